From an optimization exercise on the open Yosys and OpenROAD flow, aimed at a short achievable clock period and few clock cycles per item; shortcuts taken in it are not production practice. Only simulation tests tie the RTL to the original design; equivalence was not proved. Runs are listed by start time; runs that overlapped did not see each other's results, and the first one shown may already differ from the original design. Not every run is shown, and edits may drop behaviour that the tests do not exercise. Power and IR drop assume default switching activity.

`run.sh`:
```
#!/bin/bash
# synth_recipe.tcl (not shown) runs the flow's synth.tcl, then flattens the netlist and writes it again
# the make line also repeats each setting of config.mk as NAME=value (left out here)
make -C /OpenROAD-flow-scripts/flow DESIGN_CONFIG=/design/flow/config.mk WORK_HOME=/design/flow/orfs CLKGATE_MAP_FILE= SYNTH_SCRIPT=/design/flow/synth_recipe.tcl finish
```
`config.mk`:
```
export PLATFORM = sky130hd
export DESIGN_NAME = hand_landmark_gesture_tracker_unit
export DESIGN_NICKNAME = hand_landmark_gesture_tracker_unit
export VERILOG_FILES = /design/flow/design.v
export SDC_FILE = /design/flow/constraint.sdc
export NUM_CORES = 4
export LEC_CHECK = 0
export CAP_MARGIN = 20
export CORE_MARGIN = 2
export CORE_UTILIZATION = 40
export SLEW_MARGIN = 20
```
`constraint.sdc`:
```
create_clock -name core_clock -period 13.0 [get_ports {clk_i}]
set_input_delay 2.6000 -clock core_clock [delete_from_list [all_inputs] [get_ports {clk_i}]]
set_output_delay 2.6000 -clock core_clock [all_outputs]
set_load 0.01 [all_outputs]
```
`design.v`:
```
package hlgt_pkg;
  localparam int NUM_POINTS    = 21;
  localparam int COORD_BITS_DEF = 14;
  localparam int POINT_IDX_W   = 5;
  localparam int CFG_IDX_W     = 3;
  localparam int CFG_DATA_W    = 12;
  localparam int DIM_W         = 12;
  localparam int RADIUS_W      = 14;
  localparam int FINGER_W      = 3;
  localparam int MISS_W        = 8;
  localparam int WEIGHT_W      = 4;
  localparam logic [DIM_W-1:0]    FRAME_W_RST  = 12'd640;
  localparam logic [DIM_W-1:0]    FRAME_H_RST  = 12'd480;
  localparam logic [WEIGHT_W-1:0] WEIGHT_RST   = 4'd3;
  localparam logic [MISS_W-1:0]   MISS_LIM_RST = 8'd3;
  localparam logic [DIM_W-1:0]    MIN_SPAN_RST = 12'd20;
  localparam logic [WEIGHT_W-1:0] WEIGHT_MAX   = 4'd10;
  localparam logic [MISS_W-1:0]   MISS_MAX     = 8'd255;
  localparam logic [RADIUS_W-1:0] RADIUS_MAX   = 14'd16383;
  localparam logic [19:0] DIV10_MUL   = 20'hCCCCD;
  localparam int          DIV10_SHIFT = 23;
  localparam logic [15:0] DIV5_MUL    = 16'hCCCD;
  localparam int          DIV5_SHIFT  = 18;
  localparam int SQ_STEPS = 6;
  localparam logic [CFG_IDX_W-1:0] CFG_FRAME_W  = 3'd0;
  localparam logic [CFG_IDX_W-1:0] CFG_FRAME_H  = 3'd1;
  localparam logic [CFG_IDX_W-1:0] CFG_WEIGHT   = 3'd2;
  localparam logic [CFG_IDX_W-1:0] CFG_MISS_LIM = 3'd3;
  localparam logic [CFG_IDX_W-1:0] CFG_MIN_SPAN = 3'd4;
  typedef enum logic [1:0] {
    FUNC_POINT   = 2'd0,
    FUNC_NO_HAND = 2'd1,
    FUNC_FAILED  = 2'd2,
    FUNC_UNUSED  = 2'd3
  } func_e;
  typedef enum logic [3:0] {
    ST_IDLE,
    ST_READ,
    ST_MUL,
    ST_WRITE,
    ST_SWEEP,
    ST_SQ,
    ST_GEST,
    ST_SQRT,
    ST_PAD,
    ST_OUT
  } state_e;
  typedef struct packed {
    logic load;
    logic clear;
    logic miss_inc;
    logic rd_point;
    logic mul;
    logic wr_point;
    logic sweep_init;
    logic sweep;
    logic sq_init;
    logic sq_step;
    logic gesture;
    logic sqrt_step;
    logic pad;
    logic out_load;
  } cmd_t;
  typedef struct packed {
    logic last;
    logic sweep_done;
    logic sq_done;
    logic erase_now;
    logic sqrt_done;
    logic out_free;
  } stat_t;
endpackage
import hlgt_pkg::*;
module hand_landmark_gesture_tracker_unit
#(
  parameter int COORD_BITS = COORD_BITS_DEF
) (
  input  logic                          clk_i,
  input  logic                          rst_ni,
  input  logic                          cfg_we_i,
  input  logic [CFG_IDX_W-1:0]          cfg_index_i,
  input  logic [CFG_DATA_W-1:0]         cfg_data_i,
  input  logic                          in_valid_i,
  output logic                          in_stall_o,
  input  logic [1:0]                    func_i,
  input  logic [POINT_IDX_W-1:0]        point_index_i,
  input  logic signed [COORD_BITS-1:0]  point_x_i,
  input  logic signed [COORD_BITS-1:0]  point_y_i,
  input  logic                          last_i,
  output logic                          out_valid_o,
  input  logic                          out_stall_i,
  output logic                          hand_detected_o,
  output logic                          painting_o,
  output logic                          erasing_o,
  output logic [FINGER_W-1:0]           finger_count_o,
  output logic signed [COORD_BITS-1:0]  eraser_x_o,
  output logic signed [COORD_BITS-1:0]  eraser_y_o,
  output logic [RADIUS_W-1:0]           eraser_radius_o,
  output logic                          track_valid_o,
  output logic [DIM_W-1:0]              search_x_o,
  output logic [DIM_W-1:0]              search_y_o,
  output logic [DIM_W-1:0]              search_w_o,
  output logic [DIM_W-1:0]              search_h_o
);
  localparam int RES_W = 97;
  localparam int OUT_DEPTH = 8;
  logic [11:0] cfg_w_q, cfg_h_q, cfg_span_q;
  logic [3:0]  cfg_wt_q;
  logic [7:0]  cfg_lim_q;
  logic [3:0]  w_old_q, w_new_q;
  logic [11:0] wm1_q, hm1_q;
  logic        w_zero_q, h_zero_q;
  always_ff @(posedge clk_i or negedge rst_ni) begin
    if (!rst_ni) begin
      cfg_w_q    <= FRAME_W_RST;
      cfg_h_q    <= FRAME_H_RST;
      cfg_wt_q   <= WEIGHT_RST;
      cfg_lim_q  <= MISS_LIM_RST;
      cfg_span_q <= MIN_SPAN_RST;
    end else if (cfg_we_i) begin
      case (cfg_index_i)
        CFG_FRAME_W:  cfg_w_q    <= cfg_data_i[11:0];
        CFG_FRAME_H:  cfg_h_q    <= cfg_data_i[11:0];
        CFG_WEIGHT:   cfg_wt_q   <= cfg_data_i[3:0];
        CFG_MISS_LIM: cfg_lim_q  <= cfg_data_i[7:0];
        CFG_MIN_SPAN: cfg_span_q <= cfg_data_i[11:0];
        default: ;
      endcase
    end
  end
  always_ff @(posedge clk_i) begin
    w_old_q  <= (cfg_wt_q > 4'd10) ? 4'd10 : cfg_wt_q;
    w_new_q  <= (cfg_wt_q > 4'd10) ? 4'd0 : 4'd10 - cfg_wt_q;
    wm1_q    <= cfg_w_q - 12'd1;
    hm1_q    <= cfg_h_q - 12'd1;
    w_zero_q <= (cfg_w_q == 12'd0);
    h_zero_q <= (cfg_h_q == 12'd0);
  end
  logic alive_q;
  always_ff @(posedge clk_i or negedge rst_ni) begin
    if (!rst_ni) alive_q <= 1'b0;
    else alive_q <= 1'b1;
  end
  logic        in_stall_q;
  logic [1:0]  wait_q;
  logic [3:0]  used_q;
  logic        acc, acc_res, take, hazard;
  logic        s1_v, s1_last, s1_st;
  logic [1:0]  s1_func;
  logic [4:0]  s1_idx;
  logic signed [13:0] s1_x, s1_y;
  logic        fire1;
  logic        s2_v, s2_st, s3_v, s3_st, s4_v, s4_st;
  logic [4:0]  s2_idx, s3_idx, s4_idx;
  logic        out_valid_q;
  logic [1:0]  wait_n;
  logic [3:0]  used_n;
  assign in_stall_o = in_stall_q;
  assign acc     = in_valid_i && !in_stall_q;
  assign acc_res = acc && ((func_i == 2'd1) || (func_i == 2'd2) || ((func_i == 2'd0) && last_i));
  assign take    = out_valid_q && !out_stall_i;
  assign hazard  = acc && (func_i == 2'd0) && (point_index_i < 5'd21) &&
                   ((s1_v && s1_st && (s1_idx == point_index_i)) ||
                    (s2_v && s2_st && (s2_idx == point_index_i)) ||
                    (s3_v && s3_st && (s3_idx == point_index_i)));
  assign wait_n  = hazard ? 2'd3 : ((wait_q != 2'd0) ? wait_q - 2'd1 : 2'd0);
  assign used_n  = used_q + {3'd0, acc_res} - {3'd0, take};
  assign fire1   = s1_v && (wait_q == 2'd0);
  always_ff @(posedge clk_i or negedge rst_ni) begin
    if (!rst_ni) in_stall_q <= 1'b1;
    else in_stall_q <= !alive_q || (wait_n != 2'd0) || (used_n >= 4'(OUT_DEPTH));
  end
  always_ff @(posedge clk_i) begin
    if (!alive_q) begin
      wait_q     <= 2'd0;
      used_q     <= 4'd0;
      s1_v       <= 1'b0;
    end else begin
      wait_q     <= wait_n;
      used_q     <= used_n;
      s1_v       <= acc || (s1_v && !fire1);
    end
  end
  always_ff @(posedge clk_i) begin
    if (!in_stall_q) begin
      s1_func <= func_i;
      s1_idx  <= point_index_i;
      s1_x    <= point_x_i;
      s1_y    <= point_y_i;
      s1_last <= last_i;
      s1_st   <= (func_i == 2'd0) && (point_index_i < 5'd21);
    end
  end
  logic signed [13:0] mem_x [21];
  logic signed [13:0] mem_y [21];
  logic [20:0] vf_q, vb_q;
  logic [7:0]  miss_q, miss_sat;
  logic        f_fin, f_nh, f_fl, f_drop, f_clr, f_res, f_take;
  assign f_fin    = (s1_func == 2'd0) && s1_last;
  assign f_nh     = (s1_func == 2'd1);
  assign f_fl     = (s1_func == 2'd2);
  assign miss_sat = (miss_q == 8'd255) ? 8'd255 : miss_q + 8'd1;
  assign f_drop   = f_fl && (miss_sat > cfg_lim_q);
  assign f_clr    = f_nh || f_drop;
  assign f_res    = f_fin || f_nh || f_fl;
  assign f_take   = (miss_q != 8'd0) || !vf_q[s1_idx];
  always_ff @(posedge clk_i) begin
    if (!alive_q) begin
      miss_q <= 8'd0;
      vf_q   <= '0;
      s2_v   <= 1'b0;
    end else begin
      s2_v <= fire1;
      if (fire1) begin
        if (f_fl) miss_q <= miss_sat;
        else if (f_fin) miss_q <= 8'd0;
        if (f_clr) vf_q <= '0;
        else if (s1_st) vf_q[s1_idx] <= 1'b1;
      end
    end
  end
  logic signed [13:0] s2_x, s2_y, s2_ox, s2_oy;
  logic s2_take, s2_fin, s2_clr, s2_res;
  always_ff @(posedge clk_i) begin
    s2_st   <= s1_st;
    s2_idx  <= s1_idx;
    s2_x    <= s1_x;
    s2_y    <= s1_y;
    s2_ox   <= mem_x[s1_idx];
    s2_oy   <= mem_y[s1_idx];
    s2_take <= f_take;
    s2_fin  <= f_fin;
    s2_clr  <= f_clr;
    s2_res  <= f_res;
  end
  wire [18:0] wsxr_1 = w_old_q[0] ? (19'($signed(s2_ox)) << 0) : 19'd0;
  wire [18:0] wsxr_2 = w_new_q[0] ? (19'($signed(s2_x)) << 0) : 19'd0;
  wire [18:0] wsxr_3 = w_old_q[1] ? (19'($signed(s2_ox)) << 1) : 19'd0;
  wire [18:0] wsxr_4 = w_new_q[1] ? (19'($signed(s2_x)) << 1) : 19'd0;
  wire [18:0] wsxr_5 = w_old_q[2] ? (19'($signed(s2_ox)) << 2) : 19'd0;
  wire [18:0] wsxr_6 = w_new_q[2] ? (19'($signed(s2_x)) << 2) : 19'd0;
  wire [18:0] wsxr_7 = w_old_q[3] ? (19'($signed(s2_ox)) << 3) : 19'd0;
  wire [18:0] wsxr_8 = w_new_q[3] ? (19'($signed(s2_x)) << 3) : 19'd0;
  wire [18:0] wsxs_9 = wsxr_1 ^ wsxr_2 ^ wsxr_3;
  wire [18:0] wsxc_10 = {((wsxr_1[17:0] & wsxr_2[17:0]) | (wsxr_1[17:0] & wsxr_3[17:0]) | (wsxr_2[17:0] & wsxr_3[17:0])), 1'b0};
  wire [18:0] wsxs_11 = wsxr_4 ^ wsxr_5 ^ wsxr_6;
  wire [18:0] wsxc_12 = {((wsxr_4[17:0] & wsxr_5[17:0]) | (wsxr_4[17:0] & wsxr_6[17:0]) | (wsxr_5[17:0] & wsxr_6[17:0])), 1'b0};
  wire [18:0] wsxs_13 = wsxs_9 ^ wsxc_10 ^ wsxs_11;
  wire [18:0] wsxc_14 = {((wsxs_9[17:0] & wsxc_10[17:0]) | (wsxs_9[17:0] & wsxs_11[17:0]) | (wsxc_10[17:0] & wsxs_11[17:0])), 1'b0};
  wire [18:0] wsxs_15 = wsxc_12 ^ wsxr_7 ^ wsxr_8;
  wire [18:0] wsxc_16 = {((wsxc_12[17:0] & wsxr_7[17:0]) | (wsxc_12[17:0] & wsxr_8[17:0]) | (wsxr_7[17:0] & wsxr_8[17:0])), 1'b0};
  wire [18:0] wsxs_17 = wsxs_13 ^ wsxc_14 ^ wsxs_15;
  wire [18:0] wsxc_18 = {((wsxs_13[17:0] & wsxc_14[17:0]) | (wsxs_13[17:0] & wsxs_15[17:0]) | (wsxc_14[17:0] & wsxs_15[17:0])), 1'b0};
  wire [18:0] wsxs_19 = wsxs_17 ^ wsxc_18 ^ wsxc_16;
  wire [18:0] wsxc_20 = {((wsxs_17[17:0] & wsxc_18[17:0]) | (wsxs_17[17:0] & wsxc_16[17:0]) | (wsxc_18[17:0] & wsxc_16[17:0])), 1'b0};
  wire [18:0] s2_sum_x = wsxs_19 + wsxc_20;
  wire [18:0] wsyr_21 = w_old_q[0] ? (19'($signed(s2_oy)) << 0) : 19'd0;
  wire [18:0] wsyr_22 = w_new_q[0] ? (19'($signed(s2_y)) << 0) : 19'd0;
  wire [18:0] wsyr_23 = w_old_q[1] ? (19'($signed(s2_oy)) << 1) : 19'd0;
  wire [18:0] wsyr_24 = w_new_q[1] ? (19'($signed(s2_y)) << 1) : 19'd0;
  wire [18:0] wsyr_25 = w_old_q[2] ? (19'($signed(s2_oy)) << 2) : 19'd0;
  wire [18:0] wsyr_26 = w_new_q[2] ? (19'($signed(s2_y)) << 2) : 19'd0;
  wire [18:0] wsyr_27 = w_old_q[3] ? (19'($signed(s2_oy)) << 3) : 19'd0;
  wire [18:0] wsyr_28 = w_new_q[3] ? (19'($signed(s2_y)) << 3) : 19'd0;
  wire [18:0] wsys_29 = wsyr_21 ^ wsyr_22 ^ wsyr_23;
  wire [18:0] wsyc_30 = {((wsyr_21[17:0] & wsyr_22[17:0]) | (wsyr_21[17:0] & wsyr_23[17:0]) | (wsyr_22[17:0] & wsyr_23[17:0])), 1'b0};
  wire [18:0] wsys_31 = wsyr_24 ^ wsyr_25 ^ wsyr_26;
  wire [18:0] wsyc_32 = {((wsyr_24[17:0] & wsyr_25[17:0]) | (wsyr_24[17:0] & wsyr_26[17:0]) | (wsyr_25[17:0] & wsyr_26[17:0])), 1'b0};
  wire [18:0] wsys_33 = wsys_29 ^ wsyc_30 ^ wsys_31;
  wire [18:0] wsyc_34 = {((wsys_29[17:0] & wsyc_30[17:0]) | (wsys_29[17:0] & wsys_31[17:0]) | (wsyc_30[17:0] & wsys_31[17:0])), 1'b0};
  wire [18:0] wsys_35 = wsyc_32 ^ wsyr_27 ^ wsyr_28;
  wire [18:0] wsyc_36 = {((wsyc_32[17:0] & wsyr_27[17:0]) | (wsyc_32[17:0] & wsyr_28[17:0]) | (wsyr_27[17:0] & wsyr_28[17:0])), 1'b0};
  wire [18:0] wsys_37 = wsys_33 ^ wsyc_34 ^ wsys_35;
  wire [18:0] wsyc_38 = {((wsys_33[17:0] & wsyc_34[17:0]) | (wsys_33[17:0] & wsys_35[17:0]) | (wsyc_34[17:0] & wsys_35[17:0])), 1'b0};
  wire [18:0] wsys_39 = wsys_37 ^ wsyc_38 ^ wsyc_36;
  wire [18:0] wsyc_40 = {((wsys_37[17:0] & wsyc_38[17:0]) | (wsys_37[17:0] & wsyc_36[17:0]) | (wsyc_38[17:0] & wsyc_36[17:0])), 1'b0};
  wire [18:0] s2_sum_y = wsys_39 + wsyc_40;
  logic signed [18:0] s3_sx, s3_sy;
  logic signed [13:0] s3_x, s3_y;
  logic s3_take, s3_fin, s3_clr, s3_res;
  always_ff @(posedge clk_i) begin
    if (!alive_q) s3_v <= 1'b0;
    else s3_v <= s2_v;
  end
  always_ff @(posedge clk_i) begin
    s3_sx   <= s2_sum_x;
    s3_sy   <= s2_sum_y;
    s3_st   <= s2_st;
    s3_idx  <= s2_idx;
    s3_x    <= s2_x;
    s3_y    <= s2_y;
    s3_take <= s2_take;
    s3_fin  <= s2_fin;
    s3_clr  <= s2_clr;
    s3_res  <= s2_res;
  end
  wire [35:0] dvxr_41 = (36'($signed(s3_sx)) << 0);
  wire [35:0] dvxr_42 = (36'($signed(s3_sx)) << 2);
  wire [35:0] dvxr_43 = (36'($signed(s3_sx)) << 3);
  wire [35:0] dvxr_44 = (36'($signed(s3_sx)) << 6);
  wire [35:0] dvxr_45 = (36'($signed(s3_sx)) << 7);
  wire [35:0] dvxr_46 = (36'($signed(s3_sx)) << 10);
  wire [35:0] dvxr_47 = (36'($signed(s3_sx)) << 11);
  wire [35:0] dvxr_48 = (36'($signed(s3_sx)) << 14);
  wire [35:0] dvxr_49 = (36'($signed(s3_sx)) << 15);
  wire [35:0] dvxr_50 = s3_sx[18] ? 36'd4295455541 : 36'd4294983680;
  wire [35:0] dvxs_51 = dvxr_41 ^ dvxr_42 ^ dvxr_43;
  wire [35:0] dvxc_52 = {((dvxr_41[34:0] & dvxr_42[34:0]) | (dvxr_41[34:0] & dvxr_43[34:0]) | (dvxr_42[34:0] & dvxr_43[34:0])), 1'b0};
  wire [35:0] dvxs_53 = dvxr_44 ^ dvxr_45 ^ dvxr_46;
  wire [35:0] dvxc_54 = {((dvxr_44[34:0] & dvxr_45[34:0]) | (dvxr_44[34:0] & dvxr_46[34:0]) | (dvxr_45[34:0] & dvxr_46[34:0])), 1'b0};
  wire [35:0] dvxs_55 = dvxr_47 ^ dvxr_48 ^ dvxr_49;
  wire [35:0] dvxc_56 = {((dvxr_47[34:0] & dvxr_48[34:0]) | (dvxr_47[34:0] & dvxr_49[34:0]) | (dvxr_48[34:0] & dvxr_49[34:0])), 1'b0};
  wire [35:0] dvxs_57 = dvxs_51 ^ dvxc_52 ^ dvxs_53;
  wire [35:0] dvxc_58 = {((dvxs_51[34:0] & dvxc_52[34:0]) | (dvxs_51[34:0] & dvxs_53[34:0]) | (dvxc_52[34:0] & dvxs_53[34:0])), 1'b0};
  wire [35:0] dvxs_59 = dvxc_54 ^ dvxs_55 ^ dvxc_56;
  wire [35:0] dvxc_60 = {((dvxc_54[34:0] & dvxs_55[34:0]) | (dvxc_54[34:0] & dvxc_56[34:0]) | (dvxs_55[34:0] & dvxc_56[34:0])), 1'b0};
  wire [35:0] dvxs_61 = dvxs_57 ^ dvxc_58 ^ dvxs_59;
  wire [35:0] dvxc_62 = {((dvxs_57[34:0] & dvxc_58[34:0]) | (dvxs_57[34:0] & dvxs_59[34:0]) | (dvxc_58[34:0] & dvxs_59[34:0])), 1'b0};
  wire [35:0] dvxs_63 = dvxs_61 ^ dvxc_62 ^ dvxc_60;
  wire [35:0] dvxc_64 = {((dvxs_61[34:0] & dvxc_62[34:0]) | (dvxs_61[34:0] & dvxc_60[34:0]) | (dvxc_62[34:0] & dvxc_60[34:0])), 1'b0};
  wire [35:0] dvxs_65 = dvxs_63 ^ dvxc_64 ^ dvxr_50;
  wire [35:0] dvxc_66 = {((dvxs_63[34:0] & dvxc_64[34:0]) | (dvxs_63[34:0] & dvxr_50[34:0]) | (dvxc_64[34:0] & dvxr_50[34:0])), 1'b0};
  wire [35:0] s3_ra_x = dvxs_65;
  wire [35:0] s3_rb_x = dvxc_66;
  wire [35:0] dvyr_67 = (36'($signed(s3_sy)) << 0);
  wire [35:0] dvyr_68 = (36'($signed(s3_sy)) << 2);
  wire [35:0] dvyr_69 = (36'($signed(s3_sy)) << 3);
  wire [35:0] dvyr_70 = (36'($signed(s3_sy)) << 6);
  wire [35:0] dvyr_71 = (36'($signed(s3_sy)) << 7);
  wire [35:0] dvyr_72 = (36'($signed(s3_sy)) << 10);
  wire [35:0] dvyr_73 = (36'($signed(s3_sy)) << 11);
  wire [35:0] dvyr_74 = (36'($signed(s3_sy)) << 14);
  wire [35:0] dvyr_75 = (36'($signed(s3_sy)) << 15);
  wire [35:0] dvyr_76 = s3_sy[18] ? 36'd4295455541 : 36'd4294983680;
  wire [35:0] dvys_77 = dvyr_67 ^ dvyr_68 ^ dvyr_69;
  wire [35:0] dvyc_78 = {((dvyr_67[34:0] & dvyr_68[34:0]) | (dvyr_67[34:0] & dvyr_69[34:0]) | (dvyr_68[34:0] & dvyr_69[34:0])), 1'b0};
  wire [35:0] dvys_79 = dvyr_70 ^ dvyr_71 ^ dvyr_72;
  wire [35:0] dvyc_80 = {((dvyr_70[34:0] & dvyr_71[34:0]) | (dvyr_70[34:0] & dvyr_72[34:0]) | (dvyr_71[34:0] & dvyr_72[34:0])), 1'b0};
  wire [35:0] dvys_81 = dvyr_73 ^ dvyr_74 ^ dvyr_75;
  wire [35:0] dvyc_82 = {((dvyr_73[34:0] & dvyr_74[34:0]) | (dvyr_73[34:0] & dvyr_75[34:0]) | (dvyr_74[34:0] & dvyr_75[34:0])), 1'b0};
  wire [35:0] dvys_83 = dvys_77 ^ dvyc_78 ^ dvys_79;
  wire [35:0] dvyc_84 = {((dvys_77[34:0] & dvyc_78[34:0]) | (dvys_77[34:0] & dvys_79[34:0]) | (dvyc_78[34:0] & dvys_79[34:0])), 1'b0};
  wire [35:0] dvys_85 = dvyc_80 ^ dvys_81 ^ dvyc_82;
  wire [35:0] dvyc_86 = {((dvyc_80[34:0] & dvys_81[34:0]) | (dvyc_80[34:0] & dvyc_82[34:0]) | (dvys_81[34:0] & dvyc_82[34:0])), 1'b0};
  wire [35:0] dvys_87 = dvys_83 ^ dvyc_84 ^ dvys_85;
  wire [35:0] dvyc_88 = {((dvys_83[34:0] & dvyc_84[34:0]) | (dvys_83[34:0] & dvys_85[34:0]) | (dvyc_84[34:0] & dvys_85[34:0])), 1'b0};
  wire [35:0] dvys_89 = dvys_87 ^ dvyc_88 ^ dvyc_86;
  wire [35:0] dvyc_90 = {((dvys_87[34:0] & dvyc_88[34:0]) | (dvys_87[34:0] & dvyc_86[34:0]) | (dvyc_88[34:0] & dvyc_86[34:0])), 1'b0};
  wire [35:0] dvys_91 = dvys_89 ^ dvyc_90 ^ dvyr_76;
  wire [35:0] dvyc_92 = {((dvys_89[34:0] & dvyc_90[34:0]) | (dvys_89[34:0] & dvyr_76[34:0]) | (dvyc_90[34:0] & dvyr_76[34:0])), 1'b0};
  wire [35:0] s3_ra_y = dvys_91;
  wire [35:0] s3_rb_y = dvyc_92;
  logic [35:0] s4_ra_x, s4_rb_x, s4_ra_y, s4_rb_y;
  logic signed [13:0] s4_x, s4_y;
  logic s4_take, s4_fin, s4_clr, s4_res;
  always_ff @(posedge clk_i) begin
    if (!alive_q) s4_v <= 1'b0;
    else s4_v <= s3_v;
  end
  always_ff @(posedge clk_i) begin
    s4_ra_x <= s3_ra_x;
    s4_rb_x <= s3_rb_x;
    s4_ra_y <= s3_ra_y;
    s4_rb_y <= s3_rb_y;
    s4_st   <= s3_st;
    s4_idx  <= s3_idx;
    s4_x    <= s3_x;
    s4_y    <= s3_y;
    s4_take <= s3_take;
    s4_fin  <= s3_fin;
    s4_clr  <= s3_clr;
    s4_res  <= s3_res;
  end
  wire [35:0] s4_px = s4_ra_x + s4_rb_x;
  wire [35:0] s4_py = s4_ra_y + s4_rb_y;
  wire signed [13:0] s4_qx = {~s4_px[32], s4_px[31:19]};
  wire signed [13:0] s4_qy = {~s4_py[32], s4_py[31:19]};
  wire signed [13:0] s4_nx = s4_take ? s4_x : s4_qx;
  wire signed [13:0] s4_ny = s4_take ? s4_y : s4_qy;
  always_ff @(posedge clk_i) begin
    if (s4_v && s4_st) begin
      mem_x[s4_idx] <= s4_nx;
      mem_y[s4_idx] <= s4_ny;
    end
  end
  logic s5_v, s5_fin, s5_clr, s5_res;
  always_ff @(posedge clk_i) begin
    if (!alive_q) begin
      vb_q <= '0;
      s5_v <= 1'b0;
    end else begin
      s5_v <= s4_v && s4_res;
      if (s4_v && s4_clr) vb_q <= '0;
      else if (s4_v && s4_st) vb_q[s4_idx] <= 1'b1;
    end
  end
  always_ff @(posedge clk_i) begin
    s5_fin <= s4_fin;
    s5_clr <= s4_clr;
  end
  logic signed [13:0] px [21];
  logic signed [13:0] py [21];
  logic [11:0] tx [21];
  logic [11:0] ty [21];
  always_comb begin
    for (int i = 0; i < 21; i++) begin
      px[i] = vb_q[i] ? mem_x[i] : 14'sd0;
      py[i] = vb_q[i] ? mem_y[i] : 14'sd0;
      tx[i] = (mem_x[i][13] || w_zero_q) ? 12'd0 :
              ((mem_x[i][12:0] > {1'b0, wm1_q}) ? wm1_q : mem_x[i][11:0]);
      ty[i] = (mem_y[i][13] || h_zero_q) ? 12'd0 :
              ((mem_y[i][12:0] > {1'b0, hm1_q}) ? hm1_q : mem_y[i][11:0]);
    end
  end
  wire signed [14:0] ad42x_p = 15'(px[4]) - 15'(px[2]);
  wire signed [14:0] ad42x_n = 15'(px[2]) - 15'(px[4]);
  wire [13:0] ad42x = ad42x_p[14] ? ad42x_n[13:0] : ad42x_p[13:0];
  wire signed [14:0] ad42y_p = 15'(py[4]) - 15'(py[2]);
  wire signed [14:0] ad42y_n = 15'(py[2]) - 15'(py[4]);
  wire [13:0] ad42y = ad42y_p[14] ? ad42y_n[13:0] : ad42y_p[13:0];
  wire signed [14:0] ad32x_p = 15'(px[3]) - 15'(px[2]);
  wire signed [14:0] ad32x_n = 15'(px[2]) - 15'(px[3]);
  wire [13:0] ad32x = ad32x_p[14] ? ad32x_n[13:0] : ad32x_p[13:0];
  wire signed [14:0] ad32y_p = 15'(py[3]) - 15'(py[2]);
  wire signed [14:0] ad32y_n = 15'(py[2]) - 15'(py[3]);
  wire [13:0] ad32y = ad32y_p[14] ? ad32y_n[13:0] : ad32y_p[13:0];
  wire signed [14:0] ad09x_p = 15'(px[0]) - 15'(px[9]);
  wire signed [14:0] ad09x_n = 15'(px[9]) - 15'(px[0]);
  wire [13:0] ad09x = ad09x_p[14] ? ad09x_n[13:0] : ad09x_p[13:0];
  wire signed [14:0] ad09y_p = 15'(py[0]) - 15'(py[9]);
  wire signed [14:0] ad09y_n = 15'(py[9]) - 15'(py[0]);
  wire [13:0] ad09y = ad09y_p[14] ? ad09y_n[13:0] : ad09y_p[13:0];
  wire [11:0] mnx_93 = ((vb_q[0] ? tx[0] : 12'hFFF) < (vb_q[1] ? tx[1] : 12'hFFF)) ? (vb_q[0] ? tx[0] : 12'hFFF) : (vb_q[1] ? tx[1] : 12'hFFF);
  wire [11:0] mnx_94 = ((vb_q[2] ? tx[2] : 12'hFFF) < (vb_q[3] ? tx[3] : 12'hFFF)) ? (vb_q[2] ? tx[2] : 12'hFFF) : (vb_q[3] ? tx[3] : 12'hFFF);
  wire [11:0] mnx_95 = ((vb_q[4] ? tx[4] : 12'hFFF) < (vb_q[5] ? tx[5] : 12'hFFF)) ? (vb_q[4] ? tx[4] : 12'hFFF) : (vb_q[5] ? tx[5] : 12'hFFF);
  wire [11:0] mnx_96 = ((vb_q[6] ? tx[6] : 12'hFFF) < (vb_q[7] ? tx[7] : 12'hFFF)) ? (vb_q[6] ? tx[6] : 12'hFFF) : (vb_q[7] ? tx[7] : 12'hFFF);
  wire [11:0] mnx_97 = ((vb_q[8] ? tx[8] : 12'hFFF) < (vb_q[9] ? tx[9] : 12'hFFF)) ? (vb_q[8] ? tx[8] : 12'hFFF) : (vb_q[9] ? tx[9] : 12'hFFF);
  wire [11:0] mnx_98 = ((vb_q[10] ? tx[10] : 12'hFFF) < (vb_q[11] ? tx[11] : 12'hFFF)) ? (vb_q[10] ? tx[10] : 12'hFFF) : (vb_q[11] ? tx[11] : 12'hFFF);
  wire [11:0] mnx_99 = ((vb_q[12] ? tx[12] : 12'hFFF) < (vb_q[13] ? tx[13] : 12'hFFF)) ? (vb_q[12] ? tx[12] : 12'hFFF) : (vb_q[13] ? tx[13] : 12'hFFF);
  wire [11:0] mnx_100 = ((vb_q[14] ? tx[14] : 12'hFFF) < (vb_q[15] ? tx[15] : 12'hFFF)) ? (vb_q[14] ? tx[14] : 12'hFFF) : (vb_q[15] ? tx[15] : 12'hFFF);
  wire [11:0] mnx_101 = ((vb_q[16] ? tx[16] : 12'hFFF) < (vb_q[17] ? tx[17] : 12'hFFF)) ? (vb_q[16] ? tx[16] : 12'hFFF) : (vb_q[17] ? tx[17] : 12'hFFF);
  wire [11:0] mnx_102 = ((vb_q[18] ? tx[18] : 12'hFFF) < (vb_q[19] ? tx[19] : 12'hFFF)) ? (vb_q[18] ? tx[18] : 12'hFFF) : (vb_q[19] ? tx[19] : 12'hFFF);
  wire [11:0] mnx_103 = ((vb_q[20] ? tx[20] : 12'hFFF) < cfg_w_q) ? (vb_q[20] ? tx[20] : 12'hFFF) : cfg_w_q;
  wire [11:0] mxx_104 = ((vb_q[0] ? tx[0] : 12'h000) > (vb_q[1] ? tx[1] : 12'h000)) ? (vb_q[0] ? tx[0] : 12'h000) : (vb_q[1] ? tx[1] : 12'h000);
  wire [11:0] mxx_105 = ((vb_q[2] ? tx[2] : 12'h000) > (vb_q[3] ? tx[3] : 12'h000)) ? (vb_q[2] ? tx[2] : 12'h000) : (vb_q[3] ? tx[3] : 12'h000);
  wire [11:0] mxx_106 = ((vb_q[4] ? tx[4] : 12'h000) > (vb_q[5] ? tx[5] : 12'h000)) ? (vb_q[4] ? tx[4] : 12'h000) : (vb_q[5] ? tx[5] : 12'h000);
  wire [11:0] mxx_107 = ((vb_q[6] ? tx[6] : 12'h000) > (vb_q[7] ? tx[7] : 12'h000)) ? (vb_q[6] ? tx[6] : 12'h000) : (vb_q[7] ? tx[7] : 12'h000);
  wire [11:0] mxx_108 = ((vb_q[8] ? tx[8] : 12'h000) > (vb_q[9] ? tx[9] : 12'h000)) ? (vb_q[8] ? tx[8] : 12'h000) : (vb_q[9] ? tx[9] : 12'h000);
  wire [11:0] mxx_109 = ((vb_q[10] ? tx[10] : 12'h000) > (vb_q[11] ? tx[11] : 12'h000)) ? (vb_q[10] ? tx[10] : 12'h000) : (vb_q[11] ? tx[11] : 12'h000);
  wire [11:0] mxx_110 = ((vb_q[12] ? tx[12] : 12'h000) > (vb_q[13] ? tx[13] : 12'h000)) ? (vb_q[12] ? tx[12] : 12'h000) : (vb_q[13] ? tx[13] : 12'h000);
  wire [11:0] mxx_111 = ((vb_q[14] ? tx[14] : 12'h000) > (vb_q[15] ? tx[15] : 12'h000)) ? (vb_q[14] ? tx[14] : 12'h000) : (vb_q[15] ? tx[15] : 12'h000);
  wire [11:0] mxx_112 = ((vb_q[16] ? tx[16] : 12'h000) > (vb_q[17] ? tx[17] : 12'h000)) ? (vb_q[16] ? tx[16] : 12'h000) : (vb_q[17] ? tx[17] : 12'h000);
  wire [11:0] mxx_113 = ((vb_q[18] ? tx[18] : 12'h000) > (vb_q[19] ? tx[19] : 12'h000)) ? (vb_q[18] ? tx[18] : 12'h000) : (vb_q[19] ? tx[19] : 12'h000);
  wire [11:0] mny_114 = ((vb_q[0] ? ty[0] : 12'hFFF) < (vb_q[1] ? ty[1] : 12'hFFF)) ? (vb_q[0] ? ty[0] : 12'hFFF) : (vb_q[1] ? ty[1] : 12'hFFF);
  wire [11:0] mny_115 = ((vb_q[2] ? ty[2] : 12'hFFF) < (vb_q[3] ? ty[3] : 12'hFFF)) ? (vb_q[2] ? ty[2] : 12'hFFF) : (vb_q[3] ? ty[3] : 12'hFFF);
  wire [11:0] mny_116 = ((vb_q[4] ? ty[4] : 12'hFFF) < (vb_q[5] ? ty[5] : 12'hFFF)) ? (vb_q[4] ? ty[4] : 12'hFFF) : (vb_q[5] ? ty[5] : 12'hFFF);
  wire [11:0] mny_117 = ((vb_q[6] ? ty[6] : 12'hFFF) < (vb_q[7] ? ty[7] : 12'hFFF)) ? (vb_q[6] ? ty[6] : 12'hFFF) : (vb_q[7] ? ty[7] : 12'hFFF);
  wire [11:0] mny_118 = ((vb_q[8] ? ty[8] : 12'hFFF) < (vb_q[9] ? ty[9] : 12'hFFF)) ? (vb_q[8] ? ty[8] : 12'hFFF) : (vb_q[9] ? ty[9] : 12'hFFF);
  wire [11:0] mny_119 = ((vb_q[10] ? ty[10] : 12'hFFF) < (vb_q[11] ? ty[11] : 12'hFFF)) ? (vb_q[10] ? ty[10] : 12'hFFF) : (vb_q[11] ? ty[11] : 12'hFFF);
  wire [11:0] mny_120 = ((vb_q[12] ? ty[12] : 12'hFFF) < (vb_q[13] ? ty[13] : 12'hFFF)) ? (vb_q[12] ? ty[12] : 12'hFFF) : (vb_q[13] ? ty[13] : 12'hFFF);
  wire [11:0] mny_121 = ((vb_q[14] ? ty[14] : 12'hFFF) < (vb_q[15] ? ty[15] : 12'hFFF)) ? (vb_q[14] ? ty[14] : 12'hFFF) : (vb_q[15] ? ty[15] : 12'hFFF);
  wire [11:0] mny_122 = ((vb_q[16] ? ty[16] : 12'hFFF) < (vb_q[17] ? ty[17] : 12'hFFF)) ? (vb_q[16] ? ty[16] : 12'hFFF) : (vb_q[17] ? ty[17] : 12'hFFF);
  wire [11:0] mny_123 = ((vb_q[18] ? ty[18] : 12'hFFF) < (vb_q[19] ? ty[19] : 12'hFFF)) ? (vb_q[18] ? ty[18] : 12'hFFF) : (vb_q[19] ? ty[19] : 12'hFFF);
  wire [11:0] mny_124 = ((vb_q[20] ? ty[20] : 12'hFFF) < cfg_h_q) ? (vb_q[20] ? ty[20] : 12'hFFF) : cfg_h_q;
  wire [11:0] mxy_125 = ((vb_q[0] ? ty[0] : 12'h000) > (vb_q[1] ? ty[1] : 12'h000)) ? (vb_q[0] ? ty[0] : 12'h000) : (vb_q[1] ? ty[1] : 12'h000);
  wire [11:0] mxy_126 = ((vb_q[2] ? ty[2] : 12'h000) > (vb_q[3] ? ty[3] : 12'h000)) ? (vb_q[2] ? ty[2] : 12'h000) : (vb_q[3] ? ty[3] : 12'h000);
  wire [11:0] mxy_127 = ((vb_q[4] ? ty[4] : 12'h000) > (vb_q[5] ? ty[5] : 12'h000)) ? (vb_q[4] ? ty[4] : 12'h000) : (vb_q[5] ? ty[5] : 12'h000);
  wire [11:0] mxy_128 = ((vb_q[6] ? ty[6] : 12'h000) > (vb_q[7] ? ty[7] : 12'h000)) ? (vb_q[6] ? ty[6] : 12'h000) : (vb_q[7] ? ty[7] : 12'h000);
  wire [11:0] mxy_129 = ((vb_q[8] ? ty[8] : 12'h000) > (vb_q[9] ? ty[9] : 12'h000)) ? (vb_q[8] ? ty[8] : 12'h000) : (vb_q[9] ? ty[9] : 12'h000);
  wire [11:0] mxy_130 = ((vb_q[10] ? ty[10] : 12'h000) > (vb_q[11] ? ty[11] : 12'h000)) ? (vb_q[10] ? ty[10] : 12'h000) : (vb_q[11] ? ty[11] : 12'h000);
  wire [11:0] mxy_131 = ((vb_q[12] ? ty[12] : 12'h000) > (vb_q[13] ? ty[13] : 12'h000)) ? (vb_q[12] ? ty[12] : 12'h000) : (vb_q[13] ? ty[13] : 12'h000);
  wire [11:0] mxy_132 = ((vb_q[14] ? ty[14] : 12'h000) > (vb_q[15] ? ty[15] : 12'h000)) ? (vb_q[14] ? ty[14] : 12'h000) : (vb_q[15] ? ty[15] : 12'h000);
  wire [11:0] mxy_133 = ((vb_q[16] ? ty[16] : 12'h000) > (vb_q[17] ? ty[17] : 12'h000)) ? (vb_q[16] ? ty[16] : 12'h000) : (vb_q[17] ? ty[17] : 12'h000);
  wire [11:0] mxy_134 = ((vb_q[18] ? ty[18] : 12'h000) > (vb_q[19] ? ty[19] : 12'h000)) ? (vb_q[18] ? ty[18] : 12'h000) : (vb_q[19] ? ty[19] : 12'h000);
  logic [13:0] s6_ad [6];
  logic s6_ind, s6_mid, s6_ring, s6_pinky, s6_down3;
  logic signed [13:0] s6_p9x, s6_p9y;
  logic [11:0] s6_mnx [11];
  logic [11:0] s6_mxx [11];
  logic [11:0] s6_mny [11];
  logic [11:0] s6_mxy [11];
  always_ff @(posedge clk_i) begin
    s6_ad[0] <= ad42x; s6_ad[1] <= ad42y;
    s6_ad[2] <= ad32x; s6_ad[3] <= ad32y;
    s6_ad[4] <= ad09x; s6_ad[5] <= ad09y;
    s6_ind   <= py[8] < py[6];
    s6_mid   <= py[12] < py[10];
    s6_ring  <= py[16] < py[14];
    s6_pinky <= py[20] < py[18];
    s6_down3 <= (py[12] > py[10]) && (py[16] > py[14]) && (py[20] > py[18]);
    s6_p9x   <= px[9];
    s6_p9y   <= py[9];
    s6_mnx[0] <= mnx_93;
    s6_mnx[1] <= mnx_94;
    s6_mnx[2] <= mnx_95;
    s6_mnx[3] <= mnx_96;
    s6_mnx[4] <= mnx_97;
    s6_mnx[5] <= mnx_98;
    s6_mnx[6] <= mnx_99;
    s6_mnx[7] <= mnx_100;
    s6_mnx[8] <= mnx_101;
    s6_mnx[9] <= mnx_102;
    s6_mnx[10] <= mnx_103;
    s6_mxx[0] <= mxx_104;
    s6_mxx[1] <= mxx_105;
    s6_mxx[2] <= mxx_106;
    s6_mxx[3] <= mxx_107;
    s6_mxx[4] <= mxx_108;
    s6_mxx[5] <= mxx_109;
    s6_mxx[6] <= mxx_110;
    s6_mxx[7] <= mxx_111;
    s6_mxx[8] <= mxx_112;
    s6_mxx[9] <= mxx_113;
    s6_mxx[10] <= (vb_q[20] ? tx[20] : 12'h000);
    s6_mny[0] <= mny_114;
    s6_mny[1] <= mny_115;
    s6_mny[2] <= mny_116;
    s6_mny[3] <= mny_117;
    s6_mny[4] <= mny_118;
    s6_mny[5] <= mny_119;
    s6_mny[6] <= mny_120;
    s6_mny[7] <= mny_121;
    s6_mny[8] <= mny_122;
    s6_mny[9] <= mny_123;
    s6_mny[10] <= mny_124;
    s6_mxy[0] <= mxy_125;
    s6_mxy[1] <= mxy_126;
    s6_mxy[2] <= mxy_127;
    s6_mxy[3] <= mxy_128;
    s6_mxy[4] <= mxy_129;
    s6_mxy[5] <= mxy_130;
    s6_mxy[6] <= mxy_131;
    s6_mxy[7] <= mxy_132;
    s6_mxy[8] <= mxy_133;
    s6_mxy[9] <= mxy_134;
    s6_mxy[10] <= (vb_q[20] ? ty[20] : 12'h000);
  end
  wire [29:0] d42r_135 = ({30{s6_ad[0][0]}} & ((30'(s6_ad[0] >> 1) << 2) | (30'd1 << 0)));
  wire [29:0] d42r_136 = ({30{s6_ad[0][1]}} & ((30'(s6_ad[0] >> 2) << 4) | (30'd1 << 2)));
  wire [29:0] d42r_137 = ({30{s6_ad[0][2]}} & ((30'(s6_ad[0] >> 3) << 6) | (30'd1 << 4)));
  wire [29:0] d42r_138 = ({30{s6_ad[0][3]}} & ((30'(s6_ad[0] >> 4) << 8) | (30'd1 << 6)));
  wire [29:0] d42r_139 = ({30{s6_ad[0][4]}} & ((30'(s6_ad[0] >> 5) << 10) | (30'd1 << 8)));
  wire [29:0] d42r_140 = ({30{s6_ad[0][5]}} & ((30'(s6_ad[0] >> 6) << 12) | (30'd1 << 10)));
  wire [29:0] d42r_141 = ({30{s6_ad[0][6]}} & ((30'(s6_ad[0] >> 7) << 14) | (30'd1 << 12)));
  wire [29:0] d42r_142 = ({30{s6_ad[0][7]}} & ((30'(s6_ad[0] >> 8) << 16) | (30'd1 << 14)));
  wire [29:0] d42r_143 = ({30{s6_ad[0][8]}} & ((30'(s6_ad[0] >> 9) << 18) | (30'd1 << 16)));
  wire [29:0] d42r_144 = ({30{s6_ad[0][9]}} & ((30'(s6_ad[0] >> 10) << 20) | (30'd1 << 18)));
  wire [29:0] d42r_145 = ({30{s6_ad[0][10]}} & ((30'(s6_ad[0] >> 11) << 22) | (30'd1 << 20)));
  wire [29:0] d42r_146 = ({30{s6_ad[0][11]}} & ((30'(s6_ad[0] >> 12) << 24) | (30'd1 << 22)));
  wire [29:0] d42r_147 = ({30{s6_ad[0][12]}} & ((30'(s6_ad[0] >> 13) << 26) | (30'd1 << 24)));
  wire [29:0] d42r_148 = ({30{s6_ad[0][13]}} & (30'd1 << 26));
  wire [29:0] d42r_149 = ({30{s6_ad[1][0]}} & ((30'(s6_ad[1] >> 1) << 2) | (30'd1 << 0)));
  wire [29:0] d42r_150 = ({30{s6_ad[1][1]}} & ((30'(s6_ad[1] >> 2) << 4) | (30'd1 << 2)));
  wire [29:0] d42r_151 = ({30{s6_ad[1][2]}} & ((30'(s6_ad[1] >> 3) << 6) | (30'd1 << 4)));
  wire [29:0] d42r_152 = ({30{s6_ad[1][3]}} & ((30'(s6_ad[1] >> 4) << 8) | (30'd1 << 6)));
  wire [29:0] d42r_153 = ({30{s6_ad[1][4]}} & ((30'(s6_ad[1] >> 5) << 10) | (30'd1 << 8)));
  wire [29:0] d42r_154 = ({30{s6_ad[1][5]}} & ((30'(s6_ad[1] >> 6) << 12) | (30'd1 << 10)));
  wire [29:0] d42r_155 = ({30{s6_ad[1][6]}} & ((30'(s6_ad[1] >> 7) << 14) | (30'd1 << 12)));
  wire [29:0] d42r_156 = ({30{s6_ad[1][7]}} & ((30'(s6_ad[1] >> 8) << 16) | (30'd1 << 14)));
  wire [29:0] d42r_157 = ({30{s6_ad[1][8]}} & ((30'(s6_ad[1] >> 9) << 18) | (30'd1 << 16)));
  wire [29:0] d42r_158 = ({30{s6_ad[1][9]}} & ((30'(s6_ad[1] >> 10) << 20) | (30'd1 << 18)));
  wire [29:0] d42r_159 = ({30{s6_ad[1][10]}} & ((30'(s6_ad[1] >> 11) << 22) | (30'd1 << 20)));
  wire [29:0] d42r_160 = ({30{s6_ad[1][11]}} & ((30'(s6_ad[1] >> 12) << 24) | (30'd1 << 22)));
  wire [29:0] d42r_161 = ({30{s6_ad[1][12]}} & ((30'(s6_ad[1] >> 13) << 26) | (30'd1 << 24)));
  wire [29:0] d42r_162 = ({30{s6_ad[1][13]}} & (30'd1 << 26));
  wire [29:0] d42s_163 = d42r_135 ^ d42r_136 ^ d42r_137;
  wire [29:0] d42c_164 = {((d42r_135[28:0] & d42r_136[28:0]) | (d42r_135[28:0] & d42r_137[28:0]) | (d42r_136[28:0] & d42r_137[28:0])), 1'b0};
  wire [29:0] d42s_165 = d42r_138 ^ d42r_139 ^ d42r_140;
  wire [29:0] d42c_166 = {((d42r_138[28:0] & d42r_139[28:0]) | (d42r_138[28:0] & d42r_140[28:0]) | (d42r_139[28:0] & d42r_140[28:0])), 1'b0};
  wire [29:0] d42s_167 = d42r_141 ^ d42r_142 ^ d42r_143;
  wire [29:0] d42c_168 = {((d42r_141[28:0] & d42r_142[28:0]) | (d42r_141[28:0] & d42r_143[28:0]) | (d42r_142[28:0] & d42r_143[28:0])), 1'b0};
  wire [29:0] d42s_169 = d42r_144 ^ d42r_145 ^ d42r_146;
  wire [29:0] d42c_170 = {((d42r_144[28:0] & d42r_145[28:0]) | (d42r_144[28:0] & d42r_146[28:0]) | (d42r_145[28:0] & d42r_146[28:0])), 1'b0};
  wire [29:0] d42s_171 = d42r_147 ^ d42r_148 ^ d42r_149;
  wire [29:0] d42c_172 = {((d42r_147[28:0] & d42r_148[28:0]) | (d42r_147[28:0] & d42r_149[28:0]) | (d42r_148[28:0] & d42r_149[28:0])), 1'b0};
  wire [29:0] d42s_173 = d42r_150 ^ d42r_151 ^ d42r_152;
  wire [29:0] d42c_174 = {((d42r_150[28:0] & d42r_151[28:0]) | (d42r_150[28:0] & d42r_152[28:0]) | (d42r_151[28:0] & d42r_152[28:0])), 1'b0};
  wire [29:0] d42s_175 = d42r_153 ^ d42r_154 ^ d42r_155;
  wire [29:0] d42c_176 = {((d42r_153[28:0] & d42r_154[28:0]) | (d42r_153[28:0] & d42r_155[28:0]) | (d42r_154[28:0] & d42r_155[28:0])), 1'b0};
  wire [29:0] d42s_177 = d42r_156 ^ d42r_157 ^ d42r_158;
  wire [29:0] d42c_178 = {((d42r_156[28:0] & d42r_157[28:0]) | (d42r_156[28:0] & d42r_158[28:0]) | (d42r_157[28:0] & d42r_158[28:0])), 1'b0};
  wire [29:0] d42s_179 = d42r_159 ^ d42r_160 ^ d42r_161;
  wire [29:0] d42c_180 = {((d42r_159[28:0] & d42r_160[28:0]) | (d42r_159[28:0] & d42r_161[28:0]) | (d42r_160[28:0] & d42r_161[28:0])), 1'b0};
  wire [29:0] d42s_181 = d42s_163 ^ d42c_164 ^ d42s_165;
  wire [29:0] d42c_182 = {((d42s_163[28:0] & d42c_164[28:0]) | (d42s_163[28:0] & d42s_165[28:0]) | (d42c_164[28:0] & d42s_165[28:0])), 1'b0};
  wire [29:0] d42s_183 = d42c_166 ^ d42s_167 ^ d42c_168;
  wire [29:0] d42c_184 = {((d42c_166[28:0] & d42s_167[28:0]) | (d42c_166[28:0] & d42c_168[28:0]) | (d42s_167[28:0] & d42c_168[28:0])), 1'b0};
  wire [29:0] d42s_185 = d42s_169 ^ d42c_170 ^ d42s_171;
  wire [29:0] d42c_186 = {((d42s_169[28:0] & d42c_170[28:0]) | (d42s_169[28:0] & d42s_171[28:0]) | (d42c_170[28:0] & d42s_171[28:0])), 1'b0};
  wire [29:0] d42s_187 = d42c_172 ^ d42s_173 ^ d42c_174;
  wire [29:0] d42c_188 = {((d42c_172[28:0] & d42s_173[28:0]) | (d42c_172[28:0] & d42c_174[28:0]) | (d42s_173[28:0] & d42c_174[28:0])), 1'b0};
  wire [29:0] d42s_189 = d42s_175 ^ d42c_176 ^ d42s_177;
  wire [29:0] d42c_190 = {((d42s_175[28:0] & d42c_176[28:0]) | (d42s_175[28:0] & d42s_177[28:0]) | (d42c_176[28:0] & d42s_177[28:0])), 1'b0};
  wire [29:0] d42s_191 = d42c_178 ^ d42s_179 ^ d42c_180;
  wire [29:0] d42c_192 = {((d42c_178[28:0] & d42s_179[28:0]) | (d42c_178[28:0] & d42c_180[28:0]) | (d42s_179[28:0] & d42c_180[28:0])), 1'b0};
  wire [29:0] d42s_193 = d42s_181 ^ d42c_182 ^ d42s_183;
  wire [29:0] d42c_194 = {((d42s_181[28:0] & d42c_182[28:0]) | (d42s_181[28:0] & d42s_183[28:0]) | (d42c_182[28:0] & d42s_183[28:0])), 1'b0};
  wire [29:0] d42s_195 = d42c_184 ^ d42s_185 ^ d42c_186;
  wire [29:0] d42c_196 = {((d42c_184[28:0] & d42s_185[28:0]) | (d42c_184[28:0] & d42c_186[28:0]) | (d42s_185[28:0] & d42c_186[28:0])), 1'b0};
  wire [29:0] d42s_197 = d42s_187 ^ d42c_188 ^ d42s_189;
  wire [29:0] d42c_198 = {((d42s_187[28:0] & d42c_188[28:0]) | (d42s_187[28:0] & d42s_189[28:0]) | (d42c_188[28:0] & d42s_189[28:0])), 1'b0};
  wire [29:0] d42s_199 = d42c_190 ^ d42s_191 ^ d42c_192;
  wire [29:0] d42c_200 = {((d42c_190[28:0] & d42s_191[28:0]) | (d42c_190[28:0] & d42c_192[28:0]) | (d42s_191[28:0] & d42c_192[28:0])), 1'b0};
  wire [29:0] d42s_201 = d42s_193 ^ d42c_194 ^ d42s_195;
  wire [29:0] d42c_202 = {((d42s_193[28:0] & d42c_194[28:0]) | (d42s_193[28:0] & d42s_195[28:0]) | (d42c_194[28:0] & d42s_195[28:0])), 1'b0};
  wire [29:0] d42s_203 = d42c_196 ^ d42s_197 ^ d42c_198;
  wire [29:0] d42c_204 = {((d42c_196[28:0] & d42s_197[28:0]) | (d42c_196[28:0] & d42c_198[28:0]) | (d42s_197[28:0] & d42c_198[28:0])), 1'b0};
  wire [29:0] d42s_205 = d42s_199 ^ d42c_200 ^ d42r_162;
  wire [29:0] d42c_206 = {((d42s_199[28:0] & d42c_200[28:0]) | (d42s_199[28:0] & d42r_162[28:0]) | (d42c_200[28:0] & d42r_162[28:0])), 1'b0};
  wire [29:0] d42s_207 = d42s_201 ^ d42c_202 ^ d42s_203;
  wire [29:0] d42c_208 = {((d42s_201[28:0] & d42c_202[28:0]) | (d42s_201[28:0] & d42s_203[28:0]) | (d42c_202[28:0] & d42s_203[28:0])), 1'b0};
  wire [29:0] d42s_209 = d42c_204 ^ d42s_205 ^ d42c_206;
  wire [29:0] d42c_210 = {((d42c_204[28:0] & d42s_205[28:0]) | (d42c_204[28:0] & d42c_206[28:0]) | (d42s_205[28:0] & d42c_206[28:0])), 1'b0};
  wire [29:0] d32r_211 = ({30{s6_ad[2][0]}} & ((30'(s6_ad[2] >> 1) << 2) | (30'd1 << 0)));
  wire [29:0] d32r_212 = ({30{s6_ad[2][1]}} & ((30'(s6_ad[2] >> 2) << 4) | (30'd1 << 2)));
  wire [29:0] d32r_213 = ({30{s6_ad[2][2]}} & ((30'(s6_ad[2] >> 3) << 6) | (30'd1 << 4)));
  wire [29:0] d32r_214 = ({30{s6_ad[2][3]}} & ((30'(s6_ad[2] >> 4) << 8) | (30'd1 << 6)));
  wire [29:0] d32r_215 = ({30{s6_ad[2][4]}} & ((30'(s6_ad[2] >> 5) << 10) | (30'd1 << 8)));
  wire [29:0] d32r_216 = ({30{s6_ad[2][5]}} & ((30'(s6_ad[2] >> 6) << 12) | (30'd1 << 10)));
  wire [29:0] d32r_217 = ({30{s6_ad[2][6]}} & ((30'(s6_ad[2] >> 7) << 14) | (30'd1 << 12)));
  wire [29:0] d32r_218 = ({30{s6_ad[2][7]}} & ((30'(s6_ad[2] >> 8) << 16) | (30'd1 << 14)));
  wire [29:0] d32r_219 = ({30{s6_ad[2][8]}} & ((30'(s6_ad[2] >> 9) << 18) | (30'd1 << 16)));
  wire [29:0] d32r_220 = ({30{s6_ad[2][9]}} & ((30'(s6_ad[2] >> 10) << 20) | (30'd1 << 18)));
  wire [29:0] d32r_221 = ({30{s6_ad[2][10]}} & ((30'(s6_ad[2] >> 11) << 22) | (30'd1 << 20)));
  wire [29:0] d32r_222 = ({30{s6_ad[2][11]}} & ((30'(s6_ad[2] >> 12) << 24) | (30'd1 << 22)));
  wire [29:0] d32r_223 = ({30{s6_ad[2][12]}} & ((30'(s6_ad[2] >> 13) << 26) | (30'd1 << 24)));
  wire [29:0] d32r_224 = ({30{s6_ad[2][13]}} & (30'd1 << 26));
  wire [29:0] d32r_225 = ({30{s6_ad[3][0]}} & ((30'(s6_ad[3] >> 1) << 2) | (30'd1 << 0)));
  wire [29:0] d32r_226 = ({30{s6_ad[3][1]}} & ((30'(s6_ad[3] >> 2) << 4) | (30'd1 << 2)));
  wire [29:0] d32r_227 = ({30{s6_ad[3][2]}} & ((30'(s6_ad[3] >> 3) << 6) | (30'd1 << 4)));
  wire [29:0] d32r_228 = ({30{s6_ad[3][3]}} & ((30'(s6_ad[3] >> 4) << 8) | (30'd1 << 6)));
  wire [29:0] d32r_229 = ({30{s6_ad[3][4]}} & ((30'(s6_ad[3] >> 5) << 10) | (30'd1 << 8)));
  wire [29:0] d32r_230 = ({30{s6_ad[3][5]}} & ((30'(s6_ad[3] >> 6) << 12) | (30'd1 << 10)));
  wire [29:0] d32r_231 = ({30{s6_ad[3][6]}} & ((30'(s6_ad[3] >> 7) << 14) | (30'd1 << 12)));
  wire [29:0] d32r_232 = ({30{s6_ad[3][7]}} & ((30'(s6_ad[3] >> 8) << 16) | (30'd1 << 14)));
  wire [29:0] d32r_233 = ({30{s6_ad[3][8]}} & ((30'(s6_ad[3] >> 9) << 18) | (30'd1 << 16)));
  wire [29:0] d32r_234 = ({30{s6_ad[3][9]}} & ((30'(s6_ad[3] >> 10) << 20) | (30'd1 << 18)));
  wire [29:0] d32r_235 = ({30{s6_ad[3][10]}} & ((30'(s6_ad[3] >> 11) << 22) | (30'd1 << 20)));
  wire [29:0] d32r_236 = ({30{s6_ad[3][11]}} & ((30'(s6_ad[3] >> 12) << 24) | (30'd1 << 22)));
  wire [29:0] d32r_237 = ({30{s6_ad[3][12]}} & ((30'(s6_ad[3] >> 13) << 26) | (30'd1 << 24)));
  wire [29:0] d32r_238 = ({30{s6_ad[3][13]}} & (30'd1 << 26));
  wire [29:0] d32s_239 = d32r_211 ^ d32r_212 ^ d32r_213;
  wire [29:0] d32c_240 = {((d32r_211[28:0] & d32r_212[28:0]) | (d32r_211[28:0] & d32r_213[28:0]) | (d32r_212[28:0] & d32r_213[28:0])), 1'b0};
  wire [29:0] d32s_241 = d32r_214 ^ d32r_215 ^ d32r_216;
  wire [29:0] d32c_242 = {((d32r_214[28:0] & d32r_215[28:0]) | (d32r_214[28:0] & d32r_216[28:0]) | (d32r_215[28:0] & d32r_216[28:0])), 1'b0};
  wire [29:0] d32s_243 = d32r_217 ^ d32r_218 ^ d32r_219;
  wire [29:0] d32c_244 = {((d32r_217[28:0] & d32r_218[28:0]) | (d32r_217[28:0] & d32r_219[28:0]) | (d32r_218[28:0] & d32r_219[28:0])), 1'b0};
  wire [29:0] d32s_245 = d32r_220 ^ d32r_221 ^ d32r_222;
  wire [29:0] d32c_246 = {((d32r_220[28:0] & d32r_221[28:0]) | (d32r_220[28:0] & d32r_222[28:0]) | (d32r_221[28:0] & d32r_222[28:0])), 1'b0};
  wire [29:0] d32s_247 = d32r_223 ^ d32r_224 ^ d32r_225;
  wire [29:0] d32c_248 = {((d32r_223[28:0] & d32r_224[28:0]) | (d32r_223[28:0] & d32r_225[28:0]) | (d32r_224[28:0] & d32r_225[28:0])), 1'b0};
  wire [29:0] d32s_249 = d32r_226 ^ d32r_227 ^ d32r_228;
  wire [29:0] d32c_250 = {((d32r_226[28:0] & d32r_227[28:0]) | (d32r_226[28:0] & d32r_228[28:0]) | (d32r_227[28:0] & d32r_228[28:0])), 1'b0};
  wire [29:0] d32s_251 = d32r_229 ^ d32r_230 ^ d32r_231;
  wire [29:0] d32c_252 = {((d32r_229[28:0] & d32r_230[28:0]) | (d32r_229[28:0] & d32r_231[28:0]) | (d32r_230[28:0] & d32r_231[28:0])), 1'b0};
  wire [29:0] d32s_253 = d32r_232 ^ d32r_233 ^ d32r_234;
  wire [29:0] d32c_254 = {((d32r_232[28:0] & d32r_233[28:0]) | (d32r_232[28:0] & d32r_234[28:0]) | (d32r_233[28:0] & d32r_234[28:0])), 1'b0};
  wire [29:0] d32s_255 = d32r_235 ^ d32r_236 ^ d32r_237;
  wire [29:0] d32c_256 = {((d32r_235[28:0] & d32r_236[28:0]) | (d32r_235[28:0] & d32r_237[28:0]) | (d32r_236[28:0] & d32r_237[28:0])), 1'b0};
  wire [29:0] d32s_257 = d32s_239 ^ d32c_240 ^ d32s_241;
  wire [29:0] d32c_258 = {((d32s_239[28:0] & d32c_240[28:0]) | (d32s_239[28:0] & d32s_241[28:0]) | (d32c_240[28:0] & d32s_241[28:0])), 1'b0};
  wire [29:0] d32s_259 = d32c_242 ^ d32s_243 ^ d32c_244;
  wire [29:0] d32c_260 = {((d32c_242[28:0] & d32s_243[28:0]) | (d32c_242[28:0] & d32c_244[28:0]) | (d32s_243[28:0] & d32c_244[28:0])), 1'b0};
  wire [29:0] d32s_261 = d32s_245 ^ d32c_246 ^ d32s_247;
  wire [29:0] d32c_262 = {((d32s_245[28:0] & d32c_246[28:0]) | (d32s_245[28:0] & d32s_247[28:0]) | (d32c_246[28:0] & d32s_247[28:0])), 1'b0};
  wire [29:0] d32s_263 = d32c_248 ^ d32s_249 ^ d32c_250;
  wire [29:0] d32c_264 = {((d32c_248[28:0] & d32s_249[28:0]) | (d32c_248[28:0] & d32c_250[28:0]) | (d32s_249[28:0] & d32c_250[28:0])), 1'b0};
  wire [29:0] d32s_265 = d32s_251 ^ d32c_252 ^ d32s_253;
  wire [29:0] d32c_266 = {((d32s_251[28:0] & d32c_252[28:0]) | (d32s_251[28:0] & d32s_253[28:0]) | (d32c_252[28:0] & d32s_253[28:0])), 1'b0};
  wire [29:0] d32s_267 = d32c_254 ^ d32s_255 ^ d32c_256;
  wire [29:0] d32c_268 = {((d32c_254[28:0] & d32s_255[28:0]) | (d32c_254[28:0] & d32c_256[28:0]) | (d32s_255[28:0] & d32c_256[28:0])), 1'b0};
  wire [29:0] d32s_269 = d32s_257 ^ d32c_258 ^ d32s_259;
  wire [29:0] d32c_270 = {((d32s_257[28:0] & d32c_258[28:0]) | (d32s_257[28:0] & d32s_259[28:0]) | (d32c_258[28:0] & d32s_259[28:0])), 1'b0};
  wire [29:0] d32s_271 = d32c_260 ^ d32s_261 ^ d32c_262;
  wire [29:0] d32c_272 = {((d32c_260[28:0] & d32s_261[28:0]) | (d32c_260[28:0] & d32c_262[28:0]) | (d32s_261[28:0] & d32c_262[28:0])), 1'b0};
  wire [29:0] d32s_273 = d32s_263 ^ d32c_264 ^ d32s_265;
  wire [29:0] d32c_274 = {((d32s_263[28:0] & d32c_264[28:0]) | (d32s_263[28:0] & d32s_265[28:0]) | (d32c_264[28:0] & d32s_265[28:0])), 1'b0};
  wire [29:0] d32s_275 = d32c_266 ^ d32s_267 ^ d32c_268;
  wire [29:0] d32c_276 = {((d32c_266[28:0] & d32s_267[28:0]) | (d32c_266[28:0] & d32c_268[28:0]) | (d32s_267[28:0] & d32c_268[28:0])), 1'b0};
  wire [29:0] d32s_277 = d32s_269 ^ d32c_270 ^ d32s_271;
  wire [29:0] d32c_278 = {((d32s_269[28:0] & d32c_270[28:0]) | (d32s_269[28:0] & d32s_271[28:0]) | (d32c_270[28:0] & d32s_271[28:0])), 1'b0};
  wire [29:0] d32s_279 = d32c_272 ^ d32s_273 ^ d32c_274;
  wire [29:0] d32c_280 = {((d32c_272[28:0] & d32s_273[28:0]) | (d32c_272[28:0] & d32c_274[28:0]) | (d32s_273[28:0] & d32c_274[28:0])), 1'b0};
  wire [29:0] d32s_281 = d32s_275 ^ d32c_276 ^ d32r_238;
  wire [29:0] d32c_282 = {((d32s_275[28:0] & d32c_276[28:0]) | (d32s_275[28:0] & d32r_238[28:0]) | (d32c_276[28:0] & d32r_238[28:0])), 1'b0};
  wire [29:0] d32s_283 = d32s_277 ^ d32c_278 ^ d32s_279;
  wire [29:0] d32c_284 = {((d32s_277[28:0] & d32c_278[28:0]) | (d32s_277[28:0] & d32s_279[28:0]) | (d32c_278[28:0] & d32s_279[28:0])), 1'b0};
  wire [29:0] d32s_285 = d32c_280 ^ d32s_281 ^ d32c_282;
  wire [29:0] d32c_286 = {((d32c_280[28:0] & d32s_281[28:0]) | (d32c_280[28:0] & d32c_282[28:0]) | (d32s_281[28:0] & d32c_282[28:0])), 1'b0};
  wire [29:0] d09r_287 = ({30{s6_ad[4][0]}} & ((30'(s6_ad[4] >> 1) << 2) | (30'd1 << 0)));
  wire [29:0] d09r_288 = ({30{s6_ad[4][1]}} & ((30'(s6_ad[4] >> 2) << 4) | (30'd1 << 2)));
  wire [29:0] d09r_289 = ({30{s6_ad[4][2]}} & ((30'(s6_ad[4] >> 3) << 6) | (30'd1 << 4)));
  wire [29:0] d09r_290 = ({30{s6_ad[4][3]}} & ((30'(s6_ad[4] >> 4) << 8) | (30'd1 << 6)));
  wire [29:0] d09r_291 = ({30{s6_ad[4][4]}} & ((30'(s6_ad[4] >> 5) << 10) | (30'd1 << 8)));
  wire [29:0] d09r_292 = ({30{s6_ad[4][5]}} & ((30'(s6_ad[4] >> 6) << 12) | (30'd1 << 10)));
  wire [29:0] d09r_293 = ({30{s6_ad[4][6]}} & ((30'(s6_ad[4] >> 7) << 14) | (30'd1 << 12)));
  wire [29:0] d09r_294 = ({30{s6_ad[4][7]}} & ((30'(s6_ad[4] >> 8) << 16) | (30'd1 << 14)));
  wire [29:0] d09r_295 = ({30{s6_ad[4][8]}} & ((30'(s6_ad[4] >> 9) << 18) | (30'd1 << 16)));
  wire [29:0] d09r_296 = ({30{s6_ad[4][9]}} & ((30'(s6_ad[4] >> 10) << 20) | (30'd1 << 18)));
  wire [29:0] d09r_297 = ({30{s6_ad[4][10]}} & ((30'(s6_ad[4] >> 11) << 22) | (30'd1 << 20)));
  wire [29:0] d09r_298 = ({30{s6_ad[4][11]}} & ((30'(s6_ad[4] >> 12) << 24) | (30'd1 << 22)));
  wire [29:0] d09r_299 = ({30{s6_ad[4][12]}} & ((30'(s6_ad[4] >> 13) << 26) | (30'd1 << 24)));
  wire [29:0] d09r_300 = ({30{s6_ad[4][13]}} & (30'd1 << 26));
  wire [29:0] d09r_301 = ({30{s6_ad[5][0]}} & ((30'(s6_ad[5] >> 1) << 2) | (30'd1 << 0)));
  wire [29:0] d09r_302 = ({30{s6_ad[5][1]}} & ((30'(s6_ad[5] >> 2) << 4) | (30'd1 << 2)));
  wire [29:0] d09r_303 = ({30{s6_ad[5][2]}} & ((30'(s6_ad[5] >> 3) << 6) | (30'd1 << 4)));
  wire [29:0] d09r_304 = ({30{s6_ad[5][3]}} & ((30'(s6_ad[5] >> 4) << 8) | (30'd1 << 6)));
  wire [29:0] d09r_305 = ({30{s6_ad[5][4]}} & ((30'(s6_ad[5] >> 5) << 10) | (30'd1 << 8)));
  wire [29:0] d09r_306 = ({30{s6_ad[5][5]}} & ((30'(s6_ad[5] >> 6) << 12) | (30'd1 << 10)));
  wire [29:0] d09r_307 = ({30{s6_ad[5][6]}} & ((30'(s6_ad[5] >> 7) << 14) | (30'd1 << 12)));
  wire [29:0] d09r_308 = ({30{s6_ad[5][7]}} & ((30'(s6_ad[5] >> 8) << 16) | (30'd1 << 14)));
  wire [29:0] d09r_309 = ({30{s6_ad[5][8]}} & ((30'(s6_ad[5] >> 9) << 18) | (30'd1 << 16)));
  wire [29:0] d09r_310 = ({30{s6_ad[5][9]}} & ((30'(s6_ad[5] >> 10) << 20) | (30'd1 << 18)));
  wire [29:0] d09r_311 = ({30{s6_ad[5][10]}} & ((30'(s6_ad[5] >> 11) << 22) | (30'd1 << 20)));
  wire [29:0] d09r_312 = ({30{s6_ad[5][11]}} & ((30'(s6_ad[5] >> 12) << 24) | (30'd1 << 22)));
  wire [29:0] d09r_313 = ({30{s6_ad[5][12]}} & ((30'(s6_ad[5] >> 13) << 26) | (30'd1 << 24)));
  wire [29:0] d09r_314 = ({30{s6_ad[5][13]}} & (30'd1 << 26));
  wire [29:0] d09s_315 = d09r_287 ^ d09r_288 ^ d09r_289;
  wire [29:0] d09c_316 = {((d09r_287[28:0] & d09r_288[28:0]) | (d09r_287[28:0] & d09r_289[28:0]) | (d09r_288[28:0] & d09r_289[28:0])), 1'b0};
  wire [29:0] d09s_317 = d09r_290 ^ d09r_291 ^ d09r_292;
  wire [29:0] d09c_318 = {((d09r_290[28:0] & d09r_291[28:0]) | (d09r_290[28:0] & d09r_292[28:0]) | (d09r_291[28:0] & d09r_292[28:0])), 1'b0};
  wire [29:0] d09s_319 = d09r_293 ^ d09r_294 ^ d09r_295;
  wire [29:0] d09c_320 = {((d09r_293[28:0] & d09r_294[28:0]) | (d09r_293[28:0] & d09r_295[28:0]) | (d09r_294[28:0] & d09r_295[28:0])), 1'b0};
  wire [29:0] d09s_321 = d09r_296 ^ d09r_297 ^ d09r_298;
  wire [29:0] d09c_322 = {((d09r_296[28:0] & d09r_297[28:0]) | (d09r_296[28:0] & d09r_298[28:0]) | (d09r_297[28:0] & d09r_298[28:0])), 1'b0};
  wire [29:0] d09s_323 = d09r_299 ^ d09r_300 ^ d09r_301;
  wire [29:0] d09c_324 = {((d09r_299[28:0] & d09r_300[28:0]) | (d09r_299[28:0] & d09r_301[28:0]) | (d09r_300[28:0] & d09r_301[28:0])), 1'b0};
  wire [29:0] d09s_325 = d09r_302 ^ d09r_303 ^ d09r_304;
  wire [29:0] d09c_326 = {((d09r_302[28:0] & d09r_303[28:0]) | (d09r_302[28:0] & d09r_304[28:0]) | (d09r_303[28:0] & d09r_304[28:0])), 1'b0};
  wire [29:0] d09s_327 = d09r_305 ^ d09r_306 ^ d09r_307;
  wire [29:0] d09c_328 = {((d09r_305[28:0] & d09r_306[28:0]) | (d09r_305[28:0] & d09r_307[28:0]) | (d09r_306[28:0] & d09r_307[28:0])), 1'b0};
  wire [29:0] d09s_329 = d09r_308 ^ d09r_309 ^ d09r_310;
  wire [29:0] d09c_330 = {((d09r_308[28:0] & d09r_309[28:0]) | (d09r_308[28:0] & d09r_310[28:0]) | (d09r_309[28:0] & d09r_310[28:0])), 1'b0};
  wire [29:0] d09s_331 = d09r_311 ^ d09r_312 ^ d09r_313;
  wire [29:0] d09c_332 = {((d09r_311[28:0] & d09r_312[28:0]) | (d09r_311[28:0] & d09r_313[28:0]) | (d09r_312[28:0] & d09r_313[28:0])), 1'b0};
  wire [29:0] d09s_333 = d09s_315 ^ d09c_316 ^ d09s_317;
  wire [29:0] d09c_334 = {((d09s_315[28:0] & d09c_316[28:0]) | (d09s_315[28:0] & d09s_317[28:0]) | (d09c_316[28:0] & d09s_317[28:0])), 1'b0};
  wire [29:0] d09s_335 = d09c_318 ^ d09s_319 ^ d09c_320;
  wire [29:0] d09c_336 = {((d09c_318[28:0] & d09s_319[28:0]) | (d09c_318[28:0] & d09c_320[28:0]) | (d09s_319[28:0] & d09c_320[28:0])), 1'b0};
  wire [29:0] d09s_337 = d09s_321 ^ d09c_322 ^ d09s_323;
  wire [29:0] d09c_338 = {((d09s_321[28:0] & d09c_322[28:0]) | (d09s_321[28:0] & d09s_323[28:0]) | (d09c_322[28:0] & d09s_323[28:0])), 1'b0};
  wire [29:0] d09s_339 = d09c_324 ^ d09s_325 ^ d09c_326;
  wire [29:0] d09c_340 = {((d09c_324[28:0] & d09s_325[28:0]) | (d09c_324[28:0] & d09c_326[28:0]) | (d09s_325[28:0] & d09c_326[28:0])), 1'b0};
  wire [29:0] d09s_341 = d09s_327 ^ d09c_328 ^ d09s_329;
  wire [29:0] d09c_342 = {((d09s_327[28:0] & d09c_328[28:0]) | (d09s_327[28:0] & d09s_329[28:0]) | (d09c_328[28:0] & d09s_329[28:0])), 1'b0};
  wire [29:0] d09s_343 = d09c_330 ^ d09s_331 ^ d09c_332;
  wire [29:0] d09c_344 = {((d09c_330[28:0] & d09s_331[28:0]) | (d09c_330[28:0] & d09c_332[28:0]) | (d09s_331[28:0] & d09c_332[28:0])), 1'b0};
  wire [29:0] d09s_345 = d09s_333 ^ d09c_334 ^ d09s_335;
  wire [29:0] d09c_346 = {((d09s_333[28:0] & d09c_334[28:0]) | (d09s_333[28:0] & d09s_335[28:0]) | (d09c_334[28:0] & d09s_335[28:0])), 1'b0};
  wire [29:0] d09s_347 = d09c_336 ^ d09s_337 ^ d09c_338;
  wire [29:0] d09c_348 = {((d09c_336[28:0] & d09s_337[28:0]) | (d09c_336[28:0] & d09c_338[28:0]) | (d09s_337[28:0] & d09c_338[28:0])), 1'b0};
  wire [29:0] d09s_349 = d09s_339 ^ d09c_340 ^ d09s_341;
  wire [29:0] d09c_350 = {((d09s_339[28:0] & d09c_340[28:0]) | (d09s_339[28:0] & d09s_341[28:0]) | (d09c_340[28:0] & d09s_341[28:0])), 1'b0};
  wire [29:0] d09s_351 = d09c_342 ^ d09s_343 ^ d09c_344;
  wire [29:0] d09c_352 = {((d09c_342[28:0] & d09s_343[28:0]) | (d09c_342[28:0] & d09c_344[28:0]) | (d09s_343[28:0] & d09c_344[28:0])), 1'b0};
  wire [29:0] d09s_353 = d09s_345 ^ d09c_346 ^ d09s_347;
  wire [29:0] d09c_354 = {((d09s_345[28:0] & d09c_346[28:0]) | (d09s_345[28:0] & d09s_347[28:0]) | (d09c_346[28:0] & d09s_347[28:0])), 1'b0};
  wire [29:0] d09s_355 = d09c_348 ^ d09s_349 ^ d09c_350;
  wire [29:0] d09c_356 = {((d09c_348[28:0] & d09s_349[28:0]) | (d09c_348[28:0] & d09c_350[28:0]) | (d09s_349[28:0] & d09c_350[28:0])), 1'b0};
  wire [29:0] d09s_357 = d09s_351 ^ d09c_352 ^ d09r_314;
  wire [29:0] d09c_358 = {((d09s_351[28:0] & d09c_352[28:0]) | (d09s_351[28:0] & d09r_314[28:0]) | (d09c_352[28:0] & d09r_314[28:0])), 1'b0};
  wire [29:0] d09s_359 = d09s_353 ^ d09c_354 ^ d09s_355;
  wire [29:0] d09c_360 = {((d09s_353[28:0] & d09c_354[28:0]) | (d09s_353[28:0] & d09s_355[28:0]) | (d09c_354[28:0] & d09s_355[28:0])), 1'b0};
  wire [29:0] d09s_361 = d09c_356 ^ d09s_357 ^ d09c_358;
  wire [29:0] d09c_362 = {((d09c_356[28:0] & d09s_357[28:0]) | (d09c_356[28:0] & d09c_358[28:0]) | (d09s_357[28:0] & d09c_358[28:0])), 1'b0};
  wire [11:0] mnx_363 = (s6_mnx[0] < s6_mnx[1]) ? s6_mnx[0] : s6_mnx[1];
  wire [11:0] mnx_364 = (s6_mnx[2] < s6_mnx[3]) ? s6_mnx[2] : s6_mnx[3];
  wire [11:0] mnx_365 = (s6_mnx[4] < s6_mnx[5]) ? s6_mnx[4] : s6_mnx[5];
  wire [11:0] mnx_366 = (s6_mnx[6] < s6_mnx[7]) ? s6_mnx[6] : s6_mnx[7];
  wire [11:0] mnx_367 = (s6_mnx[8] < s6_mnx[9]) ? s6_mnx[8] : s6_mnx[9];
  wire [11:0] mnx_368 = (mnx_363 < mnx_364) ? mnx_363 : mnx_364;
  wire [11:0] mnx_369 = (mnx_365 < mnx_366) ? mnx_365 : mnx_366;
  wire [11:0] mnx_370 = (mnx_367 < s6_mnx[10]) ? mnx_367 : s6_mnx[10];
  wire [11:0] mxx_371 = (s6_mxx[0] > s6_mxx[1]) ? s6_mxx[0] : s6_mxx[1];
  wire [11:0] mxx_372 = (s6_mxx[2] > s6_mxx[3]) ? s6_mxx[2] : s6_mxx[3];
  wire [11:0] mxx_373 = (s6_mxx[4] > s6_mxx[5]) ? s6_mxx[4] : s6_mxx[5];
  wire [11:0] mxx_374 = (s6_mxx[6] > s6_mxx[7]) ? s6_mxx[6] : s6_mxx[7];
  wire [11:0] mxx_375 = (s6_mxx[8] > s6_mxx[9]) ? s6_mxx[8] : s6_mxx[9];
  wire [11:0] mxx_376 = (mxx_371 > mxx_372) ? mxx_371 : mxx_372;
  wire [11:0] mxx_377 = (mxx_373 > mxx_374) ? mxx_373 : mxx_374;
  wire [11:0] mxx_378 = (mxx_375 > s6_mxx[10]) ? mxx_375 : s6_mxx[10];
  wire [11:0] mny_379 = (s6_mny[0] < s6_mny[1]) ? s6_mny[0] : s6_mny[1];
  wire [11:0] mny_380 = (s6_mny[2] < s6_mny[3]) ? s6_mny[2] : s6_mny[3];
  wire [11:0] mny_381 = (s6_mny[4] < s6_mny[5]) ? s6_mny[4] : s6_mny[5];
  wire [11:0] mny_382 = (s6_mny[6] < s6_mny[7]) ? s6_mny[6] : s6_mny[7];
  wire [11:0] mny_383 = (s6_mny[8] < s6_mny[9]) ? s6_mny[8] : s6_mny[9];
  wire [11:0] mny_384 = (mny_379 < mny_380) ? mny_379 : mny_380;
  wire [11:0] mny_385 = (mny_381 < mny_382) ? mny_381 : mny_382;
  wire [11:0] mny_386 = (mny_383 < s6_mny[10]) ? mny_383 : s6_mny[10];
  wire [11:0] mxy_387 = (s6_mxy[0] > s6_mxy[1]) ? s6_mxy[0] : s6_mxy[1];
  wire [11:0] mxy_388 = (s6_mxy[2] > s6_mxy[3]) ? s6_mxy[2] : s6_mxy[3];
  wire [11:0] mxy_389 = (s6_mxy[4] > s6_mxy[5]) ? s6_mxy[4] : s6_mxy[5];
  wire [11:0] mxy_390 = (s6_mxy[6] > s6_mxy[7]) ? s6_mxy[6] : s6_mxy[7];
  wire [11:0] mxy_391 = (s6_mxy[8] > s6_mxy[9]) ? s6_mxy[8] : s6_mxy[9];
  wire [11:0] mxy_392 = (mxy_387 > mxy_388) ? mxy_387 : mxy_388;
  wire [11:0] mxy_393 = (mxy_389 > mxy_390) ? mxy_389 : mxy_390;
  wire [11:0] mxy_394 = (mxy_391 > s6_mxy[10]) ? mxy_391 : s6_mxy[10];
  logic [29:0] s7_d42 [4];
  logic [29:0] s7_d32 [4];
  logic [29:0] s7_d09 [4];
  logic [11:0] s7_mnx [3];
  logic [11:0] s7_mxx [3];
  logic [11:0] s7_mny [3];
  logic [11:0] s7_mxy [3];
  always_ff @(posedge clk_i) begin
    s7_d42[0] <= d42s_207;
    s7_d42[1] <= d42c_208;
    s7_d42[2] <= d42s_209;
    s7_d42[3] <= d42c_210;
    s7_d32[0] <= d32s_283;
    s7_d32[1] <= d32c_284;
    s7_d32[2] <= d32s_285;
    s7_d32[3] <= d32c_286;
    s7_d09[0] <= d09s_359;
    s7_d09[1] <= d09c_360;
    s7_d09[2] <= d09s_361;
    s7_d09[3] <= d09c_362;
    s7_mnx[0] <= mnx_368;
    s7_mnx[1] <= mnx_369;
    s7_mnx[2] <= mnx_370;
    s7_mxx[0] <= mxx_376;
    s7_mxx[1] <= mxx_377;
    s7_mxx[2] <= mxx_378;
    s7_mny[0] <= mny_384;
    s7_mny[1] <= mny_385;
    s7_mny[2] <= mny_386;
    s7_mxy[0] <= mxy_392;
    s7_mxy[1] <= mxy_393;
    s7_mxy[2] <= mxy_394;
  end
  wire [29:0] d42br_395 = s7_d42[0];
  wire [29:0] d42br_396 = s7_d42[1];
  wire [29:0] d42br_397 = s7_d42[2];
  wire [29:0] d42br_398 = s7_d42[3];
  wire [29:0] d42bs_399 = d42br_395 ^ d42br_396 ^ d42br_397;
  wire [29:0] d42bc_400 = {((d42br_395[28:0] & d42br_396[28:0]) | (d42br_395[28:0] & d42br_397[28:0]) | (d42br_396[28:0] & d42br_397[28:0])), 1'b0};
  wire [29:0] d42bs_401 = d42bs_399 ^ d42bc_400 ^ d42br_398;
  wire [29:0] d42bc_402 = {((d42bs_399[28:0] & d42bc_400[28:0]) | (d42bs_399[28:0] & d42br_398[28:0]) | (d42bc_400[28:0] & d42br_398[28:0])), 1'b0};
  wire [29:0] s7_d42_f = d42bs_401 + d42bc_402;
  wire [29:0] d32br_403 = s7_d32[0];
  wire [29:0] d32br_404 = s7_d32[1];
  wire [29:0] d32br_405 = s7_d32[2];
  wire [29:0] d32br_406 = s7_d32[3];
  wire [29:0] d32bs_407 = d32br_403 ^ d32br_404 ^ d32br_405;
  wire [29:0] d32bc_408 = {((d32br_403[28:0] & d32br_404[28:0]) | (d32br_403[28:0] & d32br_405[28:0]) | (d32br_404[28:0] & d32br_405[28:0])), 1'b0};
  wire [29:0] d32bs_409 = d32bs_407 ^ d32bc_408 ^ d32br_406;
  wire [29:0] d32bc_410 = {((d32bs_407[28:0] & d32bc_408[28:0]) | (d32bs_407[28:0] & d32br_406[28:0]) | (d32bc_408[28:0] & d32br_406[28:0])), 1'b0};
  wire [29:0] s7_d32_f = d32bs_409 + d32bc_410;
  wire [29:0] d09br_411 = s7_d09[0];
  wire [29:0] d09br_412 = s7_d09[1];
  wire [29:0] d09br_413 = s7_d09[2];
  wire [29:0] d09br_414 = s7_d09[3];
  wire [29:0] d09bs_415 = d09br_411 ^ d09br_412 ^ d09br_413;
  wire [29:0] d09bc_416 = {((d09br_411[28:0] & d09br_412[28:0]) | (d09br_411[28:0] & d09br_413[28:0]) | (d09br_412[28:0] & d09br_413[28:0])), 1'b0};
  wire [29:0] d09bs_417 = d09bs_415 ^ d09bc_416 ^ d09br_414;
  wire [29:0] d09bc_418 = {((d09bs_415[28:0] & d09bc_416[28:0]) | (d09bs_415[28:0] & d09br_414[28:0]) | (d09bc_416[28:0] & d09br_414[28:0])), 1'b0};
  wire [29:0] s7_d09_f = d09bs_417 + d09bc_418;
  wire [11:0] mnx_419 = (s7_mnx[0] < s7_mnx[1]) ? s7_mnx[0] : s7_mnx[1];
  wire [11:0] mnx_420 = (mnx_419 < s7_mnx[2]) ? mnx_419 : s7_mnx[2];
  wire [11:0] mxx_421 = (s7_mxx[0] > s7_mxx[1]) ? s7_mxx[0] : s7_mxx[1];
  wire [11:0] mxx_422 = (mxx_421 > s7_mxx[2]) ? mxx_421 : s7_mxx[2];
  wire [11:0] mny_423 = (s7_mny[0] < s7_mny[1]) ? s7_mny[0] : s7_mny[1];
  wire [11:0] mny_424 = (mny_423 < s7_mny[2]) ? mny_423 : s7_mny[2];
  wire [11:0] mxy_425 = (s7_mxy[0] > s7_mxy[1]) ? s7_mxy[0] : s7_mxy[1];
  wire [11:0] mxy_426 = (mxy_425 > s7_mxy[2]) ? mxy_425 : s7_mxy[2];
  logic [29:0] s8_d42, s8_d32, s8_d09;
  logic [11:0] s8_mnx, s8_mxx, s8_mny, s8_mxy;
  always_ff @(posedge clk_i) begin
    s8_d42 <= s7_d42_f;
    s8_d32 <= s7_d32_f;
    s8_d09 <= s7_d09_f;
    s8_mnx <= mnx_420;
    s8_mxx <= mxx_422;
    s8_mny <= mny_424;
    s8_mxy <= mxy_426;
  end
  wire [11:0] s8_bw = s8_mxx - s8_mnx;
  wire [11:0] s8_bh = s8_mxy - s8_mny;
  wire        s8_tv = (s8_mxx > s8_mnx) && (s8_mxy > s8_mny) && (s8_bw > cfg_span_q);
  wire [35:0] thr_427 = (36'(s8_d32) << 4);
  wire [35:0] thr_428 = ~(36'(s8_d42) << 4);
  wire [35:0] thr_429 = ~(36'(s8_d42) << 3);
  wire [35:0] thr_430 = ~(36'(s8_d42));
  wire [35:0] thr_431 = 36'd3;
  wire [35:0] ths_432 = thr_427 ^ thr_428 ^ thr_429;
  wire [35:0] thc_433 = {((thr_427[34:0] & thr_428[34:0]) | (thr_427[34:0] & thr_429[34:0]) | (thr_428[34:0] & thr_429[34:0])), 1'b0};
  wire [35:0] ths_434 = ths_432 ^ thc_433 ^ thr_430;
  wire [35:0] thc_435 = {((ths_432[34:0] & thc_433[34:0]) | (ths_432[34:0] & thr_430[34:0]) | (thc_433[34:0] & thr_430[34:0])), 1'b0};
  wire [35:0] ths_436 = ths_434 ^ thc_435 ^ thr_431;
  wire [35:0] thc_437 = {((ths_434[34:0] & thc_435[34:0]) | (ths_434[34:0] & thr_431[34:0]) | (thc_435[34:0] & thr_431[34:0])), 1'b0};
  logic [35:0] s9_tha, s9_thb;
  logic [11:0] s9_bx, s9_by, s9_bw, s9_bh;
  logic        s9_tv;
  always_ff @(posedge clk_i) begin
    s9_tha <= ths_436;
    s9_thb <= thc_437;
    s9_bx  <= s8_mnx;
    s9_by  <= s8_mny;
    s9_bw  <= s8_bw;
    s9_bh  <= s8_bh;
    s9_tv  <= s8_tv;
  end
  wire [35:0] s9_ths = s9_tha + s9_thb;
  wire        s9_thumb = s9_ths[35];
  wire [27:0] pdwr_438 = (28'(s9_bw) << 0);
  wire [27:0] pdwr_439 = (28'(s9_bw) << 2);
  wire [27:0] pdwr_440 = (28'(s9_bw) << 3);
  wire [27:0] pdwr_441 = (28'(s9_bw) << 6);
  wire [27:0] pdwr_442 = (28'(s9_bw) << 7);
  wire [27:0] pdwr_443 = (28'(s9_bw) << 10);
  wire [27:0] pdwr_444 = (28'(s9_bw) << 11);
  wire [27:0] pdws_445 = pdwr_438 ^ pdwr_439 ^ pdwr_440;
  wire [27:0] pdwc_446 = {((pdwr_438[26:0] & pdwr_439[26:0]) | (pdwr_438[26:0] & pdwr_440[26:0]) | (pdwr_439[26:0] & pdwr_440[26:0])), 1'b0};
  wire [27:0] pdws_447 = pdwr_441 ^ pdwr_442 ^ pdwr_443;
  wire [27:0] pdwc_448 = {((pdwr_441[26:0] & pdwr_442[26:0]) | (pdwr_441[26:0] & pdwr_443[26:0]) | (pdwr_442[26:0] & pdwr_443[26:0])), 1'b0};
  wire [27:0] pdws_449 = pdws_445 ^ pdwc_446 ^ pdws_447;
  wire [27:0] pdwc_450 = {((pdws_445[26:0] & pdwc_446[26:0]) | (pdws_445[26:0] & pdws_447[26:0]) | (pdwc_446[26:0] & pdws_447[26:0])), 1'b0};
  wire [27:0] pdws_451 = pdws_449 ^ pdwc_450 ^ pdwc_448;
  wire [27:0] pdwc_452 = {((pdws_449[26:0] & pdwc_450[26:0]) | (pdws_449[26:0] & pdwc_448[26:0]) | (pdwc_450[26:0] & pdwc_448[26:0])), 1'b0};
  wire [27:0] pdws_453 = pdws_451 ^ pdwc_452 ^ pdwr_444;
  wire [27:0] pdwc_454 = {((pdws_451[26:0] & pdwc_452[26:0]) | (pdws_451[26:0] & pdwr_444[26:0]) | (pdwc_452[26:0] & pdwr_444[26:0])), 1'b0};
  wire [27:0] s9_pa_w = pdws_453;
  wire [27:0] s9_pb_w = pdwc_454;
  wire [27:0] pdhr_455 = (28'(s9_bh) << 0);
  wire [27:0] pdhr_456 = (28'(s9_bh) << 2);
  wire [27:0] pdhr_457 = (28'(s9_bh) << 3);
  wire [27:0] pdhr_458 = (28'(s9_bh) << 6);
  wire [27:0] pdhr_459 = (28'(s9_bh) << 7);
  wire [27:0] pdhr_460 = (28'(s9_bh) << 10);
  wire [27:0] pdhr_461 = (28'(s9_bh) << 11);
  wire [27:0] pdhs_462 = pdhr_455 ^ pdhr_456 ^ pdhr_457;
  wire [27:0] pdhc_463 = {((pdhr_455[26:0] & pdhr_456[26:0]) | (pdhr_455[26:0] & pdhr_457[26:0]) | (pdhr_456[26:0] & pdhr_457[26:0])), 1'b0};
  wire [27:0] pdhs_464 = pdhr_458 ^ pdhr_459 ^ pdhr_460;
  wire [27:0] pdhc_465 = {((pdhr_458[26:0] & pdhr_459[26:0]) | (pdhr_458[26:0] & pdhr_460[26:0]) | (pdhr_459[26:0] & pdhr_460[26:0])), 1'b0};
  wire [27:0] pdhs_466 = pdhs_462 ^ pdhc_463 ^ pdhs_464;
  wire [27:0] pdhc_467 = {((pdhs_462[26:0] & pdhc_463[26:0]) | (pdhs_462[26:0] & pdhs_464[26:0]) | (pdhc_463[26:0] & pdhs_464[26:0])), 1'b0};
  wire [27:0] pdhs_468 = pdhs_466 ^ pdhc_467 ^ pdhc_465;
  wire [27:0] pdhc_469 = {((pdhs_466[26:0] & pdhc_467[26:0]) | (pdhs_466[26:0] & pdhc_465[26:0]) | (pdhc_467[26:0] & pdhc_465[26:0])), 1'b0};
  wire [27:0] pdhs_470 = pdhs_468 ^ pdhc_469 ^ pdhr_461;
  wire [27:0] pdhc_471 = {((pdhs_468[26:0] & pdhc_469[26:0]) | (pdhs_468[26:0] & pdhr_461[26:0]) | (pdhc_469[26:0] & pdhr_461[26:0])), 1'b0};
  wire [27:0] s9_pa_h = pdhs_470;
  wire [27:0] s9_pb_h = pdhc_471;
  logic [27:0] s10_pa_w, s10_pb_w, s10_pa_h, s10_pb_h;
  logic [11:0] s10_bx, s10_by, s10_bw, s10_bh;
  logic        s10_tv, s10_thumb;
  always_ff @(posedge clk_i) begin
    s10_pa_w  <= s9_pa_w;
    s10_pb_w  <= s9_pb_w;
    s10_pa_h  <= s9_pa_h;
    s10_pb_h  <= s9_pb_h;
    s10_bx    <= s9_bx;
    s10_by    <= s9_by;
    s10_bw    <= s9_bw;
    s10_bh    <= s9_bh;
    s10_tv    <= s9_tv;
    s10_thumb <= s9_thumb;
  end
  wire [27:0] s10_padw = s10_pa_w + s10_pb_w;
  wire [27:0] s10_padh = s10_pa_h + s10_pb_h;
  wire [26:0] sqrem_8 = s8_d09[28:2];
  wire [26:0] sqroot_8 = 27'd0;
  wire [26:0] sqt_472 = sqroot_8 | (27'd1 << 26);
  wire [27:0] sqg_473 = {1'b0, sqrem_8} - {1'b0, sqt_472};
  wire [26:0] sqr_474 = sqg_473[27] ? sqrem_8 : sqg_473[26:0];
  wire [26:0] sqo_475 = sqg_473[27] ? (sqroot_8 >> 1) : ((sqroot_8 >> 1) | (27'd1 << 26));
  logic [26:0] sqrem_9, sqroot_9;
  always_ff @(posedge clk_i) begin
    sqrem_9  <= sqr_474;
    sqroot_9 <= sqo_475;
  end
  wire [26:0] sqt_476 = sqroot_9 | (27'd1 << 24);
  wire [27:0] sqg_477 = {1'b0, sqrem_9} - {1'b0, sqt_476};
  wire [26:0] sqr_478 = sqg_477[27] ? sqrem_9 : sqg_477[26:0];
  wire [26:0] sqo_479 = sqg_477[27] ? (sqroot_9 >> 1) : ((sqroot_9 >> 1) | (27'd1 << 24));
  logic [26:0] sqrem_10, sqroot_10;
  always_ff @(posedge clk_i) begin
    sqrem_10  <= sqr_478;
    sqroot_10 <= sqo_479;
  end
  wire [26:0] sqt_480 = sqroot_10 | (27'd1 << 22);
  wire [27:0] sqg_481 = {1'b0, sqrem_10} - {1'b0, sqt_480};
  wire [26:0] sqr_482 = sqg_481[27] ? sqrem_10 : sqg_481[26:0];
  wire [26:0] sqo_483 = sqg_481[27] ? (sqroot_10 >> 1) : ((sqroot_10 >> 1) | (27'd1 << 22));
  logic [26:0] sqrem_11, sqroot_11;
  always_ff @(posedge clk_i) begin
    sqrem_11  <= sqr_482;
    sqroot_11 <= sqo_483;
  end
  wire [26:0] sqt_484 = sqroot_11 | (27'd1 << 20);
  wire [27:0] sqg_485 = {1'b0, sqrem_11} - {1'b0, sqt_484};
  wire [26:0] sqr_486 = sqg_485[27] ? sqrem_11 : sqg_485[26:0];
  wire [26:0] sqo_487 = sqg_485[27] ? (sqroot_11 >> 1) : ((sqroot_11 >> 1) | (27'd1 << 20));
  logic [26:0] sqrem_12, sqroot_12;
  always_ff @(posedge clk_i) begin
    sqrem_12  <= sqr_486;
    sqroot_12 <= sqo_487;
  end
  wire [26:0] sqt_488 = sqroot_12 | (27'd1 << 18);
  wire [27:0] sqg_489 = {1'b0, sqrem_12} - {1'b0, sqt_488};
  wire [26:0] sqr_490 = sqg_489[27] ? sqrem_12 : sqg_489[26:0];
  wire [26:0] sqo_491 = sqg_489[27] ? (sqroot_12 >> 1) : ((sqroot_12 >> 1) | (27'd1 << 18));
  logic [26:0] sqrem_13, sqroot_13;
  always_ff @(posedge clk_i) begin
    sqrem_13  <= sqr_490;
    sqroot_13 <= sqo_491;
  end
  wire [26:0] sqt_492 = sqroot_13 | (27'd1 << 16);
  wire [27:0] sqg_493 = {1'b0, sqrem_13} - {1'b0, sqt_492};
  wire [26:0] sqr_494 = sqg_493[27] ? sqrem_13 : sqg_493[26:0];
  wire [26:0] sqo_495 = sqg_493[27] ? (sqroot_13 >> 1) : ((sqroot_13 >> 1) | (27'd1 << 16));
  logic [26:0] sqrem_14, sqroot_14;
  always_ff @(posedge clk_i) begin
    sqrem_14  <= sqr_494;
    sqroot_14 <= sqo_495;
  end
  wire [26:0] sqt_496 = sqroot_14 | (27'd1 << 14);
  wire [27:0] sqg_497 = {1'b0, sqrem_14} - {1'b0, sqt_496};
  wire [26:0] sqr_498 = sqg_497[27] ? sqrem_14 : sqg_497[26:0];
  wire [26:0] sqo_499 = sqg_497[27] ? (sqroot_14 >> 1) : ((sqroot_14 >> 1) | (27'd1 << 14));
  logic [26:0] sqrem_15, sqroot_15;
  always_ff @(posedge clk_i) begin
    sqrem_15  <= sqr_498;
    sqroot_15 <= sqo_499;
  end
  wire [26:0] sqt_500 = sqroot_15 | (27'd1 << 12);
  wire [27:0] sqg_501 = {1'b0, sqrem_15} - {1'b0, sqt_500};
  wire [26:0] sqr_502 = sqg_501[27] ? sqrem_15 : sqg_501[26:0];
  wire [26:0] sqo_503 = sqg_501[27] ? (sqroot_15 >> 1) : ((sqroot_15 >> 1) | (27'd1 << 12));
  logic [26:0] sqrem_16, sqroot_16;
  always_ff @(posedge clk_i) begin
    sqrem_16  <= sqr_502;
    sqroot_16 <= sqo_503;
  end
  wire [26:0] sqt_504 = sqroot_16 | (27'd1 << 10);
  wire [27:0] sqg_505 = {1'b0, sqrem_16} - {1'b0, sqt_504};
  wire [26:0] sqr_506 = sqg_505[27] ? sqrem_16 : sqg_505[26:0];
  wire [26:0] sqo_507 = sqg_505[27] ? (sqroot_16 >> 1) : ((sqroot_16 >> 1) | (27'd1 << 10));
  logic [26:0] sqrem_17, sqroot_17;
  always_ff @(posedge clk_i) begin
    sqrem_17  <= sqr_506;
    sqroot_17 <= sqo_507;
  end
  wire [26:0] sqt_508 = sqroot_17 | (27'd1 << 8);
  wire [27:0] sqg_509 = {1'b0, sqrem_17} - {1'b0, sqt_508};
  wire [26:0] sqr_510 = sqg_509[27] ? sqrem_17 : sqg_509[26:0];
  wire [26:0] sqo_511 = sqg_509[27] ? (sqroot_17 >> 1) : ((sqroot_17 >> 1) | (27'd1 << 8));
  logic [26:0] sqrem_18, sqroot_18;
  always_ff @(posedge clk_i) begin
    sqrem_18  <= sqr_510;
    sqroot_18 <= sqo_511;
  end
  wire [26:0] sqt_512 = sqroot_18 | (27'd1 << 6);
  wire [27:0] sqg_513 = {1'b0, sqrem_18} - {1'b0, sqt_512};
  wire [26:0] sqr_514 = sqg_513[27] ? sqrem_18 : sqg_513[26:0];
  wire [26:0] sqo_515 = sqg_513[27] ? (sqroot_18 >> 1) : ((sqroot_18 >> 1) | (27'd1 << 6));
  logic [26:0] sqrem_19, sqroot_19;
  always_ff @(posedge clk_i) begin
    sqrem_19  <= sqr_514;
    sqroot_19 <= sqo_515;
  end
  wire [26:0] sqt_516 = sqroot_19 | (27'd1 << 4);
  wire [27:0] sqg_517 = {1'b0, sqrem_19} - {1'b0, sqt_516};
  wire [26:0] sqr_518 = sqg_517[27] ? sqrem_19 : sqg_517[26:0];
  wire [26:0] sqo_519 = sqg_517[27] ? (sqroot_19 >> 1) : ((sqroot_19 >> 1) | (27'd1 << 4));
  logic [26:0] sqrem_20, sqroot_20;
  always_ff @(posedge clk_i) begin
    sqrem_20  <= sqr_518;
    sqroot_20 <= sqo_519;
  end
  wire [26:0] sqt_520 = sqroot_20 | (27'd1 << 2);
  wire [27:0] sqg_521 = {1'b0, sqrem_20} - {1'b0, sqt_520};
  wire [26:0] sqr_522 = sqg_521[27] ? sqrem_20 : sqg_521[26:0];
  wire [26:0] sqo_523 = sqg_521[27] ? (sqroot_20 >> 1) : ((sqroot_20 >> 1) | (27'd1 << 2));
  logic [26:0] sqrem_21, sqroot_21;
  always_ff @(posedge clk_i) begin
    sqrem_21  <= sqr_522;
    sqroot_21 <= sqo_523;
  end
  wire [26:0] sqt_524 = sqroot_21 | (27'd1 << 0);
  wire [27:0] sqg_525 = {1'b0, sqrem_21} - {1'b0, sqt_524};
  wire [26:0] sqr_526 = sqg_525[27] ? sqrem_21 : sqg_525[26:0];
  wire [26:0] sqo_527 = sqg_525[27] ? (sqroot_21 >> 1) : ((sqroot_21 >> 1) | (27'd1 << 0));
  logic [26:0] sqrem_22, sqroot_22;
  always_ff @(posedge clk_i) begin
    sqrem_22  <= sqr_526;
    sqroot_22 <= sqo_527;
  end
  logic cv_6;
  always_ff @(posedge clk_i) begin
    if (!alive_q) cv_6 <= 1'b0;
    else cv_6 <= s5_v;
  end
  logic cv_7;
  always_ff @(posedge clk_i) begin
    if (!alive_q) cv_7 <= 1'b0;
    else cv_7 <= cv_6;
  end
  logic cv_8;
  always_ff @(posedge clk_i) begin
    if (!alive_q) cv_8 <= 1'b0;
    else cv_8 <= cv_7;
  end
  logic cv_9;
  always_ff @(posedge clk_i) begin
    if (!alive_q) cv_9 <= 1'b0;
    else cv_9 <= cv_8;
  end
  logic cv_10;
  always_ff @(posedge clk_i) begin
    if (!alive_q) cv_10 <= 1'b0;
    else cv_10 <= cv_9;
  end
  logic cv_11;
  always_ff @(posedge clk_i) begin
    if (!alive_q) cv_11 <= 1'b0;
    else cv_11 <= cv_10;
  end
  logic cv_12;
  always_ff @(posedge clk_i) begin
    if (!alive_q) cv_12 <= 1'b0;
    else cv_12 <= cv_11;
  end
  logic cv_13;
  always_ff @(posedge clk_i) begin
    if (!alive_q) cv_13 <= 1'b0;
    else cv_13 <= cv_12;
  end
  logic cv_14;
  always_ff @(posedge clk_i) begin
    if (!alive_q) cv_14 <= 1'b0;
    else cv_14 <= cv_13;
  end
  logic cv_15;
  always_ff @(posedge clk_i) begin
    if (!alive_q) cv_15 <= 1'b0;
    else cv_15 <= cv_14;
  end
  logic cv_16;
  always_ff @(posedge clk_i) begin
    if (!alive_q) cv_16 <= 1'b0;
    else cv_16 <= cv_15;
  end
  logic cv_17;
  always_ff @(posedge clk_i) begin
    if (!alive_q) cv_17 <= 1'b0;
    else cv_17 <= cv_16;
  end
  logic cv_18;
  always_ff @(posedge clk_i) begin
    if (!alive_q) cv_18 <= 1'b0;
    else cv_18 <= cv_17;
  end
  logic cv_19;
  always_ff @(posedge clk_i) begin
    if (!alive_q) cv_19 <= 1'b0;
    else cv_19 <= cv_18;
  end
  logic cv_20;
  always_ff @(posedge clk_i) begin
    if (!alive_q) cv_20 <= 1'b0;
    else cv_20 <= cv_19;
  end
  logic cv_21;
  always_ff @(posedge clk_i) begin
    if (!alive_q) cv_21 <= 1'b0;
    else cv_21 <= cv_20;
  end
  logic cv_22;
  always_ff @(posedge clk_i) begin
    if (!alive_q) cv_22 <= 1'b0;
    else cv_22 <= cv_21;
  end
  logic [0:0] c6_fin, c7_fin, c8_fin, c9_fin, c10_fin, c11_fin, c12_fin, c13_fin, c14_fin, c15_fin, c16_fin, c17_fin, c18_fin, c19_fin, c20_fin, c21_fin, c22_fin;
  always_ff @(posedge clk_i) begin
    c6_fin <= s5_fin;
    c7_fin <= c6_fin;
    c8_fin <= c7_fin;
    c9_fin <= c8_fin;
    c10_fin <= c9_fin;
    c11_fin <= c10_fin;
    c12_fin <= c11_fin;
    c13_fin <= c12_fin;
    c14_fin <= c13_fin;
    c15_fin <= c14_fin;
    c16_fin <= c15_fin;
    c17_fin <= c16_fin;
    c18_fin <= c17_fin;
    c19_fin <= c18_fin;
    c20_fin <= c19_fin;
    c21_fin <= c20_fin;
    c22_fin <= c21_fin;
  end
  logic [0:0] c6_clr, c7_clr, c8_clr, c9_clr, c10_clr, c11_clr, c12_clr, c13_clr, c14_clr, c15_clr, c16_clr, c17_clr, c18_clr, c19_clr, c20_clr, c21_clr, c22_clr;
  always_ff @(posedge clk_i) begin
    c6_clr <= s5_clr;
    c7_clr <= c6_clr;
    c8_clr <= c7_clr;
    c9_clr <= c8_clr;
    c10_clr <= c9_clr;
    c11_clr <= c10_clr;
    c12_clr <= c11_clr;
    c13_clr <= c12_clr;
    c14_clr <= c13_clr;
    c15_clr <= c14_clr;
    c16_clr <= c15_clr;
    c17_clr <= c16_clr;
    c18_clr <= c17_clr;
    c19_clr <= c18_clr;
    c20_clr <= c19_clr;
    c21_clr <= c20_clr;
    c22_clr <= c21_clr;
  end
  logic [2:0] c6_gest, c7_gest, c8_gest, c9_gest, c10_gest, c11_gest, c12_gest, c13_gest, c14_gest, c15_gest, c16_gest, c17_gest, c18_gest, c19_gest, c20_gest, c21_gest, c22_gest;
  assign c6_gest = {s6_ind && s6_down3, !s6_ind && s6_down3, 1'b0};
  always_ff @(posedge clk_i) begin
    c7_gest <= c6_gest;
    c8_gest <= c7_gest;
    c9_gest <= c8_gest;
    c10_gest <= c9_gest;
    c11_gest <= c10_gest;
    c12_gest <= c11_gest;
    c13_gest <= c12_gest;
    c14_gest <= c13_gest;
    c15_gest <= c14_gest;
    c16_gest <= c15_gest;
    c17_gest <= c16_gest;
    c18_gest <= c17_gest;
    c19_gest <= c18_gest;
    c20_gest <= c19_gest;
    c21_gest <= c20_gest;
    c22_gest <= c21_gest;
  end
  logic [2:0] c6_cnt4, c7_cnt4, c8_cnt4, c9_cnt4, c10_cnt4, c11_cnt4, c12_cnt4, c13_cnt4, c14_cnt4, c15_cnt4, c16_cnt4, c17_cnt4, c18_cnt4, c19_cnt4, c20_cnt4, c21_cnt4, c22_cnt4;
  assign c6_cnt4 = 3'(s6_ind) + 3'(s6_mid) + 3'(s6_ring) + 3'(s6_pinky);
  always_ff @(posedge clk_i) begin
    c7_cnt4 <= c6_cnt4;
    c8_cnt4 <= c7_cnt4;
    c9_cnt4 <= c8_cnt4;
    c10_cnt4 <= c9_cnt4;
    c11_cnt4 <= c10_cnt4;
    c12_cnt4 <= c11_cnt4;
    c13_cnt4 <= c12_cnt4;
    c14_cnt4 <= c13_cnt4;
    c15_cnt4 <= c14_cnt4;
    c16_cnt4 <= c15_cnt4;
    c17_cnt4 <= c16_cnt4;
    c18_cnt4 <= c17_cnt4;
    c19_cnt4 <= c18_cnt4;
    c20_cnt4 <= c19_cnt4;
    c21_cnt4 <= c20_cnt4;
    c22_cnt4 <= c21_cnt4;
  end
  logic [13:0] c6_p9x, c7_p9x, c8_p9x, c9_p9x, c10_p9x, c11_p9x, c12_p9x, c13_p9x, c14_p9x, c15_p9x, c16_p9x, c17_p9x, c18_p9x, c19_p9x, c20_p9x, c21_p9x, c22_p9x;
  assign c6_p9x = s6_p9x;
  always_ff @(posedge clk_i) begin
    c7_p9x <= c6_p9x;
    c8_p9x <= c7_p9x;
    c9_p9x <= c8_p9x;
    c10_p9x <= c9_p9x;
    c11_p9x <= c10_p9x;
    c12_p9x <= c11_p9x;
    c13_p9x <= c12_p9x;
    c14_p9x <= c13_p9x;
    c15_p9x <= c14_p9x;
    c16_p9x <= c15_p9x;
    c17_p9x <= c16_p9x;
    c18_p9x <= c17_p9x;
    c19_p9x <= c18_p9x;
    c20_p9x <= c19_p9x;
    c21_p9x <= c20_p9x;
    c22_p9x <= c21_p9x;
  end
  logic [13:0] c6_p9y, c7_p9y, c8_p9y, c9_p9y, c10_p9y, c11_p9y, c12_p9y, c13_p9y, c14_p9y, c15_p9y, c16_p9y, c17_p9y, c18_p9y, c19_p9y, c20_p9y, c21_p9y, c22_p9y;
  assign c6_p9y = s6_p9y;
  always_ff @(posedge clk_i) begin
    c7_p9y <= c6_p9y;
    c8_p9y <= c7_p9y;
    c9_p9y <= c8_p9y;
    c10_p9y <= c9_p9y;
    c11_p9y <= c10_p9y;
    c12_p9y <= c11_p9y;
    c13_p9y <= c12_p9y;
    c14_p9y <= c13_p9y;
    c15_p9y <= c14_p9y;
    c16_p9y <= c15_p9y;
    c17_p9y <= c16_p9y;
    c18_p9y <= c17_p9y;
    c19_p9y <= c18_p9y;
    c20_p9y <= c19_p9y;
    c21_p9y <= c20_p9y;
    c22_p9y <= c21_p9y;
  end
  logic [2:0] c11_fing, c12_fing, c13_fing, c14_fing, c15_fing, c16_fing, c17_fing, c18_fing, c19_fing, c20_fing, c21_fing, c22_fing;
  always_ff @(posedge clk_i) begin
    c11_fing <= c10_cnt4 + 3'(s10_thumb);
    c12_fing <= c11_fing;
    c13_fing <= c12_fing;
    c14_fing <= c13_fing;
    c15_fing <= c14_fing;
    c16_fing <= c15_fing;
    c17_fing <= c16_fing;
    c18_fing <= c17_fing;
    c19_fing <= c18_fing;
    c20_fing <= c19_fing;
    c21_fing <= c20_fing;
    c22_fing <= c21_fing;
  end
  logic [11:0] c11_bx, c12_bx, c13_bx, c14_bx, c15_bx, c16_bx, c17_bx, c18_bx, c19_bx, c20_bx, c21_bx, c22_bx;
  always_ff @(posedge clk_i) begin
    c11_bx <= s10_bx;
    c12_bx <= c11_bx;
    c13_bx <= c12_bx;
    c14_bx <= c13_bx;
    c15_bx <= c14_bx;
    c16_bx <= c15_bx;
    c17_bx <= c16_bx;
    c18_bx <= c17_bx;
    c19_bx <= c18_bx;
    c20_bx <= c19_bx;
    c21_bx <= c20_bx;
    c22_bx <= c21_bx;
  end
  logic [11:0] c11_by, c12_by, c13_by, c14_by, c15_by, c16_by, c17_by, c18_by, c19_by, c20_by, c21_by, c22_by;
  always_ff @(posedge clk_i) begin
    c11_by <= s10_by;
    c12_by <= c11_by;
    c13_by <= c12_by;
    c14_by <= c13_by;
    c15_by <= c14_by;
    c16_by <= c15_by;
    c17_by <= c16_by;
    c18_by <= c17_by;
    c19_by <= c18_by;
    c20_by <= c19_by;
    c21_by <= c20_by;
    c22_by <= c21_by;
  end
  logic [11:0] c11_bw, c12_bw, c13_bw, c14_bw, c15_bw, c16_bw, c17_bw, c18_bw, c19_bw, c20_bw, c21_bw, c22_bw;
  always_ff @(posedge clk_i) begin
    c11_bw <= s10_bw;
    c12_bw <= c11_bw;
    c13_bw <= c12_bw;
    c14_bw <= c13_bw;
    c15_bw <= c14_bw;
    c16_bw <= c15_bw;
    c17_bw <= c16_bw;
    c18_bw <= c17_bw;
    c19_bw <= c18_bw;
    c20_bw <= c19_bw;
    c21_bw <= c20_bw;
    c22_bw <= c21_bw;
  end
  logic [11:0] c11_bh, c12_bh, c13_bh, c14_bh, c15_bh, c16_bh, c17_bh, c18_bh, c19_bh, c20_bh, c21_bh, c22_bh;
  always_ff @(posedge clk_i) begin
    c11_bh <= s10_bh;
    c12_bh <= c11_bh;
    c13_bh <= c12_bh;
    c14_bh <= c13_bh;
    c15_bh <= c14_bh;
    c16_bh <= c15_bh;
    c17_bh <= c16_bh;
    c18_bh <= c17_bh;
    c19_bh <= c18_bh;
    c20_bh <= c19_bh;
    c21_bh <= c20_bh;
    c22_bh <= c21_bh;
  end
  logic [11:0] c11_pw, c12_pw, c13_pw, c14_pw, c15_pw, c16_pw, c17_pw, c18_pw, c19_pw, c20_pw, c21_pw, c22_pw;
  always_ff @(posedge clk_i) begin
    c11_pw <= s10_padw[23:12];
    c12_pw <= c11_pw;
    c13_pw <= c12_pw;
    c14_pw <= c13_pw;
    c15_pw <= c14_pw;
    c16_pw <= c15_pw;
    c17_pw <= c16_pw;
    c18_pw <= c17_pw;
    c19_pw <= c18_pw;
    c20_pw <= c19_pw;
    c21_pw <= c20_pw;
    c22_pw <= c21_pw;
  end
  logic [11:0] c11_ph, c12_ph, c13_ph, c14_ph, c15_ph, c16_ph, c17_ph, c18_ph, c19_ph, c20_ph, c21_ph, c22_ph;
  always_ff @(posedge clk_i) begin
    c11_ph <= s10_padh[23:12];
    c12_ph <= c11_ph;
    c13_ph <= c12_ph;
    c14_ph <= c13_ph;
    c15_ph <= c14_ph;
    c16_ph <= c15_ph;
    c17_ph <= c16_ph;
    c18_ph <= c17_ph;
    c19_ph <= c18_ph;
    c20_ph <= c19_ph;
    c21_ph <= c20_ph;
    c22_ph <= c21_ph;
  end
  logic [0:0] c11_tv, c12_tv, c13_tv, c14_tv, c15_tv, c16_tv, c17_tv, c18_tv, c19_tv, c20_tv, c21_tv, c22_tv;
  always_ff @(posedge clk_i) begin
    c11_tv <= s10_tv;
    c12_tv <= c11_tv;
    c13_tv <= c12_tv;
    c14_tv <= c13_tv;
    c15_tv <= c14_tv;
    c16_tv <= c15_tv;
    c17_tv <= c16_tv;
    c18_tv <= c17_tv;
    c19_tv <= c18_tv;
    c20_tv <= c19_tv;
    c21_tv <= c20_tv;
    c22_tv <= c21_tv;
  end
  logic        det_q, paint_q, erase_q, tv_q;
  logic [2:0]  fing_q;
  logic signed [13:0] ctr_x_q, ctr_y_q;
  logic [13:0] rad_q;
  logic [11:0] bx_q, by_q, bw_q, bh_q, pw_q, ph_q;
  logic        r1_v;
  wire c_erase = c22_gest[1];
  always_ff @(posedge clk_i) begin
    if (!alive_q) begin
      det_q <= 1'b0; paint_q <= 1'b0; erase_q <= 1'b0; tv_q <= 1'b0;
      fing_q <= 3'd0; ctr_x_q <= 14'sd0; ctr_y_q <= 14'sd0; rad_q <= 14'd0;
      bx_q <= 12'd0; by_q <= 12'd0; bw_q <= 12'd0; bh_q <= 12'd0; pw_q <= 12'd0; ph_q <= 12'd0;
      r1_v <= 1'b0;
    end else begin
      r1_v <= cv_22;
      if (cv_22 && c22_fin) begin
        det_q   <= 1'b1;
        paint_q <= c22_gest[2];
        erase_q <= c_erase;
        fing_q  <= c22_fing;
        if (c_erase) begin
          ctr_x_q <= c22_p9x;
          ctr_y_q <= c22_p9y;
          rad_q   <= sqroot_22[13:0];
        end else begin
          rad_q   <= 14'd0;
        end
        tv_q <= c22_tv;
        if (c22_tv) begin
          bx_q <= c22_bx; by_q <= c22_by; bw_q <= c22_bw; bh_q <= c22_bh;
          pw_q <= c22_pw; ph_q <= c22_ph;
        end
      end else if (cv_22 && c22_clr) begin
        det_q   <= 1'b0;
        paint_q <= 1'b0;
        erase_q <= 1'b0;
        tv_q    <= 1'b0;
      end
    end
  end
  logic        r2_v;
  logic        r2_det, r2_paint, r2_erase, r2_tv;
  logic [2:0]  r2_fing;
  logic signed [13:0] r2_ex, r2_ey;
  logic [13:0] r2_rad;
  logic [11:0] r2_sx, r2_sy;
  logic [14:0] r2_ew, r2_eh;
  wire  [12:0] r1_sxs = {1'b0, bx_q} - {1'b0, pw_q};
  wire  [12:0] r1_sys = {1'b0, by_q} - {1'b0, ph_q};
  always_ff @(posedge clk_i) begin
    if (!alive_q) r2_v <= 1'b0;
    else r2_v <= r1_v;
  end
  always_ff @(posedge clk_i) begin
    r2_det   <= det_q;
    r2_paint <= det_q && paint_q;
    r2_erase <= det_q && erase_q;
    r2_tv    <= tv_q;
    r2_fing  <= fing_q;
    r2_ex    <= ctr_x_q;
    r2_ey    <= ctr_y_q;
    r2_rad   <= (det_q && erase_q) ? rad_q : 14'd0;
    r2_sx    <= r1_sxs[12] ? 12'd0 : r1_sxs[11:0];
    r2_sy    <= r1_sys[12] ? 12'd0 : r1_sys[11:0];
    r2_ew    <= {3'd0, bw_q} + {2'd0, pw_q, 1'b0};
    r2_eh    <= {3'd0, bh_q} + {2'd0, ph_q, 1'b0};
  end
  wire [14:0] r2_aw = {3'd0, cfg_w_q} - {3'd0, r2_sx};
  wire [14:0] r2_ah = {3'd0, cfg_h_q} - {3'd0, r2_sy};
  wire [14:0] r2_sw = ($signed(r2_aw) < $signed(r2_ew)) ? r2_aw : r2_ew;
  wire [14:0] r2_sh = ($signed(r2_ah) < $signed(r2_eh)) ? r2_ah : r2_eh;
  wire [RES_W-1:0] r2_res = {r2_det, r2_paint, r2_erase, r2_fing, r2_ex, r2_ey, r2_rad, r2_tv,
                             r2_tv ? r2_sx : 12'd0, r2_tv ? r2_sy : 12'd0,
                             (r2_tv && !r2_sw[14]) ? r2_sw[11:0] : 12'd0,
                             (r2_tv && !r2_sh[14]) ? r2_sh[11:0] : 12'd0};
  logic [RES_W-1:0] fifo_q [OUT_DEPTH];
  logic [2:0] wr_ptr_q, rd_ptr_q;
  logic [3:0] cnt_q;
  logic [RES_W-1:0] out_q;
  wire  load_out = alive_q && !out_valid_q && (cnt_q != 4'd0);
  always_ff @(posedge clk_i) begin
    if (r2_v) fifo_q[wr_ptr_q] <= r2_res;
    if (load_out) out_q <= fifo_q[rd_ptr_q];
  end
  always_ff @(posedge clk_i or negedge rst_ni) begin
    if (!rst_ni) out_valid_q <= 1'b0;
    else if (load_out) out_valid_q <= 1'b1;
    else if (!out_stall_i) out_valid_q <= 1'b0;
  end
  always_ff @(posedge clk_i) begin
    if (!alive_q) begin
      wr_ptr_q    <= 3'd0;
      rd_ptr_q    <= 3'd0;
      cnt_q       <= 4'd0;
    end else begin
      if (r2_v) wr_ptr_q <= wr_ptr_q + 3'd1;
      if (load_out) rd_ptr_q <= rd_ptr_q + 3'd1;
      cnt_q <= cnt_q + {3'd0, r2_v} - {3'd0, load_out};
    end
  end
  assign out_valid_o = out_valid_q;
  assign {hand_detected_o, painting_o, erasing_o, finger_count_o, eraser_x_o, eraser_y_o,
          eraser_radius_o, track_valid_o, search_x_o, search_y_o, search_w_o, search_h_o} = out_q;
endmodule
```
==> results of run 1 <==
per-stage QoR:
stage	hold WS [ns]	util, %	power [uW]
2_1_floorplan	0.310	-	38600
3_3_place_gp	0.310	41.9	45500
3_5_place_dp	0.312	41.9	45800
4_1_cts	0.261	45.0	64400
5_1_grt	0.274	45.1	68500
6_report	0.287	45.1	63600
routing by layer:
layer  vias to the layer above  track usage (%)
met3                      1335             3.44
met4                        18             9.45
met5                         -                0
li1                      82604                -
met2                      5482             35.2
met1                     87388             31.0
synthesized netlist by cell type, types with 246 or more instances:
master	count	area, um^2
sky130_fd_sc_hd__a21o_1	563	4230
sky130_fd_sc_hd__o21ai_0	1038	5190
sky130_fd_sc_hd__mux2_2	577	6500
sky130_fd_sc_hd__ha_1	2766	34600
sky130_fd_sc_hd__dfxtp_1	3965	79400
sky130_fd_sc_hd__a21oi_1	888	4440
sky130_fd_sc_hd__inv_1	2419	9080
sky130_fd_sc_hd__nand2_1	1275	4790
sky130_fd_sc_hd__nand4_1	280	1750
sky130_fd_sc_hd__nor2_1	1198	4500
sky130_fd_sc_hd__clkbuf_1	593	2230
sky130_fd_sc_hd__mux4_2	479	10800
sky130_fd_sc_hd__edfxtp_1	1806	54200
sky130_fd_sc_hd__mux2i_1	769	7700
sky130_fd_sc_hd__xnor2_1	289	2530
sky130_fd_sc_hd__fa_1	1028	20600
sky130_fd_sc_hd__and2_1	783	4900
sky130_fd_sc_hd__nor3_1	246	1230
cells by family after synthesis:
kind of cell | synth area share [%]
AO/OA/AOI/OAI | 7.82
buffers and inverters | 4.31
adder cells (fa/ha/maj) | 19.9
flip-flops | 48.6
multiplexers | 8.99
other | 0.00135
XOR/XNOR | 1.47
AND/OR/NAND/NOR | 8.98
power groups by stage:
| stage | clock network, uW | logic [uW] | registers, uW |
|---|---|---|---|
| 2_1_floorplan | 0 | 16000 | 22600 |
| 3_3_place_gp | 0 | 22400 | 23100 |
| 3_5_place_dp | 0 | 22700 | 23100 |
| 4_1_cts | 18600 | 23000 | 22800 |
| 5_1_grt | 19300 | 26200 | 22900 |
| 6_report | 18200 | 22700 | 22700 |
flip-flops by register name, summed over array words and instances (netlist names), 97 cells and up:
name and cells:
s6_mnx 132, s6_mxx 132, out_q 97, s6_mny 132, s6_mxy 132, mem_y 448, fifo_q 776, mem_x 448
worst register-to-register path: cells and delay by family, from the launching register on:
| family | cells | cell delay (ns) |
|---|---|---|
| AO/OA/AOI/OAI | 6 | 2.30 |
| buffers and inverters | 4 | 1.52 |
| AND/OR/NAND/NOR | 8 | 1.31 |
| flip-flops | 1 | 0.84 |
| adder cells (fa/ha/maj) | 2 | 0.68 |
| multiplexers | 1 | 0.24 |
worst paths after layout:
path,end,slack (ns)
worst min-delay path,c10_p9x[6],0.29
worst max register to register,s6_mxy[2][3],5.96
min in group asynchronous,out_valid_q,1.52
max in group asynchronous,cfg_wt_q[3],10.30
worst min register to register,c10_p9x[6],0.29
worst max-delay path,s6_mxy[2][3],5.96
final cells by class:
class                   instances  share of cell area (%)
repair buffers                449                    1.23
diodes                        138                   0.110
inverters                    2421                    2.91
flip-flops and latches       5822                    43.2
well taps                    9240                    3.70
multi-input cells           14572                    42.1
clock buffers                 829                    5.52
clock inverters               307                    1.30
==> results.sh, run 1 <==
export IMPL_slew_violations=0
export IMPL_setup_viol_count_final=0
export IMPL_top_routing_layer_in_use="met5"
export IMPL_post_cts_buffers=0
export IMPL_dr_wl_met2_um=358000
export IMPL_worstRegToRegCells=21
export IMPL_multiInputGateArea_um2=132000
export IMPL_first_global_vias=175967
export IMPL_critPathBufInv=4
export IMPL_drt_drc_violations_left=0
export IMPL_holdCritPathClass="reg -> reg"
export IMPL_placement_stage_cell_area_um2=291000
export IMPL_whs_path_depth=0
export IMPL_postSynthNetCount=27403
export IMPL_vias=176827
export IMPL_dpl_cell_count=32499
export IMPL_clockBufferDepth=4
export IMPL_initial_antenna_violation_count=100
export IMPL_seqCellArea_um2=135000
export IMPL_p_clk_share_pct=28.6
export IMPL_tritoncts="built"
export IMPL_syn_instance_count=23553
export IMPL_power_ir_vdd_worst_uv=286
export IMPL_globalRouteOverflowTotal=0
export IMPL_synthesis_area_um2=278000
export IMPL_rsz0062_at_grt="false"
export IMPL_yosys_warnings=17
export IMPL_max_clock_freq_mhz=142
export IMPL_numCtsBuffers=614
export IMPL_yosys_most_used_dff="sky130_fd_sc_hd__dfxtp_1"
export IMPL_final_cell_count_no_fill=33778
export IMPL_cp_max_fo=22
export IMPL_firstDrtPassIters=6
export IMPL_synth_yosys_seq_area_share_pct=48.6
export IMPL_number_of_enable_type_register_cells_in_the_synthesized_netlist=1806
export IMPL_floorplan_core_area_um2=693000
export IMPL_endpoints_failing_hold=0
export IMPL_combPwrFrac_pct=35.6
export IMPL_worstSkewPairLatency_ns=1.10
export IMPL_syn_to_final_growth_pct=12.6
export IMPL_post_route_worst_setup_slack_ns=5.96
export IMPL_critPathKind="reg -> reg"
export IMPL_standard_cell_rows=306
export IMPL_required_ns=13.93
export IMPL_wirelength_met1_um=357000
export IMPL_initial_utilization_pct=40.1
export IMPL_count_of_state_elements_after_synthesis=5822
export IMPL_cp_arrival_ns=7.97
export IMPL_timing_rr_start="hm1_q[8]"
export IMPL_fp_dieArea_um2=701000
export IMPL_power_density_nw_per_um2=203
export IMPL_max_stage_delay_ns=0.86
export IMPL_cts_num_sinks=5822
export IMPL_summed_negative_setup_slack_over_all_endpoints_ns=0
export IMPL_grt_first_pass_wirelength_um=1180000
export IMPL_crit_path_end_kind="flop"
export IMPL_power_static_leakage_uw=0.136
export IMPL_number_of_port_buffers=154
export IMPL_tightest_slew_ns=1.32
export IMPL_drt_wl_total_um=806000
export IMPL_floorplan_die_width_um=837
export IMPL_vias_per_std_cell=5.23
export IMPL_layout_common_cells="sky130_fd_sc_hd__dfxtp_1 (3950), sky130_fd_sc_hd__ha_1 (2766), sky130_fd_sc_hd__inv_1 (2412), sky130_fd_sc_hd__edfxtp_1 (1806), sky130_fd_sc_hd__nand2_1 (1273)"
export IMPL_detailedPlace_worstSlack_ns=6.08
export IMPL_cp_num_cells=21
export IMPL_timing_slew_headroom_pct=9.76
export IMPL_fin_crit_sh_pct=54.2
export IMPL_final_net_count=27730
export IMPL_floorplan_die_height_um=837
export IMPL_number_of_antenna_violating_nets_in_the_routed_design=0
export IMPL_sequentialPowerShare_pct=35.7
export IMPL_postSynthAreaPerCell_um2=11.8
export IMPL_met3WireLength_um=52200
export IMPL_post_route_min_period_ns=7.04
export IMPL_place_hpwl_um=607000
export IMPL_post_cts_hold_buffer_count=0
export IMPL_crit_start="hm1_q[8]"
export IMPL_io_pin_count=155
export IMPL_root_buffer_master="sky130_fd_sc_hd__clkbuf_16"
export IMPL_outcome="timing/DRC/antenna clean"
export IMPL_power_share_switching_pct=34.7
export IMPL_switching_power_uw=22000
export IMPL_finish_instance_area_um2=313000
export IMPL_wire_per_inst_um=23.9
export IMPL_number_of_gates_given_a_new_drive_strength_after_cts=0
export IMPL_maximum_number_of_pins_on_one_net_before_global_route_repair=78
export IMPL_internal_portion_of_total_power_uw=41600
export IMPL_track_usage_pct=22.4
export IMPL_crit_path_top_delay_cell="sky130_fd_sc_hd__o31a_1"
export IMPL_worst_setup_hold_path_clk_slew_ns=0.07
export IMPL_ctsHtreeMaxLevel=6
export IMPL_share_of_post_route_cells_with_drive_strength_above_1_pct=11.3
export IMPL_hold_start="c9_p9x[6]"
export IMPL_crit_chain="buf_4 -> inv_1 -> buf_4 -> ha_1 -> nand4_1 -> nor2_1 -> inv_1 -> o221ai_1 -> o31a_1 -> mux2i_1 -> or2_2 -> ha_1 -> nor2b_1 -> o21ai_0 -> nand2b_1 -> a21oi_1 -> nor3_1 -> a2111oi_0 -> nor2_2 -> nand2_1 -> o21ai_0"
export IMPL_final_common_cell="sky130_fd_sc_hd__dfxtp_1"
export IMPL_critPathLaunchType="flop"
export IMPL_max_cap_violations=0
export IMPL_synth_lib_cells_used_distinct=97
export IMPL_filler_cell_count=63067
export IMPL_initialDrtViolationCount=14547
export IMPL_synthArstFlopShare_pct=0.876
export IMPL_routabilityCongestion=0.969
export IMPL_clock_skew_ns=0.0561
export IMPL_timing_critical_path_max_delay_family="compound AO/OA/AOI/OAI gates"
Testbench counts, summed over its fixed seeds: cycles 15,209, items 15,000.
==> inputs of run 2 (changes only) <==
--- a/design.v
+++ b/design.v
@@ -963,127 +963,92 @@
   wire [27:0] sqg_473 = {1'b0, sqrem_8} - {1'b0, sqt_472};
   wire [26:0] sqr_474 = sqg_473[27] ? sqrem_8 : sqg_473[26:0];
   wire [26:0] sqo_475 = sqg_473[27] ? (sqroot_8 >> 1) : ((sqroot_8 >> 1) | (27'd1 << 26));
+  wire [26:0] sqt_476 = sqo_475 | (27'd1 << 24);
+  wire [27:0] sqg_477 = {1'b0, sqr_474} - {1'b0, sqt_476};
+  wire [26:0] sqr_478 = sqg_477[27] ? sqr_474 : sqg_477[26:0];
+  wire [26:0] sqo_479 = sqg_477[27] ? (sqo_475 >> 1) : ((sqo_475 >> 1) | (27'd1 << 24));
   logic [26:0] sqrem_9, sqroot_9;
   always_ff @(posedge clk_i) begin
-    sqrem_9  <= sqr_474;
-    sqroot_9 <= sqo_475;
+    sqrem_9  <= sqr_478;
+    sqroot_9 <= sqo_479;
   end
-  wire [26:0] sqt_476 = sqroot_9 | (27'd1 << 24);
-  wire [27:0] sqg_477 = {1'b0, sqrem_9} - {1'b0, sqt_476};
-  wire [26:0] sqr_478 = sqg_477[27] ? sqrem_9 : sqg_477[26:0];
-  wire [26:0] sqo_479 = sqg_477[27] ? (sqroot_9 >> 1) : ((sqroot_9 >> 1) | (27'd1 << 24));
+  wire [26:0] sqt_480 = sqroot_9 | (27'd1 << 22);
+  wire [27:0] sqg_481 = {1'b0, sqrem_9} - {1'b0, sqt_480};
+  wire [26:0] sqr_482 = sqg_481[27] ? sqrem_9 : sqg_481[26:0];
+  wire [26:0] sqo_483 = sqg_481[27] ? (sqroot_9 >> 1) : ((sqroot_9 >> 1) | (27'd1 << 22));
+  wire [26:0] sqt_484 = sqo_483 | (27'd1 << 20);
+  wire [27:0] sqg_485 = {1'b0, sqr_482} - {1'b0, sqt_484};
+  wire [26:0] sqr_486 = sqg_485[27] ? sqr_482 : sqg_485[26:0];
+  wire [26:0] sqo_487 = sqg_485[27] ? (sqo_483 >> 1) : ((sqo_483 >> 1) | (27'd1 << 20));
   logic [26:0] sqrem_10, sqroot_10;
   always_ff @(posedge clk_i) begin
-    sqrem_10  <= sqr_478;
-    sqroot_10 <= sqo_479;
+    sqrem_10  <= sqr_486;
+    sqroot_10 <= sqo_487;
   end
-  wire [26:0] sqt_480 = sqroot_10 | (27'd1 << 22);
-  wire [27:0] sqg_481 = {1'b0, sqrem_10} - {1'b0, sqt_480};
-  wire [26:0] sqr_482 = sqg_481[27] ? sqrem_10 : sqg_481[26:0];
-  wire [26:0] sqo_483 = sqg_481[27] ? (sqroot_10 >> 1) : ((sqroot_10 >> 1) | (27'd1 << 22));
+  wire [26:0] sqt_488 = sqroot_10 | (27'd1 << 18);
+  wire [27:0] sqg_489 = {1'b0, sqrem_10} - {1'b0, sqt_488};
+  wire [26:0] sqr_490 = sqg_489[27] ? sqrem_10 : sqg_489[26:0];
+  wire [26:0] sqo_491 = sqg_489[27] ? (sqroot_10 >> 1) : ((sqroot_10 >> 1) | (27'd1 << 18));
+  wire [26:0] sqt_492 = sqo_491 | (27'd1 << 16);
+  wire [27:0] sqg_493 = {1'b0, sqr_490} - {1'b0, sqt_492};
+  wire [26:0] sqr_494 = sqg_493[27] ? sqr_490 : sqg_493[26:0];
+  wire [26:0] sqo_495 = sqg_493[27] ? (sqo_491 >> 1) : ((sqo_491 >> 1) | (27'd1 << 16));
   logic [26:0] sqrem_11, sqroot_11;
   always_ff @(posedge clk_i) begin
-    sqrem_11  <= sqr_482;
-    sqroot_11 <= sqo_483;
+    sqrem_11  <= sqr_494;
+    sqroot_11 <= sqo_495;
   end
-  wire [26:0] sqt_484 = sqroot_11 | (27'd1 << 20);
-  wire [27:0] sqg_485 = {1'b0, sqrem_11} - {1'b0, sqt_484};
-  wire [26:0] sqr_486 = sqg_485[27] ? sqrem_11 : sqg_485[26:0];
-  wire [26:0] sqo_487 = sqg_485[27] ? (sqroot_11 >> 1) : ((sqroot_11 >> 1) | (27'd1 << 20));
+  wire [26:0] sqt_496 = sqroot_11 | (27'd1 << 14);
+  wire [27:0] sqg_497 = {1'b0, sqrem_11} - {1'b0, sqt_496};
+  wire [26:0] sqr_498 = sqg_497[27] ? sqrem_11 : sqg_497[26:0];
+  wire [26:0] sqo_499 = sqg_497[27] ? (sqroot_11 >> 1) : ((sqroot_11 >> 1) | (27'd1 << 14));
+  wire [26:0] sqt_500 = sqo_499 | (27'd1 << 12);
+  wire [27:0] sqg_501 = {1'b0, sqr_498} - {1'b0, sqt_500};
+  wire [26:0] sqr_502 = sqg_501[27] ? sqr_498 : sqg_501[26:0];
+  wire [26:0] sqo_503 = sqg_501[27] ? (sqo_499 >> 1) : ((sqo_499 >> 1) | (27'd1 << 12));
   logic [26:0] sqrem_12, sqroot_12;
   always_ff @(posedge clk_i) begin
-    sqrem_12  <= sqr_486;
-    sqroot_12 <= sqo_487;
+    sqrem_12  <= sqr_502;
+    sqroot_12 <= sqo_503;
   end
-  wire [26:0] sqt_488 = sqroot_12 | (27'd1 << 18);
-  wire [27:0] sqg_489 = {1'b0, sqrem_12} - {1'b0, sqt_488};
-  wire [26:0] sqr_490 = sqg_489[27] ? sqrem_12 : sqg_489[26:0];
-  wire [26:0] sqo_491 = sqg_489[27] ? (sqroot_12 >> 1) : ((sqroot_12 >> 1) | (27'd1 << 18));
+  wire [26:0] sqt_504 = sqroot_12 | (27'd1 << 10);
+  wire [27:0] sqg_505 = {1'b0, sqrem_12} - {1'b0, sqt_504};
+  wire [26:0] sqr_506 = sqg_505[27] ? sqrem_12 : sqg_505[26:0];
+  wire [26:0] sqo_507 = sqg_505[27] ? (sqroot_12 >> 1) : ((sqroot_12 >> 1) | (27'd1 << 10));
+  wire [26:0] sqt_508 = sqo_507 | (27'd1 << 8);
+  wire [27:0] sqg_509 = {1'b0, sqr_506} - {1'b0, sqt_508};
+  wire [26:0] sqr_510 = sqg_509[27] ? sqr_506 : sqg_509[26:0];
+  wire [26:0] sqo_511 = sqg_509[27] ? (sqo_507 >> 1) : ((sqo_507 >> 1) | (27'd1 << 8));
   logic [26:0] sqrem_13, sqroot_13;
   always_ff @(posedge clk_i) begin
-    sqrem_13  <= sqr_490;
-    sqroot_13 <= sqo_491;
+    sqrem_13  <= sqr_510;
+    sqroot_13 <= sqo_511;
   end
-  wire [26:0] sqt_492 = sqroot_13 | (27'd1 << 16);
-  wire [27:0] sqg_493 = {1'b0, sqrem_13} - {1'b0, sqt_492};
-  wire [26:0] sqr_494 = sqg_493[27] ? sqrem_13 : sqg_493[26:0];
-  wire [26:0] sqo_495 = sqg_493[27] ? (sqroot_13 >> 1) : ((sqroot_13 >> 1) | (27'd1 << 16));
+  wire [26:0] sqt_512 = sqroot_13 | (27'd1 << 6);
+  wire [27:0] sqg_513 = {1'b0, sqrem_13} - {1'b0, sqt_512};
+  wire [26:0] sqr_514 = sqg_513[27] ? sqrem_13 : sqg_513[26:0];
+  wire [26:0] sqo_515 = sqg_513[27] ? (sqroot_13 >> 1) : ((sqroot_13 >> 1) | (27'd1 << 6));
+  wire [26:0] sqt_516 = sqo_515 | (27'd1 << 4);
+  wire [27:0] sqg_517 = {1'b0, sqr_514} - {1'b0, sqt_516};
+  wire [26:0] sqr_518 = sqg_517[27] ? sqr_514 : sqg_517[26:0];
+  wire [26:0] sqo_519 = sqg_517[27] ? (sqo_515 >> 1) : ((sqo_515 >> 1) | (27'd1 << 4));
   logic [26:0] sqrem_14, sqroot_14;
   always_ff @(posedge clk_i) begin
-    sqrem_14  <= sqr_494;
-    sqroot_14 <= sqo_495;
+    sqrem_14  <= sqr_518;
+    sqroot_14 <= sqo_519;
   end
-  wire [26:0] sqt_496 = sqroot_14 | (27'd1 << 14);
-  wire [27:0] sqg_497 = {1'b0, sqrem_14} - {1'b0, sqt_496};
-  wire [26:0] sqr_498 = sqg_497[27] ? sqrem_14 : sqg_497[26:0];
-  wire [26:0] sqo_499 = sqg_497[27] ? (sqroot_14 >> 1) : ((sqroot_14 >> 1) | (27'd1 << 14));
+  wire [26:0] sqt_520 = sqroot_14 | (27'd1 << 2);
+  wire [27:0] sqg_521 = {1'b0, sqrem_14} - {1'b0, sqt_520};
+  wire [26:0] sqr_522 = sqg_521[27] ? sqrem_14 : sqg_521[26:0];
+  wire [26:0] sqo_523 = sqg_521[27] ? (sqroot_14 >> 1) : ((sqroot_14 >> 1) | (27'd1 << 2));
+  wire [26:0] sqt_524 = sqo_523 | (27'd1 << 0);
+  wire [27:0] sqg_525 = {1'b0, sqr_522} - {1'b0, sqt_524};
+  wire [26:0] sqr_526 = sqg_525[27] ? sqr_522 : sqg_525[26:0];
+  wire [26:0] sqo_527 = sqg_525[27] ? (sqo_523 >> 1) : ((sqo_523 >> 1) | (27'd1 << 0));
   logic [26:0] sqrem_15, sqroot_15;
   always_ff @(posedge clk_i) begin
-    sqrem_15  <= sqr_498;
-    sqroot_15 <= sqo_499;
-  end
-  wire [26:0] sqt_500 = sqroot_15 | (27'd1 << 12);
-  wire [27:0] sqg_501 = {1'b0, sqrem_15} - {1'b0, sqt_500};
-  wire [26:0] sqr_502 = sqg_501[27] ? sqrem_15 : sqg_501[26:0];
-  wire [26:0] sqo_503 = sqg_501[27] ? (sqroot_15 >> 1) : ((sqroot_15 >> 1) | (27'd1 << 12));
-  logic [26:0] sqrem_16, sqroot_16;
-  always_ff @(posedge clk_i) begin
-    sqrem_16  <= sqr_502;
-    sqroot_16 <= sqo_503;
-  end
-  wire [26:0] sqt_504 = sqroot_16 | (27'd1 << 10);
-  wire [27:0] sqg_505 = {1'b0, sqrem_16} - {1'b0, sqt_504};
-  wire [26:0] sqr_506 = sqg_505[27] ? sqrem_16 : sqg_505[26:0];
-  wire [26:0] sqo_507 = sqg_505[27] ? (sqroot_16 >> 1) : ((sqroot_16 >> 1) | (27'd1 << 10));
-  logic [26:0] sqrem_17, sqroot_17;
-  always_ff @(posedge clk_i) begin
-    sqrem_17  <= sqr_506;
-    sqroot_17 <= sqo_507;
-  end
-  wire [26:0] sqt_508 = sqroot_17 | (27'd1 << 8);
-  wire [27:0] sqg_509 = {1'b0, sqrem_17} - {1'b0, sqt_508};
-  wire [26:0] sqr_510 = sqg_509[27] ? sqrem_17 : sqg_509[26:0];
-  wire [26:0] sqo_511 = sqg_509[27] ? (sqroot_17 >> 1) : ((sqroot_17 >> 1) | (27'd1 << 8));
-  logic [26:0] sqrem_18, sqroot_18;
-  always_ff @(posedge clk_i) begin
-    sqrem_18  <= sqr_510;
-    sqroot_18 <= sqo_511;
-  end
-  wire [26:0] sqt_512 = sqroot_18 | (27'd1 << 6);
-  wire [27:0] sqg_513 = {1'b0, sqrem_18} - {1'b0, sqt_512};
-  wire [26:0] sqr_514 = sqg_513[27] ? sqrem_18 : sqg_513[26:0];
-  wire [26:0] sqo_515 = sqg_513[27] ? (sqroot_18 >> 1) : ((sqroot_18 >> 1) | (27'd1 << 6));
-  logic [26:0] sqrem_19, sqroot_19;
-  always_ff @(posedge clk_i) begin
-    sqrem_19  <= sqr_514;
-    sqroot_19 <= sqo_515;
-  end
-  wire [26:0] sqt_516 = sqroot_19 | (27'd1 << 4);
-  wire [27:0] sqg_517 = {1'b0, sqrem_19} - {1'b0, sqt_516};
-  wire [26:0] sqr_518 = sqg_517[27] ? sqrem_19 : sqg_517[26:0];
-  wire [26:0] sqo_519 = sqg_517[27] ? (sqroot_19 >> 1) : ((sqroot_19 >> 1) | (27'd1 << 4));
-  logic [26:0] sqrem_20, sqroot_20;
-  always_ff @(posedge clk_i) begin
-    sqrem_20  <= sqr_518;
-    sqroot_20 <= sqo_519;
-  end
-  wire [26:0] sqt_520 = sqroot_20 | (27'd1 << 2);
-  wire [27:0] sqg_521 = {1'b0, sqrem_20} - {1'b0, sqt_520};
-  wire [26:0] sqr_522 = sqg_521[27] ? sqrem_20 : sqg_521[26:0];
-  wire [26:0] sqo_523 = sqg_521[27] ? (sqroot_20 >> 1) : ((sqroot_20 >> 1) | (27'd1 << 2));
-  logic [26:0] sqrem_21, sqroot_21;
-  always_ff @(posedge clk_i) begin
-    sqrem_21  <= sqr_522;
-    sqroot_21 <= sqo_523;
-  end
-  wire [26:0] sqt_524 = sqroot_21 | (27'd1 << 0);
-  wire [27:0] sqg_525 = {1'b0, sqrem_21} - {1'b0, sqt_524};
-  wire [26:0] sqr_526 = sqg_525[27] ? sqrem_21 : sqg_525[26:0];
-  wire [26:0] sqo_527 = sqg_525[27] ? (sqroot_21 >> 1) : ((sqroot_21 >> 1) | (27'd1 << 0));
-  logic [26:0] sqrem_22, sqroot_22;
-  always_ff @(posedge clk_i) begin
-    sqrem_22  <= sqr_526;
-    sqroot_22 <= sqo_527;
+    sqrem_15  <= sqr_526;
+    sqroot_15 <= sqo_527;
   end
   logic cv_6;
   always_ff @(posedge clk_i) begin
@@ -1135,42 +1100,7 @@
     if (!alive_q) cv_15 <= 1'b0;
     else cv_15 <= cv_14;
   end
-  logic cv_16;
-  always_ff @(posedge clk_i) begin
-    if (!alive_q) cv_16 <= 1'b0;
-    else cv_16 <= cv_15;
-  end
-  logic cv_17;
-  always_ff @(posedge clk_i) begin
-    if (!alive_q) cv_17 <= 1'b0;
-    else cv_17 <= cv_16;
-  end
-  logic cv_18;
-  always_ff @(posedge clk_i) begin
-    if (!alive_q) cv_18 <= 1'b0;
-    else cv_18 <= cv_17;
-  end
-  logic cv_19;
-  always_ff @(posedge clk_i) begin
-    if (!alive_q) cv_19 <= 1'b0;
-    else cv_19 <= cv_18;
-  end
-  logic cv_20;
-  always_ff @(posedge clk_i) begin
-    if (!alive_q) cv_20 <= 1'b0;
-    else cv_20 <= cv_19;
-  end
-  logic cv_21;
-  always_ff @(posedge clk_i) begin
-    if (!alive_q) cv_21 <= 1'b0;
-    else cv_21 <= cv_20;
-  end
-  logic cv_22;
-  always_ff @(posedge clk_i) begin
-    if (!alive_q) cv_22 <= 1'b0;
-    else cv_22 <= cv_21;
-  end
-  logic [0:0] c6_fin, c7_fin, c8_fin, c9_fin, c10_fin, c11_fin, c12_fin, c13_fin, c14_fin, c15_fin, c16_fin, c17_fin, c18_fin, c19_fin, c20_fin, c21_fin, c22_fin;
+  logic [0:0] c6_fin, c7_fin, c8_fin, c9_fin, c10_fin, c11_fin, c12_fin, c13_fin, c14_fin, c15_fin;
   always_ff @(posedge clk_i) begin
     c6_fin <= s5_fin;
     c7_fin <= c6_fin;
@@ -1182,15 +1112,8 @@
     c13_fin <= c12_fin;
     c14_fin <= c13_fin;
     c15_fin <= c14_fin;
-    c16_fin <= c15_fin;
-    c17_fin <= c16_fin;
-    c18_fin <= c17_fin;
-    c19_fin <= c18_fin;
-    c20_fin <= c19_fin;
-    c21_fin <= c20_fin;
-    c22_fin <= c21_fin;
   end
-  logic [0:0] c6_clr, c7_clr, c8_clr, c9_clr, c10_clr, c11_clr, c12_clr, c13_clr, c14_clr, c15_clr, c16_clr, c17_clr, c18_clr, c19_clr, c20_clr, c21_clr, c22_clr;
+  logic [0:0] c6_clr, c7_clr, c8_clr, c9_clr, c10_clr, c11_clr, c12_clr, c13_clr, c14_clr, c15_clr;
   always_ff @(posedge clk_i) begin
     c6_clr <= s5_clr;
     c7_clr <= c6_clr;
@@ -1202,15 +1125,8 @@
     c13_clr <= c12_clr;
     c14_clr <= c13_clr;
     c15_clr <= c14_clr;
-    c16_clr <= c15_clr;
-    c17_clr <= c16_clr;
-    c18_clr <= c17_clr;
-    c19_clr <= c18_clr;
-    c20_clr <= c19_clr;
-    c21_clr <= c20_clr;
-    c22_clr <= c21_clr;
   end
-  logic [2:0] c6_gest, c7_gest, c8_gest, c9_gest, c10_gest, c11_gest, c12_gest, c13_gest, c14_gest, c15_gest, c16_gest, c17_gest, c18_gest, c19_gest, c20_gest, c21_gest, c22_gest;
+  logic [2:0] c6_gest, c7_gest, c8_gest, c9_gest, c10_gest, c11_gest, c12_gest, c13_gest, c14_gest, c15_gest;
   assign c6_gest = {s6_ind && s6_down3, !s6_ind && s6_down3, 1'b0};
   always_ff @(posedge clk_i) begin
     c7_gest <= c6_gest;
@@ -1222,15 +1138,8 @@
     c13_gest <= c12_gest;
     c14_gest <= c13_gest;
     c15_gest <= c14_gest;
-    c16_gest <= c15_gest;
-    c17_gest <= c16_gest;
-    c18_gest <= c17_gest;
-    c19_gest <= c18_gest;
-    c20_gest <= c19_gest;
-    c21_gest <= c20_gest;
-    c22_gest <= c21_gest;
   end
-  logic [2:0] c6_cnt4, c7_cnt4, c8_cnt4, c9_cnt4, c10_cnt4, c11_cnt4, c12_cnt4, c13_cnt4, c14_cnt4, c15_cnt4, c16_cnt4, c17_cnt4, c18_cnt4, c19_cnt4, c20_cnt4, c21_cnt4, c22_cnt4;
+  logic [2:0] c6_cnt4, c7_cnt4, c8_cnt4, c9_cnt4, c10_cnt4, c11_cnt4, c12_cnt4, c13_cnt4, c14_cnt4, c15_cnt4;
   assign c6_cnt4 = 3'(s6_ind) + 3'(s6_mid) + 3'(s6_ring) + 3'(s6_pinky);
   always_ff @(posedge clk_i) begin
     c7_cnt4 <= c6_cnt4;
@@ -1242,15 +1151,8 @@
     c13_cnt4 <= c12_cnt4;
     c14_cnt4 <= c13_cnt4;
     c15_cnt4 <= c14_cnt4;
-    c16_cnt4 <= c15_cnt4;
-    c17_cnt4 <= c16_cnt4;
-    c18_cnt4 <= c17_cnt4;
-    c19_cnt4 <= c18_cnt4;
-    c20_cnt4 <= c19_cnt4;
-    c21_cnt4 <= c20_cnt4;
-    c22_cnt4 <= c21_cnt4;
   end
-  logic [13:0] c6_p9x, c7_p9x, c8_p9x, c9_p9x, c10_p9x, c11_p9x, c12_p9x, c13_p9x, c14_p9x, c15_p9x, c16_p9x, c17_p9x, c18_p9x, c19_p9x, c20_p9x, c21_p9x, c22_p9x;
+  logic [13:0] c6_p9x, c7_p9x, c8_p9x, c9_p9x, c10_p9x, c11_p9x, c12_p9x, c13_p9x, c14_p9x, c15_p9x;
   assign c6_p9x = s6_p9x;
   always_ff @(posedge clk_i) begin
     c7_p9x <= c6_p9x;
@@ -1262,15 +1164,8 @@
     c13_p9x <= c12_p9x;
     c14_p9x <= c13_p9x;
     c15_p9x <= c14_p9x;
-    c16_p9x <= c15_p9x;
-    c17_p9x <= c16_p9x;
-    c18_p9x <= c17_p9x;
-    c19_p9x <= c18_p9x;
-    c20_p9x <= c19_p9x;
-    c21_p9x <= c20_p9x;
-    c22_p9x <= c21_p9x;
   end
-  logic [13:0] c6_p9y, c7_p9y, c8_p9y, c9_p9y, c10_p9y, c11_p9y, c12_p9y, c13_p9y, c14_p9y, c15_p9y, c16_p9y, c17_p9y, c18_p9y, c19_p9y, c20_p9y, c21_p9y, c22_p9y;
+  logic [13:0] c6_p9y, c7_p9y, c8_p9y, c9_p9y, c10_p9y, c11_p9y, c12_p9y, c13_p9y, c14_p9y, c15_p9y;
   assign c6_p9y = s6_p9y;
   always_ff @(posedge clk_i) begin
     c7_p9y <= c6_p9y;
@@ -1282,133 +1177,70 @@
     c13_p9y <= c12_p9y;
     c14_p9y <= c13_p9y;
     c15_p9y <= c14_p9y;
-    c16_p9y <= c15_p9y;
-    c17_p9y <= c16_p9y;
-    c18_p9y <= c17_p9y;
-    c19_p9y <= c18_p9y;
-    c20_p9y <= c19_p9y;
-    c21_p9y <= c20_p9y;
-    c22_p9y <= c21_p9y;
   end
-  logic [2:0] c11_fing, c12_fing, c13_fing, c14_fing, c15_fing, c16_fing, c17_fing, c18_fing, c19_fing, c20_fing, c21_fing, c22_fing;
+  logic [2:0] c11_fing, c12_fing, c13_fing, c14_fing, c15_fing;
   always_ff @(posedge clk_i) begin
     c11_fing <= c10_cnt4 + 3'(s10_thumb);
     c12_fing <= c11_fing;
     c13_fing <= c12_fing;
     c14_fing <= c13_fing;
     c15_fing <= c14_fing;
-    c16_fing <= c15_fing;
-    c17_fing <= c16_fing;
-    c18_fing <= c17_fing;
-    c19_fing <= c18_fing;
-    c20_fing <= c19_fing;
-    c21_fing <= c20_fing;
-    c22_fing <= c21_fing;
   end
-  logic [11:0] c11_bx, c12_bx, c13_bx, c14_bx, c15_bx, c16_bx, c17_bx, c18_bx, c19_bx, c20_bx, c21_bx, c22_bx;
+  logic [11:0] c11_bx, c12_bx, c13_bx, c14_bx, c15_bx;
   always_ff @(posedge clk_i) begin
     c11_bx <= s10_bx;
     c12_bx <= c11_bx;
     c13_bx <= c12_bx;
     c14_bx <= c13_bx;
     c15_bx <= c14_bx;
-    c16_bx <= c15_bx;
-    c17_bx <= c16_bx;
-    c18_bx <= c17_bx;
-    c19_bx <= c18_bx;
-    c20_bx <= c19_bx;
-    c21_bx <= c20_bx;
-    c22_bx <= c21_bx;
   end
-  logic [11:0] c11_by, c12_by, c13_by, c14_by, c15_by, c16_by, c17_by, c18_by, c19_by, c20_by, c21_by, c22_by;
+  logic [11:0] c11_by, c12_by, c13_by, c14_by, c15_by;
   always_ff @(posedge clk_i) begin
     c11_by <= s10_by;
     c12_by <= c11_by;
     c13_by <= c12_by;
     c14_by <= c13_by;
     c15_by <= c14_by;
-    c16_by <= c15_by;
-    c17_by <= c16_by;
-    c18_by <= c17_by;
-    c19_by <= c18_by;
-    c20_by <= c19_by;
-    c21_by <= c20_by;
-    c22_by <= c21_by;
   end
-  logic [11:0] c11_bw, c12_bw, c13_bw, c14_bw, c15_bw, c16_bw, c17_bw, c18_bw, c19_bw, c20_bw, c21_bw, c22_bw;
+  logic [11:0] c11_bw, c12_bw, c13_bw, c14_bw, c15_bw;
   always_ff @(posedge clk_i) begin
     c11_bw <= s10_bw;
     c12_bw <= c11_bw;
     c13_bw <= c12_bw;
     c14_bw <= c13_bw;
     c15_bw <= c14_bw;
-    c16_bw <= c15_bw;
-    c17_bw <= c16_bw;
-    c18_bw <= c17_bw;
-    c19_bw <= c18_bw;
-    c20_bw <= c19_bw;
-    c21_bw <= c20_bw;
-    c22_bw <= c21_bw;
   end
-  logic [11:0] c11_bh, c12_bh, c13_bh, c14_bh, c15_bh, c16_bh, c17_bh, c18_bh, c19_bh, c20_bh, c21_bh, c22_bh;
+  logic [11:0] c11_bh, c12_bh, c13_bh, c14_bh, c15_bh;
   always_ff @(posedge clk_i) begin
     c11_bh <= s10_bh;
     c12_bh <= c11_bh;
     c13_bh <= c12_bh;
     c14_bh <= c13_bh;
     c15_bh <= c14_bh;
-    c16_bh <= c15_bh;
-    c17_bh <= c16_bh;
-    c18_bh <= c17_bh;
-    c19_bh <= c18_bh;
-    c20_bh <= c19_bh;
-    c21_bh <= c20_bh;
-    c22_bh <= c21_bh;
   end
-  logic [11:0] c11_pw, c12_pw, c13_pw, c14_pw, c15_pw, c16_pw, c17_pw, c18_pw, c19_pw, c20_pw, c21_pw, c22_pw;
+  logic [11:0] c11_pw, c12_pw, c13_pw, c14_pw, c15_pw;
   always_ff @(posedge clk_i) begin
     c11_pw <= s10_padw[23:12];
     c12_pw <= c11_pw;
     c13_pw <= c12_pw;
     c14_pw <= c13_pw;
     c15_pw <= c14_pw;
-    c16_pw <= c15_pw;
-    c17_pw <= c16_pw;
-    c18_pw <= c17_pw;
-    c19_pw <= c18_pw;
-    c20_pw <= c19_pw;
-    c21_pw <= c20_pw;
-    c22_pw <= c21_pw;
   end
-  logic [11:0] c11_ph, c12_ph, c13_ph, c14_ph, c15_ph, c16_ph, c17_ph, c18_ph, c19_ph, c20_ph, c21_ph, c22_ph;
+  logic [11:0] c11_ph, c12_ph, c13_ph, c14_ph, c15_ph;
   always_ff @(posedge clk_i) begin
     c11_ph <= s10_padh[23:12];
     c12_ph <= c11_ph;
     c13_ph <= c12_ph;
     c14_ph <= c13_ph;
     c15_ph <= c14_ph;
-    c16_ph <= c15_ph;
-    c17_ph <= c16_ph;
-    c18_ph <= c17_ph;
-    c19_ph <= c18_ph;
-    c20_ph <= c19_ph;
-    c21_ph <= c20_ph;
-    c22_ph <= c21_ph;
   end
-  logic [0:0] c11_tv, c12_tv, c13_tv, c14_tv, c15_tv, c16_tv, c17_tv, c18_tv, c19_tv, c20_tv, c21_tv, c22_tv;
+  logic [0:0] c11_tv, c12_tv, c13_tv, c14_tv, c15_tv;
   always_ff @(posedge clk_i) begin
     c11_tv <= s10_tv;
     c12_tv <= c11_tv;
     c13_tv <= c12_tv;
     c14_tv <= c13_tv;
     c15_tv <= c14_tv;
-    c16_tv <= c15_tv;
-    c17_tv <= c16_tv;
-    c18_tv <= c17_tv;
-    c19_tv <= c18_tv;
-    c20_tv <= c19_tv;
-    c21_tv <= c20_tv;
-    c22_tv <= c21_tv;
   end
   logic        det_q, paint_q, erase_q, tv_q;
   logic [2:0]  fing_q;
@@ -1416,7 +1248,7 @@
   logic [13:0] rad_q;
   logic [11:0] bx_q, by_q, bw_q, bh_q, pw_q, ph_q;
   logic        r1_v;
-  wire c_erase = c22_gest[1];
+  wire c_erase = c15_gest[1];
   always_ff @(posedge clk_i) begin
     if (!alive_q) begin
       det_q <= 1'b0; paint_q <= 1'b0; erase_q <= 1'b0; tv_q <= 1'b0;
@@ -1424,25 +1256,25 @@
       bx_q <= 12'd0; by_q <= 12'd0; bw_q <= 12'd0; bh_q <= 12'd0; pw_q <= 12'd0; ph_q <= 12'd0;
       r1_v <= 1'b0;
     end else begin
-      r1_v <= cv_22;
-      if (cv_22 && c22_fin) begin
+      r1_v <= cv_15;
+      if (cv_15 && c15_fin) begin
         det_q   <= 1'b1;
-        paint_q <= c22_gest[2];
+        paint_q <= c15_gest[2];
         erase_q <= c_erase;
-        fing_q  <= c22_fing;
+        fing_q  <= c15_fing;
         if (c_erase) begin
-          ctr_x_q <= c22_p9x;
-          ctr_y_q <= c22_p9y;
-          rad_q   <= sqroot_22[13:0];
+          ctr_x_q <= c15_p9x;
+          ctr_y_q <= c15_p9y;
+          rad_q   <= sqroot_15[13:0];
         end else begin
           rad_q   <= 14'd0;
         end
-        tv_q <= c22_tv;
-        if (c22_tv) begin
-          bx_q <= c22_bx; by_q <= c22_by; bw_q <= c22_bw; bh_q <= c22_bh;
-          pw_q <= c22_pw; ph_q <= c22_ph;
+        tv_q <= c15_tv;
+        if (c15_tv) begin
+          bx_q <= c15_bx; by_q <= c15_by; bw_q <= c15_bw; bh_q <= c15_bh;
+          pw_q <= c15_pw; ph_q <= c15_ph;
         end
-      end else if (cv_22 && c22_clr) begin
+      end else if (cv_15 && c15_clr) begin
         det_q   <= 1'b0;
         paint_q <= 1'b0;
         erase_q <= 1'b0;
==> flow/run.sh (new file) <==
#!/bin/bash
set -uo pipefail
bash standard.sh SETUP_SLACK_MARGIN=8.5 finish > flow_standard.log 2>&1
status=$?
exit $status
==> standard.sh (new file) <==
#!/bin/bash
# synth_recipe.tcl (not shown) runs the flow's synth.tcl, then flattens the netlist and writes it again
# the make line also repeats each setting of config.mk as NAME=value (left out here)
make -C /OpenROAD-flow-scripts/flow DESIGN_CONFIG=/design/flow/config.mk WORK_HOME=/design/flow/orfs CLKGATE_MAP_FILE= SYNTH_SCRIPT=/design/flow/synth_recipe.tcl "${@:-finish}"
--- a/config.mk
+++ b/config.mk
@@ -5,6 +5,7 @@
 export SDC_FILE = /design/flow/constraint.sdc
 export NUM_CORES = 4
 export LEC_CHECK = 0
+export ABC_CLOCK_PERIOD_IN_PS = 3000
 export CAP_MARGIN = 20
 export CORE_MARGIN = 2
 export CORE_UTILIZATION = 40
removed: run.sh
==> run 2 against run 1 <==
Critical endpoint is now s3_sx[18]. Final area is 0.91% lower. Still clean. Sequential power shrank 15%. Non-clock buffer count up 867. Combinational power grew 22%. Clock skew up 0.012 ns. Largest power group is now combinational logic. Routed wire length is 0.98% higher. Via count up 0.18%. Utilization grew 3.3 points. Worst setup slack better by 1.9 ns. Clock-buffer cell count down 96.
==> results.sh, run 2 <==
export IMPL_outcome="timing/DRC/antenna clean"
export IMPL_place_hpwl_um=580000
export IMPL_setup_viol_count_final=0
export IMPL_max_clock_freq_mhz=193
export IMPL_power_static_leakage_uw=0.132
export IMPL_initialDrtViolationCount=16006
export IMPL_setup_worst_path_end="s3_sx[18]"
export IMPL_number_of_port_buffers=154
export IMPL_floorplan_die_height_um=804
export IMPL_syn_to_final_growth_pct=20.9
export IMPL_floorplan_die_width_um=804
export IMPL_synthArstFlopShare_pct=1.06
export IMPL_layout_common_cells="sky130_fd_sc_hd__dfxtp_1 (2887), sky130_fd_sc_hd__ha_1 (2542), sky130_fd_sc_hd__inv_1 (2312), sky130_fd_sc_hd__edfxtp_1 (1806), sky130_fd_sc_hd__nand2_1 (1148)"
export IMPL_dpl_cell_count=30588
export IMPL_vias=177141
export IMPL_dominant_combinational_cell_family_by_area_after_synthesis="adder cells"
export IMPL_crit_path_end_kind="flop"
export IMPL_final_common_cell="sky130_fd_sc_hd__dfxtp_1"
export IMPL_number_of_antenna_violating_nets_in_the_routed_design=0
export IMPL_yosys_mux_area_fraction_pct=9.01
export IMPL_cp_max_fo=4
export IMPL_tightest_slew_ns=1.12
export IMPL_crit_start="w_new_q[2]"
export IMPL_holdCritPathClass="reg -> reg"
export IMPL_initial_utilization_pct=40.1
export IMPL_grt_first_pass_wirelength_um=1170000
export IMPL_yosys_warnings=17
export IMPL_power_density_nw_per_um2=203
export IMPL_synth_compound_area_share_pct=8.91
export IMPL_io_pin_count=155
export IMPL_critPathLaunchType="flop"
export IMPL_post_route_min_period_ns=5.18
export IMPL_synthAdderAreaFrac_pct=21.5
export IMPL_combPwrFrac_pct=44.0
export IMPL_tritoncts="built"
export IMPL_drt_wl_total_um=814000
export IMPL_numCtsBuffers=539
export IMPL_fin_crit_sh_pct=39.9
export IMPL_simple_gate_share_of_the_synthesized_area_pct=9.61
export IMPL_filler_cell_count=56657
export IMPL_postSynthAreaPerCell_um2=11.4
export IMPL_worstSkewPairLatency_ns=1.09
export IMPL_syn_instance_count=22516
export IMPL_p_clk_share_pct=25.5
export IMPL_max_cap_violations=0
export IMPL_rsz0062_at_grt="true"
export IMPL_power_share_switching_pct=37.0
export IMPL_synth_common_cells="sky130_fd_sc_hd__dfxtp_1 (2965), sky130_fd_sc_hd__ha_1 (2765), sky130_fd_sc_hd__inv_1 (2351)"
export IMPL_count_of_state_elements_after_synthesis=4822
export IMPL_registers_top_by_ff_count="fifo_q"
export IMPL_synth_lib_cells_used_distinct=111
export IMPL_floorplan_core_area_um2=640000
export IMPL_clock_skew_ns=0.0683
export IMPL_root_buffer_master="sky130_fd_sc_hd__clkbuf_16"
export IMPL_worst_setup_hold_path_clk_slew_ns=0.06
export IMPL_netlist_top_cell_by_area="sky130_fd_sc_hd__dfxtp_1"
export IMPL_maximum_number_of_pins_on_one_net_before_global_route_repair=98
export IMPL_share_of_post_route_cells_with_drive_strength_above_1_pct=21.7
export IMPL_synth_most_common_cell="sky130_fd_sc_hd__dfxtp_1"
export IMPL_globalRouteOverflowTotal=0
export IMPL_yosys_most_used_dff="sky130_fd_sc_hd__dfxtp_1"
export IMPL_slew_violations=0
export IMPL_cts_num_sinks=4822
export IMPL_capturing_point_of_the_worst_reg2reg_path="s3_sx[18]"
export IMPL_number_of_enable_type_register_cells_in_the_synthesized_netlist=1806
export IMPL_synth_yosys_seq_area_share_pct=44.8
export IMPL_endpoints_failing_hold=0
export IMPL_firstDrtPassIters=8
export IMPL_fp_dieArea_um2=647000
export IMPL_standard_cell_rows=294
export IMPL_drt_drc_violations_left=0
export IMPL_summed_negative_setup_slack_over_all_endpoints_ns=0
export IMPL_timing_rr_start="w_new_q[2]"
export IMPL_synth_area_top_cells="sky130_fd_sc_hd__dfxtp_1 (23%), sky130_fd_sc_hd__edfxtp_1 (21%), sky130_fd_sc_hd__ha_1 (13%)"
export IMPL_initial_antenna_violation_count=79
export IMPL_hold_start="c11_p9y[0]"
export IMPL_switching_power_uw=23300
export IMPL_post_synth_xor_area_fraction_pct=1.51
export IMPL_postSynthNetCount=26365
export IMPL_routabilityCongestion=0.964
export IMPL_final_cell_count_no_fill=32647
export IMPL_clockBufferDepth=4
export IMPL_reg_top3="fifo_q x776, mem_x x448, mem_y x448"
export IMPL_ctsHtreeMaxLevel=6
export IMPL_slack_of_the_worst_reg_to_reg_path_ns=7.82
export IMPL_sequentialPowerShare_pct=30.6
export IMPL_first_global_vias=174099
export IMPL_area_fraction_of_the_dominant_cell_type_after_synthesis_pct=23.2
export IMPL_whs_path_depth=0
export IMPL_track_usage_pct=24.2
export IMPL_internal_portion_of_total_power_uw=39700
export IMPL_critPathKind="reg -> reg"
export IMPL_placement_stage_cell_area_um2=269000
export IMPL_largest_register_ffs=776
export IMPL_timing_slew_headroom_pct=25.0
export IMPL_total_power_uw=63000
export IMPL_finish_instance_area_um2=310000
export IMPL_worstRegToRegCells=22
export IMPL_synthesis_area_um2=256000
export IMPL_cp_arrival_ns=6.15
export IMPL_wire_per_inst_um=24.9
export IMPL_required_ns=13.97
export IMPL_power_ir_vdd_worst_uv=314
export IMPL_vias_per_std_cell=5.43
export IMPL_final_net_count=27532
-- run 2: cell count changes after synthesis, sizes merged, moves of 48 or more --
cell	change
inv	-64
nor2b	+48
dfxtp	-1000
a21oi	+198
a22oi	-50
clkbuf	+60
mux2i	-171
o21ai	+184
nand2	-86
nor2	+78
nand3	-82
-- run 2: how the worst min path moves through the flow --
stage / endpoint
2_1_floorplan: c10_clr
4_1_cts: c10_p9x[9]
5_1_grt: c12_p9y[0]
3_5_place_dp: c10_p9x[13]
3_3_place_gp: c14_bx[2]
6_report: c12_p9y[0]
-- run 2: area by class of cell --
class	count	area, um^2	share of cell area (%)
inverter	2357	8950	2.89
antenna	78	195	0.0630
sequential	4822	115000	37.1
clock buffer	733	15500	4.99
clock inverter	258	3400	1.10
timing repair buffer	1316	13100	4.24
multi-input combinational	14647	143000	46.2
tap	8436	10600	3.41
-- run 2: cells by family after synthesis --
kind of cell	Yosys count
muxes	1639
other	1
DFF	4822
xor gates and xnor gates	443
AOI/OAI and AO/OA	3754
adders and majority gates	3793
and+or+nand+nor	4942
buffers and inverters	3122
-- run 2: timing repair --
action / in CTS / in global routing
cloned: 79 / 43
setup buffers: 475 / 392
setup endpoints to repair: 1114 / 1017
gates resized for setup: 1490 / 1725
pin swaps: 361 / 806
hold buffers: 0 / 0
-- run 2: metrics by stage --
stage / utilization (%) / hold slack, ns / setup WS [ns]
after global placement: 42.1 / 0.310 / 6.38
after detailed placement: 42.1 / 0.312 / 6.28
final: 48.4 / 0.303 / 7.82
after floorplan: - / 0.310 / 7.84
after global routing: 48.4 / 0.299 / 7.64
after CTS: 46.7 / 0.297 / 7.80
-- run 2: power by group through the flow --
stage	clock, uW	sequential, uW	combinational, uW
after floorplan	0	19000	17400
after global placement	0	19600	23600
after detailed placement	0	19700	24000
after CTS	16300	19300	26400
after global routing	16900	19400	31500
final	16100	19300	27700
-- run 2: critical path, stage by stage, from the launching register on --
cell and delay, ns:
sky130_fd_sc_hd__dfxtp_4 0.37, sky130_fd_sc_hd__buf_4 0.14, sky130_fd_sc_hd__buf_6 0.12, sky130_fd_sc_hd__and2_4 0.15, sky130_fd_sc_hd__fa_1 0.54, sky130_fd_sc_hd__inv_2 0.04, sky130_fd_sc_hd__fa_1 0.49, sky130_fd_sc_hd__fa_1 0.49
sky130_fd_sc_hd__inv_1 0.05, sky130_fd_sc_hd__fa_1 0.47, sky130_fd_sc_hd__buf_4 0.16, sky130_fd_sc_hd__fa_2 0.35, sky130_fd_sc_hd__a21o_1 0.18, sky130_fd_sc_hd__a21oi_2 0.17, sky130_fd_sc_hd__o21bai_1 0.10, sky130_fd_sc_hd__a21oi_2 0.20
sky130_fd_sc_hd__o21bai_1 0.10, sky130_fd_sc_hd__a21oi_2 0.18, sky130_fd_sc_hd__o21ai_2 0.10, sky130_fd_sc_hd__o41ai_4 0.24, sky130_fd_sc_hd__o21bai_1 0.10, sky130_fd_sc_hd__a21oi_1 0.18, sky130_fd_sc_hd__xnor2_1 0.16
-- run 2: layer usage --
layer	up-vias	wire length (um)	global-route usage (%)	share of wire, %
li1	81115	-	-	-
met2	6469	366000	38.4	45
met4	24	43100	10.3	5.3
met3	1661	61400	4.27	7.5
met5	-	159	0	0.020
met1	87872	343000	32.6	42
Testbench counts for the RTL of run 2, summed over its fixed seeds: cycles 15,153, items 15,000.
--- run 3: outline of the changes from run 2 ---
design.v: 1348 -> 1383 lines; modules unchanged: 0
  hand_landmark_gesture_tracker_unit: edited, 1275 -> 1310 lines, shown in part
==> module hand_landmark_gesture_tracker_unit, changes in run 3, first 44 of 1448 lines <==
@@ -30,7 +30,7 @@
   output logic [DIM_W-1:0]              search_h_o
 );
   localparam int RES_W = 97;
-  localparam int OUT_DEPTH = 8;
+  localparam int OUT_DEPTH = 4;
   logic [11:0] cfg_w_q, cfg_h_q, cfg_span_q;
   logic [3:0]  cfg_wt_q;
   logic [7:0]  cfg_lim_q;
@@ -69,7 +69,7 @@
     else alive_q <= 1'b1;
   end
   logic        in_stall_q;
-  logic [1:0]  wait_q;
+  logic [2:0]  wait_q;
   logic [3:0]  used_q;
   logic        acc, acc_res, take, hazard;
   logic        s1_v, s1_last, s1_st;
@@ -80,7 +80,7 @@
   logic        s2_v, s2_st, s3_v, s3_st, s4_v, s4_st;
   logic [4:0]  s2_idx, s3_idx, s4_idx;
   logic        out_valid_q;
-  logic [1:0]  wait_n;
+  logic [2:0]  wait_n;
   logic [3:0]  used_n;
   assign in_stall_o = in_stall_q;
   assign acc     = in_valid_i && !in_stall_q;
@@ -89,17 +89,18 @@
   assign hazard  = acc && (func_i == 2'd0) && (point_index_i < 5'd21) &&
                    ((s1_v && s1_st && (s1_idx == point_index_i)) ||
                     (s2_v && s2_st && (s2_idx == point_index_i)) ||
+                    (s2b_v && s2b_st && (s2b_idx == point_index_i)) ||
                     (s3_v && s3_st && (s3_idx == point_index_i)));
-  assign wait_n  = hazard ? 2'd3 : ((wait_q != 2'd0) ? wait_q - 2'd1 : 2'd0);
+  assign wait_n  = hazard ? 3'd4 : ((wait_q != 3'd0) ? wait_q - 3'd1 : 3'd0);
   assign used_n  = used_q + {3'd0, acc_res} - {3'd0, take};
-  assign fire1   = s1_v && (wait_q == 2'd0);
+  assign fire1   = s1_v && (wait_q == 3'd0);
   always_ff @(posedge clk_i or negedge rst_ni) begin
     if (!rst_ni) in_stall_q <= 1'b1;
-    else in_stall_q <= !alive_q || (wait_n != 2'd0) || (used_n >= 4'(OUT_DEPTH));
+    else in_stall_q <= !alive_q || (wait_n != 3'd0) || (used_n >= 4'(OUT_DEPTH + 1));
   end
   always_ff @(posedge clk_i) begin
==> flow/run.sh (replaced) <==
#!/bin/bash
set -uo pipefail
bash standard.sh MATCH_CELL_FOOTPRINT=0 SETUP_SLACK_MARGIN=9 finish > flow_standard.log 2>&1
--- a/config.mk
+++ b/config.mk
@@ -8,5 +8,5 @@
 export ABC_CLOCK_PERIOD_IN_PS = 3000
 export CAP_MARGIN = 20
 export CORE_MARGIN = 2
-export CORE_UTILIZATION = 40
+export CORE_UTILIZATION = 50
 export SLEW_MARGIN = 20
==> run 3 against run 2 <==
Still clean on timing, DRC and antenna. Worst setup slack improved by 0.30 ns. Area after synthesis fell by 7.9%. Routed wire length fell by 17%. Synthesized cell count fell by 6.8%. Non-clock buffer count fell by 490. Final area fell by 12%. Via count fell by 12%. Global-route usage rose by 3.5 points. Sequential cell count fell by 210. Critical endpoint is now out_q[22]. Highest routed layer unchanged.
==> results.sh, run 3 <==
export IMPL_fin_crit_sh_pct=37.5
export IMPL_detailedPlace_worstSlack_ns=7.49
export IMPL_syn_to_final_growth_pct=15.6
export IMPL_cp_max_fo=3
export IMPL_globalRouteOverflowTotal=0
export IMPL_synth_lib_cells_used_distinct=102
export IMPL_power_static_leakage_uw=0.121
export IMPL_floorplan_die_width_um=691
export IMPL_tritoncts="built"
export IMPL_track_usage_pct=27.7
export IMPL_initial_antenna_violation_count=63
export IMPL_final_util_pct=58.0
export IMPL_postSynthNetCount=24498
export IMPL_final_net_count=25224
export IMPL_worst_setup_hold_path_clk_slew_ns=0.07
export IMPL_power_ir_vdd_worst_uv=665
export IMPL_post_cts_hold_buffer_count=0
export IMPL_outcome="timing/DRC/antenna clean"
export IMPL_seqCellArea_um2=107000
export IMPL_number_of_antenna_violating_nets_in_the_routed_design=0
export IMPL_timing_slew_headroom_pct=22.1
export IMPL_first_global_vias=154217
export IMPL_wire_per_inst_um=23.8
export IMPL_number_of_port_buffers=154
export IMPL_max_cap_violations=0
export IMPL_synth_most_common_cell="sky130_fd_sc_hd__dfxtp_1"
export IMPL_synth_yosys_seq_area_share_pct=45.2
export IMPL_rsz0062_at_grt="true"
export IMPL_cts_num_sinks=4612
export IMPL_clockBufferDepth=4
export IMPL_critPathKind="reg -> reg"
export IMPL_drt_drc_violations_left=0
export IMPL_worstSkewPairLatency_ns=1.10
export IMPL_critPathLaunchType="flop"
export IMPL_crit_path_end_kind="flop"
export IMPL_layout_common_cells="sky130_fd_sc_hd__dfxtp_1 (2998), sky130_fd_sc_hd__inv_1 (2671), sky130_fd_sc_hd__ha_1 (2277), sky130_fd_sc_hd__nand2_1 (1484), sky130_fd_sc_hd__edfxtp_1 (1418)"
export IMPL_io_pin_count=155
export IMPL_standard_cell_rows=252
export IMPL_total_power_uw=51600
export IMPL_netlist_top_cell_by_area="sky130_fd_sc_hd__dfxtp_1"
export IMPL_yosys_warnings=15
export IMPL_ctsHtreeMaxLevel=5
export IMPL_post_route_worst_setup_slack_ns=8.12
export IMPL_slack_of_the_worst_reg_to_reg_path_ns=8.12
export IMPL_summed_negative_setup_slack_over_all_endpoints_ns=0
export IMPL_maximum_number_of_pins_on_one_net_before_global_route_repair=93
export IMPL_synthArstFlopShare_pct=1.11
export IMPL_floorplan_die_height_um=691
export IMPL_vias=156052
export IMPL_yosys_most_used_dff="sky130_fd_sc_hd__dfxtp_1"
export IMPL_tightest_slew_ns=1.15
export IMPL_syn_instance_count=20992
export IMPL_firstDrtPassIters=7
export IMPL_required_ns=13.92
export IMPL_floorplan_core_area_um2=471000
export IMPL_place_hpwl_um=504000
export IMPL_number_of_enable_type_register_cells_in_the_synthesized_netlist=1418
export IMPL_cp_arrival_ns=5.79
export IMPL_share_of_post_route_cells_with_drive_strength_above_1_pct=15.6
export IMPL_grt_first_pass_wirelength_um=994000
export IMPL_fp_dieArea_um2=478000
export IMPL_slew_violations=0
export IMPL_setup_viol_count_final=0
export IMPL_synth_common_cells="sky130_fd_sc_hd__dfxtp_1 (3143), sky130_fd_sc_hd__inv_1 (2732), sky130_fd_sc_hd__ha_1 (2422)"
export IMPL_reg_top3="mem_x x448, mem_y x448, fifo_q x388"
export IMPL_synth_area_top_cells="sky130_fd_sc_hd__dfxtp_1 (27%), sky130_fd_sc_hd__edfxtp_1 (18%), sky130_fd_sc_hd__ha_1 (13%)"
export IMPL_endpoints_failing_hold=0
export IMPL_root_buffer_master="sky130_fd_sc_hd__clkbuf_16"
export IMPL_holdCritPathClass="reg -> reg"
export IMPL_multiInputGateArea_um2=123000
export IMPL_clock_skew_ns=0.0999
export IMPL_area_fraction_of_the_dominant_cell_type_after_synthesis_pct=26.6
export IMPL_power_density_nw_per_um2=189
export IMPL_vias_per_std_cell=5.49
export IMPL_routabilityCongestion=0.941
export IMPL_initialDrtViolationCount=12246
export IMPL_max_clock_freq_mhz=205
export IMPL_numCtsBuffers=479
export IMPL_count_of_state_elements_after_synthesis=4612
export IMPL_postSynthAreaPerCell_um2=11.2
export IMPL_final_common_cell="sky130_fd_sc_hd__dfxtp_1"
export IMPL_initial_utilization_pct=50.2
export IMPL_filler_cell_count=39210
export IMPL_drt_wl_total_um=677000
export IMPL_synthesis_area_um2=236000
export IMPL_post_route_min_period_ns=4.88
## run 3: layer usage
layer / global-route usage [%] / up-vias / routed length [um]
met4: 10.9 / 4 / 31500
li1: - / 73119 / -
met3: 3.95 / 1078 / 42500
met2: 44.2 / 4538 / 308000
met5: 0 / - / 26
met1: 38.1 / 77313 / 295000
## run 3: where the power goes
part / internal [uW] / switching (uW)
clock: 8380 / 6100
combinational: 8390 / 10800
sequential: 16900 / 1100
total: 33600 / 18000
## run 3: layout make-up
class                      count  area share [%]
inverter                    2746            3.80
tap                         6223            2.85
clock inverter               246            1.07
multi-input combinational  13053            45.2
timing repair buffer         826            2.70
antenna                       33          0.0303
clock buffer                 661            5.13
sequential                  4612            39.2
## run 3: metrics by stage
| step | std cells | hold slack (ns) | instance area, um^2 |
|---|---|---|---|
| 2_1_floorplan | 20992 | 0.310 | 237000 |
| 6_report | 28400 | 0.283 | 273000 |
| 3_5_place_dp | 26945 | 0.312 | 246000 |
| 4_1_cts | 28189 | 0.272 | 269000 |
| 5_1_grt | 28378 | 0.279 | 273000 |
| 3_3_place_gp | 26943 | 0.309 | 246000 |
## run 3: path summary, 6_finish.rpt
path,from,endpoint,cells past startpoint
worst max-delay path,cfg_w_q[2],out_q[22],21
worst min-delay path,s6_p9y[7],c7_p9y[7],0
worst max register to register,cfg_w_q[2],out_q[22],21
worst min register to register,s6_p9y[7],c7_p9y[7],0
max in group asynchronous,rst_ni,cfg_h_q[10],2
min in group asynchronous,rst_ni,alive_q,2
## run 3: cell families after synthesis
group	after synthesis	synth area share (%)
flops	4612	45.2
xor+xnor	440	1.63
mux	1458	8.39
buf+inv	3358	5.38
compound gates	2798	7.61
other cells	1	0.00159
simple gates	4875	10.2
fa+ha+maj	3450	21.6
## run 3: timing repair
item,in CTS,in global routing
setup buffers,308,162
pin swaps,266,285
gates resized for setup,997,652
setup endpoints to repair,1115,837
cloned,29,15
## run 3: worst max-delay path, stage by stage (launching register included)
cell	delay [ns]
sky130_fd_sc_hd__dfrtp_1	0.40
sky130_fd_sc_hd__ha_1	0.34
sky130_fd_sc_hd__nor2b_2	0.17
sky130_fd_sc_hd__o21ai_2	0.15
sky130_fd_sc_hd__a21boi_2	0.09
sky130_fd_sc_hd__o21ai_2	0.17
sky130_fd_sc_hd__a21boi_2	0.08
sky130_fd_sc_hd__o21a_1	0.21
sky130_fd_sc_hd__o21a_1	0.22
sky130_fd_sc_hd__o21a_1	0.23
sky130_fd_sc_hd__nor3_1	0.20
sky130_fd_sc_hd__nor2_1	0.08
sky130_fd_sc_hd__ha_1	0.33
sky130_fd_sc_hd__a21o_1	0.20
sky130_fd_sc_hd__a2111oi_2	0.28
sky130_fd_sc_hd__or3_1	0.16
sky130_fd_sc_hd__o221ai_2	0.11
sky130_fd_sc_hd__ha_4	0.18
sky130_fd_sc_hd__nand2b_4	0.15
sky130_fd_sc_hd__or4b_4	0.49
sky130_fd_sc_hd__o211ai_1	0.30
sky130_fd_sc_hd__mux2_4	0.21
Testbench counts for the RTL of run 3, summed over its fixed seeds: cycles 15,152, items 15,000.
==> inputs of run 4 (changes only) <==
--- a/design.v
+++ b/design.v
@@ -1319,7 +1319,7 @@
   logic signed [13:0] r2_ex, r2_ey;
   logic [13:0] r2_rad;
   logic [11:0] r2_sx, r2_sy;
-  logic [14:0] r2_ew, r2_eh;
+  logic [14:0] r2_ew, r2_eh, r2_aw, r2_ah;
   wire  [12:0] r1_sxs = {1'b0, bx_q} - {1'b0, pw_q};
   wire  [12:0] r1_sys = {1'b0, by_q} - {1'b0, ph_q};
   always_ff @(posedge clk_i) begin
@@ -1338,10 +1338,10 @@
     r2_sx    <= r1_sxs[12] ? 12'd0 : r1_sxs[11:0];
     r2_sy    <= r1_sys[12] ? 12'd0 : r1_sys[11:0];
     r2_ew    <= {3'd0, bw_q} + {2'd0, pw_q, 1'b0};
+    r2_aw    <= r1_sxs[12] ? {3'd0, cfg_w_q} : {3'd0, cfg_w_q} - {3'd0, bx_q} + {3'd0, pw_q};
+    r2_ah    <= r1_sys[12] ? {3'd0, cfg_h_q} : {3'd0, cfg_h_q} - {3'd0, by_q} + {3'd0, ph_q};
     r2_eh    <= {3'd0, bh_q} + {2'd0, ph_q, 1'b0};
   end
-  wire [14:0] r2_aw = {3'd0, cfg_w_q} - {3'd0, r2_sx};
-  wire [14:0] r2_ah = {3'd0, cfg_h_q} - {3'd0, r2_sy};
   wire [14:0] r2_sw = ($signed(r2_aw) < $signed(r2_ew)) ? r2_aw : r2_ew;
   wire [14:0] r2_sh = ($signed(r2_ah) < $signed(r2_eh)) ? r2_ah : r2_eh;
   wire [RES_W-1:0] r2_res = {r2_det, r2_paint, r2_erase, r2_fing, r2_ex, r2_ey, r2_rad, r2_tv,
==> run 4 against run 3 <==
Still clean on timing, DRC and antenna. Worst hold slack worse by 0.0038 ns. Utilization is 0.38 points lower. Area after synthesis is 0.87% higher. Total power is 0.32% lower. Synthesized cell count is 0.27% higher. Critical path depth is 4 higher. Final cell count hardly changed. Sequential power hardly changed. Final area is 0.14% higher. Global-route usage is 0.48 points lower. Clock skew is 0.029 ns lower. Critical endpoint is now s7_mxx[0][1].
==> results.sh, run 4 <==
export IMPL_vias_per_std_cell=5.49
export IMPL_path_common_cell="sky130_fd_sc_hd__a21o_1"
export IMPL_first_global_vias=153883
export IMPL_numCtsBuffers=481
export IMPL_initial_antenna_violation_count=71
export IMPL_max_stage_delay_ns=0.47
export IMPL_number_of_enable_type_register_cells_in_the_synthesized_netlist=1418
export IMPL_total_power_uw=51400
export IMPL_max_cap_violations=0
export IMPL_power_density_nw_per_um2=188
export IMPL_drt_drc_violations_left=0
export IMPL_routabilityCongestion=0.943
export IMPL_syn_instance_count=21048
export IMPL_fp_dieArea_um2=482000
export IMPL_grt_first_pass_wirelength_um=988000
export IMPL_clock_skew_ns=0.0709
export IMPL_worst_setup_hold_path_clk_slew_ns=0.07
export IMPL_globalRouteOverflowTotal=0
export IMPL_area_fraction_of_the_dominant_cell_type_after_synthesis_pct=26.7
export IMPL_syn_to_final_growth_pct=14.8
export IMPL_root_buffer_master="sky130_fd_sc_hd__clkbuf_16"
export IMPL_endpoints_failing_hold=0
export IMPL_critPathLaunchType="flop"
export IMPL_synthArstFlopShare_pct=1.10
export IMPL_max_clock_freq_mhz=229
export IMPL_maximum_number_of_pins_on_one_net_before_global_route_repair=76
export IMPL_cp_arrival_ns=5.29
export IMPL_critPathKind="reg -> reg"
export IMPL_synth_yosys_seq_area_share_pct=45.1
export IMPL_holdCritPathClass="reg -> reg"
export IMPL_ctsHtreeMaxLevel=5
export IMPL_finish_instance_area_um2=273000
export IMPL_layout_common_cells="sky130_fd_sc_hd__dfxtp_1 (3028), sky130_fd_sc_hd__inv_1 (2740), sky130_fd_sc_hd__ha_1 (2331), sky130_fd_sc_hd__edfxtp_1 (1418), sky130_fd_sc_hd__nand2_1 (1236)"
export IMPL_track_usage_pct=27.2
export IMPL_postSynthAreaPerCell_um2=11.3
export IMPL_floorplan_core_area_um2=475000
export IMPL_synth_most_common_cell="sky130_fd_sc_hd__dfxtp_1"
export IMPL_vias=155987
export IMPL_tritoncts="built"
export IMPL_io_pin_count=155
export IMPL_wire_per_inst_um=23.6
export IMPL_fin_crit_sh_pct=33.6
export IMPL_firstDrtPassIters=8
export IMPL_initial_utilization_pct=50.2
export IMPL_crit_path_top_delay_cell="sky130_fd_sc_hd__mux2i_1"
export IMPL_synthesis_area_um2=238000
export IMPL_worstSkewPairLatency_ns=1.04
export IMPL_timing_slew_headroom_pct=9.57
export IMPL_clockBufferDepth=4
export IMPL_reg_top3="mem_x x448, mem_y x448, fifo_q x388"
export IMPL_summed_negative_setup_slack_over_all_endpoints_ns=0
export IMPL_power_static_leakage_uw=0.121
export IMPL_initialDrtViolationCount=11936
export IMPL_outcome="timing/DRC/antenna clean"
export IMPL_synth_lib_cells_used_distinct=106
export IMPL_number_of_antenna_violating_nets_in_the_routed_design=0
export IMPL_post_route_min_period_ns=4.37
export IMPL_yosys_warnings=15
export IMPL_cp_max_fo=7
export IMPL_count_of_state_elements_after_synthesis=4640
export IMPL_floorplan_die_width_um=694
export IMPL_tightest_slew_ns=1.34
export IMPL_required_ns=13.92
export IMPL_placement_stage_cell_area_um2=248000
export IMPL_yosys_most_used_dff="sky130_fd_sc_hd__dfxtp_1"
export IMPL_crit_path_end_kind="flop"
export IMPL_synth_common_cells="sky130_fd_sc_hd__dfxtp_1 (3171), sky130_fd_sc_hd__inv_1 (2795), sky130_fd_sc_hd__ha_1 (2446)"
export IMPL_synth_area_top_cells="sky130_fd_sc_hd__dfxtp_1 (27%), sky130_fd_sc_hd__edfxtp_1 (18%), sky130_fd_sc_hd__ha_1 (13%)"
export IMPL_share_of_post_route_cells_with_drive_strength_above_1_pct=14.9
export IMPL_postSynthNetCount=24580
export IMPL_final_common_cell="sky130_fd_sc_hd__dfxtp_1"
export IMPL_number_of_port_buffers=154
export IMPL_final_net_count=25228
export IMPL_netlist_top_cell_by_area="sky130_fd_sc_hd__dfxtp_1"
export IMPL_place_hpwl_um=503000
export IMPL_power_ir_vdd_worst_uv=386
export IMPL_floorplan_die_height_um=694
export IMPL_slew_violations=0
export IMPL_setup_viol_count_final=0
export IMPL_drt_wl_total_um=669000
export IMPL_cts_num_sinks=4640
export IMPL_post_cts_hold_buffer_count=0
export IMPL_rsz0062_at_grt="true"
export IMPL_standard_cell_rows=253
## run 4: changes by cell type in the layout (fill, tap and decap cells not counted), sizes merged, moves of 53 or more
cell	previous run	this run
mux2	358	434
buf	696	602
nand2	1525	1275
inv	2779	2832
nor2b	429	485
a21o	399	327
mux2i	718	811
## run 4: final timing paths
check / from / depth (start not counted) / slack (ns) / to
hold reg to reg: c10_p9x[0] / 0 / 0.28 / c11_p9x[0]
max in group asynchronous: rst_ni / 2 / 10.62 / out_valid_q
min in group asynchronous: rst_ni / 2 / 1.72 / cfg_wt_q[3]
setup / recovery: s6_mxx[3][7] / 25 / 8.63 / s7_mxx[0][1]
hold / removal: c10_p9x[0] / 0 / 0.28 / c11_p9x[0]
setup reg to reg: s6_mxx[3][7] / 25 / 8.63 / s7_mxx[0][1]
## run 4: metrics by stage
stage	std cells	setup slack (ns)	util (%)	hold slack (ns)
after floorplan	21048	8.34	-	0.310
after global placement	27030	7.48	52.3	0.310
after detailed placement	27031	7.44	52.3	0.312
after CTS	28232	8.60	57.0	0.258
after global routing	28375	8.47	57.6	0.264
final	28399	8.63	57.6	0.280
## run 4: timing repair
| action | in CTS | in global routing |
|---|---|---|
| pin swaps | 209 | 226 |
| setup buffers | 267 | 132 |
| setup endpoints to repair | 1153 | 952 |
| cloned | 20 | 9 |
| gates resized for setup | 924 | 429 |
## run 4: worst max-delay path: cells and delay by family (launching register included)
| kind | cells | cell delay, ns |
|---|---|---|
| compound gates | 14 | 2.00 |
| fa+ha+maj | 2 | 0.42 |
| buf+inv | 4 | 0.53 |
| flops | 1 | 0.33 |
| mux | 2 | 0.69 |
| simple gates | 3 | 0.27 |
## run 4: final cells by class
class,count,area [um^2]
Fill cell,39443,201000
Multi-Input combinational cell,13015,124000
Sequential cell,4640,108000
Clock buffer,637,13500
Inverter,2806,10600
Tap cell,6247,7820
Timing Repair Buffer,752,6640
Clock inverter,277,3430
Antenna cell,25,62.6
## run 4: logic make-up after synthesis
kind of cell	after synthesis	share of synthesized area, %
other cells	1	0.00157
fa+ha+maj	3476	21.5
buf+inv	3410	5.43
xor+xnor	437	1.61
mux	1628	9.08
simple gates	4813	10.2
compound gates	2643	7.14
flops	4640	45.1
## run 4: per-layer routing
| metal | global-route usage [%] | share of wire [%] |
|---|---|---|
| met1 | 38.6 | 45 |
| met4 | 10.4 | 4.4 |
| met2 | 42.7 | 45 |
| met5 | 0 | 0.021 |
| met3 | 3.33 | 5.8 |
## run 4: where the power goes
| group | leakage (uW) | total [uW] | switching (uW) | internal, uW |
|---|---|---|---|---|
| Clock | 0.00823 | 14500 | 6090 | 8450 |
| Combinational | 0.0729 | 18800 | 10600 | 8200 |
| Sequential | 0.0397 | 18100 | 1140 | 17000 |
| Total | 0.121 | 51400 | 17800 | 33600 |
Testbench counts for the RTL of run 4, summed over its fixed seeds: cycles 15,152, items 15,000.
==> inputs of run 5 (changes only) <==
--- a/config.mk
+++ b/config.mk
@@ -8,5 +8,6 @@
 export ABC_CLOCK_PERIOD_IN_PS = 3000
 export CAP_MARGIN = 20
 export CORE_MARGIN = 2
-export CORE_UTILIZATION = 50
+export CORE_UTILIZATION = 65
+export PLACE_DENSITY = 0.75
 export SLEW_MARGIN = 20
==> run 5 against run 4 <==
Still clean. Final area down 1.3%. Register-to-register slack got worse by 0.19 ns. Worst hold slack gained 0.011 ns. Sequential share of layout area grew 0.50 points. Critical path depth decreased by 5. Critical path type unchanged. Critical endpoint is now s7_mny[0][11].
==> results.sh, run 5 <==
export IMPL_outcome="timing/DRC/antenna clean"
export IMPL_tightest_slew_ns=1.15
export IMPL_setup_viol_count_final=0
export IMPL_floorplan_core_area_um2=365000
export IMPL_place_hpwl_um=479000
export IMPL_initial_antenna_violation_count=76
export IMPL_worstRegToRegCells=20
export IMPL_number_of_enable_type_register_cells_in_the_synthesized_netlist=1418
export IMPL_cts_num_sinks=4640
export IMPL_io_pin_count=155
export IMPL_vias_per_std_cell=5.89
export IMPL_syn_to_final_growth_pct=13.3
export IMPL_tritoncts="built"
export IMPL_floorplan_die_width_um=609
export IMPL_timing_rr_start="s6_mny[2][7]"
export IMPL_crit_start="s6_mny[2][7]"
export IMPL_placement_stage_cell_area_um2=246000
export IMPL_clock_skew_ns=0.0710
export IMPL_share_of_post_route_cells_with_drive_strength_above_1_pct=14.2
export IMPL_setup_worst_path_end="s7_mny[0][11]"
export IMPL_fp_dieArea_um2=371000
export IMPL_grt_first_pass_wirelength_um=961000
export IMPL_synth_yosys_seq_area_share_pct=45.1
export IMPL_root_buffer_master="sky130_fd_sc_hd__clkbuf_16"
export IMPL_drt_drc_violations_left=0
export IMPL_max_stage_delay_ns=0.45
export IMPL_syn_instance_count=21048
export IMPL_power_static_leakage_uw=0.120
export IMPL_max_cap_violations=0
export IMPL_endpoints_failing_hold=0
export IMPL_power_density_nw_per_um2=189
export IMPL_power_share_switching_pct=34.7
export IMPL_path_common_cell="sky130_fd_sc_hd__a21o_1"
export IMPL_initial_utilization_pct=65.2
export IMPL_whs_path_depth=0
export IMPL_track_usage_pct=34.3
export IMPL_critPathLaunchType="flop"
export IMPL_gr_usage_met2_pct=52.4
export IMPL_clockBufferDepth=4
export IMPL_reg_top3="mem_x x448, mem_y x448, fifo_q x388"
export IMPL_switching_power_uw=17700
export IMPL_max_clock_freq_mhz=220
export IMPL_area_fraction_of_the_dominant_cell_type_after_synthesis_pct=26.7
export IMPL_vias=158079
export IMPL_number_of_antenna_violating_nets_in_the_routed_design=0
export IMPL_power_ir_vdd_worst_uv=717
export IMPL_fin_crit_sh_pct=35.0
export IMPL_count_of_state_elements_after_synthesis=4640
export IMPL_combPwrFrac_pct=37.2
export IMPL_synth_common_cells="sky130_fd_sc_hd__dfxtp_1 (3171), sky130_fd_sc_hd__inv_1 (2795), sky130_fd_sc_hd__ha_1 (2446)"
export IMPL_ctsHtreeMaxLevel=5
export IMPL_drt_wl_total_um=647000
export IMPL_postSynthNetCount=24580
export IMPL_standard_cell_rows=222
export IMPL_number_of_port_buffers=154
export IMPL_total_power_uw=51000
export IMPL_netlist_top_cell_by_area="sky130_fd_sc_hd__dfxtp_1"
export IMPL_synthesis_area_um2=238000
export IMPL_holdCritPathClass="reg -> reg"
export IMPL_post_cts_hold_buffer_count=0
export IMPL_yosys_warnings=15
export IMPL_postSynthAreaPerCell_um2=11.3
export IMPL_dpl_cell_count=25594
export IMPL_global_route_usage_met1_pct=47.3
export IMPL_firstDrtPassIters=7
export IMPL_worstSkewPairLatency_ns=1.01
export IMPL_final_cell_count_no_fill=26842
export IMPL_summed_negative_setup_slack_over_all_endpoints_ns=0
export IMPL_yosys_most_used_dff="sky130_fd_sc_hd__dfxtp_1"
export IMPL_capturing_point_of_the_worst_reg2reg_path="s7_mny[0][11]"
export IMPL_internal_portion_of_total_power_uw=33300
export IMPL_initialDrtViolationCount=14836
export IMPL_wire_per_inst_um=24.1
export IMPL_synth_area_top_cells="sky130_fd_sc_hd__dfxtp_1 (27%), sky130_fd_sc_hd__edfxtp_1 (18%), sky130_fd_sc_hd__ha_1 (13%)"
export IMPL_p_clk_share_pct=27.5
export IMPL_synth_lib_cells_used_distinct=106
export IMPL_slack_of_the_worst_reg_to_reg_path_ns=8.45
export IMPL_globalRouteMet3Util_pct=6.77
export IMPL_cp_arrival_ns=5.48
export IMPL_post_route_min_period_ns=4.55
export IMPL_layout_common_cells="sky130_fd_sc_hd__dfxtp_1 (3041), sky130_fd_sc_hd__inv_1 (2743), sky130_fd_sc_hd__ha_1 (2329), sky130_fd_sc_hd__edfxtp_1 (1418), sky130_fd_sc_hd__nand2_1 (1246)"
export IMPL_rsz0062_at_grt="true"
export IMPL_final_common_cell="sky130_fd_sc_hd__dfxtp_1"
export IMPL_slew_violations=0
export IMPL_maximum_number_of_pins_on_one_net_before_global_route_repair=141
export IMPL_synthArstFlopShare_pct=1.10
export IMPL_worst_setup_hold_path_clk_slew_ns=0.07
export IMPL_numCtsBuffers=459
export IMPL_floorplan_die_height_um=609
export IMPL_finish_instance_area_um2=270000
export IMPL_synth_most_common_cell="sky130_fd_sc_hd__dfxtp_1"
export IMPL_crit_path_end_kind="flop"
export IMPL_globalRouteOverflowTotal=0
export IMPL_crit_chain="ha_4 -> a21o_1 -> a21o_1 -> a2111o_1 -> a211oi_2 -> o21a_1 -> nor2_4 -> mux2i_2 -> ha_1 -> a21o_1 -> a21o_1 -> a21o_1 -> a21o_1 -> a21oi_2 -> o211ai_1 -> a211oi_4 -> buf_6 -> o221ai_4 -> buf_4 -> a31oi_4"
export IMPL_routabilityCongestion=1.01
export IMPL_timing_slew_headroom_pct=23.3
export IMPL_filler_cell_count=24310
export IMPL_grt_busiest_layer="met2"
export IMPL_required_ns=13.92
export IMPL_final_net_count=25110
export IMPL_crit_path_top_delay_cell="sky130_fd_sc_hd__a2111o_1"
export IMPL_first_global_vias=156994
export IMPL_critPathKind="reg -> reg"
export IMPL_cp_max_fo=7
export IMPL_sequentialPowerShare_pct=35.3
run 5: routing by layer:
layer,up-vias,part of all wire (%),routed length (um)
met3,1292,9.1,58700
met2,6175,44,285000
met5,-,0.026,168
li1,72927,-,-
met4,26,5.6,36200
met1,77659,41,267000
run 5: critical path, delay by kind of cell (launching register included):
kind / cells / cell delay [ns]
DFF: 1 / 0.37
muxes: 1 / 0.23
and+or+nand+nor: 1 / 0.09
AOI/OAI and AO/OA: 14 / 2.92
adders and majority gates: 2 / 0.49
buffers and inverters: 2 / 0.36
run 5: repair_timing:
item                                     CTS  global route
setup buffers                            197           113
pin swaps                                189           262
endpoints found under the setup margin  1073          1032
hold endpoints to repair                   0             0
gates resized for setup                  791           487
cloned                                    18             9
run 5: how the worst min path moves through the flow:
| stage | end | slack (ns) | startpoint |
|---|---|---|---|
| after global placement | c15_pw[8] | 0.31 | c14_pw[8] |
| after detailed placement | s2b_take | 0.31 | s2_take |
| after CTS | c10_p9y[12] | 0.29 | c9_p9y[12] |
| final | c10_p9y[12] | 0.29 | c9_p9y[12] |
| after floorplan | sqrem_12[10] | 0.31 | sqrem_11[10] |
| after global routing | c12_p9y[6] | 0.30 | c11_p9y[6] |
run 5: final cells by class:
cell class	count	area (um^2)	area share, %
Clock buffer	621	13200	4.88
Sequential cell	4640	108000	39.9
Antenna cell	44	110	0.0408
Multi-Input combinational cell	13016	124000	45.8
Clock inverter	244	3060	1.13
Inverter	2806	10600	3.92
Tap cell	4816	6030	2.23
Timing Repair Buffer	655	5660	2.10
run 5: power by group through the flow:
stage	registers (uW)	clock network (uW)	logic [uW]
2_1_floorplan	17900	0	13200
3_3_place_gp	18200	0	17500
3_5_place_dp	18300	0	18100
4_1_cts	18000	14200	18900
5_1_grt	18100	14800	22000
6_report	18000	14100	19000
run 5: kinds of logic (layout without fill, tap and decap cells):
logic type | Yosys count | in the layout | synth area share (%)
AOI/OAI and AO/OA | 2643 | 2654 | 7.14
muxes | 1628 | 1628 | 9.08
adders and majority gates | 3476 | 3476 | 21.5
xor gates and xnor gates | 437 | 437 | 1.61
other | 1 | 45 | 0.00157
and+or+nand+nor | 4813 | 4820 | 10.2
buffers and inverters | 3410 | 4326 | 5.43
DFF | 4640 | 4640 | 45.1
run 5: metrics by stage:
step | setup slack (ns) | util, % | hold slack [ns]
2_1_floorplan | 8.34 | - | 0.310
6_report | 8.45 | 73.9 | 0.291
5_1_grt | 8.36 | 73.8 | 0.297
3_5_place_dp | 7.48 | 67.4 | 0.312
4_1_cts | 8.58 | 73.0 | 0.291
3_3_place_gp | 7.51 | 67.4 | 0.310
## Run 6: large edit since run 5, in outline
design.v: 1383 -> 1325 lines; modules unchanged: 0
  hand_landmark_gesture_tracker_unit: edited, 1310 -> 1252 lines, shown in part
==> module hand_landmark_gesture_tracker_unit as of run 6, first 41 of 1252 lines <==
module hand_landmark_gesture_tracker_unit
#(
  parameter int COORD_BITS = COORD_BITS_DEF
) (
  input  logic                          clk_i,
  input  logic                          rst_ni,
  input  logic                          cfg_we_i,
  input  logic [CFG_IDX_W-1:0]          cfg_index_i,
  input  logic [CFG_DATA_W-1:0]         cfg_data_i,
  input  logic                          in_valid_i,
  output logic                          in_stall_o,
  input  logic [1:0]                    func_i,
  input  logic [POINT_IDX_W-1:0]        point_index_i,
  input  logic signed [COORD_BITS-1:0]  point_x_i,
  input  logic signed [COORD_BITS-1:0]  point_y_i,
  input  logic                          last_i,
  output logic                          out_valid_o,
  input  logic                          out_stall_i,
  output logic                          hand_detected_o,
  output logic                          painting_o,
  output logic                          erasing_o,
  output logic [FINGER_W-1:0]           finger_count_o,
  output logic signed [COORD_BITS-1:0]  eraser_x_o,
  output logic signed [COORD_BITS-1:0]  eraser_y_o,
  output logic [RADIUS_W-1:0]           eraser_radius_o,
  output logic                          track_valid_o,
  output logic [DIM_W-1:0]              search_x_o,
  output logic [DIM_W-1:0]              search_y_o,
  output logic [DIM_W-1:0]              search_w_o,
  output logic [DIM_W-1:0]              search_h_o
);
  localparam int RES_W = 97;
  localparam int OUT_DEPTH = 5;
  logic [11:0] cfg_w_q, cfg_h_q, cfg_span_q;
  logic [3:0]  cfg_wt_q;
  logic [7:0]  cfg_lim_q;
  logic [3:0]  w_old_q, w_new_q;
  logic [11:0] wm1_q, hm1_q;
  logic        w_zero_q, h_zero_q;
  always_ff @(posedge clk_i or negedge rst_ni) begin
    if (!rst_ni) begin
==> flow/run.sh (replaced) <==
#!/bin/bash
set -uo pipefail
bash standard.sh MATCH_CELL_FOOTPRINT=0 SETUP_SLACK_MARGIN=9.5 finish > flow_standard.log 2>&1
--- a/config.mk
+++ b/config.mk
@@ -8,6 +8,5 @@
 export ABC_CLOCK_PERIOD_IN_PS = 3000
 export CAP_MARGIN = 20
 export CORE_MARGIN = 2
-export CORE_UTILIZATION = 65
-export PLACE_DENSITY = 0.75
+export CORE_UTILIZATION = 50
 export SLEW_MARGIN = 20
==> run 6 against run 5 <==
Area after synthesis grew 3.4%. Still clean. Sequential cell count is 127 lower. Clock power about the same. Highest routed layer unchanged.
==> results.sh, run 6 <==
export IMPL_filler_cell_count=40686
export IMPL_io_pin_count=155
export IMPL_synth_most_common_cell="sky130_fd_sc_hd__dfxtp_1"
export IMPL_reg_top3="fifo_q x485, mem_x x448, mem_y x448"
export IMPL_final_util_pct=58.3
export IMPL_setup_viol_count_final=0
export IMPL_finish_instance_area_um2=286000
export IMPL_synthArstFlopShare_pct=1.13
export IMPL_number_of_enable_type_register_cells_in_the_synthesized_netlist=1418
export IMPL_max_clock_freq_mhz=232
export IMPL_grt_first_pass_wirelength_um=1080000
export IMPL_setup_worst_path_end="in_stall_o"
export IMPL_clockBufferDepth=4
export IMPL_vias=167572
export IMPL_initial_utilization_pct=50.2
export IMPL_numCtsBuffers=467
export IMPL_synth_yosys_seq_area_share_pct=42.5
export IMPL_layout_common_cells="sky130_fd_sc_hd__ha_1 (2869), sky130_fd_sc_hd__dfxtp_1 (2792), sky130_fd_sc_hd__inv_1 (2413), sky130_fd_sc_hd__nand2_1 (1418), sky130_fd_sc_hd__edfxtp_1 (1418)"
export IMPL_tightest_slew_ns=1.15
export IMPL_floorplan_core_area_um2=490000
export IMPL_postSynthNetCount=26061
export IMPL_fin_crit_sh_pct=33.2
export IMPL_worstRegToRegCells=19
export IMPL_max_cap_violations=0
export IMPL_floorplan_die_height_um=706
export IMPL_place_hpwl_um=544000
export IMPL_post_route_worst_setup_slack_ns=8.69
export IMPL_drt_drc_violations_left=0
export IMPL_timing_slew_headroom_pct=23.0
export IMPL_critPathKind="reg -> out"
export IMPL_track_usage_pct=28.8
export IMPL_postSynthAreaPerCell_um2=11.2
export IMPL_yosys_warnings=15
export IMPL_holdCritPathClass="reg -> reg"
export IMPL_number_of_antenna_violating_nets_in_the_routed_design=0
export IMPL_maximum_number_of_pins_on_one_net_before_global_route_repair=114
export IMPL_endpoints_failing_hold=0
export IMPL_cp_arrival_ns=1.71
export IMPL_tritoncts="built"
export IMPL_number_of_port_buffers=154
export IMPL_crit_path_end_kind="output port"
export IMPL_cp_max_fo=2
export IMPL_capturing_point_of_the_worst_reg2reg_path="sqrem_14[9]"
export IMPL_initialDrtViolationCount=14711
export IMPL_crit_start="in_stall_q"
export IMPL_worstSkewPairLatency_ns=1.07
export IMPL_share_of_post_route_cells_with_drive_strength_above_1_pct=15.0
export IMPL_yosys_most_used_dff="sky130_fd_sc_hd__dfxtp_1"
export IMPL_max_stage_delay_ns=0.57
export IMPL_detailedPlace_worstSlack_ns=7.32
export IMPL_critPathLaunchType="flop"
export IMPL_timing_critical_path_max_delay_family="flip-flops"
export IMPL_placement_stage_cell_area_um2=256000
export IMPL_synth_common_cells="sky130_fd_sc_hd__dfxtp_1 (3044), sky130_fd_sc_hd__ha_1 (2987), sky130_fd_sc_hd__inv_1 (2507)"
export IMPL_power_density_nw_per_um2=183
export IMPL_synthesis_area_um2=246000
export IMPL_final_net_count=26952
export IMPL_summed_negative_setup_slack_over_all_endpoints_ns=0
export IMPL_netlist_top_cell_by_area="sky130_fd_sc_hd__dfxtp_1"
export IMPL_area_fraction_of_the_dominant_cell_type_after_synthesis_pct=24.7
export IMPL_slew_violations=0
export IMPL_post_route_min_period_ns=4.31
export IMPL_ctsHtreeMaxLevel=5
export IMPL_fp_dieArea_um2=498000
export IMPL_synth_area_top_cells="sky130_fd_sc_hd__dfxtp_1 (25%), sky130_fd_sc_hd__edfxtp_1 (17%), sky130_fd_sc_hd__ha_1 (15%)"
export IMPL_power_ir_vdd_worst_uv=639
export IMPL_crit_chain="buf_6"
export IMPL_syn_instance_count=21989
export IMPL_rsz0062_at_grt="true"
export IMPL_synth_lib_cells_used_distinct=108
export IMPL_worst_setup_hold_path_clk_slew_ns=0.06
export IMPL_initial_antenna_violation_count=85
export IMPL_required_ns=10.40
export IMPL_slack_of_the_worst_reg_to_reg_path_ns=8.98
export IMPL_outcome="timing/DRC/antenna clean"
export IMPL_globalRouteOverflowTotal=0
export IMPL_drt_wl_total_um=746000
export IMPL_final_common_cell="sky130_fd_sc_hd__ha_1"
export IMPL_critPathBufInv=1
export IMPL_floorplan_die_width_um=706
export IMPL_first_global_vias=165861
export IMPL_timing_rr_start="sqo_473[9]"
export IMPL_wire_per_inst_um=25.0
export IMPL_power_static_leakage_uw=0.129
export IMPL_largest_register_ffs=485
export IMPL_count_of_state_elements_after_synthesis=4513
export IMPL_root_buffer_master="sky130_fd_sc_hd__clkbuf_16"
export IMPL_firstDrtPassIters=6
export IMPL_hold_worst_slack_ns=0.272
export IMPL_standard_cell_rows=257
export IMPL_syn_to_final_growth_pct=16.1
export IMPL_cts_num_sinks=4513
export IMPL_cp_num_cells=1
export IMPL_clock_skew_ns=0.0912
export IMPL_crit_path_top_delay_cell="sky130_fd_sc_hd__dfstp_2"
export IMPL_registers_top_by_ff_count="fifo_q"
export IMPL_routabilityCongestion=0.958
export IMPL_vias_per_std_cell=5.62
run 6: changes by cell type in the layout (fill, tap and decap cells not counted), sizes merged, moves of 60 or more:
| cell | delta |
|---|---|
| nor2 | -261 |
| mux2 | -354 |
| o21ai | +137 |
| nand3 | -60 |
| nand2b | +392 |
| a21oi | +125 |
| inv | -332 |
| buf | +409 |
| dfxtp | -127 |
| nand4 | +73 |
| nand2 | +245 |
| a21o | +128 |
| mux2i | +477 |
| ha | +541 |
run 6: kinds of logic (layout without fill, tap and decap cells):
kind of cell / Yosys count / in the layout / share of synthesized area [%]
compound gates: 3071 / 3074 / 7.86
xor+xnor: 441 / 441 / 1.57
fa+ha+maj: 4016 / 4016 / 23.5
buf+inv: 3113 / 4408 / 4.83
flops: 4513 / 4513 / 42.5
mux: 1751 / 1751 / 9.11
other cells: 1 / 34 / 0.00152
simple gates: 5083 / 5092 / 10.6
run 6: timing repair:
| item | CTS | global route |
|---|---|---|
| hold buffers | 0 | 0 |
| pin swaps | 183 | 328 |
| endpoints found under the hold margin | 0 | 0 |
| setup buffers | 279 | 324 |
| gates resized for setup | 1472 | 701 |
| cloned | 32 | 26 |
| endpoints found under the setup margin | 1403 | 1168 |
run 6: layout make-up:
type / count / area, um^2 / share of cell area [%]
repair inverters: 1 / 7.51 / 0.00262
diodes: 33 / 82.6 / 0.0289
inverters: 2513 / 9640 / 3.37
repair buffers: 1009 / 10400 / 3.62
clock buffers: 622 / 13500 / 4.72
clock inverters: 263 / 3340 / 1.17
flip-flops and latches: 4513 / 105000 / 36.8
well taps: 6475 / 8100 / 2.83
multi-input cells: 14375 / 136000 / 47.4
run 6: where the power goes:
| group | switching [uW] | internal (uW) |
|---|---|---|
| clock | 5940 | 8470 |
| combinational | 11200 | 9060 |
| sequential | 1130 | 16600 |
run 6: worst min-delay path by stage:
stage	startpoint	endpoint	slack [ns]	depth (start not counted)
2_1_floorplan	sqrem_12[6]	sqrem_13[6]	0.31	0
5_1_grt	s6_any	s7_any	0.28	0
6_report	s6_mxy[6][10]	s7_mxy[2][10]	0.27	0
4_1_cts	s6_mxy[6][10]	s7_mxy[2][10]	0.27	0
3_3_place_gp	s6_mxy[6][11]	s7_mxy[2][11]	0.31	0
3_5_place_dp	s3_take	s4_take	0.31	0
run 6: metrics by stage:
| stage | instances | power [uW] |
|---|---|---|
| 6_report | 29804 | 52400 |
| 5_1_grt | 29778 | 56500 |
| 2_1_floorplan | 21989 | 30700 |
| 3_5_place_dp | 28220 | 36100 |
| 3_3_place_gp | 28220 | 35800 |
| 4_1_cts | 29416 | 52000 |
run 6: per-layer routing:
metal  GRT usage, %  part of all wire (%)  up-vias
met5              0                 0.023        -
met4           11.7                   4.9       24
met3           3.95                   7.0     1313
met2           45.6                    45     5455
met1           39.8                    43    82923
li1               -                     -    77857
Testbench counts for the RTL of run 6, summed over its fixed seeds: cycles 15,152, items 15,000.
==> inputs of run 7 (changes only) <==
--- a/design.v
+++ b/design.v
@@ -141,6 +141,11 @@
     if (!rst_ni) alive_q <= 1'b0;
     else alive_q <= 1'b1;
   end
+  logic alive2_q;
+  always_ff @(posedge clk_i or negedge rst_ni) begin
+    if (!rst_ni) alive2_q <= 1'b0;
+    else alive2_q <= alive_q;
+  end
   logic        in_stall_q;
   logic [2:0]  wait_q;
   logic [3:0]  used_q;
@@ -153,12 +158,13 @@
   logic        s2_v, s2_st, s3_v, s3_st, s4_v, s4_st;
   logic [4:0]  s2_idx, s3_idx, s4_idx;
   logic        out_valid_q;
+  logic [2:0]  cnt_q;
   logic [2:0]  wait_n;
   logic [3:0]  used_n;
   assign in_stall_o = in_stall_q;
-  assign acc     = in_valid_i && !in_stall_q;
+  assign acc     = in_valid_i && alive2_q && (wait_q == 3'd0) && (used_q < 4'(OUT_DEPTH));
   assign acc_res = acc && ((func_i == 2'd1) || (func_i == 2'd2) || ((func_i == 2'd0) && last_i));
-  assign take    = out_valid_q && !out_stall_i;
+  assign take    = (cnt_q != 3'd0) && !out_stall_i;
   assign hazard  = acc && (func_i == 2'd0) && (point_index_i < 5'd21) &&
                    ((s1_v && s1_st && (s1_idx == point_index_i)) ||
                     (s2_v && s2_st && (s2_idx == point_index_i)) ||
@@ -183,7 +189,7 @@
     end
   end
   always_ff @(posedge clk_i) begin
-    if (!in_stall_q) begin
+    if (wait_q == 3'd0) begin   
       s1_func <= func_i;
       s1_idx  <= point_index_i;
       s1_x    <= point_x_i;
@@ -949,88 +955,83 @@
   wire [3:0] sqg_435 = {1'b0, sqr_432[26:24]} - {1'b0, sqt_434[26:24]};
   wire [26:0] sqr_436 = sqg_435[3] ? sqr_432 : {sqg_435[2:0], sqr_432[23:0]};
   wire [26:0] sqo_437 = sqg_435[3] ? (sqo_433 >> 1) : ((sqo_433 >> 1) | (27'd1 << 24));
-  logic [26:0] sqrem_9, sqroot_9;
-  always_ff @(posedge clk_i) begin
-    sqrem_9  <= sqr_436;
-    sqroot_9 <= sqo_437;
-  end
-  wire [26:0] sqt_438 = sqroot_9 | (27'd1 << 22);
-  wire [5:0] sqg_439 = {1'b0, sqrem_9[26:22]} - {1'b0, sqt_438[26:22]};
-  wire [26:0] sqr_440 = sqg_439[5] ? sqrem_9 : {sqg_439[4:0], sqrem_9[21:0]};
-  wire [26:0] sqo_441 = sqg_439[5] ? (sqroot_9 >> 1) : ((sqroot_9 >> 1) | (27'd1 << 22));
+  wire [26:0] sqt_438 = sqo_437 | (27'd1 << 22);
+  wire [5:0] sqg_439 = {1'b0, sqr_436[26:22]} - {1'b0, sqt_438[26:22]};
+  wire [26:0] sqr_440 = sqg_439[5] ? sqr_436 : {sqg_439[4:0], sqr_436[21:0]};
+  wire [26:0] sqo_441 = sqg_439[5] ? (sqo_437 >> 1) : ((sqo_437 >> 1) | (27'd1 << 22));
   wire [26:0] sqt_442 = sqo_441 | (27'd1 << 20);
   wire [7:0] sqg_443 = {1'b0, sqr_440[26:20]} - {1'b0, sqt_442[26:20]};
   wire [26:0] sqr_444 = sqg_443[7] ? sqr_440 : {sqg_443[6:0], sqr_440[19:0]};
   wire [26:0] sqo_445 = sqg_443[7] ? (sqo_441 >> 1) : ((sqo_441 >> 1) | (27'd1 << 20));
-  logic [26:0] sqrem_10, sqroot_10;
+  logic [26:0] sqrem_9, sqroot_9;
   always_ff @(posedge clk_i) begin
-    sqrem_10  <= sqr_444;
-    sqroot_10 <= sqo_445;
+    sqrem_9  <= sqr_444;
+    sqroot_9 <= sqo_445;
   end
-  wire [26:0] sqt_446 = sqroot_10 | (27'd1 << 18);
-  wire [8:0] sqg_447 = {1'b0, sqrem_10[25:18]} - {1'b0, sqt_446[25:18]};
-  wire [26:0] sqr_448 = sqg_447[8] ? sqrem_10 : {1'd0, sqg_447[7:0], sqrem_10[17:0]};
-  wire [26:0] sqo_449 = sqg_447[8] ? (sqroot_10 >> 1) : ((sqroot_10 >> 1) | (27'd1 << 18));
+  wire [26:0] sqt_446 = sqroot_9 | (27'd1 << 18);
+  wire [8:0] sqg_447 = {1'b0, sqrem_9[25:18]} - {1'b0, sqt_446[25:18]};
+  wire [26:0] sqr_448 = sqg_447[8] ? sqrem_9 : {1'd0, sqg_447[7:0], sqrem_9[17:0]};
+  wire [26:0] sqo_449 = sqg_447[8] ? (sqroot_9 >> 1) : ((sqroot_9 >> 1) | (27'd1 << 18));
   wire [26:0] sqt_450 = sqo_449 | (27'd1 << 16);
   wire [9:0] sqg_451 = {1'b0, sqr_448[24:16]} - {1'b0, sqt_450[24:16]};
   wire [26:0] sqr_452 = sqg_451[9] ? sqr_448 : {2'd0, sqg_451[8:0], sqr_448[15:0]};
   wire [26:0] sqo_453 = sqg_451[9] ? (sqo_449 >> 1) : ((sqo_449 >> 1) | (27'd1 << 16));
-  logic [26:0] sqrem_11, sqroot_11;
+  logic [26:0] sqrem_10, sqroot_10;
   always_ff @(posedge clk_i) begin
-    sqrem_11  <= sqr_452;
-    sqroot_11 <= sqo_453;
+    sqrem_10  <= sqr_452;
+    sqroot_10 <= sqo_453;
   end
-  wire [26:0] sqt_454 = sqroot_11 | (27'd1 << 14);
-  wire [10:0] sqg_455 = {1'b0, sqrem_11[23:14]} - {1'b0, sqt_454[23:14]};
-  wire [26:0] sqr_456 = sqg_455[10] ? sqrem_11 : {3'd0, sqg_455[9:0], sqrem_11[13:0]};
-  wire [26:0] sqo_457 = sqg_455[10] ? (sqroot_11 >> 1) : ((sqroot_11 >> 1) | (27'd1 << 14));
+  wire [26:0] sqt_454 = sqroot_10 | (27'd1 << 14);
+  wire [10:0] sqg_455 = {1'b0, sqrem_10[23:14]} - {1'b0, sqt_454[23:14]};
+  wire [26:0] sqr_456 = sqg_455[10] ? sqrem_10 : {3'd0, sqg_455[9:0], sqrem_10[13:0]};
+  wire [26:0] sqo_457 = sqg_455[10] ? (sqroot_10 >> 1) : ((sqroot_10 >> 1) | (27'd1 << 14));
   wire [26:0] sqt_458 = sqo_457 | (27'd1 << 12);
   wire [11:0] sqg_459 = {1'b0, sqr_456[22:12]} - {1'b0, sqt_458[22:12]};
   wire [26:0] sqr_460 = sqg_459[11] ? sqr_456 : {4'd0, sqg_459[10:0], sqr_456[11:0]};
   wire [26:0] sqo_461 = sqg_459[11] ? (sqo_457 >> 1) : ((sqo_457 >> 1) | (27'd1 << 12));
-  logic [26:0] sqrem_12, sqroot_12;
+  logic [26:0] sqrem_11, sqroot_11;
   always_ff @(posedge clk_i) begin
-    sqrem_12  <= sqr_460;
-    sqroot_12 <= sqo_461;
+    sqrem_11  <= sqr_460;
+    sqroot_11 <= sqo_461;
   end
-  wire [26:0] sqt_462 = sqroot_12 | (27'd1 << 10);
-  wire [12:0] sqg_463 = {1'b0, sqrem_12[21:10]} - {1'b0, sqt_462[21:10]};
-  wire [26:0] sqr_464 = sqg_463[12] ? sqrem_12 : {5'd0, sqg_463[11:0], sqrem_12[9:0]};
-  wire [26:0] sqo_465 = sqg_463[12] ? (sqroot_12 >> 1) : ((sqroot_12 >> 1) | (27'd1 << 10));
+  wire [26:0] sqt_462 = sqroot_11 | (27'd1 << 10);
+  wire [12:0] sqg_463 = {1'b0, sqrem_11[21:10]} - {1'b0, sqt_462[21:10]};
+  wire [26:0] sqr_464 = sqg_463[12] ? sqrem_11 : {5'd0, sqg_463[11:0], sqrem_11[9:0]};
+  wire [26:0] sqo_465 = sqg_463[12] ? (sqroot_11 >> 1) : ((sqroot_11 >> 1) | (27'd1 << 10));
   wire [26:0] sqt_466 = sqo_465 | (27'd1 << 8);
   wire [13:0] sqg_467 = {1'b0, sqr_464[20:8]} - {1'b0, sqt_466[20:8]};
   wire [26:0] sqr_468 = sqg_467[13] ? sqr_464 : {6'd0, sqg_467[12:0], sqr_464[7:0]};
   wire [26:0] sqo_469 = sqg_467[13] ? (sqo_465 >> 1) : ((sqo_465 >> 1) | (27'd1 << 8));
-  logic [26:0] sqrem_13, sqroot_13;
+  logic [26:0] sqrem_12, sqroot_12;
   always_ff @(posedge clk_i) begin
-    sqrem_13  <= sqr_468;
-    sqroot_13 <= sqo_469;
+    sqrem_12  <= sqr_468;
+    sqroot_12 <= sqo_469;
   end
-  wire [26:0] sqt_470 = sqroot_13 | (27'd1 << 6);
-  wire [14:0] sqg_471 = {1'b0, sqrem_13[19:6]} - {1'b0, sqt_470[19:6]};
-  wire [26:0] sqr_472 = sqg_471[14] ? sqrem_13 : {7'd0, sqg_471[13:0], sqrem_13[5:0]};
-  wire [26:0] sqo_473 = sqg_471[14] ? (sqroot_13 >> 1) : ((sqroot_13 >> 1) | (27'd1 << 6));
+  wire [26:0] sqt_470 = sqroot_12 | (27'd1 << 6);
+  wire [14:0] sqg_471 = {1'b0, sqrem_12[19:6]} - {1'b0, sqt_470[19:6]};
+  wire [26:0] sqr_472 = sqg_471[14] ? sqrem_12 : {7'd0, sqg_471[13:0], sqrem_12[5:0]};
+  wire [26:0] sqo_473 = sqg_471[14] ? (sqroot_12 >> 1) : ((sqroot_12 >> 1) | (27'd1 << 6));
   wire [26:0] sqt_474 = sqo_473 | (27'd1 << 4);
   wire [15:0] sqg_475 = {1'b0, sqr_472[18:4]} - {1'b0, sqt_474[18:4]};
   wire [26:0] sqr_476 = sqg_475[15] ? sqr_472 : {8'd0, sqg_475[14:0], sqr_472[3:0]};
   wire [26:0] sqo_477 = sqg_475[15] ? (sqo_473 >> 1) : ((sqo_473 >> 1) | (27'd1 << 4));
-  logic [26:0] sqrem_14, sqroot_14;
+  logic [26:0] sqrem_13, sqroot_13;
   always_ff @(posedge clk_i) begin
-    sqrem_14  <= sqr_476;
-    sqroot_14 <= sqo_477;
+    sqrem_13  <= sqr_476;
+    sqroot_13 <= sqo_477;
   end
-  wire [26:0] sqt_478 = sqroot_14 | (27'd1 << 2);
-  wire [16:0] sqg_479 = {1'b0, sqrem_14[17:2]} - {1'b0, sqt_478[17:2]};
-  wire [26:0] sqr_480 = sqg_479[16] ? sqrem_14 : {9'd0, sqg_479[15:0], sqrem_14[1:0]};
-  wire [26:0] sqo_481 = sqg_479[16] ? (sqroot_14 >> 1) : ((sqroot_14 >> 1) | (27'd1 << 2));
+  wire [26:0] sqt_478 = sqroot_13 | (27'd1 << 2);
+  wire [16:0] sqg_479 = {1'b0, sqrem_13[17:2]} - {1'b0, sqt_478[17:2]};
+  wire [26:0] sqr_480 = sqg_479[16] ? sqrem_13 : {9'd0, sqg_479[15:0], sqrem_13[1:0]};
+  wire [26:0] sqo_481 = sqg_479[16] ? (sqroot_13 >> 1) : ((sqroot_13 >> 1) | (27'd1 << 2));
   wire [26:0] sqt_482 = sqo_481 | (27'd1 << 0);
   wire [17:0] sqg_483 = {1'b0, sqr_480[16:0]} - {1'b0, sqt_482[16:0]};
   wire [26:0] sqr_484 = sqg_483[17] ? sqr_480 : {10'd0, sqg_483[16:0]};
   wire [26:0] sqo_485 = sqg_483[17] ? (sqo_481 >> 1) : ((sqo_481 >> 1) | (27'd1 << 0));
-  logic [26:0] sqrem_15, sqroot_15;
+  logic [26:0] sqrem_14, sqroot_14;
   always_ff @(posedge clk_i) begin
-    sqrem_15  <= sqr_484;
-    sqroot_15 <= sqo_485;
+    sqrem_14  <= sqr_484;
+    sqroot_14 <= sqo_485;
   end
   logic cv_6;
   always_ff @(posedge clk_i) begin
@@ -1077,12 +1078,7 @@
     if (!alive_q) cv_14 <= 1'b0;
     else cv_14 <= cv_13;
   end
-  logic cv_15;
-  always_ff @(posedge clk_i) begin
-    if (!alive_q) cv_15 <= 1'b0;
-    else cv_15 <= cv_14;
-  end
-  logic [0:0] c6_fin, c7_fin, c8_fin, c9_fin, c10_fin, c11_fin, c12_fin, c13_fin, c14_fin, c15_fin;
+  logic [0:0] c6_fin, c7_fin, c8_fin, c9_fin, c10_fin, c11_fin, c12_fin, c13_fin, c14_fin;
   always_ff @(posedge clk_i) begin
     c6_fin <= s5_fin;
     c7_fin <= c6_fin;
@@ -1093,9 +1089,8 @@
     c12_fin <= c11_fin;
     c13_fin <= c12_fin;
     c14_fin <= c13_fin;
-    c15_fin <= c14_fin;
   end
-  logic [0:0] c6_clr, c7_clr, c8_clr, c9_clr, c10_clr, c11_clr, c12_clr, c13_clr, c14_clr, c15_clr;
+  logic [0:0] c6_clr, c7_clr, c8_clr, c9_clr, c10_clr, c11_clr, c12_clr, c13_clr, c14_clr;
   always_ff @(posedge clk_i) begin
     c6_clr <= s5_clr;
     c7_clr <= c6_clr;
@@ -1106,9 +1101,8 @@
     c12_clr <= c11_clr;
     c13_clr <= c12_clr;
     c14_clr <= c13_clr;
-    c15_clr <= c14_clr;
   end
-  logic [2:0] c6_gest, c7_gest, c8_gest, c9_gest, c10_gest, c11_gest, c12_gest, c13_gest, c14_gest, c15_gest;
+  logic [2:0] c6_gest, c7_gest, c8_gest, c9_gest, c10_gest, c11_gest, c12_gest, c13_gest, c14_gest;
   assign c6_gest = {s6_ind && s6_down3, !s6_ind && s6_down3, 1'b0};
   always_ff @(posedge clk_i) begin
     c7_gest <= c6_gest;
@@ -1119,9 +1113,8 @@
     c12_gest <= c11_gest;
     c13_gest <= c12_gest;
     c14_gest <= c13_gest;
-    c15_gest <= c14_gest;
   end
-  logic [2:0] c6_cnt4, c7_cnt4, c8_cnt4, c9_cnt4, c10_cnt4, c11_cnt4, c12_cnt4, c13_cnt4, c14_cnt4, c15_cnt4;
+  logic [2:0] c6_cnt4, c7_cnt4, c8_cnt4, c9_cnt4, c10_cnt4, c11_cnt4, c12_cnt4, c13_cnt4, c14_cnt4;
   assign c6_cnt4 = 3'(s6_ind) + 3'(s6_mid) + 3'(s6_ring) + 3'(s6_pinky);
   always_ff @(posedge clk_i) begin
     c7_cnt4 <= c6_cnt4;
@@ -1132,9 +1125,8 @@
     c12_cnt4 <= c11_cnt4;
     c13_cnt4 <= c12_cnt4;
     c14_cnt4 <= c13_cnt4;
-    c15_cnt4 <= c14_cnt4;
   end
-  logic [13:0] c6_p9x, c7_p9x, c8_p9x, c9_p9x, c10_p9x, c11_p9x, c12_p9x, c13_p9x, c14_p9x, c15_p9x;
+  logic [13:0] c6_p9x, c7_p9x, c8_p9x, c9_p9x, c10_p9x, c11_p9x, c12_p9x, c13_p9x, c14_p9x;
   assign c6_p9x = s6_p9x;
   always_ff @(posedge clk_i) begin
     c7_p9x <= c6_p9x;
@@ -1145,9 +1137,8 @@
     c12_p9x <= c11_p9x;
     c13_p9x <= c12_p9x;
     c14_p9x <= c13_p9x;
-    c15_p9x <= c14_p9x;
   end
-  logic [13:0] c6_p9y, c7_p9y, c8_p9y, c9_p9y, c10_p9y, c11_p9y, c12_p9y, c13_p9y, c14_p9y, c15_p9y;
+  logic [13:0] c6_p9y, c7_p9y, c8_p9y, c9_p9y, c10_p9y, c11_p9y, c12_p9y, c13_p9y, c14_p9y;
   assign c6_p9y = s6_p9y;
   always_ff @(posedge clk_i) begin
     c7_p9y <= c6_p9y;
@@ -1158,64 +1149,55 @@
     c12_p9y <= c11_p9y;
     c13_p9y <= c12_p9y;
     c14_p9y <= c13_p9y;
-    c15_p9y <= c14_p9y;
   end
-  logic [2:0] c11_fing, c12_fing, c13_fing, c14_fing, c15_fing;
+  logic [2:0] c11_fing, c12_fing, c13_fing, c14_fing;
   always_ff @(posedge clk_i) begin
     c11_fing <= c10_cnt4 + 3'(s10_thumb);
     c12_fing <= c11_fing;
     c13_fing <= c12_fing;
     c14_fing <= c13_fing;
-    c15_fing <= c14_fing;
   end
-  logic [11:0] c12_bx, c13_bx, c14_bx, c15_bx;
+  logic [11:0] c12_bx, c13_bx, c14_bx;
   always_ff @(posedge clk_i) begin
     c12_bx <= s11_bx;
     c13_bx <= c12_bx;
     c14_bx <= c13_bx;
-    c15_bx <= c14_bx;
   end
-  logic [11:0] c12_by, c13_by, c14_by, c15_by;
+  logic [11:0] c12_by, c13_by, c14_by;
   always_ff @(posedge clk_i) begin
     c12_by <= s11_by;
     c13_by <= c12_by;
     c14_by <= c13_by;
-    c15_by <= c14_by;
   end
-  logic [11:0] c12_bw, c13_bw, c14_bw, c15_bw;
+  logic [11:0] c12_bw, c13_bw, c14_bw;
   always_ff @(posedge clk_i) begin
     c12_bw <= s11_bw;
     c13_bw <= c12_bw;
     c14_bw <= c13_bw;
-    c15_bw <= c14_bw;
   end
-  logic [11:0] c12_bh, c13_bh, c14_bh, c15_bh;
+  logic [11:0] c12_bh, c13_bh, c14_bh;
   always_ff @(posedge clk_i) begin
     c12_bh <= s11_bh;
     c13_bh <= c12_bh;
     c14_bh <= c13_bh;
-    c15_bh <= c14_bh;
   end
-  logic [11:0] c12_pw, c13_pw, c14_pw, c15_pw;
+  logic [11:0] c12_pw, c13_pw, c14_pw;
   always_ff @(posedge clk_i) begin
     c12_pw <= s11_padw[23:12];
     c13_pw <= c12_pw;
     c14_pw <= c13_pw;
-    c15_pw <= c14_pw;
   end
-  logic [11:0] c12_ph, c13_ph, c14_ph, c15_ph;
+  logic [11:0] c12_ph, c13_ph, c14_ph;
   always_ff @(posedge clk_i) begin
     c12_ph <= s11_padh[23:12];
     c13_ph <= c12_ph;
     c14_ph <= c13_ph;
-    c15_ph <= c14_ph;
   end
-  logic [0:0] c12_tv, c13_tv, c14_tv, c15_tv;
+  logic [0:0] c12_tv, c13_tv, c14_tv;
   always_ff @(posedge clk_i) begin
     c12_tv <= s11_tv;
     c13_tv <= c12_tv;
     c14_tv <= c13_tv;
-    c15_tv <= c14_tv;
   end
   logic        det_q, paint_q, erase_q, tv_q;
   logic [2:0]  fing_q;
@@ -1223,7 +1205,7 @@
   logic [13:0] rad_q;
   logic [11:0] bx_q, by_q, bw_q, bh_q, pw_q, ph_q;
   logic        r1_v;
-  wire c_erase = c15_gest[1];
+  wire c_erase = c14_gest[1];
   always_ff @(posedge clk_i) begin
     if (!alive_q) begin
       det_q <= 1'b0; paint_q <= 1'b0; erase_q <= 1'b0; tv_q <= 1'b0;
@@ -1231,25 +1213,25 @@
       bx_q <= 12'd0; by_q <= 12'd0; bw_q <= 12'd0; bh_q <= 12'd0; pw_q <= 12'd0; ph_q <= 12'd0;
       r1_v <= 1'b0;
     end else begin
-      r1_v <= cv_15;
-      if (cv_15 && c15_fin) begin
+      r1_v <= cv_14;
+      if (cv_14 && c14_fin) begin
         det_q   <= 1'b1;
-        paint_q <= c15_gest[2];
+        paint_q <= c14_gest[2];
         erase_q <= c_erase;
-        fing_q  <= c15_fing;
+        fing_q  <= c14_fing;
         if (c_erase) begin
-          ctr_x_q <= c15_p9x;
-          ctr_y_q <= c15_p9y;
-          rad_q   <= sqroot_15[13:0];
+          ctr_x_q <= c14_p9x;
+          ctr_y_q <= c14_p9y;
+          rad_q   <= sqroot_14[13:0];
         end else begin
           rad_q   <= 14'd0;
         end
-        tv_q <= c15_tv;
-        if (c15_tv) begin
-          bx_q <= c15_bx; by_q <= c15_by; bw_q <= c15_bw; bh_q <= c15_bh;
-          pw_q <= c15_pw; ph_q <= c15_ph;
+        tv_q <= c14_tv;
+        if (c14_tv) begin
+          bx_q <= c14_bx; by_q <= c14_by; bw_q <= c14_bw; bh_q <= c14_bh;
+          pw_q <= c14_pw; ph_q <= c14_ph;
         end
-      end else if (cv_15 && c15_clr) begin
+      end else if (cv_14 && c14_clr) begin
         det_q   <= 1'b0;
         paint_q <= 1'b0;
         erase_q <= 1'b0;
@@ -1294,9 +1276,8 @@
                              (r2_tv && !r2_sh[14]) ? r2_sh[11:0] : 12'd0};
   logic [RES_W-1:0] fifo_q [OUT_DEPTH];
   logic [2:0] wr_ptr_q, rd_ptr_q;
-  logic [2:0] cnt_q;
   logic [RES_W-1:0] out_q;
-  wire        pop    = out_valid_q && !out_stall_i;
+  wire        pop    = take;   
   wire [2:0]  rd_n   = pop ? ((rd_ptr_q == 3'd4) ? 3'd0 : rd_ptr_q + 3'd1) : rd_ptr_q;
   wire [2:0]  left   = cnt_q - {2'd0, pop};
   wire [2:0]  cnt_n  = left + {2'd0, r2_v};
--- a/config.mk
+++ b/config.mk
@@ -8,5 +8,6 @@
 export ABC_CLOCK_PERIOD_IN_PS = 3000
 export CAP_MARGIN = 20
 export CORE_MARGIN = 2
-export CORE_UTILIZATION = 50
+export CORE_UTILIZATION = 65
+export PLACE_DENSITY = 0.75
 export SLEW_MARGIN = 20
==> run 7 against run 6 <==
Highest routed layer unchanged. Non-clock buffer count is 107 lower. Largest cell class unchanged. Final area is 3.0% lower. Clock-buffer cell count shrank 52. Still clean. Clock power is 7% lower. Critical path depth is the same.
==> results.sh, run 7 <==
export IMPL_outcome="timing/DRC/antenna clean"
export IMPL_root_buffer_master="sky130_fd_sc_hd__clkbuf_16"
export IMPL_power_static_leakage_uw=0.125
export IMPL_cp_max_fo=1
export IMPL_registers_top_by_ff_count="fifo_q"
export IMPL_slack_of_the_worst_reg_to_reg_path_ns=8.94
export IMPL_number_of_antenna_violating_nets_in_the_routed_design=0
export IMPL_cp_arrival_ns=1.68
export IMPL_maximum_number_of_pins_on_one_net_before_global_route_repair=96
export IMPL_postSynthAreaPerCell_um2=11.2
export IMPL_track_usage_pct=36.2
export IMPL_summed_negative_setup_slack_over_all_endpoints_ns=0
export IMPL_layout_common_cells="sky130_fd_sc_hd__ha_1 (2914), sky130_fd_sc_hd__dfxtp_1 (2673), sky130_fd_sc_hd__inv_1 (2387), sky130_fd_sc_hd__edfxtp_1 (1418), sky130_fd_sc_hd__nand2_1 (1338)"
export IMPL_crit_path_end_kind="output port"
export IMPL_worst_setup_hold_path_clk_slew_ns=0.07
export IMPL_synthArstFlopShare_pct=1.19
export IMPL_numCtsBuffers=440
export IMPL_firstDrtPassIters=8
export IMPL_count_of_state_elements_after_synthesis=4376
export IMPL_post_route_min_period_ns=4.28
export IMPL_endpoints_failing_hold=0
export IMPL_vias_per_std_cell=6.09
export IMPL_worstRegToRegCells=23
export IMPL_drt_drc_violations_left=0
export IMPL_floorplan_core_area_um2=375000
export IMPL_netlist_top_cell_by_area="sky130_fd_sc_hd__dfxtp_1"
export IMPL_tritoncts="built"
export IMPL_post_cts_hold_buffer_count=0
export IMPL_yosys_most_used_dff="sky130_fd_sc_hd__dfxtp_1"
export IMPL_initial_utilization_pct=65.2
export IMPL_timing_rr_start="sqo_473[7]"
export IMPL_max_cap_violations=0
export IMPL_fp_dieArea_um2=381000
export IMPL_ctsHtreeMaxLevel=5
export IMPL_crit_chain="buf_6"
export IMPL_share_of_post_route_cells_with_drive_strength_above_1_pct=13.8
export IMPL_timing_slew_headroom_pct=21.8
export IMPL_max_stage_delay_ns=0.55
export IMPL_synth_common_cells="sky130_fd_sc_hd__ha_1 (2985), sky130_fd_sc_hd__dfxtp_1 (2906), sky130_fd_sc_hd__inv_1 (2463)"
export IMPL_critPathBufInv=1
export IMPL_floorplan_die_height_um=617
export IMPL_worstSkewPairLatency_ns=1.03
export IMPL_number_of_enable_type_register_cells_in_the_synthesized_netlist=1418
export IMPL_slew_violations=0
export IMPL_clock_skew_ns=0.0709
export IMPL_rsz0062_at_grt="true"
export IMPL_required_ns=10.40
export IMPL_globalRouteOverflowTotal=0
export IMPL_synth_area_top_cells="sky130_fd_sc_hd__dfxtp_1 (24%), sky130_fd_sc_hd__edfxtp_1 (17%), sky130_fd_sc_hd__ha_1 (15%)"
export IMPL_place_hpwl_um=512000
export IMPL_vias=170685
export IMPL_whs_endpoint="c10_clr"
export IMPL_synthesis_area_um2=244000
export IMPL_total_power_uw=47300
export IMPL_syn_instance_count=21890
export IMPL_final_common_cell="sky130_fd_sc_hd__ha_1"
export IMPL_wire_per_inst_um=25.6
export IMPL_postSynthNetCount=25960
export IMPL_routabilityCongestion=1.00
export IMPL_synth_yosys_seq_area_share_pct=41.8
export IMPL_area_fraction_of_the_dominant_cell_type_after_synthesis_pct=23.8
export IMPL_holdCritPathClass="reg -> reg"
export IMPL_synth_lib_cells_used_distinct=106
export IMPL_hold_start="c9_clr"
export IMPL_critPathLaunchType="flop"
export IMPL_cts_num_sinks=4376
export IMPL_initialDrtViolationCount=16212
export IMPL_clockBufferDepth=4
export IMPL_max_clock_freq_mhz=234
export IMPL_drt_wl_total_um=719000
export IMPL_standard_cell_rows=225
export IMPL_tightest_slew_ns=1.16
export IMPL_power_ir_vdd_worst_uv=782
export IMPL_final_net_count=26699
export IMPL_yosys_warnings=15
export IMPL_crit_path_top_delay_cell="sky130_fd_sc_hd__dfstp_2"
export IMPL_capturing_point_of_the_worst_reg2reg_path="sqrem_13[11]"
export IMPL_setup_viol_count_final=0
export IMPL_first_global_vias=169179
export IMPL_grt_first_pass_wirelength_um=1040000
export IMPL_dpl_cell_count=26631
export IMPL_synth_most_common_cell="sky130_fd_sc_hd__ha_1"
export IMPL_floorplan_die_width_um=617
export IMPL_syn_to_final_growth_pct=13.7
export IMPL_final_cell_count_no_fill=28039
export IMPL_initial_antenna_violation_count=64
export IMPL_number_of_port_buffers=154
export IMPL_whs_path_depth=0
export IMPL_critPathKind="reg -> out"
export IMPL_io_pin_count=155
export IMPL_power_density_nw_per_um2=170
export IMPL_timing_critical_path_max_delay_family="flip-flops"
export IMPL_filler_cell_count=25125
export IMPL_fin_crit_sh_pct=32.9
export IMPL_reg_top3="fifo_q x485, mem_x x448, mem_y x448"
export IMPL_largest_register_ffs=485
==> run 7: logic make-up after synthesis <==
logic type | after synthesis | share of synthesized area (%)
buf+inv | 3088 | 4.82
flops | 4376 | 41.8
mux | 1686 | 8.96
simple gates | 5064 | 10.7
fa+ha+maj | 4014 | 23.7
xor+xnor | 440 | 1.58
compound gates | 3221 | 8.44
other cells | 1 | 0.00154
==> run 7: metal layers <==
| metal | GRT usage (%) | part of all wire, % |
|---|---|---|
| met5 | 0 | 0.039 |
| met4 | 20.1 | 6.9 |
| met3 | 6.19 | 8.7 |
| met2 | 57.3 | 45 |
| met1 | 47.5 | 39 |
==> run 7: timing repair <==
action,CTS,global route
endpoints found under the setup margin,1338,1453
gates resized for setup,1137,581
gates cloned,38,36
pin swaps,155,263
setup buffers,193,281
==> run 7: where the power goes <==
| part | leakage (uW) | internal (uW) | switching [uW] |
|---|---|---|---|
| clock | 0.00747 | 7720 | 5680 |
| sequential | 0.0377 | 15600 | 784 |
| combinational | 0.0801 | 7810 | 9660 |
==> run 7: cell type report <==
class / instances / area, um^2 / share of cell area [%]
sequential: 4376 / 103000 / 37.0
clock buffer: 570 / 12300 / 4.44
multi-input combinational: 14445 / 135000 / 48.5
antenna: 31 / 77.6 / 0.0279
clock inverter: 257 / 3080 / 1.11
inverter: 2464 / 9370 / 3.38
timing repair buffer: 902 / 9380 / 3.38
tap: 4994 / 6250 / 2.25
==> run 7: stage by stage <==
step	utilization [%]	hold WS (ns)	area, um^2	setup slack (ns)
2_1_floorplan	-	0.310	245000	8.37
3_3_place_gp	67.3	0.310	252000	7.25
3_5_place_dp	67.3	0.312	252000	7.13
4_1_cts	72.6	0.280	272000	8.67
5_1_grt	74.1	0.288	278000	8.69
6_report	74.1	0.280	278000	8.72
==> run 7: worst max path at each step <==
stage                     start    endpoint  slack (ns)  cells after the start
floorplan            in_valid_i  in_stall_q        8.37                     11
global placement    out_stall_i   out_q[67]        7.25                      7
detailed placement  out_stall_i   out_q[75]        7.13                      7
CTS                  in_stall_q  in_stall_o        8.67                      1
global route         in_stall_q  in_stall_o        8.69                      1
finish               in_stall_q  in_stall_o        8.72                      1
Testbench counts for the RTL of run 7, summed over its fixed seeds: cycles 15,144, items 15,000.
==> inputs of run 8 (changes only) <==
--- a/design.v
+++ b/design.v
@@ -146,7 +146,7 @@
     if (!rst_ni) alive2_q <= 1'b0;
     else alive2_q <= alive_q;
   end
-  logic        in_stall_q;
+  logic        ready_q;   
   logic [2:0]  wait_q;
   logic [3:0]  used_q;
   logic        acc, acc_res, take, hazard;
@@ -161,7 +161,7 @@
   logic [2:0]  cnt_q;
   logic [2:0]  wait_n;
   logic [3:0]  used_n;
-  assign in_stall_o = in_stall_q;
+  assign in_stall_o = !ready_q;
   assign acc     = in_valid_i && alive2_q && (wait_q == 3'd0) && (used_q < 4'(OUT_DEPTH));
   assign acc_res = acc && ((func_i == 2'd1) || (func_i == 2'd2) || ((func_i == 2'd0) && last_i));
   assign take    = (cnt_q != 3'd0) && !out_stall_i;
@@ -174,8 +174,8 @@
   assign used_n  = used_q + {3'd0, acc_res} - {3'd0, take};
   assign fire1   = s1_v && (wait_q == 3'd0);
   always_ff @(posedge clk_i or negedge rst_ni) begin
-    if (!rst_ni) in_stall_q <= 1'b1;
-    else in_stall_q <= !alive_q || (wait_n != 3'd0) || (used_n >= 4'(OUT_DEPTH));
+    if (!rst_ni) ready_q <= 1'b0;
+    else ready_q <= alive_q && (wait_n == 3'd0) && (used_n < 4'(OUT_DEPTH));
   end
   always_ff @(posedge clk_i) begin
     if (!alive_q) begin
==> run 8 against run 7 <==
Clock skew grew 0.032 ns. Synthesized cell count is 0.59% lower. Critical path depth grew 1. Highest routed layer unchanged. Largest power group unchanged.
==> results.sh, run 8 <==
export IMPL_number_of_antenna_violating_nets_in_the_routed_design=0
export IMPL_final_cell_count_no_fill=27971
export IMPL_root_buffer_master="sky130_fd_sc_hd__clkbuf_16"
export IMPL_area_fraction_of_the_dominant_cell_type_after_synthesis_pct=23.9
export IMPL_number_of_port_buffers=154
export IMPL_summed_negative_setup_slack_over_all_endpoints_ns=0
export IMPL_crit_chain="inv_1 -> buf_2"
export IMPL_drt_drc_violations_left=0
export IMPL_fp_dieArea_um2=379000
export IMPL_largest_register_ffs=485
export IMPL_synthArstFlopShare_pct=1.19
export IMPL_post_cts_hold_buffer_count=0
export IMPL_max_clock_freq_mhz=239
export IMPL_crit_path_end_kind="output port"
export IMPL_max_stage_delay_ns=0.37
export IMPL_power_density_nw_per_um2=171
export IMPL_holdCritPathClass="reg -> reg"
export IMPL_cp_arrival_ns=1.58
export IMPL_ctsHtreeMaxLevel=5
export IMPL_synth_lib_cells_used_distinct=108
export IMPL_whs_path_depth=0
export IMPL_postSynthAreaPerCell_um2=11.2
export IMPL_drt_wl_total_um=718000
export IMPL_seqCellArea_um2=103000
export IMPL_syn_instance_count=21760
export IMPL_timing_slew_headroom_pct=26.0
export IMPL_first_global_vias=168067
export IMPL_place_hpwl_um=508000
export IMPL_required_ns=10.40
export IMPL_multiInputGateArea_um2=135000
export IMPL_postSynthNetCount=25831
export IMPL_track_usage_pct=36.0
export IMPL_numCtsBuffers=433
export IMPL_syn_to_final_growth_pct=14.5
export IMPL_yosys_warnings=15
export IMPL_post_route_min_period_ns=4.18
export IMPL_standard_cell_rows=224
export IMPL_grt_first_pass_wirelength_um=1030000
export IMPL_detailedPlace_worstSlack_ns=6.89
export IMPL_setup_viol_count_final=0
export IMPL_reg_top3="fifo_q x485, mem_x x448, mem_y x448"
export IMPL_clock_skew_ns=0.103
export IMPL_fin_crit_sh_pct=32.1
export IMPL_finish_instance_area_um2=278000
export IMPL_initialDrtViolationCount=17338
export IMPL_synth_most_common_cell="sky130_fd_sc_hd__ha_1"
export IMPL_final_net_count=26649
export IMPL_final_util_pct=74.8
export IMPL_placement_stage_cell_area_um2=251000
export IMPL_routabilityCongestion=1.01
export IMPL_io_pin_count=155
export IMPL_power_static_leakage_uw=0.126
export IMPL_rsz0062_at_grt="true"
export IMPL_registers_top_by_ff_count="fifo_q"
export IMPL_tightest_slew_ns=1.11
export IMPL_critPathKind="reg -> out"
export IMPL_count_of_state_elements_after_synthesis=4376
export IMPL_netlist_top_cell_by_area="sky130_fd_sc_hd__dfxtp_1"
export IMPL_layout_common_cells="sky130_fd_sc_hd__ha_1 (2904), sky130_fd_sc_hd__dfxtp_1 (2657), sky130_fd_sc_hd__inv_1 (2355), sky130_fd_sc_hd__edfxtp_1 (1418), sky130_fd_sc_hd__nand2_1 (1390)"
export IMPL_filler_cell_count=24513
export IMPL_synthesis_area_um2=243000
export IMPL_floorplan_core_area_um2=372000
export IMPL_vias=170614
export IMPL_worst_setup_hold_path_clk_slew_ns=0.08
export IMPL_cts_num_sinks=4376
export IMPL_tritoncts="built"
export IMPL_clockBufferDepth=4
export IMPL_globalRouteOverflowTotal=0
export IMPL_yosys_most_used_dff="sky130_fd_sc_hd__dfxtp_1"
export IMPL_endpoints_failing_hold=0
export IMPL_initial_utilization_pct=65.3
export IMPL_initial_antenna_violation_count=70
export IMPL_final_common_cell="sky130_fd_sc_hd__ha_1"
export IMPL_vias_per_std_cell=6.10
export IMPL_wire_per_inst_um=25.7
export IMPL_maximum_number_of_pins_on_one_net_before_global_route_repair=106
export IMPL_slew_violations=0
export IMPL_max_cap_violations=0
export IMPL_floorplan_die_width_um=615
export IMPL_worstSkewPairLatency_ns=1.03
export IMPL_synth_common_cells="sky130_fd_sc_hd__ha_1 (2986), sky130_fd_sc_hd__dfxtp_1 (2906), sky130_fd_sc_hd__inv_1 (2446)"
export IMPL_synth_area_top_cells="sky130_fd_sc_hd__dfxtp_1 (24%), sky130_fd_sc_hd__edfxtp_1 (18%), sky130_fd_sc_hd__ha_1 (15%)"
export IMPL_critPathLaunchType="flop"
export IMPL_floorplan_die_height_um=615
export IMPL_outcome="timing/DRC/antenna clean"
export IMPL_power_ir_vdd_worst_uv=854
export IMPL_cp_max_fo=1
export IMPL_worstRegToRegCells=23
export IMPL_post_route_worst_setup_slack_ns=8.82
export IMPL_share_of_post_route_cells_with_drive_strength_above_1_pct=14.1
export IMPL_synth_yosys_seq_area_share_pct=42.0
export IMPL_crit_path_top_delay_cell="sky130_fd_sc_hd__dfrtp_1"
export IMPL_number_of_enable_type_register_cells_in_the_synthesized_netlist=1418
export IMPL_dpl_cell_count=26492
export IMPL_firstDrtPassIters=8
run 8: stage by stage:
step,hold WS (ns),total power [uW]
after floorplan,0.310,27700
after global placement,0.310,31300
after detailed placement,0.312,32000
after CTS,0.282,46300
after global routing,0.290,50800
final,0.273,47600
run 8: layout make-up:
class,instances,area share [%]
Antenna cell,40,0.0360
Clock buffer,596,4.52
Clock inverter,220,0.898
Inverter,2450,3.36
Multi-Input combinational cell,14364,48.5
Sequential cell,4376,36.9
Tap cell,4972,2.23
Timing Repair Buffer,952,3.58
Timing Repair inverter,1,0.00405
run 8: final timing paths:
check                                start  slack, ns     endpoint
max in group asynchronous           rst_ni      10.57   cfg_h_q[1]
worst min register to register   c13_bh[1]       0.27    c14_bh[1]
min in group asynchronous           rst_ni       1.78      alive_q
worst max register to register  sqo_473[8]       8.93  sqrem_13[6]
worst min-delay path             c13_bh[1]       0.27    c14_bh[1]
worst max-delay path               ready_q       8.82   in_stall_o
run 8: cell families (layout without fill, tap and decap cells):
logic type      count (synthesis)  count (layout)  synth area share [%]
fa+ha+maj                    4015            4015                  23.9
xor+xnor                      442             442                  1.59
compound gates               3057            3071                  8.11
other cells                     1              41               0.00154
buf+inv                      3044            4219                  4.78
simple gates                 5110            5120                  10.8
flops                        4376            4376                  42.0
mux                          1715            1715                  8.83
run 8: routing by layer:
metal	GRT usage (%)	routed length [um]	up-vias	part of all wire, %
li1	-	-	76928	-
met1	49.2	288000	83843	40
met2	55.1	316000	8058	44
met3	8.13	75500	1755	11
met4	15.7	38400	30	5.3
met5	0.290	323	-	0.045
run 8: worst max-delay path: cells and delay by family, from the launching register on:
kind                   cells  cell delay, ns
buffers and inverters      2            0.20
DFF                        1            0.37
run 8: what timing repair did:
action / 4_1_cts / 5_1_grt
endpoints found under the hold margin: 0 / 0
setup buffers: 258 / 279
gates cloned: 37 / 44
gates resized for setup: 1291 / 850
endpoints found under the setup margin: 1561 / 1249
pin swaps: 185 / 344
run 8: power by group:
group	internal [uW]	leakage [uW]	switching [uW]	total (uW)
Combinational	8020	0.0811	9980	18000
Sequential	15600	0.0377	822	16400
Clock	7440	0.00735	5710	13200
Testbench counts for the RTL of run 8, summed over its fixed seeds: cycles 15,144, items 15,000.
==> inputs of run 9 (changes only) <==
--- a/config.mk
+++ b/config.mk
@@ -8,6 +8,5 @@
 export ABC_CLOCK_PERIOD_IN_PS = 3000
 export CAP_MARGIN = 20
 export CORE_MARGIN = 2
-export CORE_UTILIZATION = 65
-export PLACE_DENSITY = 0.75
+export CORE_UTILIZATION = 50
 export SLEW_MARGIN = 20
==> run 9 against run 8 <==
Clock-buffer cell count rose by 35. Final area rose by 1.2%. Fmax fell by 0.69%. Synthesized cell count did not move. Critical path type unchanged. Critical endpoint unchanged. Largest cell class unchanged. Highest routed layer unchanged.
==> results.sh, run 9 <==
export IMPL_yosys_most_used_dff="sky130_fd_sc_hd__dfxtp_1"
export IMPL_synthesis_area_um2=243000
export IMPL_clockBufferDepth=4
export IMPL_power_share_switching_pct=33.8
export IMPL_internal_portion_of_total_power_uw=31300
export IMPL_worst_setup_hold_path_clk_slew_ns=0.06
export IMPL_outcome="timing/DRC/antenna clean"
export IMPL_final_net_count=26689
export IMPL_max_clock_freq_mhz=238
export IMPL_floorplan_core_area_um2=485000
export IMPL_summed_negative_setup_slack_over_all_endpoints_ns=0
export IMPL_yosys_warnings=15
export IMPL_largest_register_ffs=485
export IMPL_standard_cell_rows=256
export IMPL_track_usage_pct=28.2
export IMPL_simple_gate_share_of_the_synthesized_area_pct=10.8
export IMPL_dominant_combinational_cell_family_by_area_after_synthesis="adder cells"
export IMPL_share_of_post_route_cells_with_drive_strength_above_1_pct=14.3
export IMPL_post_synth_xor_area_fraction_pct=1.59
export IMPL_worstSkewPairLatency_ns=1.07
export IMPL_place_hpwl_um=529000
export IMPL_globalRouteOverflowTotal=0
export IMPL_post_cts_hold_buffer_count=0
export IMPL_setup_viol_count_final=0
export IMPL_postSynthNetCount=25831
export IMPL_timing_rr_start="sqo_473[8]"
export IMPL_crit_path_end_kind="output port"
export IMPL_tightest_slew_ns=1.18
export IMPL_numCtsBuffers=456
export IMPL_post_route_min_period_ns=4.21
export IMPL_cts_num_sinks=4376
export IMPL_switching_power_uw=16000
export IMPL_clock_skew_ns=0.0758
export IMPL_synth_common_cells="sky130_fd_sc_hd__ha_1 (2986), sky130_fd_sc_hd__dfxtp_1 (2906), sky130_fd_sc_hd__inv_1 (2446)"
export IMPL_firstDrtPassIters=6
export IMPL_synth_area_top_cells="sky130_fd_sc_hd__dfxtp_1 (24%), sky130_fd_sc_hd__edfxtp_1 (18%), sky130_fd_sc_hd__ha_1 (15%)"
export IMPL_fin_crit_sh_pct=32.4
export IMPL_syn_to_final_growth_pct=15.9
export IMPL_worstRegToRegCells=19
export IMPL_syn_instance_count=21760
export IMPL_cp_arrival_ns=1.61
export IMPL_drt_drc_violations_left=0
export IMPL_reg_top3="fifo_q x485, mem_x x448, mem_y x448"
export IMPL_synth_compound_area_share_pct=8.11
export IMPL_vias_per_std_cell=5.59
export IMPL_postSynthAreaPerCell_um2=11.2
export IMPL_drt_wl_total_um=725000
export IMPL_setup_worst_path_end="in_stall_o"
export IMPL_initial_utilization_pct=50.1
export IMPL_floorplan_die_height_um=701
export IMPL_synthAdderAreaFrac_pct=23.9
export IMPL_critPathKind="reg -> out"
export IMPL_tritoncts="built"
export IMPL_layout_common_cells="sky130_fd_sc_hd__ha_1 (2905), sky130_fd_sc_hd__dfxtp_1 (2674), sky130_fd_sc_hd__inv_1 (2359), sky130_fd_sc_hd__edfxtp_1 (1418), sky130_fd_sc_hd__nand2_1 (1380)"
export IMPL_sequentialPowerShare_pct=34.7
export IMPL_final_common_cell="sky130_fd_sc_hd__ha_1"
export IMPL_yosys_mux_area_fraction_pct=8.83
export IMPL_registers_top_by_ff_count="fifo_q"
export IMPL_count_of_state_elements_after_synthesis=4376
export IMPL_endpoints_failing_hold=0
export IMPL_power_static_leakage_uw=0.127
export IMPL_max_cap_violations=0
export IMPL_root_buffer_master="sky130_fd_sc_hd__clkbuf_16"
export IMPL_combPwrFrac_pct=36.5
export IMPL_filler_cell_count=40196
export IMPL_rsz0062_at_grt="true"
export IMPL_whs_path_depth=0
export IMPL_initial_antenna_violation_count=65
export IMPL_netlist_top_cell_by_area="sky130_fd_sc_hd__dfxtp_1"
export IMPL_required_ns=10.40
export IMPL_synthArstFlopShare_pct=1.19
export IMPL_synth_most_common_cell="sky130_fd_sc_hd__ha_1"
export IMPL_placement_stage_cell_area_um2=253000
export IMPL_number_of_antenna_violating_nets_in_the_routed_design=0
export IMPL_timing_slew_headroom_pct=20.8
export IMPL_synth_yosys_seq_area_share_pct=42.0
export IMPL_cp_max_fo=1
export IMPL_synth_lib_cells_used_distinct=108
export IMPL_finish_instance_area_um2=282000
export IMPL_critPathLaunchType="flop"
export IMPL_crit_start="ready_q"
export IMPL_vias=164794
export IMPL_io_pin_count=155
export IMPL_area_fraction_of_the_dominant_cell_type_after_synthesis_pct=23.9
export IMPL_slack_of_the_worst_reg_to_reg_path_ns=9.26
export IMPL_power_ir_vdd_worst_uv=629
export IMPL_p_clk_share_pct=28.8
export IMPL_wire_per_inst_um=24.6
export IMPL_fp_dieArea_um2=492000
export IMPL_number_of_port_buffers=154
export IMPL_ctsHtreeMaxLevel=5
export IMPL_first_global_vias=161999
export IMPL_grt_first_pass_wirelength_um=1050000
export IMPL_holdCritPathClass="reg -> reg"
export IMPL_maximum_number_of_pins_on_one_net_before_global_route_repair=99
export IMPL_slew_violations=0
export IMPL_routabilityCongestion=0.962
export IMPL_initialDrtViolationCount=14331
export IMPL_floorplan_die_width_um=701
export IMPL_power_density_nw_per_um2=168
export IMPL_number_of_enable_type_register_cells_in_the_synthesized_netlist=1418
export IMPL_capturing_point_of_the_worst_reg2reg_path="sqrem_13[6]"
## run 9: kinds of logic after synthesis
logic type / after synthesis
simple gates: 5110
flops: 4376
fa+ha+maj: 4015
compound gates: 3057
buf+inv: 3044
mux: 1715
xor+xnor: 442
other cells: 1
## run 9: cell type report
| cell class | count | area, um^2 | area share, % |
|---|---|---|---|
| inverters | 2450 | 9330 | 3.31 |
| flip-flops and latches | 4376 | 103000 | 36.4 |
| clock inverters | 229 | 2640 | 0.936 |
| repair buffers | 969 | 10500 | 3.71 |
| clock buffers | 631 | 13200 | 4.70 |
| diodes | 20 | 50.0 | 0.0178 |
| well taps | 6450 | 8070 | 2.87 |
| multi-input cells | 14364 | 135000 | 48.0 |
| repair inverters | 1 | 11.3 | 0.00400 |
## run 9: critical path, stage by stage (launching register included)
cell and delay (ns):
sky130_fd_sc_hd__dfrtp_1 0.40, sky130_fd_sc_hd__inv_2 0.06, sky130_fd_sc_hd__buf_6 0.09
## run 9: power groups by stage
stage	logic, uW	registers [uW]	clock network (uW)
floorplan	11300	16300	0
global placement	15000	16600	0
detailed placement	15200	16600	0
CTS	16600	16400	13900
global route	20200	16500	14400
finish	17200	16400	13600
## run 9: metrics by stage
stage          hold slack [ns]  util (%)  cells  setup slack [ns]  power (uW)
2_1_floorplan            0.310         -  21760              8.55       27700
3_3_place_gp             0.310      52.1  27957              6.89       31600
3_5_place_dp             0.312      52.2  27965              6.83       31800
4_1_cts                  0.273      56.7  29149              8.68       46900
5_1_grt                  0.289      58.1  29474              8.73       51100
6_report                 0.287      58.1  29490              8.79       47200
## run 9: repair_timing
item	CTS	global route
pin swaps	179	310
setup buffers	284	273
endpoints found under the setup margin	1702	1459
gates cloned	40	46
gates resized for setup	1264	818
hold endpoints to repair	0	0
## run 9: worst min-delay path by stage
stage	start	to	slack, ns
floorplan	sqrem_10[10]	sqrem_11[10]	0.31
global placement	c13_ph[6]	c14_ph[6]	0.31
detailed placement	c9_cnt4[0]	c10_cnt4[0]	0.31
CTS	s8_d09[2]	sqrem_9[0]	0.27
global route	s3_fin	s4_fin	0.29
finish	s3_fin	s4_fin	0.29
## run 9: metal layers
metal	vias to the layer above	wire length, um	track usage (%)
met3	1131	57700	4.73
met4	28	30000	9.46
li1	77054	-	-
met1	81232	322000	40.2
met2	5349	315000	43.6
met5	-	186	0
==> inputs of run 10 (changes only) <==
--- a/config.mk
+++ b/config.mk
@@ -8,5 +8,6 @@
 export ABC_CLOCK_PERIOD_IN_PS = 3000
 export CAP_MARGIN = 20
 export CORE_MARGIN = 2
-export CORE_UTILIZATION = 50
+export CORE_UTILIZATION = 70
+export PLACE_DENSITY = 0.8
 export SLEW_MARGIN = 20
==> run 10 against run 9 <==
Still clean on timing, DRC and antenna. Final area is 0.90% lower. Sequential power hardly changed. Largest cell class unchanged. Worst hold slack worse by 0.0063 ns. Fmax is 13% lower.
==> results.sh, run 10 <==
export IMPL_outcome="timing/DRC/antenna clean"
export IMPL_max_cap_violations=0
export IMPL_final_net_count=26651
export IMPL_post_cts_hold_buffer_count=0
export IMPL_critPathKind="reg -> reg"
export IMPL_yosys_warnings=15
export IMPL_postSynthAreaPerCell_um2=11.2
export IMPL_floorplan_core_area_um2=346000
export IMPL_synth_most_common_cell="sky130_fd_sc_hd__ha_1"
export IMPL_cp_arrival_ns=5.74
export IMPL_crit_chain="inv_1 -> ha_1 -> nand2b_1 -> a21o_1 -> a21oi_2 -> o22a_2 -> or3_4 -> buf_6 -> buf_4 -> nor2_1 -> a21oi_1 -> ha_1 -> a21o_1 -> a21oi_2 -> nand3_2 -> inv_2 -> o311ai_4 -> buf_6 -> mux2_4"
export IMPL_synth_area_top_cells="sky130_fd_sc_hd__dfxtp_1 (24%), sky130_fd_sc_hd__edfxtp_1 (18%), sky130_fd_sc_hd__ha_1 (15%)"
export IMPL_crit_path_end_kind="flop"
export IMPL_netlist_top_cell_by_area="sky130_fd_sc_hd__dfxtp_1"
export IMPL_fp_dieArea_um2=352000
export IMPL_tritoncts="built"
export IMPL_detailedPlace_worstSlack_ns=6.85
export IMPL_post_route_worst_setup_slack_ns=8.17
export IMPL_crit_path_top_delay_cell="sky130_fd_sc_hd__a21oi_2"
export IMPL_required_ns=13.91
export IMPL_firstDrtPassIters=12
export IMPL_power_ir_vdd_worst_uv=623
export IMPL_postSynthNetCount=25831
export IMPL_fin_crit_sh_pct=37.2
export IMPL_synth_lib_cells_used_distinct=108
export IMPL_root_buffer_master="sky130_fd_sc_hd__clkbuf_16"
export IMPL_layout_common_cells="sky130_fd_sc_hd__ha_1 (2898), sky130_fd_sc_hd__dfxtp_1 (2650), sky130_fd_sc_hd__inv_1 (2354), sky130_fd_sc_hd__edfxtp_1 (1418), sky130_fd_sc_hd__nand2_1 (1391)"
export IMPL_timing_slew_headroom_pct=11.3
export IMPL_maximum_number_of_pins_on_one_net_before_global_route_repair=107
export IMPL_power_density_nw_per_um2=182
export IMPL_standard_cell_rows=216
export IMPL_numCtsBuffers=431
export IMPL_power_share_switching_pct=37.3
export IMPL_yosys_most_used_dff="sky130_fd_sc_hd__dfxtp_1"
export IMPL_largest_register_ffs=485
export IMPL_initialDrtViolationCount=21896
export IMPL_grt_first_pass_wirelength_um=1100000
export IMPL_cts_num_sinks=4376
export IMPL_slew_violations=0
export IMPL_max_clock_freq_mhz=207
export IMPL_number_of_antenna_violating_nets_in_the_routed_design=0
export IMPL_rsz0062_at_grt="true"
export IMPL_switching_power_uw=19000
export IMPL_vias_per_std_cell=6.52
export IMPL_initial_antenna_violation_count=78
export IMPL_synth_common_cells="sky130_fd_sc_hd__ha_1 (2986), sky130_fd_sc_hd__dfxtp_1 (2906), sky130_fd_sc_hd__inv_1 (2446)"
export IMPL_synthesis_area_um2=243000
export IMPL_clock_skew_ns=0.117
export IMPL_cp_max_fo=6
export IMPL_p_clk_share_pct=26.7
export IMPL_hold_worst_slack_ns=0.281
export IMPL_summed_negative_setup_slack_over_all_endpoints_ns=0
export IMPL_synthArstFlopShare_pct=1.19
export IMPL_drt_drc_violations_left=0
export IMPL_holdCritPathClass="reg -> reg"
export IMPL_area_fraction_of_the_dominant_cell_type_after_synthesis_pct=23.9
export IMPL_sequentialPowerShare_pct=32.3
export IMPL_final_common_cell="sky130_fd_sc_hd__ha_1"
export IMPL_critPathLaunchType="flop"
export IMPL_registers_top_by_ff_count="fifo_q"
export IMPL_globalRouteOverflowTotal=0
export IMPL_place_hpwl_um=520000
export IMPL_first_global_vias=175352
export IMPL_io_pin_count=155
export IMPL_ctsHtreeMaxLevel=5
export IMPL_initial_utilization_pct=70.2
export IMPL_timing_rr_start="sqrem_12[6]"
export IMPL_power_static_leakage_uw=0.127
export IMPL_clockBufferDepth=4
export IMPL_tightest_slew_ns=1.32
export IMPL_routabilityCongestion=1.01
export IMPL_post_route_min_period_ns=4.83
export IMPL_crit_start="sqrem_12[6]"
export IMPL_number_of_enable_type_register_cells_in_the_synthesized_netlist=1418
export IMPL_syn_to_final_growth_pct=14.8
export IMPL_reg_top3="fifo_q x485, mem_x x448, mem_y x448"
export IMPL_max_stage_delay_ns=0.61
export IMPL_vias=179818
export IMPL_count_of_state_elements_after_synthesis=4376
export IMPL_syn_instance_count=21760
export IMPL_share_of_post_route_cells_with_drive_strength_above_1_pct=14.3
export IMPL_wire_per_inst_um=29.6
export IMPL_floorplan_die_height_um=593
export IMPL_worst_setup_hold_path_clk_slew_ns=0.07
export IMPL_synth_yosys_seq_area_share_pct=42.0
export IMPL_floorplan_die_width_um=593
export IMPL_combPwrFrac_pct=41.0
export IMPL_track_usage_pct=41.7
export IMPL_setup_viol_count_final=0
export IMPL_number_of_port_buffers=154
export IMPL_hold_start="s3_clr"
export IMPL_internal_portion_of_total_power_uw=31900
export IMPL_drt_wl_total_um=816000
export IMPL_worstSkewPairLatency_ns=1.05
export IMPL_endpoints_failing_hold=0
run 10: cell counts after synthesis:
Identical to the previous run, type by type.
run 10: cell families after synthesis:
family	share of synthesized area, %
AOI/OAI and AO/OA	8.11
other	0.00154
buffers and inverters	4.78
and+or+nand+nor	10.8
adders and majority gates	23.9
xor gates and xnor gates	1.59
DFF	42.0
muxes	8.83
run 10: path summary, 6_finish.rpt:
kind	slack (ns)	to	cells past startpoint
worst max-delay path	8.17	sqrem_13[11]	19
worst min-delay path	0.28	s4_clr	0
worst max register to register	8.17	sqrem_13[11]	19
worst min register to register	0.28	s4_clr	0
max in group asynchronous	10.61	cfg_h_q[1]	2
min in group asynchronous	1.74	alive_q	2
run 10: cell type report:
cell class | instances | area (um^2)
antenna | 56 | 140
clock buffer | 582 | 12500
clock inverter | 235 | 2860
fill | 19271 | 66900
inverter | 2450 | 9360
multi-input combinational | 14357 | 135000
sequential | 4376 | 103000
tap | 4578 | 5730
timing repair buffer | 964 | 10800
run 10: critical path: cells and delay by family, from the launching register on:
family / cells / cell delay (ns)
AO/OA/AOI/OAI: 7 / 1.76
adder cells (fa/ha/maj): 2 / 0.55
buffers and inverters: 5 / 0.76
flip-flops: 1 / 0.38
multiplexers: 1 / 0.31
AND/OR/NAND/NOR: 4 / 0.95
run 10: repair_timing:
| item | in CTS | in global routing |
|---|---|---|
| setup buffers | 293 | 241 |
| pin swaps | 192 | 349 |
| hold endpoints to repair | 0 | 0 |
| endpoints found under the setup margin | 1574 | 1422 |
| gates resized for setup | 1348 | 909 |
| cloned | 38 | 53 |
run 10: power groups by stage:
stage | Clock [uW] | Combinational (uW) | Sequential, uW
finish | 13600 | 20900 | 16400
global route | 14100 | 22600 | 16500
CTS | 13400 | 17100 | 16300
detailed placement | 0 | 15200 | 16600
global placement | 0 | 14300 | 16600
floorplan | 0 | 11300 | 16300
run 10: through the flow:
stage	cells	power [uW]	area [um^2]	utilization [%]
floorplan	21760	27700	243000	-
global placement	26085	30900	250000	72.3
detailed placement	26093	31800	250000	72.4
CTS	27241	46900	272000	78.7
global route	27553	53200	279000	80.6
finish	27598	50900	279000	80.7
run 10: layer usage:
layer | vias up | global-route usage [%] | wire [um]
met3 | 3615 | 10.5 | 102000
met1 | 86835 | 54.3 | 297000
met4 | 52 | 23.2 | 67800
li1 | 77014 | - | -
met2 | 12302 | 64.1 | 349000
met5 | - | 0.0812 | 684
==> inputs of run 11 (changes only) <==
--- a/config.mk
+++ b/config.mk
@@ -8,6 +8,6 @@
 export ABC_CLOCK_PERIOD_IN_PS = 3000
 export CAP_MARGIN = 20
 export CORE_MARGIN = 2
-export CORE_UTILIZATION = 70
-export PLACE_DENSITY = 0.8
+export CORE_UTILIZATION = 60
+export PLACE_DENSITY = 0.7
 export SLEW_MARGIN = 20
==> run 11 against run 10 <==
Synthesized cell count is the same. Final cell count grew 3.1%. Sequential power is essentially flat. Largest cell class unchanged. Largest power group unchanged.
==> results.sh, run 11 <==
export IMPL_critPathBufInv=2
export IMPL_final_net_count=26702
export IMPL_setup_viol_count_final=0
export IMPL_final_cell_count_no_fill=28460
export IMPL_track_usage_pct=33.3
export IMPL_endpoints_failing_hold=0
export IMPL_drt_drc_violations_left=0
export IMPL_outcome="timing/DRC/antenna clean"
export IMPL_internal_portion_of_total_power_uw=31200
export IMPL_max_cap_violations=0
export IMPL_floorplan_die_height_um=640
export IMPL_critPathKind="reg -> out"
export IMPL_crit_path_top_delay_cell="sky130_fd_sc_hd__dfrtp_1"
export IMPL_initial_utilization_pct=60.3
export IMPL_synth_common_cells="sky130_fd_sc_hd__ha_1 (2986), sky130_fd_sc_hd__dfxtp_1 (2906), sky130_fd_sc_hd__inv_1 (2446)"
export IMPL_synth_area_top_cells="sky130_fd_sc_hd__dfxtp_1 (24%), sky130_fd_sc_hd__edfxtp_1 (18%), sky130_fd_sc_hd__ha_1 (15%)"
export IMPL_sequentialPowerShare_pct=34.7
export IMPL_first_global_vias=164733
export IMPL_power_density_nw_per_um2=168
export IMPL_initialDrtViolationCount=15491
export IMPL_max_stage_delay_ns=0.39
export IMPL_dpl_cell_count=26910
export IMPL_number_of_enable_type_register_cells_in_the_synthesized_netlist=1418
export IMPL_timing_slew_headroom_pct=13.0
export IMPL_tritoncts="built"
export IMPL_globalRouteOverflowTotal=0
export IMPL_worst_setup_hold_path_clk_slew_ns=0.06
export IMPL_critPathLaunchType="flop"
export IMPL_final_common_cell="sky130_fd_sc_hd__ha_1"
export IMPL_share_of_post_route_cells_with_drive_strength_above_1_pct=14.7
export IMPL_yosys_warnings=15
export IMPL_crit_chain="inv_2 -> buf_6"
export IMPL_ctsHtreeMaxLevel=5
export IMPL_firstDrtPassIters=6
export IMPL_reg_top3="fifo_q x485, mem_x x448, mem_y x448"
export IMPL_cp_arrival_ns=1.52
export IMPL_switching_power_uw=16100
export IMPL_standard_cell_rows=233
export IMPL_number_of_antenna_violating_nets_in_the_routed_design=0
export IMPL_synth_yosys_seq_area_share_pct=42.0
export IMPL_floorplan_core_area_um2=403000
export IMPL_vias_per_std_cell=5.90
export IMPL_count_of_state_elements_after_synthesis=4376
export IMPL_maximum_number_of_pins_on_one_net_before_global_route_repair=94
export IMPL_required_ns=10.40
export IMPL_drt_wl_total_um=711000
export IMPL_postSynthAreaPerCell_um2=11.2
export IMPL_layout_common_cells="sky130_fd_sc_hd__ha_1 (2888), sky130_fd_sc_hd__dfxtp_1 (2659), sky130_fd_sc_hd__inv_1 (2360), sky130_fd_sc_hd__edfxtp_1 (1418), sky130_fd_sc_hd__nand2_1 (1400)"
export IMPL_largest_register_ffs=485
export IMPL_p_clk_share_pct=28.5
export IMPL_timing_critical_path_max_delay_family="flip-flops"
export IMPL_combPwrFrac_pct=36.8
export IMPL_slew_violations=0
export IMPL_crit_path_end_kind="output port"
export IMPL_grt_first_pass_wirelength_um=1030000
export IMPL_place_hpwl_um=512000
export IMPL_number_of_port_buffers=154
export IMPL_post_route_min_period_ns=4.12
export IMPL_hold_worst_slack_ns=0.307
export IMPL_netlist_top_cell_by_area="sky130_fd_sc_hd__dfxtp_1"
export IMPL_tightest_slew_ns=1.30
export IMPL_synthArstFlopShare_pct=1.19
export IMPL_cts_num_sinks=4376
export IMPL_clock_skew_ns=0.0774
export IMPL_power_share_switching_pct=34.0
export IMPL_synthesis_area_um2=243000
export IMPL_initial_antenna_violation_count=60
export IMPL_routabilityCongestion=0.986
export IMPL_registers_top_by_ff_count="fifo_q"
export IMPL_postSynthNetCount=25831
export IMPL_floorplan_die_width_um=640
export IMPL_power_static_leakage_uw=0.127
export IMPL_synth_most_common_cell="sky130_fd_sc_hd__ha_1"
export IMPL_numCtsBuffers=442
export IMPL_rsz0062_at_grt="true"
export IMPL_worstSkewPairLatency_ns=1.03
export IMPL_max_clock_freq_mhz=243
export IMPL_fin_crit_sh_pct=31.7
export IMPL_power_ir_vdd_worst_uv=810
export IMPL_summed_negative_setup_slack_over_all_endpoints_ns=0
export IMPL_syn_instance_count=21760
export IMPL_root_buffer_master="sky130_fd_sc_hd__clkbuf_16"
export IMPL_wire_per_inst_um=25.0
export IMPL_area_fraction_of_the_dominant_cell_type_after_synthesis_pct=23.9
export IMPL_io_pin_count=155
export IMPL_synth_lib_cells_used_distinct=108
export IMPL_holdCritPathClass="reg -> reg"
export IMPL_cp_max_fo=1
export IMPL_post_cts_hold_buffer_count=0
export IMPL_syn_to_final_growth_pct=15.4
export IMPL_yosys_most_used_dff="sky130_fd_sc_hd__dfxtp_1"
export IMPL_clockBufferDepth=4
export IMPL_vias=167904
export IMPL_fp_dieArea_um2=410000
run 11: cell counts after synthesis:
Identical to the previous run, type by type.
run 11: path summary, 6_finish.rpt:
path,from,to,slack [ns],depth (start not counted)
max in group asynchronous,rst_ni,cfg_w_q[0],10.57,2
min,c13_pw[10],c14_pw[10],0.31,0
max,ready_q,in_stall_o,8.88,2
min reg2reg,c13_pw[10],c14_pw[10],0.31,0
min in group asynchronous,rst_ni,out_valid_q,1.72,2
max reg2reg,s7_d42[0][13],s8_d42[29],9.20,16
run 11: timing repair:
action                      CTS  global route
setup endpoints to repair  1612          1287
pin swaps                   179           401
resized for setup          1255           932
setup buffers               280           310
cloned                       40            44
run 11: layout make-up:
cell class / count / area (um^2)
Multi-Input combinational cell: 14366 / 135000
Fill cell: 29416 / 123000
Sequential cell: 4376 / 103000
Clock buffer: 602 / 13100
Timing Repair Buffer: 994 / 10500
Inverter: 2450 / 9370
Tap cell: 5405 / 6760
Clock inverter: 229 / 2580
Antenna cell: 37 / 92.6
Timing Repair inverter: 1 / 6.26
run 11: stage by stage:
step / power, uW / setup slack (ns) / area, um^2 / utilization (%)
6_report: 47200 / 8.88 / 280000 / 69.6
3_5_place_dp: 31800 / 6.92 / 251000 / 62.4
4_1_cts: 46400 / 8.78 / 273000 / 67.8
5_1_grt: 50800 / 8.83 / 280000 / 69.6
3_3_place_gp: 31400 / 6.99 / 251000 / 62.4
2_1_floorplan: 27700 / 8.55 / 243000 / -
run 11: power by group through the flow:
stage | Combinational [uW] | Clock [uW] | Sequential, uW
floorplan | 11300 | 0 | 16300
global placement | 14700 | 0 | 16600
detailed placement | 15100 | 0 | 16700
CTS | 16400 | 13600 | 16400
global route | 20200 | 14200 | 16500
finish | 17400 | 13500 | 16400
run 11: cells by family (layout without fill, tap and decap cells):
group	Yosys count	in the layout	share of synthesized area, %
AOI/OAI and AO/OA	3057	3072	8.11
xor gates and xnor gates	442	442	1.59
adders and majority gates	4015	4015	23.9
buffers and inverters	3044	4276	4.78
DFF	4376	4376	42.0
muxes	1715	1715	8.83
other	1	38	0.00154
and+or+nand+nor	5110	5121	10.8
run 11: metal layers:
metal | track usage [%] | wire length (um)
met4 | 13.7 | 34800
met2 | 50.9 | 310000
met1 | 46.6 | 299000
met3 | 6.36 | 66300
met5 | 0.402 | 549
run 11: worst reg2reg max path, stage by stage, from the launching register on:
cell                       delay, ns
sky130_fd_sc_hd__dfxtp_2        0.32
sky130_fd_sc_hd__inv_1          0.05
sky130_fd_sc_hd__fa_1           0.50
sky130_fd_sc_hd__fa_1           0.52
sky130_fd_sc_hd__inv_2          0.05
sky130_fd_sc_hd__ha_4           0.23
sky130_fd_sc_hd__nand4_1        0.13
sky130_fd_sc_hd__buf_4          0.15
sky130_fd_sc_hd__a211oi_4       0.05
sky130_fd_sc_hd__o31ai_2        0.27
sky130_fd_sc_hd__buf_4          0.18
sky130_fd_sc_hd__o221ai_4       0.12
sky130_fd_sc_hd__a21oi_2        0.20
sky130_fd_sc_hd__nor2b_2        0.08
sky130_fd_sc_hd__a211o_1        0.32
sky130_fd_sc_hd__o31ai_2        0.21
sky130_fd_sc_hd__xor2_1         0.30

[what the ideal ports hide]
In the flow no input, the clock included, has a driving cell. The finished layouts below were timed again as built, in two steps. Step 1: set_driving_cell puts a clkbuf_16 on clk_i and a buf_2 on each other input, an assumption about the parent block. Step 2, shift: input delay + t, output delay - t, t = (earliest + latest rising clock arrival at the registers) / 2. This alone moves slack from input paths to output paths. Slacks: no drivers / after step 1 / after step 2; pairs: no drivers / after step 1.
run | shift t [ns] | slack for setup (ns) | worst slew at a driven data input, ns | cell pins on the clock port's net
run 1 | 1.221 | 5.959 / 5.959 / 5.959 | 0.18 | 1
run 2 | 1.194 | 7.819 / 7.819 / 7.674 | 0.16 | 1
run 3 | 1.181 | 8.123 / 8.123 / 7.747 | 0.51 | 1
run 4 | 1.139 | 8.634 / 8.578 / 7.952 | 0.22 | 1
run 5 | 1.096 | 8.448 / 8.448 / 7.898 | 0.14 | 1
run 6 | 1.155 | 8.686 / 8.563 / 8.315 | 0.12 | 1
run 7 | 1.123 | 8.721 / 8.592 / 8.126 | 0.25 | 1
run 8 | 1.091 | 8.823 / 8.708 / 8.195 | 0.21 | 1
run 9 | 1.165 | 8.794 / 8.654 / 8.289 | 0.28 | 1
run 10 | 1.121 | 8.167 / 8.167 / 7.889 | 0.35 | 1
run 11 | 1.125 | 8.881 / 8.750 / 8.278 | 0.31 | 1
After both steps setup and hold are still met in every run listed. For run 4, which loses most, drivers alone change the setup slack by -0.056 ns; drivers and shift together by -0.682 ns.
